From an optimization exercise on the open Yosys and OpenROAD flow, aimed at small area, a short achievable clock period and few clock cycles; shortcuts taken in it are not production practice.
At most, simulation tests tie the RTL to the original design; equivalence was not proved.
Order is by start time. A run may have started before the one above it ended, and the first run may already hold edits.
Some runs may be left out. An edit can pass the tests and still lose a function that they never use.
For runs 3 and 4, only the layout was checked, not whether the RTL still works.
Power is estimated from default activity; no workload was simulated.

==> design/flow/design.v <==
module move_unmaker #(
  parameter int DEPTH = 64,
  parameter int PW    = $clog2(DEPTH) + 1
) (
  input  logic          clk_in,
  input  logic          rst_in,
  input  logic          push_valid_in,
  input  logic [14:0]   push_move_in,
  input  logic [430:0]  push_board_in,
  output logic          push_ready_out,
  input  logic          undo_valid_in,
  input  logic [430:0]  board_in,
  output logic          undo_ready_out,
  output logic [430:0]  board_out,
  output logic          valid_out,
  output logic [PW-1:0] depth_out,
  output logic          error_out
);
  localparam int AW = $clog2(DEPTH);
  localparam int NUM_BB = 5;
  localparam int RW = 44;
  localparam logic [2:0] SPECIAL_UNKNOWN        = 3'd0;
  localparam logic [2:0] SPECIAL_CASTLE         = 3'd2;
  localparam logic [2:0] SPECIAL_EN_PASSANT     = 3'd3;
  localparam logic [2:0] SPECIAL_PROMOTE_KNIGHT = 3'd4;
  localparam logic [2:0] CAP_K    = 3'd5;
  localparam logic [2:0] CAP_NONE = 3'd7;
  localparam logic [1:0] IDLE = 2'd0, READ = 2'd1, BUILD = 2'd2;
  logic [1:0]    r_state, w_state_next;
  logic [PW-1:0] r_depth;
  logic [RW-1:0] r_mem [0:DEPTH-1];
  logic [RW-1:0] r_rec;
  logic [430:0]  r_board, r_board_out;
  logic          r_valid, r_error;
  logic [AW-1:0] w_wr_ptr, w_rd_ptr;
  logic          w_full, w_empty, w_push_ready, w_undo_ready, w_push_acc, w_undo_acc, w_reject;
  assign w_full       = (r_depth == PW'(DEPTH));
  assign w_empty      = (r_depth == '0);
  assign w_push_ready = !rst_in && (r_state == IDLE) && !w_full;
  assign w_undo_ready = !rst_in && (r_state == IDLE) && !w_empty && !push_valid_in;
  assign w_push_acc   = push_valid_in && w_push_ready;
  assign w_undo_acc   = undo_valid_in && w_undo_ready;
  assign w_reject     = (r_state == IDLE) && ((push_valid_in && w_full) ||
                        (undo_valid_in && w_empty && !push_valid_in));
  assign w_wr_ptr     = r_depth[AW-1:0];
  assign w_rd_ptr     = w_wr_ptr - AW'(1);
  logic [63:0]   p_bb [0:NUM_BB-1];
  logic [5:0]    p_k0, p_k1, p_src, p_dst;
  logic [2:0]    p_special;
  logic [63:0]   p_occ;
  logic [2:0]    p_dx, p_cap_kind;
  logic [5:0]    p_cap_sq;
  logic          p_src_pawn, p_src_king, p_ep, p_castle_mv;
  logic [RW-1:0] w_new_rec;
  always_comb begin
    for (int i = 0; i < NUM_BB; i++) p_bb[i] = push_board_in[111 + 64*i +: 64];
    p_k0      = push_board_in[104:99];
    p_k1      = push_board_in[110:105];
    p_src     = push_move_in[14:9];
    p_dst     = push_move_in[8:3];
    p_special = push_move_in[2:0];
    p_occ = 64'd0;
    for (int i = 0; i < NUM_BB; i++) p_occ = p_occ | p_bb[i];
    p_occ = p_occ | (64'd1 << p_k0) | (64'd1 << p_k1);
    p_dx = (p_src[2:0] > p_dst[2:0]) ? (p_src[2:0] - p_dst[2:0]) : (p_dst[2:0] - p_src[2:0]);
    p_src_pawn = p_bb[0][p_src];
    p_src_king = (p_k0 == p_src) || (p_k1 == p_src);
    p_ep = (p_special == SPECIAL_EN_PASSANT) ||
           ((p_special == SPECIAL_UNKNOWN) && p_src_pawn &&
            (p_dst[2:0] != p_src[2:0]) && !p_occ[p_dst]);
    p_cap_sq   = p_dst;
    p_cap_kind = CAP_NONE;
    if (p_ep) begin
      p_cap_kind = 3'd0;
      p_cap_sq   = push_board_in[1] ? (p_dst + 6'd8) : (p_dst - 6'd8);
    end else if ((p_k0 == p_dst) || (p_k1 == p_dst)) begin
      p_cap_kind = CAP_K;
    end else begin
      for (int i = NUM_BB - 1; i >= 0; i--)
        if (p_bb[i][p_dst]) p_cap_kind = 3'(i);
    end
    p_castle_mv = p_src_king && ((p_special == SPECIAL_CASTLE) ||
                  ((p_special == SPECIAL_UNKNOWN) && (p_dx > 3'd1)));
    w_new_rec = {p_src, p_dst, p_special, p_cap_kind, p_cap_sq, p_castle_mv,
                 push_board_in[34:31], push_board_in[30:24], push_board_in[23:17],
                 push_board_in[0]};
  end
  logic [5:0]   u_src, u_dst, u_cap_sq, u_rook_from, u_rook_to, u_kb;
  logic [2:0]   u_special, u_cap_kind;
  logic         u_castle_mv, u_b;
  logic [63:0]  u_bb [0:NUM_BB-1];
  logic [63:0]  u_pw, m_src, m_dst, m_cap, m_rf, m_rt;
  logic [5:0]   u_k0, u_k1;
  logic [430:0] w_rebuilt;
  always_comb begin
    u_src       = r_rec[43:38];
    u_dst       = r_rec[37:32];
    u_special   = r_rec[31:29];
    u_cap_kind  = r_rec[28:26];
    u_cap_sq    = r_rec[25:20];
    u_castle_mv = r_rec[19];
    u_b         = ~r_board[1];
    u_rook_from = {u_src[5:3], (u_dst < u_src) ? 3'd3 : 3'd5};
    u_rook_to   = {u_src[5:3], (u_dst < u_src) ? 3'd0 : 3'd7};
    m_src = 64'd1 << u_src;
    m_dst = 64'd1 << u_dst;
    m_cap = 64'd1 << u_cap_sq;
    m_rf  = 64'd1 << u_rook_from;
    m_rt  = 64'd1 << u_rook_to;
    for (int i = 0; i < NUM_BB; i++) u_bb[i] = r_board[111 + 64*i +: 64];
    u_k0 = r_board[104:99];
    u_k1 = r_board[110:105];
    u_pw = r_board[98:35];
    u_kb = u_b ? u_k1 : u_k0;
    if (u_kb == u_dst) begin
      if (u_b) u_k1 = u_src; else u_k0 = u_src;
    end else if (u_special >= SPECIAL_PROMOTE_KNIGHT) begin
      for (int i = 0; i < NUM_BB; i++) u_bb[i] = u_bb[i] & ~m_dst;
      u_bb[0] = u_bb[0] | m_src;
    end else begin
      for (int i = 0; i < NUM_BB; i++)
        if (|(u_bb[i] & m_dst)) u_bb[i] = (u_bb[i] & ~m_dst) | m_src;
    end
    u_pw = u_pw & ~m_dst;
    u_pw = u_b ? (u_pw & ~m_src) : (u_pw | m_src);
    for (int i = 0; i < NUM_BB; i++)
      if (u_cap_kind == 3'(i)) u_bb[i] = u_bb[i] | m_cap;
    if (u_cap_kind == CAP_K) begin
      if (u_b) u_k0 = u_cap_sq; else u_k1 = u_cap_sq;
    end
    if (u_cap_kind != CAP_NONE) u_pw = u_b ? (u_pw | m_cap) : (u_pw & ~m_cap);
    if (u_castle_mv) begin
      u_bb[3] = (u_bb[3] & ~m_rf) | m_rt;
      u_pw    = u_pw & ~m_rf;
      u_pw    = u_b ? (u_pw & ~m_rt) : (u_pw | m_rt);
    end
    w_rebuilt = {u_bb[4], u_bb[3], u_bb[2], u_bb[1], u_bb[0], u_k1, u_k0, u_pw,
                 r_rec[18:15], r_rec[14:8], r_rec[7:1], r_board[16:1] - 16'd1, r_rec[0]};
  end
  always_comb begin
    w_state_next = r_state;
    case (r_state)
      IDLE:    if (w_undo_acc) w_state_next = READ;
      READ:    w_state_next = BUILD;
      BUILD:   w_state_next = IDLE;
      default: w_state_next = IDLE;
    endcase
  end
  always_ff @(posedge clk_in) begin
    if (rst_in) begin
      r_state     <= IDLE;
      r_depth     <= '0;
      r_valid     <= 1'b0;
      r_error     <= 1'b0;
      r_board_out <= '0;
    end else begin
      r_state <= w_state_next;
      r_valid <= 1'b0;
      r_error <= w_reject;
      if (w_push_acc)             r_depth <= r_depth + PW'(1);
      else if (r_state == READ)   r_depth <= r_depth - PW'(1);
      if (r_state == BUILD) begin
        r_valid     <= 1'b1;
        r_board_out <= w_rebuilt;
      end
    end
  end
  always_ff @(posedge clk_in) begin
    if (w_push_acc)        r_mem[w_wr_ptr] <= w_new_rec;
    if (r_state == READ)   r_rec <= r_mem[w_rd_ptr];
    if (w_undo_acc)        r_board <= board_in;
  end
  assign push_ready_out = w_push_ready;
  assign undo_ready_out = w_undo_ready;
  assign board_out      = r_board_out;
  assign valid_out      = r_valid;
  assign depth_out      = r_depth;
  assign error_out      = r_error;
endmodule
==> design/flow/run.sh <==
#!/bin/bash
# synth_recipe.tcl (not shown) runs the flow's synth.tcl, then flattens the netlist and writes it again
# the make line also repeats each setting of config.mk as NAME=value (left out here)
make -C /OpenROAD-flow-scripts/flow DESIGN_CONFIG=/design/flow/config.mk WORK_HOME=/design/flow/orfs CLKGATE_MAP_FILE= SYNTH_SCRIPT=/design/flow/synth_recipe.tcl finish
==> design/flow/config.mk <==
export PLATFORM = sky130hd
export DESIGN_NAME = move_unmaker
export DESIGN_NICKNAME = move_unmaker
export VERILOG_FILES = /design/flow/design.v
export SDC_FILE = /design/flow/constraint.sdc
export NUM_CORES = 4
export LEC_CHECK = 0
export CAP_MARGIN = 20
export CORE_MARGIN = 2
export CORE_UTILIZATION = 40
export SLEW_MARGIN = 20
==> design/flow/constraint.sdc <==
create_clock -name core_clock -period 7.0 [get_ports {clk_in}]
set_input_delay 1.4000 -clock core_clock [delete_from_list [all_inputs] [get_ports {clk_in}]]
set_output_delay 1.4000 -clock core_clock [all_outputs]
set_load 0.01 [all_outputs]
==> run notes, run 1 <==
status=timing/DRC/antenna clean; Top delay family on crit path=simple AND/OR/NAND/NOR gates; GPL Wtd Cong=1.05; CP required=7.77 ns; Die Height=604 microns; share of cells above drive strength 1=20.6%; Num CTS Buffers=356; Setup Crit Path Kind=register to register; wire length per cell=44.4 microns; HP Class=register to register; Worst-path clk slew=0.06 ns; Hold Crit Endpoint=r_board_out[30]$_SDFFE_PP0P_; Row Count=220; syn_area_per_cell=16.5 sq um; Final setup violation count=0; r2r endpoint=r_board_out[174]$_SDFFE_PP0P_; Cell variety after synth=89; Buf+Inv Stages, Crit Path=5; Mapped Cells=8710; worst reg-to-reg path cell count=13; hold_ws=0.457 ns; Max Slew Vio Count=0; relative slew slack=13.1%; Tcrit/Tclk final=86.7%; EDFF count, synth=2947; Root Driver=clkbuf_16; Starting Density=40.1%; WP depth=13; Clk Latency, worst-skew pair=0.99 ns; worst slew pin tran=1.30 ns; gr usage total=35.9%; Clock Skew=0.104 ns; vias in the first global route=92400; RSZ-0062 raised after global routing=no; fin util=49.0%; crit path DAT=6.84 ns; maximum VDD drop=0.575 mV; Seq/Total Area, Yosys=67.6%; cts repair resizes=0; drt total wl=671000 microns; Starting DRT DRC Count=15900; Most common cell on crit path=buf_4; CTS HTree Levels=5; global-route wire length before repair=874000 microns; CTS tree=done; startpoint types=register; FF-to-FF Start=r_rec[34]$_DFFE_PP_; CTS hold repair buffers=0; CTS max path bufs=4; core area=0.359 sq mm; YS warnings=3; hold_sp=r_board_out[30]$_SDFFE_PP0P_; CP cell instances=buf_4 -> buf_4 -> nor4bb_4 -> buf_4 -> buf_4 -> nand3_1 -> nand4_1 -> nor4_1 -> nand2_1 -> o41ai_4 -> buf_4 -> o21ai_0 -> a311oi_1; Setup TNS=0 ns; total vias in the final route=98600; Area growth syn-to-layout=22.1%; Max Cap Violations=0; syn_nets=9611; total congestion overflow=0; Die X=604 microns; Finished Layout Cells=15100; # clock sinks=3389; drt pass-1 iters=11; ys flop type=edfxtp_1; Die ar.=0.365 sq mm; Fin. Hold Viols=0; Post-synth ARST share=0%; initial antenna violation count=172; Seq cells post-synth=3389; fin nets=10900; Tmin final=6.07 ns; IO Count=1323; Synth Cell Area=0.144 sq mm; placed cells=14400; pwr dens=351 mW/mm^2; Crit-path slowest cell=edfxtp_1; Detail Placement HPWL=476000 microns; CP max FO=36; crit end category=register; CP max stage delay=0.98 ns; FF-to-FF setup slack=0.93 ns; FMAX=165 MHz; setup bufs post-CTS=0; Via density=6.52; Leak=54.5 nW; largest net degree at the start of global routing=156; antenna violation net count after detailed routing=0; Post-route DRC=0; I/O Buffers=1224; WHS Path Cells=2
[registers in the layout, summed over array words and instances (netlist names)]
signal       count
r_board        412
r_state          2
r_depth          7
r_mem         2496
r_board_out    431
r_valid          1
r_rec           39
r_error          1
[Yosys cell counts, types with 13 or more instances]
cell | number | area (sq um)
xor2_1 | 18 | 158
nand4_1 | 94 | 588
buf_2 | 72 | 360
a211oi_1 | 118 | 886
mux2_2 | 31 | 349
nand3b_1 | 30 | 225
nand4b_1 | 20 | 175
o2111ai_1 | 26 | 228
o21ai_0 | 409 | 2050
nor3_1 | 241 | 1210
mux4_2 | 939 | 21100
nor2_1 | 661 | 2480
and2_1 | 18 | 113
dfxtp_1 | 442 | 8850
xnor2_1 | 34 | 298
or4_1 | 32 | 240
a221oi_1 | 228 | 2000
a221oi_2 | 61 | 916
nand3_1 | 505 | 2530
o221ai_1 | 33 | 289
o22ai_1 | 15 | 93.8
inv_1 | 37 | 139
edfxtp_1 | 2947 | 88500
nor2b_1 | 17 | 106
nor4_1 | 51 | 319
buf_6 | 32 | 360
clkbuf_1 | 460 | 1730
mux2_1 | 165 | 1860
a21oi_1 | 130 | 651
nand2_1 | 350 | 1310
or3_1 | 20 | 125
ha_1 | 16 | 200
a311oi_1 | 43 | 377
nand2b_1 | 19 | 119
o21bai_1 | 17 | 128
a222oi_1 | 16 | 160
mux2i_1 | 32 | 320
buf_1 | 108 | 405
o211ai_1 | 40 | 300
a31oi_1 | 22 | 138
nor4_2 | 13 | 163
[layout make-up]
| type | instances | area [sq um] |
|---|---|---|
| diodes | 57 | 143 |
| clock buffers | 422 | 9310 |
| clock inverters | 239 | 2650 |
| fillers | 29900 | 183000 |
| inverters | 40 | 151 |
| multi-input cells | 4598 | 44400 |
| flip-flops and latches | 3389 | 97300 |
| well taps | 4773 | 5970 |
| repair buffers | 1605 | 15800 |
[power by group]
part | internal, mW | total, mW | leakage (nW) | switching [mW]
combinational | 7.49 | 18.5 | 18.4 | 11.0
clock | 11.1 | 19.5 | 5.79 | 8.41
sequential | 22.9 | 23.6 | 30.2 | 0.719
total | 41.5 | 61.7 | 54.5 | 20.2
[layer usage]
layer	up-vias	GRT usage (%)	share of wire, %
met1	51700	47.1	38
li1	38300	-	-
met4	26	22.9	7.8
met3	1541	7.81	9.8
met2	6978	54.5	45
met5	-	0	0.026
[cell usage in the layout, fill, tap and decap left out, types with 43 or more instances in the layout]
cell / synthesis / final
a311oi_1: 43 / 43
nor2_4: 0 / 65
a211oi_1: 118 / 118
nand2_1: 350 / 349
clkbuf_16: 0 / 358
o21ai_0: 409 / 409
nand4_1: 94 / 94
a221oi_2: 61 / 61
a221oi_1: 228 / 228
clkinv_1: 2 / 88
nor4_1: 51 / 50
buf_4: 10 / 328
dfxtp_1: 442 / 441
a21oi_1: 130 / 127
diode_2: 0 / 57
nor3_1: 241 / 238
mux2_1: 165 / 165
mux4_2: 939 / 939
edfxtp_1: 2947 / 2947
nand3_1: 505 / 504
clkdlybuf4s50_1: 0 / 1191
clkinv_2: 0 / 65
nor2_1: 661 / 592
clkbuf_1: 460 / 53
buf_12: 0 / 61
[how the worst max path moves through the flow]
stage	slack [ns]	from	endpoint
after floorplan	0.83	push_move_in[4]	r_mem[0][27]$_DFFE_PP_
after global placement	1.01	push_board_in[233]	r_mem[43][25]$_DFFE_PP_
after detailed placement	0.97	push_board_in[334]	r_mem[43][25]$_DFFE_PP_
after CTS	1.51	r_rec[34]$_DFFE_PP_	r_board_out[315]$_SDFFE_PP0P_
after global routing	1.25	r_rec[34]$_DFFE_PP_	r_board_out[155]$_SDFFE_PP0P_
final	0.93	r_rec[34]$_DFFE_PP_	r_board_out[174]$_SDFFE_PP0P_
[worst min-delay path, stage by stage (launching register included)]
cell	delay [ns]
dfxtp_1	0.31
nand2_1	0.05
a21oi_1	0.05
[per-stage QoR]
stage / total power, mW / worst slack (ns) / cell area (sq um)
after floorplan: 34.5 / 0.832 / 144000
after CTS: 61.6 / 1.51 / 176000
after global placement: 42.2 / 1.01 / 164000
after global routing: 63.1 / 1.25 / 176000
after detailed placement: 42.3 / 0.971 / 164000
final: 61.7 / 0.929 / 176000
[cells by family after synthesis]
kind of cell	Yosys count	share of synthesized area [%]
flip-flops	3389	67.6
AND/OR/NAND/NOR	2142	7.21
AO/OA/AOI/OAI	1217	6.06
multiplexers	1167	16.4
buffers and inverters	723	2.14
XOR/XNOR	52	0.316
adder cells (fa/ha/maj)	20	0.195
Testbench counts, summed over its fixed seeds: cycles 47,733.
==> run 2, diff against run 1 <==
==> design/flow/design.v (replaced) <==
module move_unmaker #(
  parameter int DEPTH = 64,
  parameter int PW    = $clog2(DEPTH) + 1
) (
  input  logic          clk_in,
  input  logic          rst_in,
  input  logic          push_valid_in,
  input  logic [14:0]   push_move_in,
  input  logic [430:0]  push_board_in,
  output logic          push_ready_out,
  input  logic          undo_valid_in,
  input  logic [430:0]  board_in,
  output logic          undo_ready_out,
  output logic [430:0]  board_out,
  output logic          valid_out,
  output logic [PW-1:0] depth_out,
  output logic          error_out
);
  localparam int AW = $clog2(DEPTH);
  localparam int NUM_BB = 5;
  localparam int RW = 36;
  localparam logic [2:0] SPECIAL_UNKNOWN    = 3'd0;
  localparam logic [2:0] SPECIAL_CASTLE     = 3'd2;
  localparam logic [2:0] SPECIAL_EN_PASSANT = 3'd3;
  localparam logic [2:0] CAP_K    = 3'd5;
  localparam logic [2:0] CAP_NONE = 3'd7;
  logic [PW-1:0] r_depth;
  logic [RW-1:0] r_mem [0:DEPTH-2];
  logic [RW-1:0] r_top;
  logic [430:0]  r_board_out;
  logic          r_valid, r_error;
  logic          w_full, w_empty, w_push_ready, w_undo_ready, w_push_acc, w_undo_acc, w_reject;
  logic [AW-1:0] w_wr_ptr, w_rd_ptr;
  assign w_full       = r_depth[AW];
  assign w_empty      = (r_depth == '0);
  assign w_push_ready = !rst_in && !w_full;
  assign w_undo_ready = !rst_in && !w_empty && !push_valid_in;
  assign w_push_acc   = push_valid_in && w_push_ready;
  assign w_undo_acc   = undo_valid_in && w_undo_ready;
  assign w_reject     = !rst_in && ((push_valid_in && w_full) ||
                        (undo_valid_in && w_empty && !push_valid_in));
  assign w_wr_ptr     = r_depth[AW-1:0] - AW'(1);
  assign w_rd_ptr     = r_depth[AW-1:0] - AW'(2);
  logic [63:0]   p_bb [0:NUM_BB-1];
  logic [5:0]    p_k0, p_k1, p_src, p_dst;
  logic [2:0]    p_special;
  logic [63:0]   p_occ;
  logic [2:0]    p_dx, p_cap_kind;
  logic          p_src_pawn, p_src_king, p_ep, p_castle_mv, p_promo;
  logic [4:0]    p_code;
  logic [RW-1:0] w_new_rec;
  always_comb begin
    for (int i = 0; i < NUM_BB; i++) p_bb[i] = push_board_in[111 + 64*i +: 64];
    p_k0      = push_board_in[104:99];
    p_k1      = push_board_in[110:105];
    p_src     = push_move_in[14:9];
    p_dst     = push_move_in[8:3];
    p_special = push_move_in[2:0];
    p_occ = 64'd0;
    for (int i = 0; i < NUM_BB; i++) p_occ = p_occ | p_bb[i];
    p_dx = (p_src[2:0] > p_dst[2:0]) ? (p_src[2:0] - p_dst[2:0]) : (p_dst[2:0] - p_src[2:0]);
    p_src_pawn = p_bb[0][p_src];
    p_src_king = (p_k0 == p_src) || (p_k1 == p_src);
    p_ep = (p_special == SPECIAL_EN_PASSANT) ||
           ((p_special == SPECIAL_UNKNOWN) && p_src_pawn &&
            (p_dst[2:0] != p_src[2:0]) && !p_occ[p_dst] &&
            (p_k0 != p_dst) && (p_k1 != p_dst));
    p_cap_kind = CAP_NONE;
    if ((p_k0 == p_dst) || (p_k1 == p_dst)) begin
      p_cap_kind = CAP_K;
    end else begin
      for (int i = NUM_BB - 1; i >= 0; i--)
        if (p_bb[i][p_dst]) p_cap_kind = 3'(i);
    end
    p_castle_mv = p_src_king && ((p_special == SPECIAL_CASTLE) ||
                  ((p_special == SPECIAL_UNKNOWN) && (p_dx > 3'd1)));
    p_promo = p_special[2];
    if (p_ep)         p_code = {2'b11, 1'b0, push_board_in[1], p_castle_mv};
    else if (p_promo) p_code = {2'b10, p_cap_kind};
    else              p_code = {1'b0, p_castle_mv, p_cap_kind};
    w_new_rec = {p_src, p_dst, p_code, push_board_in[34:31], push_board_in[30:24],
                 push_board_in[23:17], push_board_in[0]};
  end
  logic [5:0]   u_src, u_dst, u_cap_sq, u_rook_from, u_rook_to, u_kb;
  logic [4:0]   u_code;
  logic [2:0]   u_cap_kind;
  logic         u_castle_mv, u_promo, u_ep, u_b;
  logic [63:0]  u_bb [0:NUM_BB-1];
  logic [63:0]  u_pw, m_src, m_dst, m_cap, m_rf, m_rt;
  logic [5:0]   u_k0, u_k1;
  logic [430:0] w_rebuilt;
  always_comb begin
    u_src       = r_top[35:30];
    u_dst       = r_top[29:24];
    u_code      = r_top[23:19];
    u_ep        = &u_code[4:3];
    u_promo     = (u_code[4:3] == 2'b10);
    u_castle_mv = u_ep ? u_code[0] : (u_code[4:3] == 2'b01);
    u_cap_kind  = u_ep ? 3'd0 : u_code[2:0];
    u_cap_sq    = u_ep ? (u_code[1] ? (u_dst + 6'd8) : (u_dst - 6'd8)) : u_dst;
    u_b         = ~board_in[1];
    u_rook_from = {u_src[5:3], (u_dst < u_src) ? 3'd3 : 3'd5};
    u_rook_to   = {u_src[5:3], (u_dst < u_src) ? 3'd0 : 3'd7};
    m_src = 64'd1 << u_src;
    m_dst = 64'd1 << u_dst;
    m_cap = 64'd1 << u_cap_sq;
    m_rf  = 64'd1 << u_rook_from;
    m_rt  = 64'd1 << u_rook_to;
    for (int i = 0; i < NUM_BB; i++) u_bb[i] = board_in[111 + 64*i +: 64];
    u_k0 = board_in[104:99];
    u_k1 = board_in[110:105];
    u_pw = board_in[98:35];
    u_kb = u_b ? u_k1 : u_k0;
    if (u_kb == u_dst) begin
      if (u_b) u_k1 = u_src; else u_k0 = u_src;
    end else if (u_promo) begin
      for (int i = 0; i < NUM_BB; i++) u_bb[i] = u_bb[i] & ~m_dst;
      u_bb[0] = u_bb[0] | m_src;
    end else begin
      for (int i = 0; i < NUM_BB; i++)
        if (|(u_bb[i] & m_dst)) u_bb[i] = (u_bb[i] & ~m_dst) | m_src;
    end
    u_pw = u_pw & ~m_dst;
    u_pw = u_b ? (u_pw & ~m_src) : (u_pw | m_src);
    for (int i = 0; i < NUM_BB; i++)
      if (u_cap_kind == 3'(i)) u_bb[i] = u_bb[i] | m_cap;
    if (u_cap_kind == CAP_K) begin
      if (u_b) u_k0 = u_cap_sq; else u_k1 = u_cap_sq;
    end
    if (u_cap_kind != CAP_NONE) u_pw = u_b ? (u_pw | m_cap) : (u_pw & ~m_cap);
    if (u_castle_mv) begin
      u_bb[3] = (u_bb[3] & ~m_rf) | m_rt;
      u_pw    = u_pw & ~m_rf;
      u_pw    = u_b ? (u_pw & ~m_rt) : (u_pw | m_rt);
    end
    w_rebuilt = {u_bb[4], u_bb[3], u_bb[2], u_bb[1], u_bb[0], u_k1, u_k0, u_pw,
                 r_top[18:15], r_top[14:8], r_top[7:1], board_in[16:1] - 16'd1, r_top[0]};
  end
  always_ff @(posedge clk_in) begin
    if (rst_in) begin
      r_depth <= '0;
    end else if (w_push_acc) begin
      r_depth <= r_depth + PW'(1);
    end else if (w_undo_acc) begin
      r_depth <= r_depth - PW'(1);
    end
  end
  always_ff @(posedge clk_in) begin
    r_valid     <= w_undo_acc;
    r_error     <= w_reject;
    r_board_out <= w_rebuilt;
  end
  always_ff @(posedge clk_in) begin
    if (w_push_acc) begin
      r_top <= w_new_rec;
      if (!w_empty) r_mem[w_wr_ptr] <= r_top;
    end else if (w_undo_acc) begin
      r_top <= r_mem[w_rd_ptr];
    end
  end
  assign push_ready_out = w_push_ready;
  assign undo_ready_out = w_undo_ready;
  assign board_out      = r_board_out;
  assign valid_out      = r_valid;
  assign depth_out      = r_depth;
  assign error_out      = r_error;
endmodule
==> run notes, run 2 <==
status=timing/DRC/antenna clean (unchanged); Max Slew Vio Count=0 (unchanged); Tot Pwr=58.9 mW (was 61.7 mW); largest net degree at the start of global routing=142 (was 156); RSZ-0062 raised after global routing=no (unchanged); most flop-heavy register=r_mem (unchanged); drt total wl=564000 microns (was 671000 microns); Worst-path clk slew=0.06 ns (about the same); combinational share of power=36.9% (was 30.0%); wire length per cell=45.9 microns (was 44.4 microns); CTS hold repair buffers=0 (unchanged); total vias in the final route=80800 (was 98600); Root Driver=clkbuf_16 (unchanged); IO Count=1323 (unchanged); Synth top area share=60.4% (was 61.5%); initial antenna violation count=190 (was 172); Area growth syn-to-layout=24.7% (was 22.1%); Die X=539 microns (was 604 microns); Fillers=23700 (was 29900); placed cells=11600 (was 14400); Clk Latency, worst-skew pair=0.94 ns (was 0.99 ns); top flop regs=r_mem x2268, r_board_out x431, r_top x36 (was r_mem x2496, r_board_out x431, r_board x412); FMAX=171 MHz (was 165 MHz); worst reg-to-reg path cell count=11 (was 13); ys flop type=edfxtp_1 (unchanged); Clk network pwr share=26.6% (was 31.6%); core area=0.285 sq mm (was 0.359 sq mm); sequential fraction of design power=36.5% (was 38.3%); Die ar.=0.291 sq mm (was 0.365 sq mm); startpoint types=register (unchanged); Clock Skew=0.0875 ns (was 0.104 ns); r2r endpoint=r_board_out[332]$_DFF_P_ (was r_board_out[174]$_SDFFE_PP0P_); fin nets=9058 (was 10900); crit path DAT=6.59 ns (was 6.84 ns); syn_area_per_cell=16.8 sq um (was 16.5 sq um); CTS max path bufs=4 (unchanged); gr usage total=37.9% (was 35.9%); most common cell after layout, fill and taps aside=edfxtp_1 (unchanged); Crit-path slowest cell=edfxtp_1 (unchanged); CP required=7.73 ns (was 7.77 ns); Fin. Hold Viols=0 (unchanged); Setup TNS=0 ns (unchanged); EDFF count, synth=2304 (was 2947); drt pass-1 iters=7 (was 11); most frequent cells in the layout=2304 x edfxtp_1, 1221 x clkdlybuf4s50_1, 799 x mux4_2, 438 x dfxtp_1, 435 x nand3_1 (was 2947 x edfxtp_1, 1191 x clkdlybuf4s50_1, 939 x mux4_2, 592 x nor2_1, 504 x nand3_1); YS warnings=3 (unchanged); P_sw=22.9 mW (was 20.2 mW); Tmin final=5.86 ns (was 6.07 ns); Leak=44.9 nW (was 54.5 nW); Post-synth ARST share=0% (unchanged); Finished Layout Cells=12300 (was 15100); cts repair resizes=0 (unchanged); synth cell count leaders=2304 x edfxtp_1, 799 x mux4_2, 440 x dfxtp_1 (was 2947 x edfxtp_1, 939 x mux4_2, 661 x nor2_1); Seq/Total Area, Yosys=68.0% (was 67.6%); pwr dens=412 mW/mm^2 (was 351 mW/mm^2); Mapped Cells=6814 (was 8710); FF-to-FF setup slack=1.14 ns (was 0.93 ns); relative slew slack=10.4% (was 13.1%); global-route wire length before repair=732000 microns (was 874000 microns); CTS HTree Levels=5 (unchanged); Post-route DRC=0 (unchanged); Num CTS Buffers=298 (was 356); Synth area leaders=edfxtp_1 60%, mux4_2 16%, dfxtp_1 7.7% (was edfxtp_1 61%, mux4_2 15%, dfxtp_1 6.1%); Detail Placement HPWL=411000 microns (was 476000 microns); setup bufs post-CTS=0 (unchanged); Cell variety after synth=79 (was 89); syn_nets=7718 (was 9611); CTS tree=done (unchanged); Switching Share=39.0% (was 32.7%); crit end category=register (unchanged); FF-to-FF Start=r_top[25]$_DFFE_PP_ (was r_rec[34]$_DFFE_PP_); total congestion overflow=0 (unchanged); maximum VDD drop=0.910 mV (was 0.575 mV); share of cells above drive strength 1=20.4% (was 20.6%); Tcrit/Tclk final=83.7% (was 86.7%); Row Count=196 (was 220); Setup Crit Path Kind=register to register (unchanged); Max Cap Violations=0 (unchanged); area leader, netlist=edfxtp_1 (unchanged); CP max FO=49 (was 36); Starting Density=40.2% (was 40.1%); HP Class=register to register (unchanged); antenna violation net count after detailed routing=0 (unchanged); crit path from=r_top[25]$_DFFE_PP_ (was r_rec[34]$_DFFE_PP_); most instantiated library cell after synthesis=edfxtp_1 (unchanged); vias in the first global route=75700 (was 92400); Seq cells post-synth=2744 (was 3389); Die Height=539 microns (was 604 microns); Cell Int Power=35.9 mW (was 41.5 mW); I/O Buffers=1224 (unchanged); Starting DRT DRC Count=12800 (was 15900); worst slew pin tran=1.34 ns (was 1.30 ns); critical path endpoint=r_board_out[332]$_DFF_P_ (was r_board_out[174]$_SDFFE_PP0P_); max reg flops=2268 (was 2496); Via density=6.58 (was 6.52); Synth Cell Area=0.115 sq mm (was 0.144 sq mm); CP max stage delay=1.11 ns (was 0.98 ns); GPL Wtd Cong=1.13 (was 1.05); Most common cell on crit path=buf_4 (unchanged); # clock sinks=2744 (was 3389); CP cell instances=buf_4 -> nor4b_4 -> buf_4 -> nand3_1 -> nand4_1 -> nor4_1 -> and4_2 -> a21o_2 -> buf_4 -> o21ai_0 -> a21boi_0 (was buf_4 -> buf_4 -> nor4bb_4 -> buf_4 -> buf_4 -> nand3_1 -> nand4_1 -> nor4_1 -> nand2_1 -> o41ai_4 -> buf_4 -> o21ai_0 -> a311oi_1); Final setup violation count=0 (unchanged)
## run 2: changes by cell type after synthesis, moves of 110 or more
cell / before / now
edfxtp_1: 2947 / 2304
nor2_1: 661 / 286
o221ai_1: 33 / 304
a221oi_1: 228 / 13
nor3_1: 241 / 38
clkbuf_1: 460 / 261
mux2_1: 165 / 0
mux4_2: 939 / 799
a211oi_1: 118 / 8
## run 2: worst min-delay path by stage
stage                            start                      end  cells past startpoint
2_1_floorplan  r_depth[6]$_SDFFE_PP0P_  r_depth[6]$_SDFFE_PP0P_                      2
3_3_place_gp        r_top[0]$_DFFE_PP_   r_board_out[0]$_DFF_P_                      0
3_5_place_dp        r_top[0]$_DFFE_PP_   r_board_out[0]$_DFF_P_                      0
4_1_cts             r_top[0]$_DFFE_PP_   r_board_out[0]$_DFF_P_                      0
5_1_grt             r_top[0]$_DFFE_PP_   r_board_out[0]$_DFF_P_                      0
6_report            r_top[0]$_DFFE_PP_   r_board_out[0]$_DFF_P_                      0
## run 2: layer usage
metal / GRT usage, % / wire length [microns] / up-vias
met5: 0 / 311 / -
met4: 18.5 / 32500 / 42
met3: 12.7 / 62600 / 1284
met2: 55.3 / 246000 / 6002
met1: 50.6 / 223000 / 42400
li1: - / - / 31000
## run 2: power groups by stage
stage	clock (mW)	sequential (mW)	combinational, mW
finish	15.6	21.5	21.7
global placement	0	21.8	20.8
floorplan	0	22.3	9.49
CTS	15.8	21.5	21.0
global route	16.4	21.5	21.8
detailed placement	0	21.8	20.9
## run 2: worst max-delay path, delay by kind of cell, from the launching register on
kind | cells | cell delay (ns)
AO/OA/AOI/OAI | 3 | 1.79
buffers and inverters | 3 | 1.20
flip-flops | 1 | 1.11
AND/OR/NAND/NOR | 5 | 1.54
## run 2: logic make-up after synthesis
family	share of synthesized area [%]
AOI/OAI and AO/OA	6.22
xor gates and xnor gates	0.481
adders and majority gates	0.277
buffers and inverters	2.05
DFF	68.0
muxes	16.6
and+or+nand+nor	6.37
## run 2: cell type report
type | instances | area [sq um] | share of cell area (%)
Sequential cell | 2744 | 78000 | 54.6
Multi-Input combinational cell | 3530 | 35100 | 24.6
Timing Repair Buffer | 1545 | 15100 | 10.6
Tap cell | 3762 | 4710 | 3.29
Antenna cell | 123 | 308 | 0.215
Clock buffer | 384 | 8070 | 5.64
Clock inverter | 150 | 1520 | 1.06
Inverter | 35 | 131 | 0.0919
## run 2: metrics by stage
stage / util, % / hold slack, ns / setup WS, ns / instance area (sq um)
2_1_floorplan: - / 0.497 / 2.14 / 115000
3_3_place_gp: 46.6 / 0.355 / 1.38 / 133000
3_5_place_dp: 46.6 / 0.357 / 1.33 / 133000
4_1_cts: 50.0 / 0.374 / 1.47 / 142000
5_1_grt: 50.1 / 0.402 / 1.38 / 143000
6_report: 50.1 / 0.377 / 1.14 / 143000
Testbench counts for the RTL of run 2, summed over its fixed seeds: cycles 24,001.
==> run 3, diff against run 2 <==
--- a/design/flow/design.v
+++ b/design/flow/design.v
@@ -151,12 +151,9 @@
     r_board_out <= w_rebuilt;
   end
   always_ff @(posedge clk_in) begin
-    if (w_push_acc) begin
-      r_top <= w_new_rec;
-      if (!w_empty) r_mem[w_wr_ptr] <= r_top;
-    end else if (w_undo_acc) begin
-      r_top <= r_mem[w_rd_ptr];
-    end
+    if (w_push_acc)      r_top <= w_new_rec;
+    else if (w_undo_acc) r_top <= r_mem[w_rd_ptr];
+    if (!w_empty && !w_full) r_mem[w_wr_ptr] <= r_top;
   end
   assign push_ready_out = w_push_ready;
   assign undo_ready_out = w_undo_ready;
--- a/design/flow/config.mk
+++ b/design/flow/config.mk
@@ -7,5 +7,6 @@
 export LEC_CHECK = 0
 export CAP_MARGIN = 20
 export CORE_MARGIN = 2
-export CORE_UTILIZATION = 40
+export CORE_UTILIZATION = 60
+export SETUP_SLACK_MARGIN = 3.0
 export SLEW_MARGIN = 20
==> run notes, run 3 <==
area leader, netlist=edfxtp_1 (unchanged); ys flop type=edfxtp_1 (unchanged); stop err=[ERROR GRT-0116] Global routing finished with congestion. Check the congestion regions in the DRC Viewer.; Starting Density=60.3% (was 40.2%); Seq cells post-synth=2744 (unchanged); DP Area=0.131 sq mm (was 0.133 sq mm); total congestion overflow=1273; Num CTS Buffers=285 (was 298); Die X=441 microns (was 539 microns); Row Count=160 (was 196); syn_area_per_cell=16.9 sq um (was 16.8 sq um); CTS hold repair buffers=0 (unchanged); IO Count=1323 (unchanged); Synth top area share=60.4% (about the same); global-route wire length before repair=1070000 microns; GPL Wtd Cong=1.29 (was 1.13); Die Height=441 microns (was 539 microns); status=did not finish (was timing/DRC/antenna clean); Seq/Total Area, Yosys=68.0% (about the same); EDFF count, synth=2304 (unchanged); syn_nets=7688 (was 7718); failing step=5_1_grt; YS warnings=3 (unchanged); largest net degree at the start of global routing=102; gr usage total=82.9%; # clock sinks=2744 (unchanged); Synth Cell Area=0.115 sq mm (about the same); most instantiated library cell after synthesis=edfxtp_1 (unchanged); CTS HTree Levels=5 (unchanged); vias in the first global route=107000; Detail Placement HPWL=458000 microns (was 411000 microns); synth cell count leaders=2304 x edfxtp_1, 812 x mux4_2, 440 x dfxtp_1 (was 2304 x edfxtp_1, 799 x mux4_2, 440 x dfxtp_1); Root Driver=clkbuf_16 (unchanged); Cell variety after synth=80 (was 79); I/O Buffers=1224 (unchanged); Mapped Cells=6784 (was 6814); Post-synth ARST share=0% (unchanged); Synth area leaders=edfxtp_1 60%, mux4_2 16%, dfxtp_1 7.7% (unchanged); CTS max path bufs=4 (unchanged)
## run 3: power groups by stage
stage / Combinational (mW) / Sequential, mW / Clock, mW
after CTS: 23.7 / 22.6 / 15.4
after detailed placement: 21.8 / 22.9 / 0
after global placement: 20.3 / 22.6 / 0
after floorplan: 9.87 / 23.1 / 0
## run 3: per-layer routing
metal  GRT overflow  global-route usage, %
met3            187                   73.1
met2            527                   95.0
met1            157                   83.2
met5             28                   47.1
met4            374                   79.7
## run 3: through the flow
| stage | worst slack, ns | cells |
|---|---|---|
| after floorplan | 2.80 | 6784 |
| after global placement | 1.15 | 10300 |
| after detailed placement | 1.47 | 10300 |
| after CTS | 2.87 | 10900 |
## run 3: how the worst min path moves through the flow
stage | startpoint | end | slack (ns) | cells past startpoint
after CTS | r_depth[2]$_SDFFE_PP0P_ | r_depth[2]$_SDFFE_PP0P_ | 0.72 | 2
after detailed placement | r_depth[2]$_SDFFE_PP0P_ | r_depth[2]$_SDFFE_PP0P_ | 0.81 | 2
after global placement | r_depth[4]$_SDFFE_PP0P_ | r_depth[4]$_SDFFE_PP0P_ | 0.69 | 3
after floorplan | r_depth[6]$_SDFFE_PP0P_ | r_depth[6]$_SDFFE_PP0P_ | 0.53 | 2
## run 3: kinds of logic after synthesis
| kind of cell | count (synthesis) | share of synthesized area (%) |
|---|---|---|
| buffers and inverters | 530 | 2.09 |
| muxes | 887 | 16.6 |
| AOI/OAI and AO/OA | 1022 | 6.13 |
| adders and majority gates | 23 | 0.277 |
| and+or+nand+nor | 1515 | 6.37 |
| DFF | 2744 | 68.0 |
| xor gates and xnor gates | 63 | 0.481 |
## run 3: what timing repair did
action | in CTS
pin swaps | 61
setup buffers | 126
resized for setup | 157
setup endpoints to repair | 2725
gates cloned | 23
==> run 4, diff against run 3 <==
--- a/design/flow/config.mk
+++ b/design/flow/config.mk
@@ -8,5 +8,6 @@
 export CAP_MARGIN = 20
 export CORE_MARGIN = 2
 export CORE_UTILIZATION = 60
-export SETUP_SLACK_MARGIN = 3.0
+export SETUP_SLACK_MARGIN = 3.6
 export SLEW_MARGIN = 20
+export TNS_END_PERCENT = 20
==> run notes, run 4 <==
status=did not finish (unchanged); failing step=5_1_grt (unchanged); stop err=[ERROR GRT-0116] Global routing finished with congestion. Check the congestion regions in the DRC Viewer. (unchanged); IO Count=1323 (unchanged); global-route wire length before repair=1000000 microns; Starting Density=60.3% (unchanged); Mapped Cells=6784 (unchanged); largest net degree at the start of global routing=112; Die X=441 microns (unchanged); Synth top area share=60.4% (unchanged); most instantiated library cell after synthesis=edfxtp_1 (unchanged); syn_area_per_cell=16.9 sq um (unchanged); Seq cells post-synth=2744 (unchanged); synth cell count leaders=2304 x edfxtp_1, 812 x mux4_2, 440 x dfxtp_1 (unchanged); area leader, netlist=edfxtp_1 (unchanged); CTS HTree Levels=5 (unchanged); Cell variety after synth=80 (unchanged); EDFF count, synth=2304 (unchanged); syn_nets=7688 (unchanged); Synth area leaders=edfxtp_1 60%, mux4_2 16%, dfxtp_1 7.7% (unchanged); CTS max path bufs=4 (unchanged); # clock sinks=2744 (unchanged); GPL Wtd Cong=1.38 (was 1.29); Num CTS Buffers=286 (was 285); Seq/Total Area, Yosys=68.0% (unchanged); I/O Buffers=1224 (unchanged); Synth Cell Area=0.115 sq mm (unchanged); Detail Placement HPWL=425000 microns (was 458000 microns); total congestion overflow=667; YS warnings=3 (unchanged); Post-synth ARST share=0% (unchanged); Row Count=160 (unchanged); Root Driver=clkbuf_16 (unchanged); ys flop type=edfxtp_1 (unchanged); Die Height=441 microns (unchanged); gr usage total=77.7%; vias in the first global route=104000
## run 4: cell counts after synthesis
Identical to the previous run, type by type.
## run 4: power groups by stage
stage / clock, mW / sequential (mW) / combinational, mW
global placement: 0 / 22.5 / 19.9
detailed placement: 0 / 22.7 / 21.0
CTS: 15.3 / 22.4 / 24.7
floorplan: 0 / 23.1 / 10.1
## run 4: cells by family after synthesis
group | Yosys count | share of synthesized area [%]
simple gates | 1515 | 6.37
mux | 887 | 16.6
buf+inv | 530 | 2.09
flops | 2744 | 68.0
fa+ha+maj | 23 | 0.277
xor+xnor | 63 | 0.481
compound gates | 1022 | 6.13
## run 4: worst min-delay path by stage
stage | start | end | slack, ns
after global placement | r_top[0]$_DFFE_PP_ | r_board_out[0]$_DFF_P_ | 0.52
after CTS | r_top[0]$_DFFE_PP_ | r_board_out[0]$_DFF_P_ | 0.65
after detailed placement | r_top[0]$_DFFE_PP_ | r_board_out[0]$_DFF_P_ | 0.58
after floorplan | r_depth[6]$_SDFFE_PP0P_ | r_depth[6]$_SDFFE_PP0P_ | 0.58
## run 4: through the flow
stage / total power, mW / util (%) / setup WS (ns) / instances / area, sq um
after floorplan: 33.2 / - / 3.33 / 6784 / 115000
after global placement: 42.3 / 68.8 / 1.64 / 10300 / 131000
after detailed placement: 43.7 / 69.0 / 1.57 / 10300 / 131000
after CTS: 62.3 / 75.2 / 3.10 / 10900 / 143000
## run 4: layer usage
metal	global-route usage, %	overflow
met1	79.3	81
met5	41.7	15
met4	70.3	195
met3	66.5	112
met2	91.7	264
## run 4: what timing repair did
item	CTS
pin swaps	58
setup buffers	118
resized for setup	258
gates cloned	33
endpoints found under the hold margin	0
hold buffers	0
endpoints found under the setup margin	2836
==> run 5, diff against run 4 <==
--- a/design/flow/design.v
+++ b/design/flow/design.v
@@ -30,17 +30,16 @@
   logic [430:0]  r_board_out;
   logic          r_valid, r_error;
   logic          w_full, w_empty, w_push_ready, w_undo_ready, w_push_acc, w_undo_acc, w_reject;
-  logic [AW-1:0] w_wr_ptr, w_rd_ptr;
-  assign w_full       = r_depth[AW];
-  assign w_empty      = (r_depth == '0);
+  logic [AW-1:0] r_wr_ptr, r_rd_ptr;
+  logic          r_full, r_empty;
+  assign w_full       = r_full;
+  assign w_empty      = r_empty;
   assign w_push_ready = !rst_in && !w_full;
   assign w_undo_ready = !rst_in && !w_empty && !push_valid_in;
   assign w_push_acc   = push_valid_in && w_push_ready;
   assign w_undo_acc   = undo_valid_in && w_undo_ready;
   assign w_reject     = !rst_in && ((push_valid_in && w_full) ||
                         (undo_valid_in && w_empty && !push_valid_in));
-  assign w_wr_ptr     = r_depth[AW-1:0] - AW'(1);
-  assign w_rd_ptr     = r_depth[AW-1:0] - AW'(2);
   logic [63:0]   p_bb [0:NUM_BB-1];
   logic [5:0]    p_k0, p_k1, p_src, p_dst;
   logic [2:0]    p_special;
@@ -84,7 +83,9 @@
   logic [5:0]   u_src, u_dst, u_cap_sq, u_rook_from, u_rook_to, u_kb;
   logic [4:0]   u_code;
   logic [2:0]   u_cap_kind;
-  logic         u_castle_mv, u_promo, u_ep, u_b;
+  logic         u_castle_mv, u_promo, u_ep, u_b, u_nk;
+  logic [NUM_BB-1:0] u_has;
+  logic [63:0]  m_clr;
   logic [63:0]  u_bb [0:NUM_BB-1];
   logic [63:0]  u_pw, m_src, m_dst, m_cap, m_rf, m_rt;
   logic [5:0]   u_k0, u_k1;
@@ -104,45 +105,54 @@
     m_src = 64'd1 << u_src;
     m_dst = 64'd1 << u_dst;
     m_cap = 64'd1 << u_cap_sq;
-    m_rf  = 64'd1 << u_rook_from;
-    m_rt  = 64'd1 << u_rook_to;
-    for (int i = 0; i < NUM_BB; i++) u_bb[i] = board_in[111 + 64*i +: 64];
+    m_rf  = u_castle_mv ? (64'd1 << u_rook_from) : 64'd0;
+    m_rt  = u_castle_mv ? (64'd1 << u_rook_to) : 64'd0;
     u_k0 = board_in[104:99];
     u_k1 = board_in[110:105];
     u_pw = board_in[98:35];
     u_kb = u_b ? u_k1 : u_k0;
-    if (u_kb == u_dst) begin
+    u_nk = (u_kb != u_dst);
+    m_clr = u_nk ? m_dst : 64'd0;
+    for (int i = 0; i < NUM_BB; i++) begin
+      u_bb[i]  = board_in[111 + 64*i +: 64];
+      u_has[i] = u_promo ? (i == 0) : |(u_bb[i] & m_dst);
+      u_bb[i]  = (u_bb[i] & ~m_clr) | (u_nk && u_has[i] ? m_src : 64'd0) |
+                 ((u_cap_kind == 3'(i)) ? m_cap : 64'd0);
+    end
+    u_bb[3] = (u_bb[3] & ~m_rf) | m_rt;
+    if (!u_nk) begin
       if (u_b) u_k1 = u_src; else u_k0 = u_src;
-    end else if (u_promo) begin
-      for (int i = 0; i < NUM_BB; i++) u_bb[i] = u_bb[i] & ~m_dst;
-      u_bb[0] = u_bb[0] | m_src;
-    end else begin
-      for (int i = 0; i < NUM_BB; i++)
-        if (|(u_bb[i] & m_dst)) u_bb[i] = (u_bb[i] & ~m_dst) | m_src;
+    end
+    if (u_cap_kind == CAP_K) begin
+      if (u_b) u_k0 = u_cap_sq; else u_k1 = u_cap_sq;
     end
     u_pw = u_pw & ~m_dst;
     u_pw = u_b ? (u_pw & ~m_src) : (u_pw | m_src);
-    for (int i = 0; i < NUM_BB; i++)
-      if (u_cap_kind == 3'(i)) u_bb[i] = u_bb[i] | m_cap;
-    if (u_cap_kind == CAP_K) begin
-      if (u_b) u_k0 = u_cap_sq; else u_k1 = u_cap_sq;
-    end
     if (u_cap_kind != CAP_NONE) u_pw = u_b ? (u_pw | m_cap) : (u_pw & ~m_cap);
-    if (u_castle_mv) begin
-      u_bb[3] = (u_bb[3] & ~m_rf) | m_rt;
-      u_pw    = u_pw & ~m_rf;
-      u_pw    = u_b ? (u_pw & ~m_rt) : (u_pw | m_rt);
-    end
+    u_pw = u_pw & ~m_rf;
+    u_pw = u_b ? (u_pw & ~m_rt) : (u_pw | m_rt);
     w_rebuilt = {u_bb[4], u_bb[3], u_bb[2], u_bb[1], u_bb[0], u_k1, u_k0, u_pw,
                  r_top[18:15], r_top[14:8], r_top[7:1], board_in[16:1] - 16'd1, r_top[0]};
   end
   always_ff @(posedge clk_in) begin
     if (rst_in) begin
-      r_depth <= '0;
+      r_depth  <= '0;
+      r_wr_ptr <= '1;
+      r_rd_ptr <= AW'(DEPTH - 2);
+      r_full   <= 1'b0;
+      r_empty  <= 1'b1;
     end else if (w_push_acc) begin
-      r_depth <= r_depth + PW'(1);
+      r_depth  <= r_depth + PW'(1);
+      r_wr_ptr <= r_wr_ptr + AW'(1);
+      r_rd_ptr <= r_rd_ptr + AW'(1);
+      r_full   <= (r_depth == PW'(DEPTH - 1));
+      r_empty  <= 1'b0;
     end else if (w_undo_acc) begin
-      r_depth <= r_depth - PW'(1);
+      r_depth  <= r_depth - PW'(1);
+      r_wr_ptr <= r_wr_ptr - AW'(1);
+      r_rd_ptr <= r_rd_ptr - AW'(1);
+      r_full   <= 1'b0;
+      r_empty  <= (r_depth == PW'(1));
     end
   end
   always_ff @(posedge clk_in) begin
@@ -150,10 +160,17 @@
     r_error     <= w_reject;
     r_board_out <= w_rebuilt;
   end
+  logic [RW-1:0] w_rd_data;
+  always_comb begin
+    w_rd_data = '0;
+    for (int k = 0; k < DEPTH-1; k++)
+      if (r_rd_ptr == AW'(k)) w_rd_data = w_rd_data | r_mem[k];
+  end
   always_ff @(posedge clk_in) begin
     if (w_push_acc)      r_top <= w_new_rec;
-    else if (w_undo_acc) r_top <= r_mem[w_rd_ptr];
-    if (!w_empty && !w_full) r_mem[w_wr_ptr] <= r_top;
+    else if (w_undo_acc) r_top <= w_rd_data;
+    for (int k = 0; k < DEPTH-1; k++)
+      if (r_wr_ptr == AW'(k)) r_mem[k] <= r_top;
   end
   assign push_ready_out = w_push_ready;
   assign undo_ready_out = w_undo_ready;
--- a/design/flow/config.mk
+++ b/design/flow/config.mk
@@ -7,7 +7,6 @@
 export LEC_CHECK = 0
 export CAP_MARGIN = 20
 export CORE_MARGIN = 2
-export CORE_UTILIZATION = 60
-export SETUP_SLACK_MARGIN = 3.6
+export CORE_UTILIZATION = 40
+export SETUP_SLACK_MARGIN = 3.8
 export SLEW_MARGIN = 20
-export TNS_END_PERCENT = 20
==> run notes, run 5 <==
syn_nets=8435 (was 7688); I/O Buffers=1224 (unchanged); IO Count=1323 (unchanged); Mapped Cells=7528 (was 6784); Switching Share=28.4%; P_sw=12.0 mW; total vias in the final route=96600; CP max FO=8; Max Slew Vio Count=0; Cell Int Power=30.3 mW; Worst-path clk slew=0.06 ns; CP cell instances=buf_6 -> buf_12 -> and3b_4 -> buf_4 -> buf_4 -> buf_12 -> nand2_1 -> o21ai_0 -> a21oi_1 -> nand4_1 -> o21ai_4 -> buf_6 -> buf_4 -> buf_12 -> o221ai_4; EDFF count, synth=2304 (unchanged); largest net degree at the start of global routing=78; top flop regs=r_mem x2268, r_board_out x431, r_top x36; RSZ-0062 raised after global routing=yes; Cell variety after synth=89 (was 80); CP max stage delay=0.52 ns; max reg flops=2268; Synth area leaders=edfxtp_1 63%, dfxtp_1 8.3%, a22oi_1 8.0% (was edfxtp_1 60%, mux4_2 16%, dfxtp_1 7.7%); most common cell after layout, fill and taps aside=edfxtp_1; Die Height=527 microns (was 441 microns); total congestion overflow=0; Synth Cell Area=0.109 sq mm (was 0.115 sq mm); Tcrit/Tclk final=51.5%; Finished Layout Cells=13300; Seq cells post-synth=2758 (was 2744); relative slew slack=12.7%; Die ar.=0.277 sq mm; most instantiated library cell after synthesis=edfxtp_1 (unchanged); global-route wire length before repair=908000 microns; gr usage total=50.7%; Buf+Inv Stages, Crit Path=8; YS warnings=4 (was 3); # clock sinks=2758 (was 2744); initial antenna violation count=207; Num CTS Buffers=296 (was 286); Clk Latency, worst-skew pair=0.94 ns; CTS HTree Levels=5 (unchanged); Area growth syn-to-layout=37.2%; Leak=51.0 nW; worst reg-to-reg path cell count=15; Fin. Hold Viols=0; WP depth=15; pwr dens=283 mW/mm^2; Clk network pwr share=37.9%; wire length per cell=54.9 microns; most flop-heavy register=r_mem; Starting Density=40.3% (was 60.3%); Post-route DRC=0; Crit-path slowest cell=o221ai_4; Row Count=191 (was 160); Tmin final=3.60 ns; synth cell count leaders=2304 x edfxtp_1, 1167 x a22oi_1, 896 x nand2_1 (was 2304 x edfxtp_1, 812 x mux4_2, 440 x dfxtp_1); placed cells=12200 (was 10300); sequential fraction of design power=44.3%; maximum VDD drop=0.241 mV; Setup Crit Path Kind=register to register; most frequent cells in the layout=2304 x edfxtp_1, 1143 x a22oi_1, 806 x nand2_1, 710 x clkdlybuf4s50_1, 492 x buf_4; combinational share of power=17.9%; Die X=527 microns (was 441 microns); startpoint types=register; FMAX=277 MHz; crit path DAT=4.32 ns; Top delay family on crit path=buffers and inverters; CTS hold repair buffers=0 (unchanged); Tot Pwr=42.3 mW; Via density=7.23; Starting DRT DRC Count=19400; core area=0.271 sq mm; worst slew pin tran=1.31 ns; CTS tree=done; HP Class=register to register; Setup TNS=0 ns; Synth top area share=63.3% (was 60.4%); syn_area_per_cell=14.5 sq um (was 16.9 sq um); share of cells above drive strength 1=24.2%; status=timing/DRC/antenna clean (was did not finish); CTS max path bufs=4 (unchanged); GPL Wtd Cong=1.19 (was 1.38); crit end category=register; Final setup violation count=0; fin nets=10300; ys flop type=edfxtp_1 (unchanged); WHS Path Cells=0; drt pass-1 iters=13; CP required=7.72 ns; Detail Placement HPWL=478000 microns (was 425000 microns); Clock Skew=0.0713 ns; Seq/Total Area, Yosys=71.6% (was 68.0%); Root Driver=clkbuf_16 (unchanged); antenna violation net count after detailed routing=0; vias in the first global route=85100; area leader, netlist=edfxtp_1 (unchanged); Max Cap Violations=0; Post-synth ARST share=0% (unchanged); drt total wl=733000 microns
[run 5: cell types whose count changed after synthesis, sizes merged, moves of 39 or more]
cell / delta
a22oi: +1146
mux4: -717
nand2: +473
nand3: -299
o21ai: -298
buf: -100
nor2: +67
clkbuf: +66
nand4: +62
nor3: +61
mux2i: -43
a221oi: +39
[run 5: logic make-up (layout without fill, tap and decap cells)]
logic type	count (synthesis)	in the layout	share of synthesized area (%)
and+or+nand+nor	1989	1996	8.43
muxes	129	129	2.29
buffers and inverters	509	2600	2.06
AOI/OAI and AO/OA	2052	2052	14.7
adders and majority gates	26	26	0.318
other	0	153	0
xor gates and xnor gates	65	65	0.521
DFF	2758	2758	71.6
[run 5: layout make-up]
class,instances,area (sq um)
Tap cell,3570,4470
Clock buffer,400,8170
Antenna cell,153,383
Inverter,43,189
Fill cell,21900,121000
Clock inverter,140,1590
Sequential cell,2758,78400
Multi-Input combinational cell,4268,35500
Timing Repair Buffer,2017,21100
[run 5: power groups by stage]
stage               clock network [mW]  logic [mW]  registers [mW]
global placement                     0        5.10            19.1
CTS                               16.0        6.37            18.7
global route                      16.6        7.39            18.7
finish                            16.0        7.57            18.7
floorplan                            0        1.82            19.2
detailed placement                   0        5.11            19.1
[run 5: path summary, 6_finish.rpt]
path | slack (ns) | to | start
worst max-delay path | 3.40 | r_board_out[401]$_DFF_P_ | r_top[28]$_DFFE_PP_
worst min-delay path | 0.37 | r_board_out[29]$_DFF_P_ | r_top[13]$_DFFE_PP_
worst min register to register | 0.37 | r_board_out[29]$_DFF_P_ | r_top[13]$_DFFE_PP_
worst max register to register | 3.40 | r_board_out[401]$_DFF_P_ | r_top[28]$_DFFE_PP_
[run 5: worst reg2reg max path, cell delays in order, from the launching register on]
cell	delay, ns
edfxtp_1	0.42
buf_6	0.17
buf_12	0.15
and3b_4	0.49
buf_4	0.17
buf_4	0.22
buf_12	0.18
nand2_1	0.06
o21ai_0	0.12
a21oi_1	0.14
nand4_1	0.23
o21ai_4	0.12
buf_6	0.14
buf_4	0.14
buf_12	0.16
o221ai_4	0.54
[run 5: through the flow]
step,utilization [%],cell area [sq um],worst slack [ns],hold slack [ns]
3_5_place_dp,47.8,130000,1.74,0.358
6_report,55.2,150000,3.40,0.372
3_3_place_gp,47.7,129000,1.79,0.357
5_1_grt,55.2,150000,3.52,0.384
4_1_cts,53.5,145000,3.68,0.360
2_1_floorplan,-,111000,3.32,0.509
[run 5: timing repair]
action | in CTS | in global routing
cloned | 41 | 18
pin swaps | 120 | 110
setup endpoints to repair | 1029 | 534
resized for setup | 1206 | 498
setup buffers | 254 | 140
[run 5: routing by layer]
layer	vias up	track usage, %	part of all wire, %
li1	34700	-	-
met1	48500	61.7	34
met2	10500	71.9	41
met3	2803	21.2	15
met4	70	37.0	9.2
met5	-	0.450	0.14
Testbench counts for the RTL of run 5, summed over its fixed seeds: cycles 24,001.
==> run 6, diff against run 5 <==
==> design/flow/design.v (replaced) <==
module move_unmaker #(
  parameter int DEPTH = 64,
  parameter int PW    = $clog2(DEPTH) + 1
) (
  input  logic          clk_in,
  input  logic          rst_in,
  input  logic          push_valid_in,
  input  logic [14:0]   push_move_in,
  input  logic [430:0]  push_board_in,
  output logic          push_ready_out,
  input  logic          undo_valid_in,
  input  logic [430:0]  board_in,
  output logic          undo_ready_out,
  output logic [430:0]  board_out,
  output logic          valid_out,
  output logic [PW-1:0] depth_out,
  output logic          error_out
);
  localparam int AW = $clog2(DEPTH);
  localparam int NUM_BB = 5;
  localparam int RW = 36;
  localparam int TW = RW + 32;
  localparam logic [2:0] SPECIAL_UNKNOWN    = 3'd0;
  localparam logic [2:0] SPECIAL_CASTLE     = 3'd2;
  localparam logic [2:0] SPECIAL_EN_PASSANT = 3'd3;
  localparam logic [2:0] CAP_K    = 3'd5;
  localparam logic [2:0] CAP_NONE = 3'd7;
  function automatic [7:0] dec3(input [2:0] x);
    dec3 = 8'd1 << x;
  endfunction
  function automatic [31:0] sq_dec(input [11:0] x);
    sq_dec = {dec3(x[11:9]), dec3(x[8:6]), dec3(x[5:3]), dec3(x[2:0])};
  endfunction
  logic [PW-1:0] r_depth;
  logic [RW-1:0] r_mem [0:DEPTH-2];
  logic [TW-1:0] r_top;
  logic [430:0]  r_board_out;
  logic          r_valid, r_error;
  logic          w_push_ready, w_undo_ready, w_push_acc, w_undo_acc, w_reject;
  logic [AW-1:0] r_wr_ptr, r_rd_ptr;
  logic          r_full, r_empty;
  assign w_push_ready = !rst_in && !r_full;
  assign w_undo_ready = !rst_in && !r_empty && !push_valid_in;
  assign w_push_acc   = push_valid_in && w_push_ready;
  assign w_undo_acc   = undo_valid_in && w_undo_ready;
  assign w_reject     = !rst_in && ((push_valid_in && r_full) ||
                        (undo_valid_in && r_empty && !push_valid_in));
  logic [63:0]       p_bb [0:NUM_BB-1];
  logic [NUM_BB-1:0] p_at;
  logic [5:0]        p_k0, p_k1, p_src, p_dst;
  logic [2:0]        p_special;
  logic [2:0]        p_dx, p_cap_kind;
  logic              p_src_pawn, p_src_king, p_dst_king, p_ep, p_castle_mv, p_promo;
  logic [4:0]        p_code;
  logic [TW-1:0]     w_new_top;
  always_comb begin
    for (int i = 0; i < NUM_BB; i++) p_bb[i] = push_board_in[111 + 64*i +: 64];
    p_k0      = push_board_in[104:99];
    p_k1      = push_board_in[110:105];
    p_src     = push_move_in[14:9];
    p_dst     = push_move_in[8:3];
    p_special = push_move_in[2:0];
    for (int i = 0; i < NUM_BB; i++) p_at[i] = p_bb[i][p_dst];
    p_dx = (p_src[2:0] > p_dst[2:0]) ? (p_src[2:0] - p_dst[2:0]) : (p_dst[2:0] - p_src[2:0]);
    p_src_pawn = p_bb[0][p_src];
    p_src_king = (p_k0 == p_src) || (p_k1 == p_src);
    p_dst_king = (p_k0 == p_dst) || (p_k1 == p_dst);
    p_ep = (p_special == SPECIAL_EN_PASSANT) ||
           ((p_special == SPECIAL_UNKNOWN) && p_src_pawn &&
            (p_dst[2:0] != p_src[2:0]) && !(|p_at) && !p_dst_king);
    p_cap_kind = CAP_NONE;
    if (p_dst_king) begin
      p_cap_kind = CAP_K;
    end else begin
      for (int i = NUM_BB - 1; i >= 0; i--)
        if (p_at[i]) p_cap_kind = 3'(i);
    end
    p_castle_mv = p_src_king && ((p_special == SPECIAL_CASTLE) ||
                  ((p_special == SPECIAL_UNKNOWN) && (p_dx > 3'd1)));
    p_promo = p_special[2];
    if (p_ep)         p_code = {2'b11, 1'b0, push_board_in[1], p_castle_mv};
    else if (p_promo) p_code = {2'b10, p_cap_kind};
    else              p_code = {1'b0, p_castle_mv, p_cap_kind};
    w_new_top = {sq_dec({p_src, p_dst}), p_src, p_dst, p_code, push_board_in[34:31],
                 push_board_in[30:24], push_board_in[23:17], push_board_in[0]};
  end
  logic [7:0]   t_sr, t_sf, t_dr, t_df, t_cr;
  logic [5:0]   u_src, u_dst, u_kb;
  logic [4:0]   u_code;
  logic [2:0]   u_cap_kind;
  logic         u_castle_mv, u_promo, u_ep, u_b, u_nk, u_left;
  logic [NUM_BB-1:0] u_has;
  logic [63:0]  u_bb [0:NUM_BB-1];
  logic [63:0]  u_pw, m_src, m_dst, m_cap, m_rf, m_rt, m_clr;
  logic [5:0]   u_k0, u_k1;
  logic [430:0] w_rebuilt;
  always_comb begin
    t_sr        = r_top[67:60];
    t_sf        = r_top[59:52];
    t_dr        = r_top[51:44];
    t_df        = r_top[43:36];
    u_src       = r_top[35:30];
    u_dst       = r_top[29:24];
    u_code      = r_top[23:19];
    u_ep        = &u_code[4:3];
    u_promo     = (u_code[4:3] == 2'b10);
    u_castle_mv = u_ep ? u_code[0] : (u_code[4:3] == 2'b01);
    u_cap_kind  = u_ep ? 3'd0 : u_code[2:0];
    t_cr        = !u_ep ? t_dr : u_code[1] ? {t_dr[6:0], t_dr[7]} : {t_dr[0], t_dr[7:1]};
    u_left      = (u_dst < u_src);
    for (int j = 0; j < 64; j++) begin
      m_src[j] = t_sr[j / 8] & t_sf[j % 8];
      m_dst[j] = t_dr[j / 8] & t_df[j % 8];
      m_cap[j] = t_cr[j / 8] & t_df[j % 8];
      m_rf[j]  = u_castle_mv & t_sr[j / 8] & ((j % 8) == (u_left ? 3 : 5));
      m_rt[j]  = u_castle_mv & t_sr[j / 8] & ((j % 8) == (u_left ? 0 : 7));
    end
    u_b  = ~board_in[1];
    u_k0 = board_in[104:99];
    u_k1 = board_in[110:105];
    u_pw = board_in[98:35];
    u_kb = u_b ? u_k1 : u_k0;
    u_nk  = (u_kb != u_dst);
    m_clr = u_nk ? m_dst : 64'd0;
    for (int i = 0; i < NUM_BB; i++) begin
      u_bb[i]  = board_in[111 + 64*i +: 64];
      u_has[i] = u_promo ? (i == 0) : |(u_bb[i] & m_dst);
      u_bb[i]  = (u_bb[i] & ~m_clr) | (u_nk && u_has[i] ? m_src : 64'd0) |
                 ((u_cap_kind == 3'(i)) ? m_cap : 64'd0);
    end
    u_bb[3] = (u_bb[3] & ~m_rf) | m_rt;
    if (!u_nk) begin
      if (u_b) u_k1 = u_src; else u_k0 = u_src;
    end
    if (u_cap_kind == CAP_K) begin
      if (u_b) u_k0 = u_dst; else u_k1 = u_dst;
    end
    u_pw = u_pw & ~m_dst;
    u_pw = u_b ? (u_pw & ~m_src) : (u_pw | m_src);
    if (u_cap_kind != CAP_NONE) u_pw = u_b ? (u_pw | m_cap) : (u_pw & ~m_cap);
    u_pw = u_pw & ~m_rf;
    u_pw = u_b ? (u_pw & ~m_rt) : (u_pw | m_rt);
    w_rebuilt = {u_bb[4], u_bb[3], u_bb[2], u_bb[1], u_bb[0], u_k1, u_k0, u_pw,
                 r_top[18:15], r_top[14:8], r_top[7:1], board_in[16:1] - 16'd1, r_top[0]};
  end
  always_ff @(posedge clk_in) begin
    if (rst_in) begin
      r_depth  <= '0;
      r_wr_ptr <= '1;
      r_rd_ptr <= AW'(DEPTH - 2);
      r_full   <= 1'b0;
      r_empty  <= 1'b1;
    end else if (w_push_acc) begin
      r_depth  <= r_depth + PW'(1);
      r_wr_ptr <= r_wr_ptr + AW'(1);
      r_rd_ptr <= r_rd_ptr + AW'(1);
      r_full   <= (r_depth == PW'(DEPTH - 1));
      r_empty  <= 1'b0;
    end else if (w_undo_acc) begin
      r_depth  <= r_depth - PW'(1);
      r_wr_ptr <= r_wr_ptr - AW'(1);
      r_rd_ptr <= r_rd_ptr - AW'(1);
      r_full   <= 1'b0;
      r_empty  <= (r_depth == PW'(1));
    end
  end
  always_ff @(posedge clk_in) begin
    r_valid     <= w_undo_acc;
    r_error     <= w_reject;
    r_board_out <= w_rebuilt;
  end
  logic [RW-1:0] w_rd_data;
  always_comb begin
    w_rd_data = '0;
    for (int k = 0; k < DEPTH-1; k++)
      if (r_rd_ptr == AW'(k)) w_rd_data = w_rd_data | r_mem[k];
  end
  always_ff @(posedge clk_in) begin
    if (w_push_acc)      r_top <= w_new_top;
    else if (w_undo_acc) r_top <= {sq_dec(w_rd_data[35:24]), w_rd_data};
    for (int k = 0; k < DEPTH-1; k++)
      if (r_wr_ptr == AW'(k)) r_mem[k] <= r_top[RW-1:0];
  end
  assign push_ready_out = w_push_ready;
  assign undo_ready_out = w_undo_ready;
  assign board_out      = r_board_out;
  assign valid_out      = r_valid;
  assign depth_out      = r_depth;
  assign error_out      = r_error;
endmodule
==> design/flow/flow/run.sh (new file) <==
#!/bin/bash
# Standard layout, except that buffer_ports is told to use plain buf_1
# buffers on the ports instead of the delay cells it picks by itself.
set -euo pipefail
here=$(pwd)
bash standard.sh synth > "$here/make_synth.log" 2>&1
export BUFFER_PORTS_ARGS="-buffer_cell sky130_fd_sc_hd__buf_1"
bash standard.sh > "$here/make_layout.log" 2>&1
==> design/flow/standard.sh (new file) <==
#!/bin/bash
# synth_recipe.tcl (not shown) runs the flow's synth.tcl, then flattens the netlist and writes it again
# the make line also repeats each setting of config.mk as NAME=value (left out here)
make -C /OpenROAD-flow-scripts/flow DESIGN_CONFIG=/design/flow/config.mk WORK_HOME=/design/flow/orfs CLKGATE_MAP_FILE= SYNTH_SCRIPT=/design/flow/synth_recipe.tcl "${@:-finish}"
--- a/design/flow/config.mk
+++ b/design/flow/config.mk
@@ -8,5 +8,8 @@
 export CAP_MARGIN = 20
 export CORE_MARGIN = 2
 export CORE_UTILIZATION = 40
+export CTS_BUF_LIST = sky130_fd_sc_hd__clkbuf_16
+export CTS_CLUSTER_DIAMETER = 80
+export CTS_CLUSTER_SIZE = 25
 export SETUP_SLACK_MARGIN = 3.8
 export SLEW_MARGIN = 20
removed: design/flow/run.sh
==> run notes, run 6 <==
status=timing/DRC/antenna clean (unchanged); Most common cell on crit path=buf_8; Area growth syn-to-layout=25.5% (was 37.2%); Cell Int Power=25.0 mW (was 30.3 mW); drt total wl=680000 microns (was 733000 microns); relative slew slack=8.52% (was 12.7%); r2r endpoint=r_board_out[345]$_DFF_P_ (was r_board_out[401]$_DFF_P_); GPL Wtd Cong=1.06 (was 1.19); Fin. Hold Viols=0 (unchanged); antenna violation net count after detailed routing=0 (unchanged); maximum VDD drop=0.210 mV (was 0.241 mV); FF-to-FF setup slack=3.32 ns (was 3.40 ns); Setup TNS=0 ns (unchanged); vias in the first global route=81000 (was 85100); most frequent cells in the layout=2336 x edfxtp_1, 1204 x buf_1, 1007 x a22oi_1, 829 x nand2_1, 447 x buf_4 (was 2304 x edfxtp_1, 1143 x a22oi_1, 806 x nand2_1, 710 x clkdlybuf4s50_1, 492 x buf_4); CP max FO=7 (was 8); Seq cells post-synth=2790 (was 2758); share of cells above drive strength 1=20.0% (was 24.2%); FF-to-FF Start=r_top[38]$_SDFFCE_PP0P_ (was r_top[28]$_DFFE_PP_); crit end category=register (unchanged); Detail Placement HPWL=425000 microns (was 478000 microns); Hold Crit Endpoint=r_board_out[30]$_DFF_P_ (was r_board_out[29]$_DFF_P_); gr usage total=46.3% (was 50.7%); total congestion overflow=0 (unchanged); core area=0.271 sq mm (about the same); DP Area=0.120 sq mm (was 0.130 sq mm); synth cell count leaders=2336 x edfxtp_1, 1060 x a22oi_1, 845 x nand2_1 (was 2304 x edfxtp_1, 1167 x a22oi_1, 896 x nand2_1); fin nets=10000 (was 10300); syn_nets=8336 (was 8435); Die X=526 microns (was 527 microns); largest net degree at the start of global routing=70 (was 78); Via density=7.20 (was 7.23); Final setup violation count=0 (unchanged); Cell variety after synth=88 (was 89); wire length per cell=52.5 microns (was 54.9 microns); WHS Path Cells=0 (unchanged); Synth top area share=64.3% (was 63.3%); CTS tree=done (unchanged); Buf+Inv Stages, Crit Path=6 (was 8); RSZ-0062 raised after global routing=yes (unchanged); area leader, netlist=edfxtp_1 (unchanged); YS warnings=4 (unchanged); global-route wire length before repair=837000 microns (was 908000 microns); Root Driver=clkbuf_16 (unchanged); Leak=45.2 nW (was 51.0 nW); CP max stage delay=1.10 ns (was 0.52 ns); most common cell after layout, fill and taps aside=edfxtp_1 (unchanged); CTS HTree Levels=4 (was 5); Worst-path clk slew=0.10 ns (was 0.06 ns); HP Class=register to register (unchanged); CP required=7.68 ns (was 7.72 ns); CTS hold repair buffers=0 (unchanged); Tmin final=3.68 ns (was 3.60 ns); Num CTS Buffers=161 (was 296); Post-route DRC=0 (unchanged); Setup Crit Path Kind=register to register (unchanged); Synth Cell Area=0.109 sq mm (about the same); fin util=50.5% (was 55.2%); Fillers=23200 (was 21900); # clock sinks=2790 (was 2758); worst slew pin tran=1.37 ns (was 1.31 ns); pwr dens=259 mW/mm^2 (was 283 mW/mm^2); Max Cap Violations=0 (unchanged); syn_area_per_cell=14.7 sq um (was 14.5 sq um); startpoint types=register (unchanged); Clock Skew=0.113 ns (was 0.0713 ns); Starting Density=40.2% (was 40.3%); total vias in the final route=93200 (was 96600); P_sw=10.6 mW (was 12.0 mW); CP cell instances=buf_12 -> buf_8 -> a222oi_1 -> o22ai_1 -> nor2_1 -> nand3_2 -> o31ai_4 -> buf_4 -> buf_8 -> buf_8 -> buf_16 -> o221ai_2 (was buf_6 -> buf_12 -> and3b_4 -> buf_4 -> buf_4 -> buf_12 -> nand2_1 -> o21ai_0 -> a21oi_1 -> nand4_1 -> o21ai_4 -> buf_6 -> buf_4 -> buf_12 -> o221ai_4); initial antenna violation count=177 (was 207); max reg flops=2268 (unchanged); FMAX=271 MHz (was 277 MHz); combinational share of power=16.0% (was 17.9%); Clk Latency, worst-skew pair=0.99 ns (was 0.94 ns); Top delay family on crit path=compound AO/OA/AOI/OAI gates (was buffers and inverters); Clk network pwr share=30.2% (was 37.9%); drt pass-1 iters=12 (was 13); Crit-path slowest cell=a222oi_1 (was o221ai_4); Synth area leaders=edfxtp_1 64%, dfxtp_1 8.3%, a22oi_1 7.3% (was edfxtp_1 63%, dfxtp_1 8.3%, a22oi_1 8.0%); EDFF count, synth=2336 (was 2304); Starting DRT DRC Count=21100 (was 19400); CTS max path bufs=4 (unchanged); post-layout instance area=0.137 sq mm (was 0.150 sq mm); I/O Buffers=1224 (unchanged); sequential fraction of design power=53.8% (was 44.3%); flip-flop and latch area=0.0793 sq mm (was 0.0784 sq mm); Die ar.=0.277 sq mm (about the same); hold_sp=r_top[14]$_DFFE_PP_ (was r_top[13]$_DFFE_PP_); most flop-heavy register=r_mem (unchanged); footprint of the multi-input gates=0.0328 sq mm (was 0.0355 sq mm); most instantiated library cell after synthesis=edfxtp_1 (unchanged); Switching Share=29.8% (was 28.4%); Row Count=191 (unchanged); top flop regs=r_mem x2268, r_board_out x431, r_top x68 (was r_mem x2268, r_board_out x431, r_top x36); Mapped Cells=7430 (was 7528); Die Height=526 microns (was 527 microns); Max Slew Vio Count=0 (unchanged); ys flop type=edfxtp_1 (unchanged); Post-synth ARST share=0% (unchanged); IO Count=1323 (unchanged); Seq/Total Area, Yosys=72.6% (was 71.6%); Tcrit/Tclk final=52.6% (was 51.5%); worst reg-to-reg path cell count=12 (was 15); crit path DAT=4.37 ns (was 4.32 ns)
run 6: changes by cell type after synthesis, sizes merged, moves of 37 or more:
cell,previous run,this run
buf,132,249
nor3,103,66
nor4,100,30
o21ai,66,28
nand4,188,259
and3,20,98
clkbuf,334,251
a22oi,1168,1060
nand3,140,190
nor2,363,282
nand2,897,845
run 6: logic make-up (layout without fill, tap and decap cells):
kind of cell | after synthesis | in the layout | synth area share, %
flops | 2790 | 2790 | 72.6
simple gates | 1942 | 1948 | 8.42
compound gates | 1907 | 1908 | 13.5
buf+inv | 552 | 2373 | 2.16
mux | 157 | 157 | 2.48
xor+xnor | 57 | 57 | 0.458
fa+ha+maj | 25 | 25 | 0.301
other cells | 0 | 132 | 0
run 6: worst max-delay path by stage:
stage                       startpoint                        to  slack (ns)  cells after the start
2_1_floorplan          push_move_in[3]       r_top[21]$_DFFE_PP_        3.21                     10
3_3_place_gp           push_move_in[3]       r_top[20]$_DFFE_PP_        1.47                     10
3_5_place_dp           push_move_in[3]       r_top[20]$_DFFE_PP_        1.44                      9
4_1_cts                push_move_in[5]       r_top[20]$_DFFE_PP_        3.64                     10
5_1_grt        r_top[38]$_SDFFCE_PP0P_  r_board_out[250]$_DFF_P_        3.43                     13
6_report       r_top[38]$_SDFFCE_PP0P_  r_board_out[345]$_DFF_P_        3.32                     12
run 6: per-stage QoR:
| step | hold WS (ns) | power (mW) | std cells | setup slack [ns] |
|---|---|---|---|---|
| 5_1_grt | 0.411 | 35.9 | 12900 | 3.43 |
| 2_1_floorplan | 0.509 | 21.0 | 7430 | 3.21 |
| 6_report | 0.389 | 35.5 | 13000 | 3.32 |
| 3_5_place_dp | 0.360 | 23.7 | 12100 | 1.44 |
| 3_3_place_gp | 0.362 | 23.7 | 12100 | 1.47 |
| 4_1_cts | 0.388 | 34.6 | 12600 | 3.64 |
run 6: cell type report:
| type | instances | share of cell area, % |
|---|---|---|
| antenna | 132 | 0.241 |
| clock buffer | 161 | 2.94 |
| clock inverter | 122 | 0.805 |
| inverter | 52 | 0.174 |
| multi-input combinational | 4095 | 24.0 |
| sequential | 2790 | 57.9 |
| tap | 3570 | 3.26 |
| timing repair buffer | 2038 | 10.7 |
run 6: power by group through the flow:
| stage | sequential, mW | clock [mW] | combinational (mW) |
|---|---|---|---|
| 6_report | 19.1 | 10.7 | 5.68 |
| 5_1_grt | 19.1 | 11.1 | 5.61 |
| 4_1_cts | 19.1 | 10.6 | 4.88 |
| 3_5_place_dp | 19.5 | 0 | 4.26 |
| 3_3_place_gp | 19.5 | 0 | 4.24 |
| 2_1_floorplan | 19.5 | 0 | 1.47 |
run 6: repair_timing:
item | CTS | global route
pin swaps | 129 | 182
endpoints found under the setup margin | 499 | 427
cloned | 32 | 31
resized for setup | 592 | 575
setup buffers | 241 | 167
run 6: metal layers:
metal	global-route usage, %	share of wire, %
met3	21.0	17
met5	0.329	0.12
met1	61.5	36
met4	25.5	7.1
met2	62.4	39
run 6: worst register-to-register path, cell delays in order, from the launching register on:
cell      delay, ns
edfxtp_1       0.48
buf_12         0.18
buf_8          0.12
a222oi_1       1.10
o22ai_1        0.16
nor2_1         0.16
nand3_2        0.11
o31ai_4        0.26
buf_4          0.17
buf_8          0.14
buf_8          0.14
buf_16         0.19
o221ai_2       0.24
Testbench counts for the RTL of run 6, summed over its fixed seeds: cycles 24,001.
==> run 7, diff against run 6 <==
--- a/design/flow/design.v
+++ b/design/flow/design.v
@@ -19,7 +19,6 @@
   localparam int AW = $clog2(DEPTH);
   localparam int NUM_BB = 5;
   localparam int RW = 36;
-  localparam int TW = RW + 32;
   localparam logic [2:0] SPECIAL_UNKNOWN    = 3'd0;
   localparam logic [2:0] SPECIAL_CASTLE     = 3'd2;
   localparam logic [2:0] SPECIAL_EN_PASSANT = 3'd3;
@@ -32,8 +31,13 @@
     sq_dec = {dec3(x[11:9]), dec3(x[8:6]), dec3(x[5:3]), dec3(x[2:0])};
   endfunction
   logic [PW-1:0] r_depth;
-  logic [RW-1:0] r_mem [0:DEPTH-2];
-  logic [TW-1:0] r_top;
+  logic [RW-1:0] r_mem [0:DEPTH-3];
+  logic [RW-1:0] r_sec;
+  logic [7:0]    t_sr, t_sf, t_dr, t_df;
+  logic [5:0]    t_src, t_dst;
+  logic [5:0]    t_cap;
+  logic          t_ep, t_dir, t_promo, t_cm;
+  logic [18:0]   t_keep;
   logic [430:0]  r_board_out;
   logic          r_valid, r_error;
   logic          w_push_ready, w_undo_ready, w_push_acc, w_undo_acc, w_reject;
@@ -49,10 +53,9 @@
   logic [NUM_BB-1:0] p_at;
   logic [5:0]        p_k0, p_k1, p_src, p_dst;
   logic [2:0]        p_special;
-  logic [2:0]        p_dx, p_cap_kind;
-  logic              p_src_pawn, p_src_king, p_dst_king, p_ep, p_castle_mv, p_promo;
-  logic [4:0]        p_code;
-  logic [TW-1:0]     w_new_top;
+  logic [2:0]        p_dx;
+  logic [5:0]        p_cap;
+  logic              p_src_pawn, p_src_king, p_dst_king, p_ep, p_castle_mv, p_seen;
   always_comb begin
     for (int i = 0; i < NUM_BB; i++) p_bb[i] = push_board_in[111 + 64*i +: 64];
     p_k0      = push_board_in[104:99];
@@ -68,45 +71,34 @@
     p_ep = (p_special == SPECIAL_EN_PASSANT) ||
            ((p_special == SPECIAL_UNKNOWN) && p_src_pawn &&
             (p_dst[2:0] != p_src[2:0]) && !(|p_at) && !p_dst_king);
-    p_cap_kind = CAP_NONE;
-    if (p_dst_king) begin
-      p_cap_kind = CAP_K;
-    end else begin
-      for (int i = NUM_BB - 1; i >= 0; i--)
-        if (p_at[i]) p_cap_kind = 3'(i);
+    p_cap[5] = p_dst_king;
+    p_seen   = p_dst_king;
+    for (int i = 0; i < NUM_BB; i++) begin
+      p_cap[i] = p_at[i] && !p_seen;
+      p_seen   = p_seen || p_at[i];
     end
     p_castle_mv = p_src_king && ((p_special == SPECIAL_CASTLE) ||
                   ((p_special == SPECIAL_UNKNOWN) && (p_dx > 3'd1)));
-    p_promo = p_special[2];
-    if (p_ep)         p_code = {2'b11, 1'b0, push_board_in[1], p_castle_mv};
-    else if (p_promo) p_code = {2'b10, p_cap_kind};
-    else              p_code = {1'b0, p_castle_mv, p_cap_kind};
-    w_new_top = {sq_dec({p_src, p_dst}), p_src, p_dst, p_code, push_board_in[34:31],
-                 push_board_in[30:24], push_board_in[23:17], push_board_in[0]};
-  end
-  logic [7:0]   t_sr, t_sf, t_dr, t_df, t_cr;
+  end
+  logic [7:0]   t_cr;
   logic [5:0]   u_src, u_dst, u_kb;
-  logic [4:0]   u_code;
-  logic [2:0]   u_cap_kind;
-  logic         u_castle_mv, u_promo, u_ep, u_b, u_nk, u_left;
+  logic         u_castle_mv, u_promo, u_ep, u_b, u_nk, u_left, u_cap_k, u_cap_any;
+  logic [NUM_BB-1:0] u_cap;
   logic [NUM_BB-1:0] u_has;
   logic [63:0]  u_bb [0:NUM_BB-1];
   logic [63:0]  u_pw, m_src, m_dst, m_cap, m_rf, m_rt, m_clr;
   logic [5:0]   u_k0, u_k1;
   logic [430:0] w_rebuilt;
   always_comb begin
-    t_sr        = r_top[67:60];
-    t_sf        = r_top[59:52];
-    t_dr        = r_top[51:44];
-    t_df        = r_top[43:36];
-    u_src       = r_top[35:30];
-    u_dst       = r_top[29:24];
-    u_code      = r_top[23:19];
-    u_ep        = &u_code[4:3];
-    u_promo     = (u_code[4:3] == 2'b10);
-    u_castle_mv = u_ep ? u_code[0] : (u_code[4:3] == 2'b01);
-    u_cap_kind  = u_ep ? 3'd0 : u_code[2:0];
-    t_cr        = !u_ep ? t_dr : u_code[1] ? {t_dr[6:0], t_dr[7]} : {t_dr[0], t_dr[7:1]};
+    u_src       = t_src;
+    u_dst       = t_dst;
+    u_ep        = t_ep;
+    u_promo     = t_promo;
+    u_castle_mv = t_cm;
+    for (int i = 0; i < NUM_BB; i++) u_cap[i] = u_ep ? (i == 0) : t_cap[i];
+    u_cap_k     = !u_ep && t_cap[5];
+    u_cap_any   = u_ep || (|t_cap);
+    t_cr        = !u_ep ? t_dr : t_dir ? {t_dr[6:0], t_dr[7]} : {t_dr[0], t_dr[7:1]};
     u_left      = (u_dst < u_src);
     for (int j = 0; j < 64; j++) begin
       m_src[j] = t_sr[j / 8] & t_sf[j % 8];
@@ -126,28 +118,28 @@
       u_bb[i]  = board_in[111 + 64*i +: 64];
       u_has[i] = u_promo ? (i == 0) : |(u_bb[i] & m_dst);
       u_bb[i]  = (u_bb[i] & ~m_clr) | (u_nk && u_has[i] ? m_src : 64'd0) |
-                 ((u_cap_kind == 3'(i)) ? m_cap : 64'd0);
+                 (u_cap[i] ? m_cap : 64'd0);
     end
     u_bb[3] = (u_bb[3] & ~m_rf) | m_rt;
     if (!u_nk) begin
       if (u_b) u_k1 = u_src; else u_k0 = u_src;
     end
-    if (u_cap_kind == CAP_K) begin
+    if (u_cap_k) begin
       if (u_b) u_k0 = u_dst; else u_k1 = u_dst;
     end
     u_pw = u_pw & ~m_dst;
     u_pw = u_b ? (u_pw & ~m_src) : (u_pw | m_src);
-    if (u_cap_kind != CAP_NONE) u_pw = u_b ? (u_pw | m_cap) : (u_pw & ~m_cap);
+    if (u_cap_any) u_pw = u_b ? (u_pw | m_cap) : (u_pw & ~m_cap);
     u_pw = u_pw & ~m_rf;
     u_pw = u_b ? (u_pw & ~m_rt) : (u_pw | m_rt);
     w_rebuilt = {u_bb[4], u_bb[3], u_bb[2], u_bb[1], u_bb[0], u_k1, u_k0, u_pw,
-                 r_top[18:15], r_top[14:8], r_top[7:1], board_in[16:1] - 16'd1, r_top[0]};
+                 t_keep[18:1], board_in[16:1] - 16'd1, t_keep[0]};
   end
   always_ff @(posedge clk_in) begin
     if (rst_in) begin
       r_depth  <= '0;
-      r_wr_ptr <= '1;
-      r_rd_ptr <= AW'(DEPTH - 2);
+      r_wr_ptr <= AW'(DEPTH - 2);
+      r_rd_ptr <= AW'(DEPTH - 3);
       r_full   <= 1'b0;
       r_empty  <= 1'b1;
     end else if (w_push_acc) begin
@@ -172,14 +164,52 @@
   logic [RW-1:0] w_rd_data;
   always_comb begin
     w_rd_data = '0;
-    for (int k = 0; k < DEPTH-1; k++)
+    for (int k = 0; k < DEPTH-2; k++)
       if (r_rd_ptr == AW'(k)) w_rd_data = w_rd_data | r_mem[k];
   end
+  logic [2:0]    t_kind, m_kind;
+  logic [4:0]    t_code, m_code;
+  logic [RW-1:0] t_rec;
+  logic          m_ep;
+  always_comb begin
+    t_kind = CAP_NONE;
+    for (int i = 5; i >= 0; i--)
+      if (t_cap[i]) t_kind = 3'(i);
+    if (t_ep)         t_code = {2'b11, 1'b0, t_dir, t_cm};
+    else if (t_promo) t_code = {2'b10, t_kind};
+    else              t_code = {1'b0, t_cm, t_kind};
+    t_rec = {t_src, t_dst, t_code, t_keep};
+    m_code = r_sec[23:19];
+    m_kind = m_code[2:0];
+    m_ep   = &m_code[4:3];
+  end
   always_ff @(posedge clk_in) begin
-    if (w_push_acc)      r_top <= w_new_top;
-    else if (w_undo_acc) r_top <= {sq_dec(w_rd_data[35:24]), w_rd_data};
-    for (int k = 0; k < DEPTH-1; k++)
-      if (r_wr_ptr == AW'(k)) r_mem[k] <= r_top[RW-1:0];
+    if (w_push_acc) begin
+      {t_sr, t_sf, t_dr, t_df} <= sq_dec({p_src, p_dst});
+      t_src   <= p_src;
+      t_dst   <= p_dst;
+      t_cap   <= p_cap;
+      t_ep    <= p_ep;
+      t_dir   <= push_board_in[1];
+      t_promo <= p_special[2];
+      t_cm    <= p_castle_mv;
+      t_keep  <= {push_board_in[34:31], push_board_in[30:24], push_board_in[23:17],
+                  push_board_in[0]};
+    end else if (w_undo_acc) begin
+      {t_sr, t_sf, t_dr, t_df} <= sq_dec(r_sec[35:24]);
+      t_src   <= r_sec[35:30];
+      t_dst   <= r_sec[29:24];
+      for (int i = 0; i < 6; i++) t_cap[i] <= !m_ep && (m_kind == 3'(i));
+      t_ep    <= m_ep;
+      t_dir   <= m_code[1];
+      t_promo <= (m_code[4:3] == 2'b10);
+      t_cm    <= m_ep ? m_code[0] : (m_code[4:3] == 2'b01);
+      t_keep  <= r_sec[18:0];
+    end
+    if (w_push_acc)      r_sec <= t_rec;
+    else if (w_undo_acc) r_sec <= w_rd_data;
+    for (int k = 0; k < DEPTH-2; k++)
+      if (r_wr_ptr == AW'(k)) r_mem[k] <= r_sec;
   end
   assign push_ready_out = w_push_ready;
   assign undo_ready_out = w_undo_ready;
==> run notes, run 7 <==
Die Height=525 microns (was 526 microns); relative slew slack=7.94% (was 8.52%); gr usage total=45.7% (was 46.3%); syn_nets=8137 (was 8336); most flop-heavy register=r_mem (unchanged); CP required=7.68 ns (about the same); most frequent cells in the layout=2341 x edfxtp_1, 1200 x buf_1, 679 x nand2_1, 560 x a22oi_1, 428 x dfxtp_1 (was 2336 x edfxtp_1, 1204 x buf_1, 1007 x a22oi_1, 829 x nand2_1, 447 x buf_4); total congestion overflow=0 (unchanged); P_sw=9.66 mW (was 10.6 mW); Seq cells post-synth=2795 (was 2790); I/O Buffers=1224 (unchanged); Cell variety after synth=87 (was 88); Top delay family on crit path=compound AO/OA/AOI/OAI gates (unchanged); Mapped Cells=7231 (was 7430); IO Count=1323 (unchanged); Switching Share=28.6% (was 29.8%); EDFF count, synth=2341 (was 2336); crit path from=board_in[268] (was r_top[38]$_SDFFCE_PP0P_); vias in the first global route=78200 (was 81000); crit end category=register (unchanged); maximum VDD drop=0.233 mV (was 0.210 mV); Fin. Hold Viols=0 (unchanged); area share of fa/ha/maj cells after synthesis=0.302% (was 0.301%); total vias in the final route=88700 (was 93200); Final setup violation count=0 (unchanged); Area growth syn-to-layout=17.9% (was 25.5%); largest family of logic cells by synthesized area=compound AO/OA/AOI/OAI gates (unchanged); fin nets=9495 (was 10000); post-synthesis mux area share=2.45% (was 2.48%); Die ar.=0.276 sq mm (was 0.277 sq mm); Post-route DRC=0 (unchanged); Most common cell on crit path=buf_12 (was buf_8); Synth area leaders=edfxtp_1 65%, dfxtp_1 8.4%, a22oi_1 3.9% (was edfxtp_1 64%, dfxtp_1 8.3%, a22oi_1 7.3%); CTS HTree Levels=4 (unchanged); max reg flops=2232 (was 2268); most common cell after layout, fill and taps aside=edfxtp_1 (unchanged); crit path DAT=4.25 ns (was 4.37 ns); core area=0.271 sq mm (about the same); RSZ-0062 raised after global routing=yes (unchanged); Clk Latency, worst-skew pair=0.90 ns (was 0.99 ns); Seq/Total Area, Yosys=73.0% (was 72.6%); ys flop type=edfxtp_1 (unchanged); Max Slew Vio Count=0 (unchanged); Leak=41.5 nW (was 45.2 nW); sequential fraction of design power=56.3% (was 53.8%); Starting DRT DRC Count=19400 (was 21100); Buf+Inv Stages, Crit Path=4 (was 6); Cell Int Power=24.1 mW (was 25.0 mW); Clock Skew=0.0591 ns (was 0.113 ns); startpoint types=input pin (was register); Max Cap Violations=0 (unchanged); Setup WS post-layout=3.43 ns (was 3.32 ns); Tcrit/Tclk final=51.0% (was 52.6%); Via density=7.17 (was 7.20); WL met1=232000 microns (was 244000 microns); worst reg-to-reg path cell count=10 (was 12); Synth top area share=64.7% (was 64.3%); # clock sinks=2795 (was 2790); met3 routed WL=110000 microns (was 119000 microns); CP max stage delay=1.10 ns (about the same); WL met2=267000 microns (was 268000 microns); Crit-path slowest cell=a222oi_1 (unchanged); Clk network pwr share=31.3% (was 30.2%); Simple-Gate Fraction of Synth Area=7.44% (was 8.42%); r2r endpoint=r_board_out[295]$_DFF_P_ (was r_board_out[345]$_DFF_P_); YS warnings=4 (unchanged); area leader, netlist=edfxtp_1 (unchanged); Post-synth ARST share=0% (unchanged); Die X=525 microns (was 526 microns); Tot Pwr=33.8 mW (was 35.5 mW); fraction of synthesized cell area in xor and xnor cells=0.483% (was 0.458%); initial antenna violation count=142 (was 177); drt pass-1 iters=10 (was 12); Top Layer Used=met5 (unchanged); CP max FO=7 (unchanged); synth cell count leaders=2341 x edfxtp_1, 684 x nand2_1, 565 x a22oi_1 (was 2336 x edfxtp_1, 1060 x a22oi_1, 845 x nand2_1); status=timing/DRC/antenna clean (unchanged); post-place setup slack=2.09 ns (was 1.44 ns); Starting Density=40.2% (about the same); hold_ws=0.383 ns (was 0.389 ns); wire length per cell=53.1 microns (was 52.5 microns); Root Driver=clkbuf_16 (unchanged); CTS max path bufs=3 (was 4); Fillers=23900 (was 23200); pwr dens=264 mW/mm^2 (was 259 mW/mm^2); syn_area_per_cell=15.0 sq um (was 14.7 sq um); GPL Wtd Cong=1.07 (was 1.06); Row Count=191 (unchanged); CP cell instances=buf_1 -> a222oi_1 -> o22ai_1 -> a221oi_2 -> nand4_1 -> o21ai_4 -> buf_12 -> buf_12 -> buf_16 -> o221ai_4 (was buf_12 -> buf_8 -> a222oi_1 -> o22ai_1 -> nor2_1 -> nand3_2 -> o31ai_4 -> buf_4 -> buf_8 -> buf_8 -> buf_16 -> o221ai_2); FF-to-FF Start=t_df[5]$_SDFFCE_PN0P_ (was r_top[38]$_SDFFCE_PP0P_); Tmin final=3.57 ns (was 3.68 ns); worst slew pin tran=1.38 ns (was 1.37 ns); FF-to-FF setup slack=3.48 ns (was 3.32 ns); Setup TNS=0 ns (unchanged); share of cells above drive strength 1=13.2% (was 20.0%); Setup Crit Path Kind=input pin to register (was register to register); antenna violation net count after detailed routing=0 (unchanged); top flop regs=r_mem x2232, r_board_out x431, r_sec x36 (was r_mem x2268, r_board_out x431, r_top x68); Worst-path clk slew=0.09 ns (was 0.10 ns); critical path endpoint=r_board_out[295]$_DFF_P_ (was r_board_out[345]$_DFF_P_); global-route wire length before repair=820000 microns (was 837000 microns); most instantiated library cell after synthesis=edfxtp_1 (unchanged); Synth Cell Area=0.109 sq mm (about the same); drt total wl=656000 microns (was 680000 microns); largest net degree at the start of global routing=80 (was 70); WP depth=10 (was 12); Detail Placement HPWL=429000 microns (was 425000 microns); Compound-Gate Fraction of Synth Area=14.1% (was 13.5%); CTS tree=done (unchanged); fin util=47.4% (was 50.5%); FMAX=280 MHz (was 271 MHz); HP Class=register to register (unchanged); Num CTS Buffers=160 (was 161); combinational share of power=12.4% (was 16.0%)
## run 7: kinds of logic (layout without fill, tap and decap cells)
family | count (synthesis) | in the layout
adders and majority gates | 25 | 25
AOI/OAI and AO/OA | 1928 | 1929
other | 0 | 98
buffers and inverters | 543 | 2007
muxes | 130 | 130
DFF | 2795 | 2795
and+or+nand+nor | 1750 | 1750
xor gates and xnor gates | 60 | 60
## run 7: power groups by stage
stage | Sequential, mW | Combinational, mW | Clock (mW)
2_1_floorplan | 19.4 | 1.25 | 0
3_3_place_gp | 19.4 | 3.60 | 0
3_5_place_dp | 19.4 | 3.64 | 0
4_1_cts | 19.0 | 3.87 | 10.5
5_1_grt | 19.0 | 4.17 | 11.0
6_report | 19.0 | 4.20 | 10.6
## run 7: what timing repair did
action                     in CTS  in global routing
setup endpoints to repair     517                303
gates resized for setup       249                162
hold buffers                    0                  0
setup buffers                 103                 23
pin swaps                      41                 34
gates cloned                   12                  8
## run 7: cell type report
cell class              instances  area [sq um]  share of cell area [%]
clock buffers                 163          4080                    3.18
clock inverters               106           996                   0.777
inverters                      58           235                   0.184
diodes                         98           245                   0.191
well taps                    3570          4470                    3.48
repair buffers               1680          9410                    7.34
flip-flops and latches       2795         79400                    62.0
multi-input cells            3894         29300                    22.9
## run 7: worst min path at each step
stage | start | to | slack (ns) | cells after the start
2_1_floorplan | t_keep[0]$_DFFE_PP_ | r_board_out[0]$_DFF_P_ | 0.35 | 0
3_3_place_gp | t_keep[9]$_DFFE_PP_ | r_board_out[25]$_DFF_P_ | 0.36 | 0
3_5_place_dp | t_keep[4]$_DFFE_PP_ | r_board_out[20]$_DFF_P_ | 0.36 | 0
4_1_cts | t_keep[4]$_DFFE_PP_ | r_board_out[20]$_DFF_P_ | 0.39 | 0
5_1_grt | t_keep[4]$_DFFE_PP_ | r_board_out[20]$_DFF_P_ | 0.39 | 0
6_report | t_keep[4]$_DFFE_PP_ | r_board_out[20]$_DFF_P_ | 0.38 | 0
## run 7: stage by stage
stage	cells	instance area (sq um)
final	12400	128000
after global routing	12300	128000
after CTS	12200	127000
after detailed placement	11800	119000
after global placement	11800	119000
after floorplan	7231	109000
## run 7: per-layer routing
metal	vias up	track usage [%]
met1	45100	59.2
met2	9305	63.4
met3	1837	19.8
met4	72	26.1
met5	-	0.745
li1	32400	-
Testbench counts for the RTL of run 7, summed over its fixed seeds: cycles 24,001.
==> run 8, diff against run 7 <==
--- a/design/flow/design.v
+++ b/design/flow/design.v
@@ -41,12 +41,15 @@
   logic [430:0]  r_board_out;
   logic          r_valid, r_error;
   logic          w_push_ready, w_undo_ready, w_push_acc, w_undo_acc, w_reject;
+  logic          w_push_ld, w_undo_ld;
   logic [AW-1:0] r_wr_ptr, r_rd_ptr;
   logic          r_full, r_empty;
   assign w_push_ready = !rst_in && !r_full;
   assign w_undo_ready = !rst_in && !r_empty && !push_valid_in;
   assign w_push_acc   = push_valid_in && w_push_ready;
   assign w_undo_acc   = undo_valid_in && w_undo_ready;
+  assign w_push_ld    = push_valid_in && !r_full;
+  assign w_undo_ld    = undo_valid_in && !r_empty && !push_valid_in;
   assign w_reject     = !rst_in && ((push_valid_in && r_full) ||
                         (undo_valid_in && r_empty && !push_valid_in));
   logic [63:0]       p_bb [0:NUM_BB-1];
@@ -184,7 +187,7 @@
     m_ep   = &m_code[4:3];
   end
   always_ff @(posedge clk_in) begin
-    if (w_push_acc) begin
+    if (w_push_ld) begin
       {t_sr, t_sf, t_dr, t_df} <= sq_dec({p_src, p_dst});
       t_src   <= p_src;
       t_dst   <= p_dst;
@@ -195,7 +198,7 @@
       t_cm    <= p_castle_mv;
       t_keep  <= {push_board_in[34:31], push_board_in[30:24], push_board_in[23:17],
                   push_board_in[0]};
-    end else if (w_undo_acc) begin
+    end else if (w_undo_ld) begin
       {t_sr, t_sf, t_dr, t_df} <= sq_dec(r_sec[35:24]);
       t_src   <= r_sec[35:30];
       t_dst   <= r_sec[29:24];
@@ -206,8 +209,8 @@
       t_cm    <= m_ep ? m_code[0] : (m_code[4:3] == 2'b01);
       t_keep  <= r_sec[18:0];
     end
-    if (w_push_acc)      r_sec <= t_rec;
-    else if (w_undo_acc) r_sec <= w_rd_data;
+    if (w_push_ld)      r_sec <= t_rec;
+    else if (w_undo_ld) r_sec <= w_rd_data;
     for (int k = 0; k < DEPTH-2; k++)
       if (r_wr_ptr == AW'(k)) r_mem[k] <= r_sec;
   end
==> run notes, run 8 <==
Worst-path clk slew=0.10 ns (was 0.09 ns); Die Height=526 microns (was 525 microns); FF-to-FF setup slack=3.31 ns (was 3.48 ns); CTS hold repair buffers=0 (unchanged); Setup Crit Path Kind=register to register (was input pin to register); drt total wl=675000 microns (was 656000 microns); Post-route DRC=0 (unchanged); CTS max path bufs=4 (was 3); most flop-heavy register=r_mem (unchanged); antenna violation net count after detailed routing=0 (unchanged); total vias in the final route=91500 (was 88700); ys flop type=edfxtp_1 (unchanged); I/O Buffers=1224 (unchanged); EDFF count, synth=2341 (unchanged); Leak=42.9 nW (was 41.5 nW); worst slew pin tran=1.40 ns (was 1.38 ns); Die X=526 microns (was 525 microns); YS warnings=4 (unchanged); # clock sinks=2795 (unchanged); Tcrit/Tclk final=52.7% (was 51.0%); Synth area leaders=edfxtp_1 64%, dfxtp_1 8.3%, a22oi_1 7.6% (was edfxtp_1 65%, dfxtp_1 8.4%, a22oi_1 3.9%); Tmin final=3.69 ns (was 3.57 ns); initial antenna violation count=178 (was 142); maximum VDD drop=0.218 mV (was 0.233 mV); wire length per cell=52.6 microns (was 53.1 microns); HP Class=register to register (unchanged); Root Driver=clkbuf_16 (unchanged); status=timing/DRC/antenna clean (unchanged); drt pass-1 iters=9 (was 10); crit end category=register (unchanged); most instantiated library cell after synthesis=edfxtp_1 (unchanged); IO Count=1323 (unchanged); startpoint types=register (was input pin); fin util=48.5% (was 47.4%); Post-synth ARST share=0% (unchanged); most frequent cells in the layout=2341 x edfxtp_1, 1201 x buf_1, 1103 x a22oi_1, 891 x nand2_1, 430 x dfxtp_1 (was 2341 x edfxtp_1, 1200 x buf_1, 679 x nand2_1, 560 x a22oi_1, 428 x dfxtp_1); pwr dens=278 mW/mm^2 (was 264 mW/mm^2); Clock Skew=0.103 ns (was 0.0591 ns); Area growth syn-to-layout=20.4% (was 17.9%); flip-flop and latch area=0.0794 sq mm (about the same); share of cells above drive strength 1=14.7% (was 13.2%); Starting Density=40.3% (was 40.2%); top flop regs=r_mem x2232, r_board_out x431, r_sec x36 (unchanged); Seq/Total Area, Yosys=72.7% (was 73.0%); CTS tree=done (unchanged); Mapped Cells=7484 (was 7231); Synth Cell Area=0.109 sq mm (about the same); CP required=7.61 ns (was 7.68 ns); area leader, netlist=edfxtp_1 (unchanged); RSZ-0062 raised after global routing=yes (unchanged); footprint of the multi-input gates=0.0304 sq mm (was 0.0293 sq mm); GPL Wtd Cong=1.10 (was 1.07); synth cell count leaders=2341 x edfxtp_1, 1105 x a22oi_1, 894 x nand2_1 (was 2341 x edfxtp_1, 684 x nand2_1, 565 x a22oi_1); syn_area_per_cell=14.6 sq um (was 15.0 sq um); Detail Placement HPWL=436000 microns (was 429000 microns); Max Cap Violations=0 (unchanged); Fin. Hold Viols=0 (unchanged); Final setup violation count=0 (unchanged); Via density=7.13 (was 7.17); gr usage total=46.7% (was 45.7%); core area=0.271 sq mm (about the same); Synth top area share=64.4% (was 64.7%); vias in the first global route=80600 (was 78200); crit path DAT=4.30 ns (was 4.25 ns); largest net degree at the start of global routing=106 (was 80); total congestion overflow=0 (unchanged); CTS HTree Levels=4 (unchanged); Die ar.=0.277 sq mm (was 0.276 sq mm); Num CTS Buffers=167 (was 160); Cell variety after synth=85 (was 87); most common cell after layout, fill and taps aside=edfxtp_1 (unchanged); CP max FO=6 (was 7); syn_nets=8390 (was 8137); max reg flops=2232 (unchanged); Fillers=23800 (was 23900); global-route wire length before repair=842000 microns (was 820000 microns); Clk Latency, worst-skew pair=0.92 ns (was 0.90 ns); Seq cells post-synth=2795 (unchanged); relative slew slack=6.29% (was 7.94%); FMAX=271 MHz (was 280 MHz); Max Slew Vio Count=0 (unchanged); Row Count=191 (unchanged); Starting DRT DRC Count=20500 (was 19400); Setup TNS=0 ns (unchanged); fin nets=9854 (was 9495)
==> run 8: cell count changes after synthesis, moves of 69 or more <==
cell | before | now
a22oi_1 | 565 | 1105
nand3_1 | 390 | 280
nand2_1 | 684 | 894
a22o_1 | 312 | 56
clkbuf_1 | 256 | 325
a221oi_1 | 268 | 11
==> run 8: cells by family after synthesis <==
| logic type | after synthesis | share of synthesized area [%] |
|---|---|---|
| adder cells (fa/ha/maj) | 25 | 0.300 |
| XOR/XNOR | 60 | 0.482 |
| AND/OR/NAND/NOR | 1979 | 8.31 |
| multiplexers | 135 | 2.43 |
| buffers and inverters | 566 | 2.23 |
| AO/OA/AOI/OAI | 1924 | 13.5 |
| flip-flops | 2795 | 72.7 |
==> run 8: report_power, final <==
part,internal [mW],switching [mW]
clock,4.74,5.96
combinational,1.57,4.64
sequential,19.1,0.532
==> run 8: worst paths after layout <==
check                        startpoint                        to  depth (start not counted)
setup reg to reg  t_df[0]$_SDFFCE_PP0P_  r_board_out[297]$_DFF_P_                         12
hold / removal      t_keep[6]$_DFFE_PP_   r_board_out[22]$_DFF_P_                          0
setup / recovery  t_df[0]$_SDFFCE_PP0P_  r_board_out[297]$_DFF_P_                         12
hold reg to reg     t_keep[6]$_DFFE_PP_   r_board_out[22]$_DFF_P_                          0
==> run 8: per-layer routing <==
layer / up-vias / GRT usage, % / wire length (microns) / share of wire (%)
met2: 9748 / 64.0 / 273000 / 40
met3: 2216 / 20.2 / 111000 / 16
met5: - / 0.381 / 694 / 0.10
li1: 33300 / - / - / -
met1: 46200 / 58.8 / 232000 / 34
met4: 85 / 32.9 / 58400 / 8.7
==> run 8: stage by stage <==
stage	worst slack [ns]	cell area [sq um]	hold WS (ns)	instances	total power, mW
floorplan	3.02	109000	0.349	7484	21.8
global placement	1.93	120000	0.362	12100	25.0
detailed placement	1.95	120000	0.355	12100	25.0
CTS	3.60	129000	0.334	12500	35.8
global route	3.53	131000	0.333	12800	36.9
finish	3.31	131000	0.324	12800	36.5
==> run 8: critical path: stages, from the launching register on <==
cell,delay (ns)
edfxtp_1,0.44
buf_12,0.15
buf_6,0.13
a222oi_1,0.76
inv_1,0.38
a222oi_1,0.40
nand4_1,0.20
o21ai_4,0.20
buf_12,0.16
buf_12,0.11
buf_16,0.14
buf_12,0.13
o221ai_4,0.18
==> run 8: layout make-up <==
class / count / area share, %
tap: 3570 / 3.40
multi-input combinational: 4125 / 23.1
clock buffer: 168 / 3.20
timing repair buffer: 1800 / 8.46
clock inverter: 103 / 0.718
antenna: 228 / 0.434
inverter: 59 / 0.180
sequential: 2795 / 60.5
==> run 8: timing repair <==
action / 4_1_cts / 5_1_grt
gates cloned: 20 / 13
gates resized for setup: 306 / 231
setup buffers: 148 / 56
pin swaps: 62 / 62
setup endpoints to repair: 463 / 320
Testbench counts for the RTL of run 8, summed over its fixed seeds: cycles 24,001.
==> run 9, diff against run 8 <==
--- a/design/flow/design.v
+++ b/design/flow/design.v
@@ -41,15 +41,12 @@
   logic [430:0]  r_board_out;
   logic          r_valid, r_error;
   logic          w_push_ready, w_undo_ready, w_push_acc, w_undo_acc, w_reject;
-  logic          w_push_ld, w_undo_ld;
   logic [AW-1:0] r_wr_ptr, r_rd_ptr;
   logic          r_full, r_empty;
   assign w_push_ready = !rst_in && !r_full;
   assign w_undo_ready = !rst_in && !r_empty && !push_valid_in;
   assign w_push_acc   = push_valid_in && w_push_ready;
   assign w_undo_acc   = undo_valid_in && w_undo_ready;
-  assign w_push_ld    = push_valid_in && !r_full;
-  assign w_undo_ld    = undo_valid_in && !r_empty && !push_valid_in;
   assign w_reject     = !rst_in && ((push_valid_in && r_full) ||
                         (undo_valid_in && r_empty && !push_valid_in));
   logic [63:0]       p_bb [0:NUM_BB-1];
@@ -187,7 +184,7 @@
     m_ep   = &m_code[4:3];
   end
   always_ff @(posedge clk_in) begin
-    if (w_push_ld) begin
+    if (w_push_acc) begin
       {t_sr, t_sf, t_dr, t_df} <= sq_dec({p_src, p_dst});
       t_src   <= p_src;
       t_dst   <= p_dst;
@@ -198,7 +195,7 @@
       t_cm    <= p_castle_mv;
       t_keep  <= {push_board_in[34:31], push_board_in[30:24], push_board_in[23:17],
                   push_board_in[0]};
-    end else if (w_undo_ld) begin
+    end else if (w_undo_acc) begin
       {t_sr, t_sf, t_dr, t_df} <= sq_dec(r_sec[35:24]);
       t_src   <= r_sec[35:30];
       t_dst   <= r_sec[29:24];
@@ -209,8 +206,8 @@
       t_cm    <= m_ep ? m_code[0] : (m_code[4:3] == 2'b01);
       t_keep  <= r_sec[18:0];
     end
-    if (w_push_ld)      r_sec <= t_rec;
-    else if (w_undo_ld) r_sec <= w_rd_data;
+    if (w_push_acc)      r_sec <= t_rec;
+    else if (w_undo_acc) r_sec <= w_rd_data;
     for (int k = 0; k < DEPTH-2; k++)
       if (r_wr_ptr == AW'(k)) r_mem[k] <= r_sec;
   end
--- a/design/flow/config.mk
+++ b/design/flow/config.mk
@@ -5,11 +5,11 @@
 export SDC_FILE = /design/flow/constraint.sdc
 export NUM_CORES = 4
 export LEC_CHECK = 0
-export CAP_MARGIN = 20
+export CAP_MARGIN = 40
 export CORE_MARGIN = 2
 export CORE_UTILIZATION = 40
 export CTS_BUF_LIST = sky130_fd_sc_hd__clkbuf_16
 export CTS_CLUSTER_DIAMETER = 80
 export CTS_CLUSTER_SIZE = 25
 export SETUP_SLACK_MARGIN = 3.8
-export SLEW_MARGIN = 20
+export SLEW_MARGIN = 50
==> run notes, run 9 <==
Max Cap Violations=0 (unchanged); YS warnings=4 (unchanged); total vias in the final route=89600 (was 91500); core area=0.271 sq mm (about the same); Setup WS post-layout=3.63 ns (was 3.31 ns); met3 routed WL=109000 microns (was 111000 microns); antenna violation net count after detailed routing=0 (unchanged); WL met2=268000 microns (was 273000 microns); Cell variety after synth=87 (was 85); Setup Crit Path Kind=register to register (unchanged); Starting Density=40.2% (was 40.3%); pwr dens=264 mW/mm^2 (was 278 mW/mm^2); total congestion overflow=0 (unchanged); FMAX=297 MHz (was 271 MHz); sequential fraction of design power=56.0% (was 53.7%); Row Count=191 (unchanged); worst slew pin tran=0.873 ns (was 1.40 ns); # clock sinks=2795 (unchanged); HP Class=register to register (unchanged); Synth Cell Area=0.109 sq mm (about the same); post-place setup slack=2.33 ns (was 1.95 ns); relative slew slack=41.8% (was 6.29%); worst reg-to-reg path cell count=10 (was 12); most flop-heavy register=r_mem (unchanged); FF-to-FF setup slack=3.63 ns (was 3.31 ns); Root Driver=clkbuf_16 (unchanged); Tmin final=3.37 ns (was 3.69 ns); wire length per cell=52.6 microns (about the same); Fillers=23800 (about the same); Hold Crit Endpoint=r_board_out[25]$_DFF_P_ (was r_board_out[22]$_DFF_P_); Die X=525 microns (was 526 microns); Worst-path clk slew=0.09 ns (was 0.10 ns); CTS tree=done (unchanged); share of cells above drive strength 1=13.2% (was 14.7%); r2r endpoint=r_board_out[252]$_DFF_P_ (was r_board_out[297]$_DFF_P_); Detail Placement HPWL=435000 microns (was 436000 microns); initial antenna violation count=159 (was 178); CTS HTree Levels=4 (unchanged); CP required=7.64 ns (was 7.61 ns); most frequent cells in the layout=2341 x edfxtp_1, 1193 x buf_1, 679 x nand2_1, 557 x a22oi_1, 432 x dfxtp_1 (was 2341 x edfxtp_1, 1201 x buf_1, 1103 x a22oi_1, 891 x nand2_1, 430 x dfxtp_1); combinational share of power=12.3% (was 17.0%); Via density=7.21 (was 7.13); Top Layer Used=met5 (unchanged); Clock Skew=0.0750 ns (was 0.103 ns); Final setup violation count=0 (unchanged); CTS hold repair buffers=0 (unchanged); startpoint types=register (unchanged); fin nets=9533 (was 9854); Post-route DRC=0 (unchanged); Num CTS Buffers=163 (was 167); Max Slew Vio Count=0 (unchanged); vias in the first global route=79300 (was 80600); Seq/Total Area, Yosys=73.0% (was 72.7%); Seq cells post-synth=2795 (unchanged); Cell Int Power=24.4 mW (was 25.4 mW); global-route wire length before repair=820000 microns (was 842000 microns); gr usage total=45.6% (was 46.7%); Area growth syn-to-layout=18.4% (was 20.4%); EDFF count, synth=2341 (unchanged); Clk Latency, worst-skew pair=0.90 ns (was 0.92 ns); crit end category=register (unchanged); Die ar.=0.276 sq mm (was 0.277 sq mm); syn_nets=8137 (was 8390); ys flop type=edfxtp_1 (unchanged); Leak=41.8 nW (was 42.9 nW); Die Height=525 microns (was 526 microns); drt total wl=654000 microns (was 675000 microns); Starting DRT DRC Count=20700 (was 20500); Synth top area share=64.7% (was 64.4%); RSZ-0062 raised after global routing=yes (unchanged); most common cell after layout, fill and taps aside=edfxtp_1 (unchanged); largest net degree at the start of global routing=80 (was 106); maximum VDD drop=0.252 mV (was 0.218 mV); Tcrit/Tclk final=48.1% (was 52.7%); FF-to-FF Start=t_df[1]$_SDFFCE_PP0P_ (was t_df[0]$_SDFFCE_PP0P_); Mapped Cells=7231 (was 7484); CTS max path bufs=3 (was 4); P_sw=9.56 mW (was 11.1 mW); I/O Buffers=1224 (unchanged); drt pass-1 iters=8 (was 9); area leader, netlist=edfxtp_1 (unchanged); Switching Share=28.1% (was 30.5%); crit path DAT=4.00 ns (was 4.30 ns); GPL Wtd Cong=1.07 (was 1.10); WL met1=231000 microns (was 232000 microns); Synth area leaders=edfxtp_1 65%, dfxtp_1 8.4%, a22oi_1 3.9% (was edfxtp_1 64%, dfxtp_1 8.3%, a22oi_1 7.6%); Post-synth ARST share=0% (unchanged); Fin. Hold Viols=0 (unchanged); status=timing/DRC/antenna clean (unchanged); top flop regs=r_mem x2232, r_board_out x431, r_sec x36 (unchanged); Setup TNS=0 ns (unchanged); most instantiated library cell after synthesis=edfxtp_1 (unchanged); Clk network pwr share=31.7% (was 29.3%); syn_area_per_cell=15.0 sq um (was 14.6 sq um); WHS Path Cells=0 (unchanged); CP max FO=49 (was 6); max reg flops=2232 (unchanged); synth cell count leaders=2341 x edfxtp_1, 684 x nand2_1, 565 x a22oi_1 (was 2341 x edfxtp_1, 1105 x a22oi_1, 894 x nand2_1); hold_sp=t_keep[9]$_DFFE_PP_ (was t_keep[6]$_DFFE_PP_); IO Count=1323 (unchanged)
run 9: cell types whose count changed after synthesis, moves of 30 or more:
cell,delta
nand4_1,-67
buf_2,+58
a31oi_1,-30
a221oi_1,+257
a22o_1,+256
clkbuf_1,-69
a22oi_1,-540
nand3_1,+110
a21oi_1,+35
nand2_1,-210
run 9: metrics by stage:
step	cells	util [%]	instance area, sq um	hold WS [ns]	power [mW]
floorplan	7231	-	109000	0.349	20.7
global placement	11800	44.0	119000	0.361	23.0
detailed placement	11900	44.7	121000	0.363	23.1
CTS	12300	47.2	128000	0.387	33.6
global route	12400	47.5	129000	0.398	34.4
finish	12400	47.6	129000	0.389	34.0
run 9: layout make-up:
cell class | count | area, sq um | share of cell area, %
diodes | 112 | 280 | 0.218
clock buffers | 168 | 4200 | 3.27
clock inverters | 112 | 1030 | 0.803
inverters | 58 | 235 | 0.183
multi-input cells | 3894 | 28900 | 22.5
flip-flops and latches | 2795 | 79400 | 61.7
well taps | 3570 | 4470 | 3.47
repair buffers | 1715 | 10200 | 7.90
run 9: worst max path at each step:
stage / startpoint / endpoint / slack [ns] / cells past startpoint
after floorplan: rst_in / r_sec[0]$_DFFE_PP_ / 3.04 / 6
final: t_df[1]$_SDFFCE_PP0P_ / r_board_out[252]$_DFF_P_ / 3.63 / 10
after global placement: board_in[335] / r_board_out[337]$_DFF_P_ / 2.13 / 8
after detailed placement: board_in[335] / r_board_out[337]$_DFF_P_ / 2.33 / 8
after CTS: rst_in / undo_ready_out / 3.64 / 4
after global routing: rst_in / undo_ready_out / 3.61 / 4
run 9: kinds of logic (layout without fill, tap and decap cells):
logic type | after synthesis | after routing | synth area share, %
AOI/OAI and AO/OA | 1928 | 1929 | 14.1
xor gates and xnor gates | 60 | 60 | 0.483
muxes | 130 | 130 | 2.45
buffers and inverters | 543 | 2053 | 2.23
adders and majority gates | 25 | 25 | 0.302
and+or+nand+nor | 1750 | 1750 | 7.44
DFF | 2795 | 2795 | 73.0
other | 0 | 112 | 0
run 9: worst max-delay path, cell delays in order (launching register included):
cell and delay [ns]:
edfxtp_1 0.58, buf_6 0.22, buf_12 0.19, a22oi_1 0.30, nand2_1 0.27, a221oi_2 0.39
nand4_1 0.20, o21ai_4 0.22, buf_12 0.19, buf_16 0.25, o221ai_1 0.28
run 9: power groups by stage:
stage / registers, mW / logic [mW] / clock network, mW
2_1_floorplan: 19.4 / 1.25 / 0
3_3_place_gp: 19.4 / 3.60 / 0
3_5_place_dp: 19.4 / 3.73 / 0
4_1_cts: 19.0 / 3.90 / 10.7
5_1_grt: 19.0 / 4.16 / 11.2
6_report: 19.0 / 4.18 / 10.8
run 9: layer usage:
| layer | up-vias | GRT usage (%) |
|---|---|---|
| met5 | - | 0 |
| met4 | 54 | 26.8 |
| met3 | 1722 | 19.7 |
| met2 | 9677 | 63.1 |
| met1 | 45700 | 59.0 |
| li1 | 32500 | - |
run 9: what timing repair did:
item                                    in CTS  in global routing
pin swaps                                   34                 26
setup buffers                               66                 12
endpoints found under the setup margin     382                186
resized for setup                          192                 70
cloned                                      10                  3
Testbench counts for the RTL of run 9, summed over its fixed seeds: cycles 24,001.
==> run 10, diff against run 9 <==
==> design/flow/config.mk (replaced) <==
export PLATFORM = sky130hd
export DESIGN_NAME = move_unmaker
export DESIGN_NICKNAME = move_unmaker
export VERILOG_FILES = /design/flow/design.v
export SDC_FILE = /design/flow/constraint.sdc
export NUM_CORES = 4
export LEC_CHECK = 0
export CAP_MARGIN = 20
export CORE_MARGIN = 2
export CORE_UTILIZATION = 50
export CTS_BUF_LIST = sky130_fd_sc_hd__clkbuf_16
export CTS_CLUSTER_DIAMETER = 80
export CTS_CLUSTER_SIZE = 25
export SETUP_SLACK_MARGIN = 3.8
export SLEW_MARGIN = 20
==> run notes, run 10 <==
YS warnings=4 (unchanged); fin nets=9521 (was 9533); most flop-heavy register=r_mem (unchanged); initial antenna violation count=159 (unchanged); largest family of logic cells by synthesized area=compound AO/OA/AOI/OAI gates (unchanged); Max Cap Violations=0 (unchanged); relative slew slack=11.7% (was 41.8%); Fin. Hold Viols=0 (unchanged); drt pass-1 iters=12 (was 8); CTS tree=done (unchanged); Compound-Gate Fraction of Synth Area=14.1% (unchanged); area leader, netlist=edfxtp_1 (unchanged); Tcrit/Tclk final=49.4% (was 48.1%); GPL Wtd Cong=1.10 (was 1.07); Seq cells post-synth=2795 (unchanged); HP Class=register to register (unchanged); wire length per cell=53.3 microns (was 52.6 microns); Setup TNS=0 ns (unchanged); crit path DAT=4.18 ns (was 4.00 ns); EDFF count, synth=2341 (unchanged); Clk network pwr share=30.4% (was 31.7%); drt total wl=623000 microns (was 654000 microns); CTS max path bufs=3 (unchanged); Crit-path slowest cell=a21boi_1 (was edfxtp_1); sequential fraction of design power=57.2% (was 56.0%); Num CTS Buffers=153 (was 163); combinational share of power=12.3% (about the same); Switching Share=27.9% (was 28.1%); Cell Int Power=24.0 mW (was 24.4 mW); Row Count=171 (was 191); share of cells above drive strength 1=13.2% (about the same); ys flop type=edfxtp_1 (unchanged); Top delay family on crit path=compound AO/OA/AOI/OAI gates (unchanged); fin util=58.8% (was 47.6%); total congestion overflow=0 (unchanged); Die Height=470 microns (was 525 microns); worst slew pin tran=1.32 ns (was 0.873 ns); Post-synth ARST share=0% (unchanged); Clock Skew=0.0616 ns (was 0.0750 ns); Fillers=16500 (was 23800); CTS hold repair buffers=0 (unchanged); core area=0.217 sq mm (was 0.271 sq mm); syn_area_per_cell=15.0 sq um (unchanged); Clk Latency, worst-skew pair=0.91 ns (was 0.90 ns); Tmin final=3.46 ns (was 3.37 ns); Worst-path clk slew=0.10 ns (was 0.09 ns); Starting Density=50.2% (was 40.2%); Leak=41.7 nW (was 41.8 nW); Area growth syn-to-layout=17.3% (was 18.4%); Synth area leaders=edfxtp_1 65%, dfxtp_1 8.4%, a22oi_1 3.9% (unchanged); fraction of synthesized cell area in xor and xnor cells=0.483% (unchanged); max reg flops=2232 (unchanged); RSZ-0062 raised after global routing=yes (unchanged); maximum VDD drop=0.256 mV (was 0.252 mV); CP cell instances=buf_6 -> a22oi_1 -> a21boi_1 -> nor4_2 -> nand3_1 -> o21ai_4 -> buf_4 -> o221ai_1 (was buf_6 -> buf_12 -> a22oi_1 -> nand2_1 -> a221oi_2 -> nand4_1 -> o21ai_4 -> buf_12 -> buf_16 -> o221ai_1); Post-route DRC=0 (unchanged); # clock sinks=2795 (unchanged); gr usage total=54.6% (was 45.6%); top flop regs=r_mem x2232, r_board_out x431, r_sec x36 (unchanged); Via density=7.89 (was 7.21); post-synthesis mux area share=2.45% (unchanged); most instantiated library cell after synthesis=edfxtp_1 (unchanged); Die ar.=0.221 sq mm (was 0.276 sq mm); status=timing/DRC/antenna clean (unchanged); CTS HTree Levels=4 (unchanged); CP max stage delay=0.73 ns (was 0.58 ns); P_sw=9.31 mW (was 9.56 mW); Setup Crit Path Kind=register to register (unchanged); synth cell count leaders=2341 x edfxtp_1, 684 x nand2_1, 565 x a22oi_1 (unchanged); crit end category=register (unchanged); Buf+Inv Stages, Crit Path=2 (was 4); area share of fa/ha/maj cells after synthesis=0.302% (unchanged); pwr dens=261 mW/mm^2 (was 264 mW/mm^2); startpoint types=register (unchanged); CP max FO=47 (was 49); antenna violation net count after detailed routing=0 (unchanged); I/O Buffers=1224 (unchanged); Max Slew Vio Count=0 (unchanged); Mapped Cells=7231 (unchanged); FMAX=289 MHz (was 297 MHz); Die X=470 microns (was 525 microns); syn_nets=8137 (unchanged); Synth top area share=64.7% (unchanged); Simple-Gate Fraction of Synth Area=7.44% (unchanged); vias in the first global route=82000 (was 79300); Detail Placement HPWL=404000 microns (was 435000 microns); IO Count=1323 (unchanged); most common cell after layout, fill and taps aside=edfxtp_1 (unchanged); Starting DRT DRC Count=23400 (was 20700); Root Driver=clkbuf_16 (unchanged); Seq/Total Area, Yosys=73.0% (unchanged); total vias in the final route=92400 (was 89600); Cell variety after synth=87 (unchanged); most frequent cells in the layout=2341 x edfxtp_1, 1201 x buf_1, 677 x nand2_1, 561 x a22oi_1, 428 x dfxtp_1 (was 2341 x edfxtp_1, 1193 x buf_1, 679 x nand2_1, 557 x a22oi_1, 432 x dfxtp_1); global-route wire length before repair=790000 microns (was 820000 microns); Final setup violation count=0 (unchanged); CP required=7.72 ns (was 7.64 ns); Synth Cell Area=0.109 sq mm (unchanged); largest net degree at the start of global routing=69 (was 80)
-- run 10: power groups by stage --
stage / Combinational, mW / Clock [mW] / Sequential, mW
6_report: 4.11 / 10.1 / 19.1
5_1_grt: 4.06 / 10.5 / 19.1
4_1_cts: 3.77 / 9.97 / 19.0
3_5_place_dp: 3.46 / 0 / 19.4
3_3_place_gp: 3.43 / 0 / 19.4
2_1_floorplan: 1.25 / 0 / 19.4
-- run 10: path summary, 6_finish.rpt --
| check | depth (start not counted) | slack (ns) | from | end |
|---|---|---|---|---|
| worst min-delay path | 0 | 0.39 | t_keep[16]$_DFFE_PP_ | r_board_out[32]$_DFF_P_ |
| worst max-delay path | 8 | 3.54 | t_dr[6]$_SDFFCE_PN0P_ | r_board_out[408]$_DFF_P_ |
| worst min register to register | 0 | 0.39 | t_keep[16]$_DFFE_PP_ | r_board_out[32]$_DFF_P_ |
| worst max register to register | 8 | 3.54 | t_dr[6]$_SDFFCE_PN0P_ | r_board_out[408]$_DFF_P_ |
-- run 10: area by class of cell --
class	count	area, sq um	share of cell area [%]
Clock inverter	116	947	0.743
Sequential cell	2795	79400	62.3
Multi-Input combinational cell	3894	29300	22.9
Clock buffer	158	3950	3.10
Antenna cell	118	295	0.232
Timing Repair Buffer	1713	9850	7.72
Inverter	58	239	0.187
Tap cell	2854	3570	2.80
-- run 10: cells by family (layout without fill, tap and decap cells) --
logic type	Yosys count	count (layout)
mux	130	130
other cells	0	118
fa+ha+maj	25	25
flops	2795	2795
simple gates	1750	1751
buf+inv	543	2045
compound gates	1928	1928
xor+xnor	60	60
-- run 10: stage by stage --
step	hold slack [ns]	cell area (sq um)	power (mW)	worst slack, ns	std cells
after CTS	0.383	126000	32.8	3.63	11500
after global placement	0.356	118000	22.8	2.16	11100
after floorplan	0.349	109000	20.7	3.04	7231
final	0.386	128000	33.3	3.54	11700
after detailed placement	0.361	118000	22.8	2.13	11100
after global routing	0.396	127000	33.6	3.69	11600
-- run 10: repair_timing --
item,4_1_cts,5_1_grt
setup buffers,135,38
setup endpoints to repair,510,298
gates resized for setup,286,120
pin swaps,48,42
gates cloned,20,1
-- run 10: metal layers --
layer / vias up / part of all wire [%] / track usage [%]
li1: 32500 / - / -
met1: 44600 / 32 / 66.9
met2: 12200 / 39 / 72.0
met3: 3049 / 20 / 31.4
met4: 54 / 9.1 / 37.0
met5: - / 0.11 / 1.34
-- run 10: worst reg2reg max path, cell delays in order, from the launching register on --
cell,delay [ns]
edfxtp_1,0.36
buf_6,0.48
a22oi_1,0.41
a21boi_1,0.73
nor4_2,0.11
nand3_1,0.16
o21ai_4,0.08
buf_4,0.28
o221ai_1,0.71
==> run 11, diff against run 10 <==
--- a/design/flow/design.v
+++ b/design/flow/design.v
@@ -116,7 +116,7 @@
     m_clr = u_nk ? m_dst : 64'd0;
     for (int i = 0; i < NUM_BB; i++) begin
       u_bb[i]  = board_in[111 + 64*i +: 64];
-      u_has[i] = u_promo ? (i == 0) : |(u_bb[i] & m_dst);
+      u_has[i] = u_promo ? (i == 0) : u_bb[i][u_dst];
       u_bb[i]  = (u_bb[i] & ~m_clr) | (u_nk && u_has[i] ? m_src : 64'd0) |
                  (u_cap[i] ? m_cap : 64'd0);
     end
==> design/flow/config.mk (replaced) <==
export PLATFORM = sky130hd
export DESIGN_NAME = move_unmaker
export DESIGN_NICKNAME = move_unmaker
export VERILOG_FILES = /design/flow/design.v
export SDC_FILE = /design/flow/constraint.sdc
export NUM_CORES = 4
export LEC_CHECK = 0
export CAP_MARGIN = 40
export CORE_MARGIN = 2
export CORE_UTILIZATION = 40
export CTS_BUF_LIST = sky130_fd_sc_hd__clkbuf_16
export CTS_CLUSTER_DIAMETER = 80
export CTS_CLUSTER_SIZE = 25
export SETUP_SLACK_MARGIN = 3.8
export SLEW_MARGIN = 50
==> run notes, run 11 <==
status=timing/DRC/antenna clean (unchanged); wire length per cell=53.5 microns (was 53.3 microns); Leak=42.4 nW (was 41.7 nW); DP Area=0.122 sq mm (was 0.118 sq mm); Detail Placement HPWL=452000 microns (was 404000 microns); gr usage total=46.9% (was 54.6%); Num CTS Buffers=160 (was 153); initial antenna violation count=178 (was 159); crit end category=register (unchanged); most common cell after layout, fill and taps aside=edfxtp_1 (unchanged); CTS HTree Levels=4 (unchanged); Cell variety after synth=70 (was 87); Max Slew Vio Count=0 (unchanged); ys flop type=edfxtp_1 (unchanged); RSZ-0062 raised after global routing=yes (unchanged); WHS Path Cells=0 (unchanged); Seq/Total Area, Yosys=72.7% (was 73.0%); fin util=48.7% (was 58.8%); relative slew slack=43.1% (was 11.7%); drt pass-1 iters=10 (was 12); vias in the first global route=79700 (was 82000); Hold Crit Endpoint=r_board_out[22]$_DFF_P_ (was r_board_out[32]$_DFF_P_); total vias in the final route=89700 (was 92400); Post-synth ARST share=0% (unchanged); GPL Wtd Cong=1.07 (was 1.10); pwr dens=262 mW/mm^2 (was 261 mW/mm^2); antenna violation net count after detailed routing=0 (unchanged); Clk Latency, worst-skew pair=0.90 ns (was 0.91 ns); Synth Cell Area=0.109 sq mm (about the same); Seq cells post-synth=2795 (unchanged); Setup TNS=0 ns (unchanged); YS warnings=4 (unchanged); HP Class=register to register (unchanged); total congestion overflow=0 (unchanged); worst slew pin tran=0.838 ns (was 1.32 ns); Tmin final=3.45 ns (was 3.46 ns); hold_sp=t_keep[6]$_DFFE_PP_ (was t_keep[16]$_DFFE_PP_); Final setup violation count=0 (unchanged); FF-to-FF Start=t_dst[0]$_DFFE_PP_ (was t_dr[6]$_SDFFCE_PN0P_); synth cell count leaders=2341 x edfxtp_1, 915 x a22oi_1, 454 x dfxtp_1 (was 2341 x edfxtp_1, 684 x nand2_1, 565 x a22oi_1); largest net degree at the start of global routing=77 (was 69); Root Driver=clkbuf_16 (unchanged); area leader, netlist=edfxtp_1 (unchanged); syn_nets=8043 (was 8137); most instantiated library cell after synthesis=edfxtp_1 (unchanged); startpoint types=register (unchanged); r2r endpoint=r_board_out[413]$_DFF_P_ (was r_board_out[408]$_DFF_P_); Synth area leaders=edfxtp_1 64%, dfxtp_1 8.3%, a22oi_1 6.3% (was edfxtp_1 65%, dfxtp_1 8.4%, a22oi_1 3.9%); CTS tree=done (unchanged); worst reg-to-reg path cell count=13 (was 8); Post-route DRC=0 (unchanged); most flop-heavy register=r_mem (unchanged); fin nets=9555 (was 9521); CTS max path bufs=3 (unchanged); max reg flops=2232 (unchanged); Fin. Hold Viols=0 (unchanged); IO Count=1323 (unchanged); Synth top area share=64.4% (was 64.7%); top flop regs=r_mem x2232, r_board_out x431, r_sec x36 (unchanged); Mapped Cells=7137 (was 7231); Die Height=527 microns (was 470 microns); Die ar.=0.277 sq mm (was 0.221 sq mm); Setup Crit Path Kind=register to register (unchanged); FMAX=290 MHz (was 289 MHz); share of cells above drive strength 1=17.0% (was 13.2%); CP max FO=14 (was 47); Area growth syn-to-layout=21.0% (was 17.3%); maximum VDD drop=0.294 mV (was 0.256 mV); Row Count=191 (was 171); EDFF count, synth=2341 (unchanged); most frequent cells in the layout=2341 x edfxtp_1, 1204 x buf_1, 898 x a22oi_1, 439 x dfxtp_1, 368 x nand2_1 (was 2341 x edfxtp_1, 1201 x buf_1, 677 x nand2_1, 561 x a22oi_1, 428 x dfxtp_1); Tcrit/Tclk final=49.3% (was 49.4%); # clock sinks=2795 (unchanged); global-route wire length before repair=839000 microns (was 790000 microns); core area=0.271 sq mm (was 0.217 sq mm); CP required=7.67 ns (was 7.72 ns); syn_area_per_cell=15.3 sq um (was 15.0 sq um); Worst-path clk slew=0.10 ns (about the same); Starting DRT DRC Count=18800 (was 23400); Starting Density=40.3% (was 50.2%); drt total wl=673000 microns (was 623000 microns); post-layout instance area=0.132 sq mm (was 0.128 sq mm); Fillers=23300 (was 16500); FF-to-FF setup slack=3.55 ns (was 3.54 ns); Clock Skew=0.0880 ns (was 0.0616 ns); Via density=7.13 (was 7.89); I/O Buffers=1224 (unchanged); Max Cap Violations=0 (unchanged); Die X=527 microns (was 470 microns); crit path DAT=4.12 ns (was 4.18 ns)
-- run 11: how the worst max path moves through the flow --
stage | start | end | depth (start not counted)
after CTS | t_dst[0]$_DFFE_PP_ | r_board_out[404]$_DFF_P_ | 9
after global placement | push_move_in[5] | t_cap[4]$_DFFE_PP_ | 10
final | t_dst[0]$_DFFE_PP_ | r_board_out[413]$_DFF_P_ | 13
after floorplan | rst_in | r_sec[0]$_DFFE_PP_ | 7
after detailed placement | board_in[1] | r_board_out[130]$_DFF_P_ | 9
after global routing | t_dst[0]$_DFFE_PP_ | r_board_out[134]$_DFF_P_ | 10
-- run 11: area by class of cell --
class                   count  area, sq um  area share [%]
flip-flops and latches   2795        79400            60.1
diodes                    255          638           0.483
clock buffers             161         4030            3.05
well taps                3570         4470            3.38
multi-input cells        3793        30100            22.8
clock inverters           107         1170           0.882
inverters                  51          205           0.155
repair buffers           1848        12200            9.21
-- run 11: metrics by stage --
stage | hold WS (ns) | std cells | worst slack [ns] | power (mW)
2_1_floorplan | 0.349 | 7137 | 2.91 | 20.9
3_3_place_gp | 0.364 | 11800 | 1.88 | 23.4
3_5_place_dp | 0.356 | 11900 | 2.09 | 23.5
4_1_cts | 0.376 | 12300 | 3.64 | 34.2
5_1_grt | 0.388 | 12500 | 3.57 | 35.2
6_report | 0.377 | 12600 | 3.55 | 34.7
-- run 11: metal layers --
| layer | up-vias | track usage [%] | share of wire (%) | routed length (microns) |
|---|---|---|---|---|
| li1 | 32400 | - | - | - |
| met1 | 45400 | 56.6 | 33 | 225000 |
| met2 | 9545 | 67.0 | 42 | 281000 |
| met3 | 2341 | 18.2 | 15 | 99700 |
| met4 | 66 | 36.9 | 9.8 | 66000 |
| met5 | - | 0.416 | 0.11 | 731 |
-- run 11: power by group --
group	internal [mW]	switching, mW	leakage, nW
Combinational	1.50	3.60	14.8
Clock	4.51	6.09	2.65
Sequential	18.6	0.361	25.0
Total	24.6	10.1	42.4
-- run 11: worst max-delay path, stage by stage, from the launching register on --
cell and delay [ns]:
edfxtp_1 0.39, buf_12 0.21, buf_4 0.16, buf_12 0.09
buf_16 0.17, mux4_2 0.55, mux4_2 0.54, mux2i_1 0.15
nand2_1 0.10, o21ai_4 0.12, buf_12 0.20, buf_16 0.17
buf_12 0.12, o21ai_4 0.17
-- run 11: what timing repair did --
action                     in CTS  in global routing
gates resized for setup       328                106
gates cloned                   27                 12
setup buffers                  84                 35
pin swaps                      32                 21
hold buffers                    0                  0
setup endpoints to repair     452                385
-- run 11: kinds of logic (layout without fill, tap and decap cells) --
group           after synthesis  after routing  share of synthesized area, %
mux                         269            269                          4.70
compound gates             2109           2109                          14.0
other cells                   0            255                             0
fa+ha+maj                    25             25                         0.300
buf+inv                     549           2167                          2.17
flops                      2795           2795                          72.7
xor+xnor                     59             59                         0.473
simple gates               1331           1331                          5.67
Testbench counts for the RTL of run 11, summed over its fixed seeds: cycles 24,001.
==> run 12, diff against run 11 <==
--- a/design/flow/design.v
+++ b/design/flow/design.v
@@ -41,12 +41,15 @@
   logic [430:0]  r_board_out;
   logic          r_valid, r_error;
   logic          w_push_ready, w_undo_ready, w_push_acc, w_undo_acc, w_reject;
+  logic          w_push_ld, w_undo_ld;
   logic [AW-1:0] r_wr_ptr, r_rd_ptr;
   logic          r_full, r_empty;
   assign w_push_ready = !rst_in && !r_full;
   assign w_undo_ready = !rst_in && !r_empty && !push_valid_in;
   assign w_push_acc   = push_valid_in && w_push_ready;
   assign w_undo_acc   = undo_valid_in && w_undo_ready;
+  assign w_push_ld    = push_valid_in && !r_full;
+  assign w_undo_ld    = undo_valid_in && !r_empty && !push_valid_in;
   assign w_reject     = !rst_in && ((push_valid_in && r_full) ||
                         (undo_valid_in && r_empty && !push_valid_in));
   logic [63:0]       p_bb [0:NUM_BB-1];
@@ -116,7 +119,7 @@
     m_clr = u_nk ? m_dst : 64'd0;
     for (int i = 0; i < NUM_BB; i++) begin
       u_bb[i]  = board_in[111 + 64*i +: 64];
-      u_has[i] = u_promo ? (i == 0) : u_bb[i][u_dst];
+      u_has[i] = u_promo ? (i == 0) : |(u_bb[i] & m_dst);
       u_bb[i]  = (u_bb[i] & ~m_clr) | (u_nk && u_has[i] ? m_src : 64'd0) |
                  (u_cap[i] ? m_cap : 64'd0);
     end
@@ -184,7 +187,7 @@
     m_ep   = &m_code[4:3];
   end
   always_ff @(posedge clk_in) begin
-    if (w_push_acc) begin
+    if (w_push_ld) begin
       {t_sr, t_sf, t_dr, t_df} <= sq_dec({p_src, p_dst});
       t_src   <= p_src;
       t_dst   <= p_dst;
@@ -195,7 +198,7 @@
       t_cm    <= p_castle_mv;
       t_keep  <= {push_board_in[34:31], push_board_in[30:24], push_board_in[23:17],
                   push_board_in[0]};
-    end else if (w_undo_acc) begin
+    end else if (w_undo_ld) begin
       {t_sr, t_sf, t_dr, t_df} <= sq_dec(r_sec[35:24]);
       t_src   <= r_sec[35:30];
       t_dst   <= r_sec[29:24];
@@ -206,8 +209,8 @@
       t_cm    <= m_ep ? m_code[0] : (m_code[4:3] == 2'b01);
       t_keep  <= r_sec[18:0];
     end
-    if (w_push_acc)      r_sec <= t_rec;
-    else if (w_undo_acc) r_sec <= w_rd_data;
+    if (w_push_ld)      r_sec <= t_rec;
+    else if (w_undo_ld) r_sec <= w_rd_data;
     for (int k = 0; k < DEPTH-2; k++)
       if (r_wr_ptr == AW'(k)) r_mem[k] <= r_sec;
   end
==> run notes, run 12 <==
Tcrit/Tclk final=48.9% (was 49.3%); most common cell after layout, fill and taps aside=edfxtp_1 (unchanged); drt pass-1 iters=13 (was 10); Hold Crit Endpoint=r_board_out[22]$_DFF_P_ (unchanged); wire length per cell=52.5 microns (was 53.5 microns); Finished Layout Cells=12800 (was 12600); GPL Wtd Cong=1.10 (was 1.07); hold_sp=t_keep[6]$_DFFE_PP_ (unchanged); CTS HTree Levels=4 (unchanged); Clock Skew=0.0735 ns (was 0.0880 ns); Seq cells post-synth=2795 (unchanged); synth cell count leaders=2341 x edfxtp_1, 1105 x a22oi_1, 894 x nand2_1 (was 2341 x edfxtp_1, 915 x a22oi_1, 454 x dfxtp_1); antenna violation net count after detailed routing=0 (unchanged); top flop regs=r_mem x2232, r_board_out x431, r_sec x36 (unchanged); Die X=526 microns (was 527 microns); Setup Crit Path Kind=input pin to register (was register to register); WHS Path Cells=0 (unchanged); RSZ-0062 raised after global routing=yes (unchanged); total vias in the final route=91600 (was 89700); Tmin final=3.42 ns (was 3.45 ns); Area growth syn-to-layout=20.1% (was 21.0%); Seq/Total Area, Yosys=72.7% (about the same); FMAX=292 MHz (was 290 MHz); CTS hold repair buffers=0 (unchanged); relative slew slack=42.1% (was 43.1%); max reg flops=2232 (unchanged); Starting DRT DRC Count=21100 (was 18800); crit end category=register (unchanged); fin nets=9830 (was 9555); Setup TNS=0 ns (unchanged); crit path DAT=4.09 ns (was 4.12 ns); Leak=42.9 nW (was 42.4 nW); DP Area=0.122 sq mm (about the same); Row Count=191 (unchanged); Root Driver=clkbuf_16 (unchanged); EDFF count, synth=2341 (unchanged); CTS max path bufs=3 (unchanged); post-place setup slack=2.36 ns (was 2.09 ns); core area=0.271 sq mm (about the same); worst slew pin tran=0.869 ns (was 0.838 ns); worst reg-to-reg path cell count=9 (was 13); Max Slew Vio Count=0 (unchanged); Starting Density=40.3% (about the same); syn_area_per_cell=14.6 sq um (was 15.3 sq um); FF-to-FF Start=t_df[3]$_SDFFCE_PP0P_ (was t_dst[0]$_DFFE_PP_); vias in the first global route=80400 (was 79700); initial antenna violation count=182 (was 178); share of cells above drive strength 1=14.4% (was 17.0%); status=timing/DRC/antenna clean (unchanged); Num CTS Buffers=161 (was 160); total congestion overflow=0 (unchanged); # clock sinks=2795 (unchanged); Clk Latency, worst-skew pair=0.93 ns (was 0.90 ns); CP required=7.67 ns (about the same); Final setup violation count=0 (unchanged); HP Class=register to register (unchanged); Tot Pwr=36.5 mW (was 34.7 mW); IO Count=1323 (unchanged); placed cells=12200 (was 11900); ys flop type=edfxtp_1 (unchanged); CTS tree=done (unchanged); Synth area leaders=edfxtp_1 64%, dfxtp_1 8.3%, a22oi_1 7.6% (was edfxtp_1 64%, dfxtp_1 8.3%, a22oi_1 6.3%); most flop-heavy register=r_mem (unchanged); startpoint types=input pin (was register); Mapped Cells=7484 (was 7137); Detail Placement HPWL=445000 microns (was 452000 microns); r2r endpoint=r_board_out[140]$_DFF_P_ (was r_board_out[413]$_DFF_P_); global-route wire length before repair=837000 microns (was 839000 microns); Die ar.=0.277 sq mm (about the same); syn_nets=8390 (was 8043); largest net degree at the start of global routing=69 (was 77); Synth top area share=64.4% (about the same); YS warnings=4 (unchanged); area leader, netlist=edfxtp_1 (unchanged); I/O Buffers=1224 (unchanged); maximum VDD drop=0.306 mV (was 0.294 mV); Max Cap Violations=0 (unchanged); Fin. Hold Viols=0 (unchanged); Setup WS post-layout=3.58 ns (was 3.55 ns); drt total wl=672000 microns (was 673000 microns); Cell variety after synth=85 (was 70); pwr dens=278 mW/mm^2 (was 262 mW/mm^2); most frequent cells in the layout=2341 x edfxtp_1, 1180 x buf_1, 1103 x a22oi_1, 891 x nand2_1, 433 x dfxtp_1 (was 2341 x edfxtp_1, 1204 x buf_1, 898 x a22oi_1, 439 x dfxtp_1, 368 x nand2_1); most instantiated library cell after synthesis=edfxtp_1 (unchanged); FF-to-FF setup slack=3.60 ns (was 3.55 ns); Via density=7.16 (was 7.13); Die Height=526 microns (was 527 microns); Post-synth ARST share=0% (unchanged); Post-route DRC=0 (unchanged); Worst-path clk slew=0.10 ns (about the same); Synth Cell Area=0.109 sq mm (about the same); gr usage total=46.4% (was 46.9%); post-layout instance area=0.131 sq mm (was 0.132 sq mm); CP max FO=15 (was 14)
## run 12: cell types whose count changed in the layout (fill, tap and decap cells not counted), moves of 87 or more
| cell | before | now |
|---|---|---|
| mux4_2 | 180 | 81 |
| a22o_1 | 232 | 56 |
| o21ai_1 | 160 | 8 |
| nand2_1 | 368 | 891 |
| o221ai_1 | 3 | 181 |
| nand3_1 | 186 | 273 |
| a22oi_1 | 898 | 1103 |
| a221oi_1 | 232 | 5 |
## run 12: worst max-delay path, stage by stage
cell	delay, ns
buf_1	0.27
a222oi_1	0.81
inv_1	0.12
a222oi_1	0.34
nand4_1	0.20
o21ai_4	0.33
buf_12	0.16
buf_12	0.17
o221ai_2	0.26
## run 12: worst max-delay path by stage
stage | from | endpoint | cells past startpoint
global placement | board_in[357] | r_board_out[361]$_DFF_P_ | 8
global route | r_rd_ptr[3]$_SDFFE_PP1P_ | r_sec[15]$_DFFE_PP_ | 9
floorplan | push_valid_in | r_sec[0]$_DFFE_PP_ | 5
CTS | t_df[0]$_SDFFCE_PP0P_ | r_board_out[239]$_DFF_P_ | 10
finish | board_in[146] | r_board_out[140]$_DFF_P_ | 9
detailed placement | board_in[143] | r_board_out[138]$_DFF_P_ | 8
## run 12: layer usage
layer / up-vias / track usage, % / wire, microns
met5: - / 0 / 797
met4: 102 / 31.6 / 57300
met3: 2212 / 20.5 / 111000
met2: 9922 / 64.1 / 271000
met1: 46100 / 58.3 / 233000
li1: 33300 / - / -
## run 12: logic make-up after synthesis
kind of cell,Yosys count,synth area share [%]
simple gates,1979,8.31
compound gates,1924,13.5
fa+ha+maj,25,0.300
xor+xnor,60,0.482
buf+inv,566,2.23
flops,2795,72.7
mux,135,2.43
## run 12: layout make-up
class | count | area, sq um
inverter | 59 | 236
tap | 3570 | 4470
multi-input combinational | 4125 | 30000
clock buffer | 164 | 4100
timing repair buffer | 1782 | 11200
clock inverter | 120 | 1180
antenna | 180 | 450
fill | 23800 | 140000
sequential | 2795 | 79400
## run 12: through the flow
stage / hold slack [ns] / utilization [%]
6_report: 0.346 / 48.4
5_1_grt: 0.367 / 48.3
4_1_cts: 0.355 / 47.7
3_5_place_dp: 0.356 / 45.0
3_3_place_gp: 0.362 / 44.3
2_1_floorplan: 0.349 / -
## run 12: what timing repair did
action / CTS / global route
gates resized for setup: 202 / 139
setup endpoints to repair: 377 / 271
setup buffers: 75 / 21
endpoints found under the hold margin: 0 / 0
pin swaps: 32 / 30
cloned: 11 / 13
## run 12: report_power, final
group	switching (mW)	total (mW)	leakage [nW]	internal [mW]
Sequential	0.513	19.6	25.0	19.1
Combinational	4.60	6.07	15.2	1.48
Clock	6.07	10.8	2.71	4.73
Testbench counts for the RTL of run 12, summed over its fixed seeds: cycles 24,001.
==> run 13, diff against run 12 <==
--- a/design/flow/design.v
+++ b/design/flow/design.v
@@ -41,15 +41,12 @@
   logic [430:0]  r_board_out;
   logic          r_valid, r_error;
   logic          w_push_ready, w_undo_ready, w_push_acc, w_undo_acc, w_reject;
-  logic          w_push_ld, w_undo_ld;
   logic [AW-1:0] r_wr_ptr, r_rd_ptr;
   logic          r_full, r_empty;
   assign w_push_ready = !rst_in && !r_full;
   assign w_undo_ready = !rst_in && !r_empty && !push_valid_in;
   assign w_push_acc   = push_valid_in && w_push_ready;
   assign w_undo_acc   = undo_valid_in && w_undo_ready;
-  assign w_push_ld    = push_valid_in && !r_full;
-  assign w_undo_ld    = undo_valid_in && !r_empty && !push_valid_in;
   assign w_reject     = !rst_in && ((push_valid_in && r_full) ||
                         (undo_valid_in && r_empty && !push_valid_in));
   logic [63:0]       p_bb [0:NUM_BB-1];
@@ -187,7 +184,7 @@
     m_ep   = &m_code[4:3];
   end
   always_ff @(posedge clk_in) begin
-    if (w_push_ld) begin
+    if (w_push_acc) begin
       {t_sr, t_sf, t_dr, t_df} <= sq_dec({p_src, p_dst});
       t_src   <= p_src;
       t_dst   <= p_dst;
@@ -198,7 +195,7 @@
       t_cm    <= p_castle_mv;
       t_keep  <= {push_board_in[34:31], push_board_in[30:24], push_board_in[23:17],
                   push_board_in[0]};
-    end else if (w_undo_ld) begin
+    end else if (w_undo_acc) begin
       {t_sr, t_sf, t_dr, t_df} <= sq_dec(r_sec[35:24]);
       t_src   <= r_sec[35:30];
       t_dst   <= r_sec[29:24];
@@ -209,8 +206,8 @@
       t_cm    <= m_ep ? m_code[0] : (m_code[4:3] == 2'b01);
       t_keep  <= r_sec[18:0];
     end
-    if (w_push_ld)      r_sec <= t_rec;
-    else if (w_undo_ld) r_sec <= w_rd_data;
+    if (w_push_acc)      r_sec <= t_rec;
+    else if (w_undo_acc) r_sec <= w_rd_data;
     for (int k = 0; k < DEPTH-2; k++)
       if (r_wr_ptr == AW'(k)) r_mem[k] <= r_sec;
   end
--- a/design/flow/config.mk
+++ b/design/flow/config.mk
@@ -11,5 +11,6 @@
 export CTS_BUF_LIST = sky130_fd_sc_hd__clkbuf_16
 export CTS_CLUSTER_DIAMETER = 80
 export CTS_CLUSTER_SIZE = 25
+export PLACE_DENSITY = 0.7
 export SETUP_SLACK_MARGIN = 3.8
 export SLEW_MARGIN = 50
==> run notes, run 13 <==
synth cell count leaders=2341 x edfxtp_1, 684 x nand2_1, 565 x a22oi_1 (was 2341 x edfxtp_1, 1105 x a22oi_1, 894 x nand2_1); relative slew slack=40.1% (was 42.1%); fin nets=9544 (was 9830); worst slew pin tran=0.899 ns (was 0.869 ns); Worst-path clk slew=0.10 ns (about the same); Num CTS Buffers=165 (was 161); Fin. Hold Viols=0 (unchanged); most flop-heavy register=r_mem (unchanged); most frequent cells in the layout=2341 x edfxtp_1, 1173 x buf_1, 680 x nand2_1, 563 x a22oi_1, 420 x dfxtp_1 (was 2341 x edfxtp_1, 1180 x buf_1, 1103 x a22oi_1, 891 x nand2_1, 433 x dfxtp_1); wire length per cell=51.4 microns (was 52.5 microns); pwr dens=261 mW/mm^2 (was 278 mW/mm^2); post-place setup slack=1.66 ns (was 2.36 ns); most instantiated library cell after synthesis=edfxtp_1 (unchanged); Setup TNS=0 ns (unchanged); Starting Density=40.2% (was 40.3%); P_sw=9.37 mW (was 11.2 mW); # clock sinks=2795 (unchanged); Clk network pwr share=31.4% (was 29.6%); Detail Placement HPWL=428000 microns (was 445000 microns); Clk Latency, worst-skew pair=0.93 ns (about the same); Seq/Total Area, Yosys=73.0% (was 72.7%); YS warnings=4 (unchanged); syn_nets=8137 (was 8390); Buf+Inv Stages, Crit Path=3 (was 4); Synth top area share=64.7% (was 64.4%); drt pass-1 iters=11 (was 13); FMAX=295 MHz (was 292 MHz); Leak=41.9 nW (was 42.9 nW); Final setup violation count=0 (unchanged); footprint of the multi-input gates=0.0290 sq mm (was 0.0300 sq mm); Top delay family on crit path=compound AO/OA/AOI/OAI gates (unchanged); Finished Layout Cells=12500 (was 12800); Tmin final=3.39 ns (was 3.42 ns); Die Height=525 microns (was 526 microns); Tcrit/Tclk final=48.4% (was 48.9%); Area growth syn-to-layout=18.6% (was 20.1%); Setup WS post-layout=3.61 ns (was 3.58 ns); Die ar.=0.276 sq mm (was 0.277 sq mm); core area=0.271 sq mm (about the same); largest net degree at the start of global routing=68 (was 69); crit path DAT=4.00 ns (was 4.09 ns); Via density=7.18 (was 7.16); antenna violation net count after detailed routing=0 (unchanged); Switching Share=27.9% (was 30.7%); Most common cell on crit path=buf_12; Fillers=23300 (was 23800); Clock Skew=0.118 ns (was 0.0735 ns); Mapped Cells=7231 (was 7484); syn_area_per_cell=15.0 sq um (was 14.6 sq um); startpoint types=register (was input pin); total congestion overflow=0 (unchanged); Max Cap Violations=0 (unchanged); most common cell after layout, fill and taps aside=edfxtp_1 (unchanged); Post-route DRC=0 (unchanged); top flop regs=r_mem x2232, r_board_out x431, r_sec x36 (unchanged); initial antenna violation count=147 (was 182); Row Count=191 (unchanged); max reg flops=2232 (unchanged); CTS HTree Levels=4 (unchanged); CTS max path bufs=4 (was 3); Synth Cell Area=0.109 sq mm (about the same); drt total wl=641000 microns (was 672000 microns); HP Class=register to register (unchanged); ys flop type=edfxtp_1 (unchanged); CTS tree=done (unchanged); sequential fraction of design power=56.6% (was 53.7%); combinational share of power=12.0% (was 16.7%); gr usage total=44.6% (was 46.4%); CP max FO=5 (was 15); Cell variety after synth=87 (was 85); CP cell instances=buf_12 -> a222oi_1 -> nor2b_2 -> a2111o_1 -> nor4_4 -> a31o_4 -> buf_12 -> buf_16 -> o211ai_1 (was buf_1 -> a222oi_1 -> inv_1 -> a222oi_1 -> nand4_1 -> o21ai_4 -> buf_12 -> buf_12 -> o221ai_2); I/O Buffers=1224 (unchanged); Seq cells post-synth=2795 (unchanged); CP max stage delay=0.67 ns (was 0.81 ns); Die X=525 microns (was 526 microns); Root Driver=clkbuf_16 (unchanged); share of cells above drive strength 1=13.4% (was 14.4%); Starting DRT DRC Count=20600 (was 21100); global-route wire length before repair=806000 microns (was 837000 microns); total vias in the final route=89500 (was 91600); Post-synth ARST share=0% (unchanged); status=timing/DRC/antenna clean (unchanged); vias in the first global route=78900 (was 80400); placed cells=11900 (was 12200); Setup Crit Path Kind=register to register (was input pin to register); EDFF count, synth=2341 (unchanged); Crit-path slowest cell=a222oi_1 (unchanged); IO Count=1323 (unchanged); Max Slew Vio Count=0 (unchanged); crit end category=register (unchanged); Cell Int Power=24.3 mW (was 25.3 mW); GPL Wtd Cong=1.31 (was 1.10); CP required=7.61 ns (was 7.67 ns); RSZ-0062 raised after global routing=yes (unchanged); area leader, netlist=edfxtp_1 (unchanged); Synth area leaders=edfxtp_1 65%, dfxtp_1 8.4%, a22oi_1 3.9% (was edfxtp_1 64%, dfxtp_1 8.3%, a22oi_1 7.6%); maximum VDD drop=0.225 mV (was 0.306 mV); flip-flop and latch area=0.0794 sq mm (about the same)
==> run 13: timing repair <==
item	4_1_cts	5_1_grt
gates resized for setup	210	122
setup buffers	82	18
pin swaps	33	37
hold buffers	0	0
endpoints found under the setup margin	450	154
gates cloned	4	5
==> run 13: layout make-up <==
| type | instances | area share [%] |
|---|---|---|
| repair buffers | 1725 | 8.05 |
| flip-flops and latches | 2795 | 61.6 |
| inverters | 58 | 0.179 |
| diodes | 147 | 0.285 |
| multi-input cells | 3893 | 22.5 |
| well taps | 3570 | 3.46 |
| clock buffers | 166 | 3.22 |
| clock inverters | 113 | 0.715 |
==> run 13: layer usage <==
layer / part of all wire [%] / vias up / global-route usage [%]
met4: 9.0 / 38 / 30.2
met2: 43 / 10500 / 65.8
met5: 0.054 / - / 0.121
met1: 32 / 44100 / 53.3
li1: - / 32500 / -
met3: 16 / 2296 / 18.0
==> run 13: final timing paths <==
kind	to	slack, ns	cells after the start	start
setup / recovery	r_board_out[350]$_DFF_P_	3.61	9	t_df[1]$_SDFFCE_PP0P_
hold / removal	r_board_out[31]$_DFF_P_	0.38	0	t_keep[15]$_DFFE_PP_
setup reg to reg	r_board_out[350]$_DFF_P_	3.61	9	t_df[1]$_SDFFCE_PP0P_
hold reg to reg	r_board_out[31]$_DFF_P_	0.38	0	t_keep[15]$_DFFE_PP_
==> run 13: power groups by stage <==
stage	combinational, mW	sequential [mW]	clock (mW)
floorplan	1.25	19.4	0
global placement	3.51	19.4	0
detailed placement	3.61	19.4	0
CTS	3.75	19.0	10.4
global route	4.03	19.0	11.0
finish	4.03	19.0	10.5
==> run 13: cells by family (layout without fill, tap and decap cells) <==
group,Yosys count,count (layout),synth area share (%)
multiplexers,130,130,2.45
flip-flops,2795,2795,73.0
AO/OA/AOI/OAI,1928,1928,14.1
buffers and inverters,543,2062,2.23
XOR/XNOR,60,60,0.483
AND/OR/NAND/NOR,1750,1750,7.44
other,0,147,0
adder cells (fa/ha/maj),25,25,0.302
==> run 13: per-stage QoR <==
| stage | hold slack (ns) | power, mW | cell area [sq um] | utilization [%] |
|---|---|---|---|---|
| 6_report | 0.383 | 33.6 | 129000 | 47.7 |
| 5_1_grt | 0.393 | 34.0 | 129000 | 47.6 |
| 4_1_cts | 0.378 | 33.2 | 128000 | 47.2 |
| 3_5_place_dp | 0.363 | 23.0 | 121000 | 44.6 |
| 3_3_place_gp | 0.358 | 22.9 | 119000 | 44.0 |
| 2_1_floorplan | 0.349 | 20.7 | 109000 | - |
Testbench counts for the RTL of run 13, summed over its fixed seeds: cycles 24,001.
==> run 14, diff against run 13 <==
--- a/design/flow/config.mk
+++ b/design/flow/config.mk
@@ -5,7 +5,7 @@
 export SDC_FILE = /design/flow/constraint.sdc
 export NUM_CORES = 4
 export LEC_CHECK = 0
-export CAP_MARGIN = 40
+export CAP_MARGIN = 60
 export CORE_MARGIN = 2
 export CORE_UTILIZATION = 40
 export CTS_BUF_LIST = sky130_fd_sc_hd__clkbuf_16
@@ -13,4 +13,4 @@
 export CTS_CLUSTER_SIZE = 25
 export PLACE_DENSITY = 0.7
 export SETUP_SLACK_MARGIN = 3.8
-export SLEW_MARGIN = 50
+export SLEW_MARGIN = 70
==> run notes, run 14 <==
Starting Density=40.2% (unchanged); # clock sinks=2795 (unchanged); post-layout instance area=0.134 sq mm (was 0.129 sq mm); Hold Crit Endpoint=r_board_out[20]$_DFF_P_ (was r_board_out[31]$_DFF_P_); max reg flops=2232 (unchanged); share of cells above drive strength 1=18.5% (was 13.4%); gr usage total=45.3% (was 44.6%); antenna violation net count after detailed routing=0 (unchanged); Starting DRT DRC Count=20100 (was 20600); syn_nets=8137 (unchanged); Cell variety after synth=87 (unchanged); flip-flop and latch area=0.0795 sq mm (was 0.0794 sq mm); largest net degree at the start of global routing=68 (unchanged); initial antenna violation count=150 (was 147); Seq cells post-synth=2795 (unchanged); Clk Latency, worst-skew pair=0.93 ns (about the same); CTS tree=done (unchanged); FF-to-FF Start=r_rd_ptr[0]$_SDFFE_PP1P_ (was t_df[1]$_SDFFCE_PP0P_); pwr dens=253 mW/mm^2 (was 261 mW/mm^2); Setup Crit Path Kind=input pin to output port (was register to register); crit path from=rst_in (was t_df[1]$_SDFFCE_PP0P_); CP max FO=4 (was 5); most instantiated library cell after synthesis=edfxtp_1 (unchanged); FF-to-FF setup slack=3.73 ns (was 3.61 ns); RSZ-0062 raised after global routing=yes (unchanged); Num CTS Buffers=165 (unchanged); Post-route DRC=0 (unchanged); Area growth syn-to-layout=23.0% (was 18.6%); Via density=7.19 (was 7.18); Tcrit/Tclk final=47.5% (was 48.4%); Root Driver=clkbuf_16 (unchanged); IO Count=1323 (unchanged); Die ar.=0.276 sq mm (unchanged); Synth area leaders=edfxtp_1 65%, dfxtp_1 8.4%, a22oi_1 3.9% (unchanged); status=timing/DRC/antenna clean (unchanged); Die Height=525 microns (unchanged); drt pass-1 iters=17 (was 11); Clock Skew=0.136 ns (was 0.118 ns); synth cell count leaders=2341 x edfxtp_1, 684 x nand2_1, 565 x a22oi_1 (unchanged); Detail Placement HPWL=468000 microns (was 428000 microns); Max Cap Violations=0 (unchanged); core area=0.271 sq mm (unchanged); Die X=525 microns (unchanged); GPL Wtd Cong=1.31 (unchanged); CTS max path bufs=4 (unchanged); CP required=5.60 ns (was 7.61 ns); maximum VDD drop=0.219 mV (was 0.225 mV); I/O Buffers=1224 (unchanged); wire length per cell=51.2 microns (was 51.4 microns); FMAX=301 MHz (was 295 MHz); most frequent cells in the layout=2341 x edfxtp_1, 1051 x buf_1, 666 x nand2_1, 563 x a22oi_1, 397 x dfxtp_1 (was 2341 x edfxtp_1, 1173 x buf_1, 680 x nand2_1, 563 x a22oi_1, 420 x dfxtp_1); global-route wire length before repair=822000 microns (was 806000 microns); Tmin final=3.32 ns (was 3.39 ns); startpoint types=input pin (was register); top flop regs=r_mem x2232, r_board_out x431, r_sec x36 (unchanged); crit path DAT=1.92 ns (was 4.00 ns); Worst-path clk slew=0.09 ns (was 0.10 ns); most common cell after layout, fill and taps aside=edfxtp_1 (unchanged); HP Class=register to register (unchanged); total congestion overflow=0 (unchanged); Mapped Cells=7231 (unchanged); Synth Cell Area=0.109 sq mm (unchanged); hold_sp=t_keep[4]$_DFFE_PP_ (was t_keep[15]$_DFFE_PP_); EDFF count, synth=2341 (unchanged); Row Count=191 (unchanged); r2r endpoint=r_sec[20]$_DFFE_PP_ (was r_board_out[350]$_DFF_P_); drt total wl=652000 microns (was 641000 microns); total vias in the final route=91600 (was 89500); area leader, netlist=edfxtp_1 (unchanged); Max Slew Vio Count=0 (unchanged); most flop-heavy register=r_mem (unchanged); crit end category=output port (was register); Fillers=22700 (was 23300); Seq/Total Area, Yosys=73.0% (unchanged); Setup TNS=0 ns (unchanged); WHS Path Cells=0 (unchanged); relative slew slack=63.0% (was 40.1%); Leak=44.4 nW (was 41.9 nW); Synth top area share=64.7% (unchanged); YS warnings=4 (unchanged); footprint of the multi-input gates=0.0294 sq mm (was 0.0290 sq mm); fin nets=9844 (was 9544); vias in the first global route=81900 (was 78900); syn_area_per_cell=15.0 sq um (unchanged); ys flop type=edfxtp_1 (unchanged); Fin. Hold Viols=0 (unchanged); worst reg-to-reg path cell count=11 (was 9); DP Area=0.126 sq mm (was 0.121 sq mm); Post-synth ARST share=0% (unchanged); Final setup violation count=0 (unchanged); worst slew pin tran=0.554 ns (was 0.899 ns); CTS HTree Levels=4 (unchanged)
==> run 14: critical path, stage by stage <==
cell and delay [ns]:
buf_8 0.10, buf_12 0.12, nor3_4 0.14, buf_2 0.16
==> run 14: logic make-up after synthesis <==
| logic type | synth area share, % |
|---|---|
| XOR/XNOR | 0.483 |
| multiplexers | 2.45 |
| flip-flops | 73.0 |
| AO/OA/AOI/OAI | 14.1 |
| adder cells (fa/ha/maj) | 0.302 |
| AND/OR/NAND/NOR | 7.44 |
| buffers and inverters | 2.23 |
==> run 14: timing repair <==
item | 4_1_cts | 5_1_grt
cloned | 7 | 2
endpoints found under the setup margin | 249 | 157
setup buffers | 40 | 23
gates resized for setup | 116 | 65
hold buffers | 0 | 0
pin swaps | 19 | 29
==> run 14: worst max path at each step <==
stage	end	cells past startpoint
6_report	undo_ready_out	4
5_1_grt	undo_ready_out	4
4_1_cts	undo_ready_out	4
3_5_place_dp	r_board_out[306]$_DFF_P_	12
3_3_place_gp	r_board_out[306]$_DFF_P_	11
2_1_floorplan	r_sec[0]$_DFFE_PP_	6
==> run 14: cell type report <==
type	count	share of cell area, %
timing repair buffer	2025	11.0
sequential	2795	59.5
clock buffer	169	3.16
tap	3570	3.34
antenna	127	0.238
inverter	58	0.172
multi-input combinational	3893	22.0
clock inverter	100	0.655
==> run 14: per-stage QoR <==
| step | util [%] | hold slack (ns) | cells | power, mW | worst slack [ns] |
|---|---|---|---|---|---|
| 2_1_floorplan | - | 0.349 | 7231 | 20.7 | 3.04 |
| 3_3_place_gp | 44.0 | 0.358 | 11800 | 22.9 | 1.75 |
| 3_5_place_dp | 46.6 | 0.362 | 12200 | 23.2 | 2.31 |
| 4_1_cts | 48.9 | 0.389 | 12600 | 33.4 | 3.68 |
| 5_1_grt | 49.4 | 0.398 | 12700 | 34.2 | 3.66 |
| 6_report | 49.4 | 0.386 | 12700 | 33.8 | 3.68 |
==> run 14: where the power goes <==
| part | total [mW] | internal [mW] | leakage, nW | switching (mW) |
|---|---|---|---|---|
| registers | 19.0 | 18.6 | 25.0 | 0.433 |
| clock network | 10.6 | 4.73 | 2.68 | 5.83 |
| logic | 4.23 | 1.15 | 16.7 | 3.07 |
| total | 33.8 | 24.5 | 44.4 | 9.34 |
==> run 14: metal layers <==
metal  part of all wire (%)  wire (microns)  vias up  track usage, %
met5                  0.095             621        -           0.433
met4                     10           65000       68            34.3
met3                     17          109000     2699            19.5
met2                     42          271000    10700            65.5
met1                     32          206000    45000            53.3
li1                       -               -    33100               -
==> run 15, diff against run 14 <==
==> design/flow/config.mk (replaced) <==
export PLATFORM = sky130hd
export DESIGN_NAME = move_unmaker
export DESIGN_NICKNAME = move_unmaker
export VERILOG_FILES = /design/flow/design.v
export SDC_FILE = /design/flow/constraint.sdc
export NUM_CORES = 4
export LEC_CHECK = 0
export CAP_MARGIN = 40
export CORE_MARGIN = 2
export CORE_UTILIZATION = 40
export CTS_BUF_LIST = sky130_fd_sc_hd__clkbuf_16
export CTS_CLUSTER_DIAMETER = 80
export CTS_CLUSTER_SIZE = 25
export PLACE_DENSITY = 0.7
export SETUP_SLACK_MARGIN = 3.6
export SLEW_MARGIN = 50
==> run notes, run 15 <==
status=timing/DRC/antenna clean (unchanged); Starting DRT DRC Count=20200 (was 20100); initial antenna violation count=133 (was 150); Num CTS Buffers=165 (unchanged); Top delay family on crit path=compound AO/OA/AOI/OAI gates (was buffers and inverters); Area growth syn-to-layout=17.2% (was 23.0%); Fin. Hold Viols=0 (unchanged); CP required=7.61 ns (was 5.60 ns); CTS HTree Levels=4 (unchanged); Tmin final=3.56 ns (was 3.32 ns); Row Count=191 (unchanged); Die Height=525 microns (unchanged); IO Count=1323 (unchanged); CP max stage delay=0.65 ns (was 0.16 ns); global-route wire length before repair=809000 microns (was 822000 microns); relative slew slack=38.3% (was 63.0%); Setup TNS=0 ns (unchanged); CTS tree=done (unchanged); synth cell count leaders=2341 x edfxtp_1, 684 x nand2_1, 565 x a22oi_1 (unchanged); most common cell after layout, fill and taps aside=edfxtp_1 (unchanged); Mapped Cells=7231 (unchanged); Detail Placement HPWL=438000 microns (was 468000 microns); total vias in the final route=88400 (was 91600); crit end category=register (was output port); syn_nets=8137 (unchanged); Worst-path clk slew=0.10 ns (was 0.09 ns); Synth top area share=64.7% (unchanged); most frequent cells in the layout=2341 x edfxtp_1, 1167 x buf_1, 681 x nand2_1, 565 x a22oi_1, 448 x dfxtp_1 (was 2341 x edfxtp_1, 1051 x buf_1, 666 x nand2_1, 563 x a22oi_1, 397 x dfxtp_1); RSZ-0062 raised after global routing=yes (unchanged); # clock sinks=2795 (unchanged); Seq/Total Area, Yosys=73.0% (unchanged); Post-synth ARST share=0% (unchanged); drt pass-1 iters=9 (was 17); Post-route DRC=0 (unchanged); Starting Density=40.2% (unchanged); Seq cells post-synth=2795 (unchanged); Setup Crit Path Kind=input pin to register (was input pin to output port); most instantiated library cell after synthesis=edfxtp_1 (unchanged); CP max FO=39 (was 4); GPL Wtd Cong=1.18 (was 1.31); I/O Buffers=1224 (unchanged); crit path DAT=4.18 ns (was 1.92 ns); FMAX=281 MHz (was 301 MHz); share of cells above drive strength 1=12.1% (was 18.5%); Final setup violation count=0 (unchanged); Cell variety after synth=87 (unchanged); HP Class=register to register (unchanged); Tcrit/Tclk final=50.9% (was 47.5%); gr usage total=44.8% (was 45.3%); core area=0.271 sq mm (unchanged); area leader, netlist=edfxtp_1 (unchanged); most flop-heavy register=r_mem (unchanged); Max Cap Violations=0 (unchanged); Synth Cell Area=0.109 sq mm (unchanged); vias in the first global route=79000 (was 81900); post-layout instance area=0.127 sq mm (was 0.134 sq mm); Crit-path slowest cell=a222oi_1 (was buf_2); wire length per cell=51.9 microns (was 51.2 microns); pwr dens=263 mW/mm^2 (was 253 mW/mm^2); ys flop type=edfxtp_1 (unchanged); Buf+Inv Stages, Crit Path=2 (was 3); maximum VDD drop=0.184 mV (was 0.219 mV); drt total wl=642000 microns (was 652000 microns); Die ar.=0.276 sq mm (unchanged); top flop regs=r_mem x2232, r_board_out x431, r_sec x36 (unchanged); Clock Skew=0.0863 ns (was 0.136 ns); worst slew pin tran=0.925 ns (was 0.554 ns); Via density=7.15 (was 7.19); CP cell instances=buf_1 -> a222oi_1 -> o22ai_1 -> a221oi_1 -> nand4_1 -> o21ai_4 -> buf_12 -> o221ai_1 (was buf_8 -> buf_12 -> nor3_4 -> buf_2); YS warnings=4 (unchanged); CTS max path bufs=4 (unchanged); Max Slew Vio Count=0 (unchanged); EDFF count, synth=2341 (unchanged); Root Driver=clkbuf_16 (unchanged); Tot Pwr=33.5 mW (was 33.8 mW); DP Area=0.121 sq mm (was 0.126 sq mm); startpoint types=input pin (unchanged); Die X=525 microns (unchanged); Clk Latency, worst-skew pair=0.90 ns (was 0.93 ns); Leak=41.4 nW (was 44.4 nW); largest net degree at the start of global routing=68 (unchanged); antenna violation net count after detailed routing=0 (unchanged); total congestion overflow=0 (unchanged); fin nets=9504 (was 9844); syn_area_per_cell=15.0 sq um (unchanged); Synth area leaders=edfxtp_1 65%, dfxtp_1 8.4%, a22oi_1 3.9% (unchanged); max reg flops=2232 (unchanged)
-- run 15: cell count changes in the layout (fill, tap and decap cells not counted), sizes merged, moves of 4 or more --
| cell | change |
|---|---|
| bufinv | -5 |
| clkinvlp | +5 |
| bufbuf | -6 |
| buf | -310 |
| clkinv | -12 |
| clkdlybuf4s15 | -4 |
| inv | +9 |
| clkbuf | -20 |
| diode | -19 |
-- run 15: layout make-up --
class	count	area, sq um
diodes	108	270
clock buffers	168	4200
clock inverters	97	860
fillers	23300	143000
inverters	58	225
multi-input cells	3894	28500
flip-flops and latches	2795	79400
well taps	3570	4470
repair buffers	1684	9570
-- run 15: routing by layer --
| metal | vias up | global-route usage, % | part of all wire (%) |
|---|---|---|---|
| li1 | 32400 | - | - |
| met1 | 43800 | 54.0 | 33 |
| met2 | 10000 | 65.9 | 43 |
| met3 | 2169 | 17.1 | 16 |
| met4 | 48 | 31.2 | 8.9 |
| met5 | - | 0.225 | 0.058 |
-- run 15: report_power, final --
group | internal, mW | total [mW] | switching, mW
Clock | 4.59 | 10.5 | 5.94
Combinational | 0.958 | 3.97 | 3.01
Sequential | 18.6 | 19.0 | 0.385
-- run 15: per-stage QoR --
stage / utilization, % / worst slack (ns) / hold slack, ns / instances
after global routing: 47.1 / 3.50 / 0.398 / 12300
after floorplan: - / 3.04 / 0.349 / 7231
after CTS: 46.8 / 3.54 / 0.388 / 12200
after detailed placement: 44.8 / 2.31 / 0.361 / 12000
after global placement: 44.0 / 1.86 / 0.361 / 11900
final: 47.1 / 3.44 / 0.387 / 12400
-- run 15: worst reg2reg max path: cells and delay by family, from the launching register on --
kind / cells / cell delay, ns
flip-flops: 1 / 0.41
AND/OR/NAND/NOR: 4 / 1.24
buffers and inverters: 3 / 0.87
AO/OA/AOI/OAI: 2 / 0.74
-- run 15: final timing paths --
kind | startpoint | endpoint | slack (ns) | depth (start not counted)
setup / recovery | board_in[167] | r_board_out[149]$_DFF_P_ | 3.44 | 8
hold / removal | t_keep[5]$_DFFE_PP_ | r_board_out[21]$_DFF_P_ | 0.39 | 0
setup reg to reg | t_dr[0]$_SDFFCE_PP0P_ | r_board_out[149]$_DFF_P_ | 3.51 | 9
hold reg to reg | t_keep[5]$_DFFE_PP_ | r_board_out[21]$_DFF_P_ | 0.39 | 0
-- run 15: logic make-up (layout without fill, tap and decap cells) --
| group | after synthesis | in the layout | synth area share [%] |
|---|---|---|---|
| flops | 2795 | 2795 | 73.0 |
| compound gates | 1928 | 1929 | 14.1 |
| simple gates | 1750 | 1750 | 7.44 |
| buf+inv | 543 | 2007 | 2.23 |
| mux | 130 | 130 | 2.45 |
| xor+xnor | 60 | 60 | 0.483 |
| fa+ha+maj | 25 | 25 | 0.302 |
| other cells | 0 | 108 | 0 |
-- run 15: timing repair --
action,CTS,global route
hold buffers,0,0
setup buffers,32,8
gates cloned,1,0
pin swaps,7,5
resized for setup,51,49
setup endpoints to repair,225,109
==> run 16, diff against run 15 <==
==> design/flow/config.mk (replaced) <==
export PLATFORM = sky130hd
export DESIGN_NAME = move_unmaker
export DESIGN_NICKNAME = move_unmaker
export VERILOG_FILES = /design/flow/design.v
export SDC_FILE = /design/flow/constraint.sdc
export NUM_CORES = 4
export LEC_CHECK = 0
export CAP_MARGIN = 50
export CORE_MARGIN = 2
export CORE_UTILIZATION = 40
export CTS_BUF_LIST = sky130_fd_sc_hd__clkbuf_16
export CTS_CLUSTER_DIAMETER = 80
export CTS_CLUSTER_SIZE = 25
export PLACE_DENSITY = 0.7
export SETUP_SLACK_MARGIN = 3.8
export SLEW_MARGIN = 60
==> run notes, run 16 <==
top flop regs=r_mem x2232, r_board_out x431, r_sec x36 (unchanged); Area growth syn-to-layout=19.6% (was 17.2%); Clock Skew=0.106 ns (was 0.0863 ns); Max Slew Vio Count=0 (unchanged); CTS HTree Levels=4 (unchanged); Most common cell on crit path=buf_4; total congestion overflow=0 (unchanged); most flop-heavy register=r_mem (unchanged); most instantiated library cell after synthesis=edfxtp_1 (unchanged); Die Height=525 microns (unchanged); core area=0.271 sq mm (unchanged); IO Count=1323 (unchanged); Tot Pwr=33.6 mW (was 33.5 mW); CTS max path bufs=4 (unchanged); Tcrit/Tclk final=48.5% (was 50.9%); I/O Buffers=1224 (unchanged); maximum VDD drop=0.200 mV (was 0.184 mV); CP cell instances=buf_4 -> buf_4 -> o21ai_0 -> nand3_1 -> a211oi_4 -> a31o_4 -> buf_6 -> buf_12 -> o211ai_1 (was buf_1 -> a222oi_1 -> o22ai_1 -> a221oi_1 -> nand4_1 -> o21ai_4 -> buf_12 -> o221ai_1); Max Cap Violations=0 (unchanged); Seq cells post-synth=2795 (unchanged); antenna violation net count after detailed routing=0 (unchanged); RSZ-0062 raised after global routing=yes (unchanged); CP max FO=22 (was 39); Crit-path slowest cell=edfxtp_1 (was a222oi_1); worst slew pin tran=0.727 ns (was 0.925 ns); fin nets=9609 (was 9504); Mapped Cells=7231 (unchanged); total vias in the final route=90100 (was 88400); placed cells=12000 (about the same); most common cell after layout, fill and taps aside=edfxtp_1 (unchanged); fin util=48.1% (was 47.1%); worst reg-to-reg path cell count=9 (unchanged); Die X=525 microns (unchanged); CTS hold repair buffers=0 (unchanged); Tmin final=3.40 ns (was 3.56 ns); EDFF count, synth=2341 (unchanged); Starting DRT DRC Count=20400 (was 20200); Clk Latency, worst-skew pair=0.96 ns (was 0.90 ns); Via density=7.18 (was 7.15); most frequent cells in the layout=2341 x edfxtp_1, 1133 x buf_1, 679 x nand2_1, 562 x a22oi_1, 414 x dfxtp_1 (was 2341 x edfxtp_1, 1167 x buf_1, 681 x nand2_1, 565 x a22oi_1, 448 x dfxtp_1); Num CTS Buffers=161 (was 165); Die ar.=0.276 sq mm (unchanged); FF-to-FF setup slack=3.60 ns (was 3.51 ns); Setup TNS=0 ns (unchanged); crit end category=register (unchanged); crit path from=t_df[3]$_SDFFCE_PP0P_ (was board_in[167]); synth cell count leaders=2341 x edfxtp_1, 684 x nand2_1, 565 x a22oi_1 (unchanged); Row Count=191 (unchanged); CP max stage delay=0.56 ns (was 0.65 ns); GPL Wtd Cong=1.31 (was 1.18); Setup Crit Path Kind=register to register (was input pin to register); area leader, netlist=edfxtp_1 (unchanged); Synth top area share=64.7% (unchanged); Fin. Hold Viols=0 (unchanged); FMAX=294 MHz (was 281 MHz); ys flop type=edfxtp_1 (unchanged); vias in the first global route=80100 (was 79000); syn_area_per_cell=15.0 sq um (unchanged); Worst-path clk slew=0.09 ns (was 0.10 ns); drt pass-1 iters=12 (was 9); largest net degree at the start of global routing=68 (unchanged); Root Driver=clkbuf_16 (unchanged); CP required=7.69 ns (was 7.61 ns); Post-route DRC=0 (unchanged); initial antenna violation count=156 (was 133); gr usage total=44.8% (about the same); pwr dens=259 mW/mm^2 (was 263 mW/mm^2); Seq/Total Area, Yosys=73.0% (unchanged); Synth Cell Area=0.109 sq mm (unchanged); Detail Placement HPWL=443000 microns (was 438000 microns); HP Class=register to register (unchanged); Cell variety after synth=87 (unchanged); syn_nets=8137 (unchanged); Post-synth ARST share=0% (unchanged); YS warnings=4 (unchanged); wire length per cell=51.3 microns (was 51.9 microns); share of cells above drive strength 1=14.6% (was 12.1%); r2r endpoint=r_board_out[350]$_DFF_P_ (was r_board_out[149]$_DFF_P_); CTS tree=done (unchanged); Starting Density=40.2% (unchanged); FF-to-FF Start=t_df[3]$_SDFFCE_PP0P_ (was t_dr[0]$_SDFFCE_PP0P_); # clock sinks=2795 (unchanged); status=timing/DRC/antenna clean (unchanged); relative slew slack=51.5% (was 38.3%); Synth area leaders=edfxtp_1 65%, dfxtp_1 8.4%, a22oi_1 3.9% (unchanged); startpoint types=register (was input pin); max reg flops=2232 (unchanged); critical path endpoint=r_board_out[350]$_DFF_P_ (was r_board_out[149]$_DFF_P_); drt total wl=643000 microns (was 642000 microns); Finished Layout Cells=12500 (was 12400); global-route wire length before repair=812000 microns (was 809000 microns); Final setup violation count=0 (unchanged); Leak=42.5 nW (was 41.4 nW); crit path DAT=4.09 ns (was 4.18 ns)
run 16: cell count changes in the layout (fill, tap and decap cells not counted), moves of 49 or more:
| cell | before | now |
|---|---|---|
| buf_2 | 40 | 89 |
| buf_6 | 79 | 185 |
| diode_2 | 108 | 162 |
| buf_4 | 256 | 204 |
run 16: repair_timing:
action	in CTS	in global routing
setup buffers	51	12
endpoints found under the setup margin	304	167
pin swaps	18	17
cloned	4	1
gates resized for setup	160	66
run 16: stage by stage:
stage	worst slack [ns]	hold WS [ns]	instance area [sq um]
6_report	3.60	0.369	130000
5_1_grt	3.67	0.381	130000
4_1_cts	3.68	0.378	129000
3_5_place_dp	2.38	0.363	122000
3_3_place_gp	1.75	0.358	119000
2_1_floorplan	3.04	0.349	109000
run 16: critical path: cells and delay by family (launching register included):
kind	cells	cell delay, ns
AO/OA/AOI/OAI	4	1.19
buffers and inverters	4	1.21
flip-flops	1	0.56
AND/OR/NAND/NOR	1	0.20
run 16: worst min-delay path by stage:
stage | startpoint | to | depth (start not counted)
floorplan | t_keep[0]$_DFFE_PP_ | r_board_out[0]$_DFF_P_ | 0
global placement | t_keep[9]$_DFFE_PP_ | r_board_out[25]$_DFF_P_ | 0
detailed placement | t_keep[8]$_DFFE_PP_ | r_board_out[24]$_DFF_P_ | 0
CTS | t_keep[10]$_DFFE_PP_ | r_board_out[26]$_DFF_P_ | 0
global route | t_keep[10]$_DFFE_PP_ | r_board_out[26]$_DFF_P_ | 0
finish | t_keep[10]$_DFFE_PP_ | r_board_out[26]$_DFF_P_ | 0
run 16: power by group:
group	switching (mW)	internal (mW)
clock	6.01	4.54
combinational	3.01	1.04
sequential	0.438	18.6
run 16: per-layer routing:
layer	track usage, %	wire (microns)	vias to the layer above
met1	53.0	206000	44700
met4	32.2	60600	46
met2	65.7	272000	10300
met3	18.6	105000	2436
met5	0.485	530	-
li1	-	-	32700
run 16: cell families (layout without fill, tap and decap cells):
| logic type | Yosys count | count (layout) | synth area share [%] |
|---|---|---|---|
| AO/OA/AOI/OAI | 1928 | 1928 | 14.1 |
| XOR/XNOR | 60 | 60 | 0.483 |
| adder cells (fa/ha/maj) | 25 | 25 | 0.302 |
| buffers and inverters | 543 | 2123 | 2.23 |
| flip-flops | 2795 | 2795 | 73.0 |
| multiplexers | 130 | 130 | 2.45 |
| other | 0 | 162 | 0 |
| AND/OR/NAND/NOR | 1750 | 1750 | 7.44 |
run 16: layout make-up:
cell class | instances | area (sq um)
fillers | 23200 | 141000
flip-flops and latches | 2795 | 79400
multi-input cells | 3893 | 28900
repair buffers | 1794 | 11500
well taps | 3570 | 4470
clock buffers | 163 | 4080
clock inverters | 108 | 1030
diodes | 162 | 405
inverters | 58 | 226

## port drivers added, routing unchanged
Ports are ideal in the flow. The routed layouts listed here were re-timed in OpenROAD.
Step 1: set_driving_cell puts a clkbuf_16 on clk_in and a buf_2 on each other input, an assumption about the parent block.
Step 2 also shifts input and output timing later by t, the mid clock arrival at the registers, as if the neighbouring blocks saw the same clock.
Slacks: ideal ports / drivers / drivers and shift; pairs: ideal ports / drivers.
run	t, ns	slack for setup (ns)	worst register clock-pin slew, ns
run 1	1.052	0.929 / 0.929 / 0.789	0.08 / 0.08
run 2	0.999	1.139 / 1.139 / 1.071	0.07 / 0.07
run 5	1.005	3.396 / 3.396 / 2.411	0.07 / 0.07
run 6	1.029	3.316 / 3.316 / 2.437	0.11 / 0.11
run 7	0.988	3.430 / 3.484 / 2.524	0.10 / 0.10
run 8	0.955	3.313 / 3.313 / 2.448	0.11 / 0.11
run 9	0.966	3.635 / 3.594 / 2.677	0.11 / 0.11
run 10	0.954	3.539 / 3.539 / 2.677	0.11 / 0.11
run 11	0.940	3.547 / 3.547 / 2.665	0.10 / 0.10
run 12	0.966	3.578 / 3.597 / 2.632	0.11 / 0.11
run 13	0.956	3.612 / 3.589 / 2.633	0.11 / 0.11
run 14	0.951	3.678 / 3.637 / 2.827	0.11 / 0.11
run 15	0.950	3.436 / 3.454 / 2.503	0.10 / 0.10
run 16	0.986	3.602 / 3.559 / 2.573	0.12 / 0.12
After both steps setup and hold are still met in every run listed. For run 16, which loses most, drivers alone change the setup slack by -0.043 ns; drivers and shift together by -1.029 ns.
